What follows belongs to an exercise in optimizing a design on an open flow for small area and a short achievable clock period; a production flow would make more cautious choices. Where RTL was checked, it was by simulation tests only, not by an equivalence proof against the original. The runs stand in the order in which they began. Some may have run side by side, so a run need not build on the results above it, and the first need not be the original design. Not every run is shown, and edits may drop behaviour that the tests do not exercise. No functional check of the RTL was part of runs 2, 4, 6 and 8. Power figures rest on the tool's default switching activity, not on a simulated workload.

File: design/flow/config.mk
export PLATFORM = sky130hd
export DESIGN_NAME = id_stage
export DESIGN_NICKNAME = id_stage
export VERILOG_FILES = /design/flow/design.v
export SDC_FILE = /design/flow/constraint.sdc
export NUM_CORES = 4
export LEC_CHECK = 0
export CAP_MARGIN = 20
export CORE_MARGIN = 2
export CORE_UTILIZATION = 40
export SLEW_MARGIN = 20
File: design/flow/constraint.sdc
create_clock -name core_clock -period 6.5 [get_ports {clk}]
set_input_delay 1.3000 -clock core_clock [delete_from_list [all_inputs] [get_ports {clk}]]
set_output_delay 1.3000 -clock core_clock [all_outputs]
set_load 0.01 [all_outputs]
File: design/flow/design.v
module id_stage #(
   parameter logic [31:0] NOP_WORD = 32'h0000_0000
) (
   input  logic        clk,
   input  logic        rst,
   input  logic [31:0] if_instruction,
   input  logic [31:0] if_pc,
   input  logic        freeze,
   input  logic        wb_en,
   input  logic [4:0]  wb_dest,
   input  logic [31:0] wb_value,
   output logic        branch_taken,
   output logic [31:0] branch_address,
   output logic [3:0]  ex_cmd,
   output logic [31:0] ex_val1,
   output logic [31:0] ex_val2,
   output logic [31:0] ex_st_val,
   output logic [4:0]  ex_dest,
   output logic        ex_wb_en,
   output logic        ex_mem_r_en,
   output logic        ex_mem_w_en,
   output logic [31:0] ex_pc
);
   localparam logic [5:0] OP_ADD  = 6'b000001, OP_SUB  = 6'b000011, OP_AND  = 6'b000101,
                          OP_OR   = 6'b000110, OP_NOR  = 6'b000111, OP_XOR  = 6'b001000,
                          OP_SLA  = 6'b001001, OP_SLL  = 6'b001010, OP_SRA  = 6'b001011,
                          OP_SRL  = 6'b001100, OP_ADDI = 6'b100000, OP_SUBI = 6'b100001,
                          OP_LD   = 6'b100100, OP_ST   = 6'b100101, OP_BEZ  = 6'b101000,
                          OP_BNE  = 6'b101001, OP_JMP  = 6'b101010;
   localparam logic [3:0] CMD_ADD = 4'b0000, CMD_SUB = 4'b0010, CMD_AND = 4'b0100,
                          CMD_OR  = 4'b0101, CMD_NOR = 4'b0110, CMD_XOR = 4'b0111,
                          CMD_SLA = 4'b1000, CMD_SLL = 4'b1001, CMD_SRA = 4'b1010,
                          CMD_SRL = 4'b1011;
   logic [31:0] id_ir;
   logic [31:0] id_pc;
   logic [31:0] rf [32];
   logic [5:0]  op;
   logic [4:0]  rs, rt, rd;
   logic [31:0] imm_sext;
   logic [31:0] rs_val, rt_val;
   logic [3:0]  d_cmd;
   logic [4:0]  d_dest;
   logic        d_wb, d_mr, d_mw, use_imm, is_br, br_cond;
   logic [31:0] target;
   assign op       = id_ir[31:26];
   assign rs       = id_ir[25:21];
   assign rt       = id_ir[20:16];
   assign rd       = id_ir[15:11];
   assign imm_sext = {{16{id_ir[15]}}, id_ir[15:0]};
   always_ff @(posedge clk) begin
      if (wb_en && wb_dest != 5'd0)
         rf[wb_dest] <= wb_value;
   end
   always_comb begin
      rs_val = rf[rs];
      if (rs == 5'd0)
         rs_val = 32'd0;
      else if (wb_en && wb_dest == rs)
         rs_val = wb_value;
      rt_val = rf[rt];
      if (rt == 5'd0)
         rt_val = 32'd0;
      else if (wb_en && wb_dest == rt)
         rt_val = wb_value;
   end
   always_comb begin
      d_cmd   = CMD_ADD;
      d_dest  = 5'd0;
      d_wb    = 1'b0;
      d_mr    = 1'b0;
      d_mw    = 1'b0;
      use_imm = 1'b0;
      is_br   = 1'b0;
      br_cond = 1'b0;
      case (op)
         OP_ADD:  begin d_cmd = CMD_ADD; d_dest = rd; d_wb = 1'b1; end
         OP_SUB:  begin d_cmd = CMD_SUB; d_dest = rd; d_wb = 1'b1; end
         OP_AND:  begin d_cmd = CMD_AND; d_dest = rd; d_wb = 1'b1; end
         OP_OR:   begin d_cmd = CMD_OR;  d_dest = rd; d_wb = 1'b1; end
         OP_NOR:  begin d_cmd = CMD_NOR; d_dest = rd; d_wb = 1'b1; end
         OP_XOR:  begin d_cmd = CMD_XOR; d_dest = rd; d_wb = 1'b1; end
         OP_SLA:  begin d_cmd = CMD_SLA; d_dest = rd; d_wb = 1'b1; end
         OP_SLL:  begin d_cmd = CMD_SLL; d_dest = rd; d_wb = 1'b1; end
         OP_SRA:  begin d_cmd = CMD_SRA; d_dest = rd; d_wb = 1'b1; end
         OP_SRL:  begin d_cmd = CMD_SRL; d_dest = rd; d_wb = 1'b1; end
         OP_ADDI: begin d_cmd = CMD_ADD; d_dest = rt; d_wb = 1'b1; use_imm = 1'b1; end
         OP_SUBI: begin d_cmd = CMD_SUB; d_dest = rt; d_wb = 1'b1; use_imm = 1'b1; end
         OP_LD:   begin d_cmd = CMD_ADD; d_dest = rt; d_wb = 1'b1; d_mr = 1'b1; use_imm = 1'b1; end
         OP_ST:   begin d_cmd = CMD_ADD; d_mw = 1'b1; use_imm = 1'b1; end
         OP_BEZ:  begin is_br = 1'b1; br_cond = (rs_val == 32'd0); end
         OP_BNE:  begin is_br = 1'b1; br_cond = (rs_val != rt_val); end
         OP_JMP:  begin is_br = 1'b1; br_cond = 1'b1; end
         default: ;
      endcase
      if (d_dest == 5'd0)
         d_wb = 1'b0;
   end
   assign target         = id_pc + 32'd4 + {imm_sext[29:0], 2'b00};
   assign branch_taken   = is_br & br_cond & ~freeze & ~rst;
   assign branch_address = is_br ? target : 32'd0;
   always_ff @(posedge clk) begin
      if (rst || branch_taken) begin
         id_ir <= NOP_WORD;
         id_pc <= 32'd0;
      end else if (!freeze) begin
         id_ir <= if_instruction;
         id_pc <= if_pc;
      end
   end
   always_ff @(posedge clk) begin
      if (rst || (!freeze && is_br)) begin
         ex_cmd      <= 4'd0;
         ex_val1     <= 32'd0;
         ex_val2     <= 32'd0;
         ex_st_val   <= 32'd0;
         ex_dest     <= 5'd0;
         ex_wb_en    <= 1'b0;
         ex_mem_r_en <= 1'b0;
         ex_mem_w_en <= 1'b0;
         ex_pc       <= 32'd0;
      end else if (!freeze) begin
         ex_cmd      <= d_cmd;
         ex_val1     <= rs_val;
         ex_val2     <= use_imm ? imm_sext : rt_val;
         ex_st_val   <= rt_val;
         ex_dest     <= d_dest;
         ex_wb_en    <= d_wb;
         ex_mem_r_en <= d_mr;
         ex_mem_w_en <= d_mw;
         ex_pc       <= id_pc;
      end
   end
endmodule
File: design/flow/run.sh
#!/bin/bash
# synth_recipe.tcl (not shown) runs the flow's synth.tcl, then flattens the netlist and writes it again
# the make line also repeats each setting of config.mk as NAME=value (left out here)
make -C /OpenROAD-flow-scripts/flow DESIGN_CONFIG=/design/flow/config.mk WORK_HOME=/design/flow/orfs CLKGATE_MAP_FILE= SYNTH_SCRIPT=/design/flow/synth_recipe.tcl finish
==> reports/metrics.cfg, run 1 <==
[sta]
finalCriticalPeriod_ns = 6.36
hold_ws_ns = 0.465
rsz0062_at_grt = false
timing_worst_slew_pin_value_ns = 1.22
slew_viol_final = 0
headroom_to_the_max_slew_limit_pct = 18.7
report.final.setup_viol = 0
fin_crit_sh_pct = 97.8
slack_of_the_critical_path_ns = 0.144
finalSetupTns_ns = 0
fmaxAchievable_mhz = 157
final.setup_skew_ns = 0.0354
timing.final.hold_violations = 0

[worst_setup_path]
critical_path.top_delay_family = simple AND/OR/NAND/NOR gates
timing.setup.critical_path_class = reg2out
standard_cell_with_the_maximum_stage_delay_on_the_critical_path = sky130_fd_sc_hd__dfxtp_2
timing.critical_path.slowest_cell_delay_ns = 0.62
worst_setup_path_end_kind = output port
cp.arrival_ns = 5.06
crit_fanout = 11
critPathRequiredTime_ns = 5.20
path_buf_inv = 3
cp_cell_sequence = buf_4 -> nand2b_1 -> o22ai_1 -> nor2_1 -> a221oi_1 -> and4bb_2 -> a221oi_1 -> buf_4 -> nor4_1 -> nand4_1 -> a31o_4 -> nor2b_1 -> clkbuf_2
cp-start-kind = flop

[clock_network]
worstSkewPairLatency_ns = 0.80
cts-root-buf = sky130_fd_sc_hd__clkbuf_16
cts.reportedPaths.clkPinSlew_ns = 0.06
cts_sinks = 1238
htree_num_levels = 4
max-clock-path-buffers = 3
tritoncts = done
tritoncts.num_buffers = 136

[pwr]
total_switching_power_uw = 5070
p_int_uw = 14500
power.share.sequential_pct = 45.6
total_leakage_power_uw = 0.0236
comb_power_share_pct = 13.9
max-vdd-ir-drop_mv = 0.210
power_frac_clock_pct = 40.4
switching_share_pct = 25.9
power_per_cell_area_nw_per_um2 = 275

[synth]
yosysSeqAreaShare_pct = 59.4
synth.cells.most_frequent = sky130_fd_sc_hd__edfxtp_1, sky130_fd_sc_hd__mux4_2, sky130_fd_sc_hd__mux2i_1, sky130_fd_sc_hd__nor2_1, sky130_fd_sc_hd__dfxtp_1
yosysWarnings = 1
number_of_enable_type_register_cells_in_the_synthesized_netlist = 1024
post_synth.cell_area_avg_um2 = 15.7
post-synth-top-area-fraction_pct = 52.1
synthDistinctLibCells = 84
post_synth_top_area_cell = sky130_fd_sc_hd__edfxtp_1
post-synth-top-count-cell = sky130_fd_sc_hd__edfxtp_1
netlist_instances = 3763
synth_top_cells_by_area = sky130_fd_sc_hd__edfxtp_1, sky130_fd_sc_hd__mux4_2, sky130_fd_sc_hd__dfxtp_1, sky130_fd_sc_hd__mux2i_1, sky130_fd_sc_hd__nor2_1
flops_latches_synth = 1238
cell_area_synth_um2 = 59000
post_synthesis_async_set_or_reset_flop_share_pct = 0
synth-main-ff-cell = sky130_fd_sc_hd__edfxtp_1

[placed_design]
hpwl_um = 147000
io_buffers = 277
pre_cts_ws_ns = -0.267
post-place-cells = 6068
place_congestion = 0.972

[global_route]
globalRoute.totalOverflow = 0
via_count_of_the_first_global_routing_pass = 39400
global_route_wire_length_before_repair_um = 307000
grt.total_usage_pct = 29.0
antenna_found_initial = 9
maximum_number_of_pins_on_one_net_before_global_route_repair = 96

[outcome]
status = finished clean

[cells_and_area]
num-fill-cells = 12400
stdcell_count = 6341
area_delta_synth_final_pct = 20.3
layout.nets = 4476
post-route-util_pct = 48.6
final_layout_size_suffix_gt1_share_pct = 27.1

[die]
fp.dieH_um = 388
floorplan.rows = 140
placeableCoreArea_um2 = 146000
initial_utilization_pct = 40.4
design.die.area_um2 = 151000
die_w_um = 388
num_io_pins = 278

[route]
drtAntennaViolNets = 0
route.vias.total = 40400
drt_iter0_markers = 5484
viasPerCell = 6.37
drt_pass1_iterations = 8
postRouteWirelength_um = 223000
wl_per_cell_um = 35.1
detail_route.drc_violations = 0

[run]
drv.max_cap_violation_count = 0

[worst_hold_path]
worstHoldPathType = reg2reg

-- through the flow --
step	total power (uW)	area, um2
floorplan	10400	59100
global placement	11700	66000
detailed placement	11700	66000
CTS	19500	70800
global route	20000	71000
finish	19500	71000
-- area by class of cell --
type | instances | area [um2] | share of cell area [%]
Tap cell | 1917 | 2400 | 3.38
Sequential cell | 1238 | 35100 | 49.4
Clock buffer | 171 | 3670 | 5.17
Timing Repair Buffer | 667 | 6260 | 8.83
Clock inverter | 75 | 842 | 1.19
Multi-Input combinational cell | 2236 | 22600 | 31.8
Antenna cell | 3 | 7.51 | 0.0106
Inverter | 34 | 128 | 0.180
-- routing by layer --
metal  wire (um)  GRT usage [%]
met5          61              0
met4       12800           14.3
met3       27100           8.96
met2       98200           43.6
met1       84500           38.2
-- state kept, by name, indices dropped and copies added, names as in the netlist, 4 cells and up, named ones only --
name / flops
id_ir: 32
ex_val2: 32
id_pc: 32
ex_pc: 32
ex_dest: 5
ex_st_val: 32
rf: 1024
ex_val1: 32
ex_cmd: 4
-- path summary, 6_finish.rpt --
check                              startpoint            end  slack [ns]  cells after the start
worst max register to register           flop           flop        1.20                     16
worst min-delay path            ex_st_val[18]  ex_st_val[18]        0.46                      2
worst max-delay path                     flop   branch_taken        0.14                     13
worst min register to register  ex_st_val[18]  ex_st_val[18]        0.46                      2
-- tightest hold or removal path, cell delays in order, from the launching register on --
cell	delay, ns
sky130_fd_sc_hd__dfxtp_1	0.31
sky130_fd_sc_hd__nand2_1	0.06
sky130_fd_sc_hd__a21oi_1	0.05
-- timing repair --
| action | in CTS | in global routing |
|---|---|---|
| setup buffers | 11 | 11 |
| setup endpoints to repair | 4 | 7 |
| hold buffers | 0 | 0 |
| cloned | 0 | 1 |
| resized for setup | 15 | 11 |
| pin swaps | 0 | 2 |
-- power groups by stage --
| stage | clock, uW | sequential (uW) | combinational, uW |
|---|---|---|---|
| 5_1_grt | 8260 | 8930 | 2840 |
| 4_1_cts | 7980 | 8920 | 2660 |
| 3_3_place_gp | 0 | 9090 | 2600 |
| 2_1_floorplan | 0 | 9030 | 1400 |
| 3_5_place_dp | 0 | 9090 | 2610 |
| 6_report | 7890 | 8910 | 2720 |
-- kinds of logic after synthesis --
group	synth area share, %
adder cells (fa/ha/maj)	1.24
XOR/XNOR	0.906
buffers and inverters	2.99
other	0.00636
flip-flops	59.4
AND/OR/NAND/NOR	6.28
AO/OA/AOI/OAI	6.71
multiplexers	22.5
-- cells in the final DEF, fill, tap and decap left out, types with 118 or more instances in the layout --
cell and instances:
sky130_fd_sc_hd__buf_4 346, sky130_fd_sc_hd__nor2_1 262, sky130_fd_sc_hd__mux4_2 454, sky130_fd_sc_hd__dfxtp_1 204, sky130_fd_sc_hd__clkbuf_16 140, sky130_fd_sc_hd__clkdlybuf4s50_1 273, sky130_fd_sc_hd__nand2_1 146, sky130_fd_sc_hd__mux2i_1 285
sky130_fd_sc_hd__a21oi_1 152, sky130_fd_sc_hd__edfxtp_1 1024, sky130_fd_sc_hd__a22oi_1 118
==> inputs of run 2 (changes only) <==
--- a/design/flow/design.v
+++ b/design/flow/design.v
@@ -31,38 +31,45 @@
                           CMD_OR  = 4'b0101, CMD_NOR = 4'b0110, CMD_XOR = 4'b0111,
                           CMD_SLA = 4'b1000, CMD_SLL = 4'b1001, CMD_SRA = 4'b1010,
                           CMD_SRL = 4'b1011;
-   logic [31:0] id_ir;
-   logic [31:0] id_pc;
-   logic [31:0] rf [32];
+   logic [31:1][31:0] rf;
+   for (genvar i = 1; i < 32; i++) begin : g_rf
+      always_ff @(posedge clk)
+         if (wb_en && wb_dest == 5'(i))
+            rf[i] <= wb_value;
+   end
+   function automatic logic [31:0] rf_read(input logic [4:0] idx);
+      rf_read = 32'd0;
+      for (int i = 1; i < 32; i++)
+         rf_read = rf_read | ({32{idx == 5'(i)}} & rf[i]);
+   endfunction
+   logic [31:0] ir;
+   logic [31:0] pc_id;
+   logic        valid;
+   logic [31:0] a_q, b_q;       
    logic [5:0]  op;
    logic [4:0]  rs, rt, rd;
    logic [31:0] imm_sext;
+   assign op       = ir[31:26];
+   assign rs       = ir[25:21];
+   assign rt       = ir[20:16];
+   assign rd       = ir[15:11];
+   assign imm_sext = {{16{ir[15]}}, ir[15:0]};
+   logic        hit_a, hit_b;
    logic [31:0] rs_val, rt_val;
+   assign hit_a  = wb_en && wb_dest == rs && rs != 5'd0;
+   assign hit_b  = wb_en && wb_dest == rt && rt != 5'd0;
+   assign rs_val = hit_a ? wb_value : a_q;
+   assign rt_val = hit_b ? wb_value : b_q;
+   logic [4:0]  nrs, nrt;
+   logic        nhit_a, nhit_b;
+   assign nrs    = if_instruction[25:21];
+   assign nrt    = if_instruction[20:16];
+   assign nhit_a = wb_en && wb_dest == nrs && nrs != 5'd0;
+   assign nhit_b = wb_en && wb_dest == nrt && nrt != 5'd0;
    logic [3:0]  d_cmd;
    logic [4:0]  d_dest;
-   logic        d_wb, d_mr, d_mw, use_imm, is_br, br_cond;
-   logic [31:0] target;
-   assign op       = id_ir[31:26];
-   assign rs       = id_ir[25:21];
-   assign rt       = id_ir[20:16];
-   assign rd       = id_ir[15:11];
-   assign imm_sext = {{16{id_ir[15]}}, id_ir[15:0]};
-   always_ff @(posedge clk) begin
-      if (wb_en && wb_dest != 5'd0)
-         rf[wb_dest] <= wb_value;
-   end
-   always_comb begin
-      rs_val = rf[rs];
-      if (rs == 5'd0)
-         rs_val = 32'd0;
-      else if (wb_en && wb_dest == rs)
-         rs_val = wb_value;
-      rt_val = rf[rt];
-      if (rt == 5'd0)
-         rt_val = 32'd0;
-      else if (wb_en && wb_dest == rt)
-         rt_val = wb_value;
-   end
+   logic        d_wb, d_mr, d_mw, use_imm;
+   logic        is_bez, is_bne, is_jmp, is_br;
    always_comb begin
       d_cmd   = CMD_ADD;
       d_dest  = 5'd0;
@@ -70,8 +77,6 @@
       d_mr    = 1'b0;
       d_mw    = 1'b0;
       use_imm = 1'b0;
-      is_br   = 1'b0;
-      br_cond = 1'b0;
       case (op)
          OP_ADD:  begin d_cmd = CMD_ADD; d_dest = rd; d_wb = 1'b1; end
          OP_SUB:  begin d_cmd = CMD_SUB; d_dest = rd; d_wb = 1'b1; end
@@ -87,28 +92,50 @@
          OP_SUBI: begin d_cmd = CMD_SUB; d_dest = rt; d_wb = 1'b1; use_imm = 1'b1; end
          OP_LD:   begin d_cmd = CMD_ADD; d_dest = rt; d_wb = 1'b1; d_mr = 1'b1; use_imm = 1'b1; end
          OP_ST:   begin d_cmd = CMD_ADD; d_mw = 1'b1; use_imm = 1'b1; end
-         OP_BEZ:  begin is_br = 1'b1; br_cond = (rs_val == 32'd0); end
-         OP_BNE:  begin is_br = 1'b1; br_cond = (rs_val != rt_val); end
-         OP_JMP:  begin is_br = 1'b1; br_cond = 1'b1; end
          default: ;
       endcase
       if (d_dest == 5'd0)
          d_wb = 1'b0;
    end
-   assign target         = id_pc + 32'd4 + {imm_sext[29:0], 2'b00};
-   assign branch_taken   = is_br & br_cond & ~freeze & ~rst;
+   assign is_bez = valid && op == OP_BEZ;
+   assign is_bne = valid && op == OP_BNE;
+   assign is_jmp = valid && op == OP_JMP;
+   assign is_br  = is_bez | is_bne | is_jmp;
+   logic a_zero, a_ne_b;
+   always_comb begin
+      a_zero = hit_a ? (wb_value == 32'd0) : (a_q == 32'd0);
+      if (hit_a && hit_b)
+         a_ne_b = 1'b0;                        
+      else if (hit_a)
+         a_ne_b = wb_value != b_q;
+      else if (hit_b)
+         a_ne_b = a_q != wb_value;
+      else
+         a_ne_b = a_q != b_q;
+   end
+   logic [31:0] target;
+   logic [30:0] tsum;
+   assign tsum   = {pc_id[31:2], 1'b1} + {imm_sext[29:0], 1'b1};
+   assign target = {tsum[30:1], pc_id[1:0]};
+   assign branch_taken   = ~freeze & ~rst & (is_jmp | (is_bez & a_zero) | (is_bne & a_ne_b));
    assign branch_address = is_br ? target : 32'd0;
    always_ff @(posedge clk) begin
-      if (rst || branch_taken) begin
-         id_ir <= NOP_WORD;
-         id_pc <= 32'd0;
-      end else if (!freeze) begin
-         id_ir <= if_instruction;
-         id_pc <= if_pc;
+      if (!freeze) begin
+         ir    <= if_instruction;
+         pc_id <= if_pc;
+         a_q   <= nhit_a ? wb_value : rf_read(nrs);
+         b_q   <= nhit_b ? wb_value : rf_read(nrt);
+      end else begin
+         a_q   <= rs_val;
+         b_q   <= rt_val;
       end
+      if (rst || branch_taken)
+         valid <= 1'b0;
+      else if (!freeze)
+         valid <= 1'b1;
    end
    always_ff @(posedge clk) begin
-      if (rst || (!freeze && is_br)) begin
+      if (rst || (!freeze && (is_br || !valid))) begin
          ex_cmd      <= 4'd0;
          ex_val1     <= 32'd0;
          ex_val2     <= 32'd0;
@@ -127,7 +154,7 @@
          ex_wb_en    <= d_wb;
          ex_mem_r_en <= d_mr;
          ex_mem_w_en <= d_mw;
-         ex_pc       <= id_pc;
+         ex_pc       <= pc_id;
       end
    end
 endmodule
--- a/design/flow/config.mk
+++ b/design/flow/config.mk
@@ -8,4 +8,5 @@
 export CAP_MARGIN = 20
 export CORE_MARGIN = 2
 export CORE_UTILIZATION = 40
+export SETUP_SLACK_MARGIN = 2.5
 export SLEW_MARGIN = 20
==> run 2 against run 1 <==
Net effect:
- still clean on timing, DRC and antenna
- register-to-register slack better by 2.0 ns
- global-route usage increased by 11 points
- sequential power up 3.6%
- critical path depth shrank 1
- power decreased by 1.3%
- combinational power shrank 18%
- clock power is 0.8% lower
- via count grew 21%
- clock skew grew 0.011 ns
- core utilization up 1.4 points
- clock-buffer cell count rose by 5
- flip-flop and latch count grew 23
- critical endpoint unchanged
==> reports/metrics.cfg, run 2 <==
[outcome]
status = finished clean

[clock_network]
post_cts_hold_buffer_count = 0
tritoncts.num_buffers = 135
cts-root-buf = sky130_fd_sc_hd__clkbuf_16
worstSkewPairLatency_ns = 0.82
cts.reportedPaths.clkPinSlew_ns = 0.06
cts_sinks = 1261
htree_num_levels = 4
max-clock-path-buffers = 3
tritoncts = done

[synth]
post-synth-top-area-fraction_pct = 58.1
synth-main-ff-cell = sky130_fd_sc_hd__edfxtp_1
synth.cells.most_frequent = sky130_fd_sc_hd__edfxtp_1, sky130_fd_sc_hd__a22oi_1, sky130_fd_sc_hd__nand2_1
post_synthesis_async_set_or_reset_flop_share_pct = 0
synth_top_cells_by_area = sky130_fd_sc_hd__edfxtp_1, sky130_fd_sc_hd__a22oi_1, sky130_fd_sc_hd__dfxtp_1, sky130_fd_sc_hd__nand2_1, sky130_fd_sc_hd__nor2_1
post_synth.cell_area_avg_um2 = 12.4
post-synth-top-count-cell = sky130_fd_sc_hd__edfxtp_1
yosysSeqAreaShare_pct = 65.6
synthDistinctLibCells = 65
number_of_enable_type_register_cells_in_the_synthesized_netlist = 1056
post_synth_top_area_cell = sky130_fd_sc_hd__edfxtp_1
yosysWarnings = 1
flops_latches_synth = 1261
netlist_instances = 4413
cell_area_synth_um2 = 54600

[route]
drtAntennaViolNets = 0
routedLengthMet1_um = 96600
wl_met2_um = 112000
highest_metal_layer_used_by_the_detailed_router = met5
detail_route.drc_violations = 0
detailroute.wirelength.met3_um = 51600
viasPerCell = 7.23
drt_iter0_markers = 12200
drt_pass1_iterations = 13
postRouteWirelength_um = 286000
route.vias.total = 49000
wl_per_cell_um = 42.2

[die]
fp.dieH_um = 373
placeableCoreArea_um2 = 135000
die_w_um = 373
design.die.area_um2 = 139000
num_io_pins = 278
floorplan.rows = 135
initial_utilization_pct = 40.3

[sta]
finalCriticalPeriod_ns = 5.00
fmaxAchievable_mhz = 200
slew_viol_final = 0
slack_of_the_critical_path_ns = 1.50
report.final.setup_viol = 0
timing.final.hold_violations = 0
timing_worst_slew_pin_value_ns = 1.20
fin_crit_sh_pct = 76.9
rsz0062_at_grt = true
final.setup_skew_ns = 0.0465
finalSetupTns_ns = 0
headroom_to_the_max_slew_limit_pct = 17.5

[global_route]
global_route_wire_length_before_repair_um = 381000
grt.total_usage_pct = 39.6
antenna_found_initial = 20
maximum_number_of_pins_on_one_net_before_global_route_repair = 114
globalRoute.totalOverflow = 0
via_count_of_the_first_global_routing_pass = 45100

[worst_setup_path]
cp-start-kind = input pin
critical_path.top_delay_family = compound AO/OA/AOI/OAI gates
standard_cell_with_the_maximum_stage_delay_on_the_critical_path = sky130_fd_sc_hd__o31ai_2
timing.setup.critical_path_class = in2out
cp.arrival_ns = 3.70
cp_cell_sequence = dlygate4sd2_1 -> buf_6 -> nor2_4 -> a21oi_4 -> buf_4 -> o31ai_2 -> o22ai_2 -> o22a_1 -> nand4_1 -> o311ai_4 -> a211oi_4 -> buf_2
critPathRequiredTime_ns = 5.20
worst_setup_path_end_kind = output port
crit_fanout = 3
timing.critical_path.slowest_cell_delay_ns = 0.41
path_buf_inv = 4

[placed_design]
pre_cts_ws_ns = 0.318
post-place-cells = 6390
place_congestion = 1.07
io_buffers = 277
hpwl_um = 177000

[worst_hold_path]
worstHoldPathType = reg2reg

[pwr]
max-vdd-ir-drop_mv = 0.206
power_uw = 19300
total_leakage_power_uw = 0.0232
power_per_cell_area_nw_per_um2 = 285

[run]
drv.max_cap_violation_count = 0

[cells_and_area]
layout.nets = 5010
post-route-util_pct = 50.0
stdcell_count = 6779
area_delta_synth_final_pct = 24.1
biggest_register = rf
largest_register_ff_count = 992
final_layout_size_suffix_gt1_share_pct = 17.3
num-fill-cells = 11600
layout.cells.most_common_list = sky130_fd_sc_hd__edfxtp_1, sky130_fd_sc_hd__a22oi_1, sky130_fd_sc_hd__nand2_1, sky130_fd_sc_hd__buf_4, sky130_fd_sc_hd__nor2_1
layout.cells.most_common = sky130_fd_sc_hd__edfxtp_1

## run 2: changes by cell type after synthesis, moves of 50 or more
cell | before | now
sky130_fd_sc_hd__a22oi_1 | 118 | 906
sky130_fd_sc_hd__mux4_2 | 454 | 0
sky130_fd_sc_hd__nand2_1 | 146 | 408
sky130_fd_sc_hd__mux2i_1 | 285 | 62
sky130_fd_sc_hd__clkbuf_1 | 123 | 310
sky130_fd_sc_hd__nand3_1 | 35 | 143
sky130_fd_sc_hd__a222oi_1 | 0 | 66
sky130_fd_sc_hd__nand4_1 | 20 | 81
sky130_fd_sc_hd__o21ai_0 | 76 | 137
sky130_fd_sc_hd__nor4_1 | 16 | 74
sky130_fd_sc_hd__buf_2 | 67 | 12
sky130_fd_sc_hd__nor3_2 | 50 | 0
## run 2: stage by stage
step | hold slack (ns) | area (um2)
after floorplan | 0.470 | 54700
after global placement | 0.451 | 61200
after detailed placement | 0.455 | 61300
after CTS | 0.463 | 66500
after global routing | 0.476 | 67700
final | 0.459 | 67800
## run 2: metal layers
layer / up-vias / GRT usage (%)
met5: - / 0.549
met4: 24 / 25.8
met3: 1637 / 19.7
met2: 5608 / 54.3
met1: 23300 / 48.9
li1: 18500 / -
## run 2: cell families after synthesis
kind of cell	synth area share, %
AO/OA/AOI/OAI	18.3
flip-flops	65.6
AND/OR/NAND/NOR	9.79
buffers and inverters	2.54
XOR/XNOR	1.56
multiplexers	1.49
adder cells (fa/ha/maj)	0.701
## run 2: cell type report
class                           instances  area [um2]  area share [%]
Multi-Input combinational cell       2787       18900            27.8
Antenna cell                           12        30.0          0.0443
Tap cell                             1781        2230            3.29
Sequential cell                      1261       35800            52.9
Inverter                               35         136           0.201
Clock inverter                         72         752            1.11
Clock buffer                          176        3700            5.46
Timing Repair Buffer                  655        6240            9.21
## run 2: final timing paths
kind	from	to	slack (ns)	cells after the start
max	wb_dest[4]	branch_taken	1.50	12
min	ex_val1[31]	ex_val1[31]	0.46	2
max reg2reg	ir[19]	ex_val2[5]	3.18	10
min reg2reg	ex_val1[31]	ex_val1[31]	0.46	2
## run 2: worst min-delay path, delay by kind of cell (launching register included)
family	cells	cell delay (ns)
and+or+nand+nor	1	0.06
DFF	1	0.31
AOI/OAI and AO/OA	1	0.05
## run 2: timing repair
action	CTS	global route
cloned	2	1
endpoints found under the setup margin	40	74
gates resized for setup	302	80
pin swaps	75	78
setup buffers	37	87
## run 2: power by group
group	switching (uW)	internal [uW]	leakage, uW
registers	238	8990	0.0112
logic	1460	758	0.00979
clock network	3410	4420	0.00215
==> inputs of run 3 (changes only) <==
--- a/design/flow/design.v
+++ b/design/flow/design.v
@@ -1,3 +1,42 @@
+module id_ne32 (
+   input  logic [31:0] a,
+   input  logic [31:0] b,
+   output logic        y
+);
+   assign y = a != b;
+endmodule
+module id_z32 (
+   input  logic [31:0] a,
+   output logic        y
+);
+   assign y = a == 32'd0;
+endmodule
+module id_br_sel (
+   input  logic       freeze,
+   input  logic       rst,
+   input  logic       wb_en,
+   input  logic [4:0] wb_dest,
+   input  logic [4:0] rs,
+   input  logic [4:0] rt,
+   input  logic       rs_nz,
+   input  logic       rt_nz,
+   input  logic       is_bez,
+   input  logic       is_bne,
+   input  logic       is_jmp,
+   input  logic       z_wb,       
+   input  logic       z_a,        
+   input  logic       ne_ab,      
+   input  logic       ne_wb_b,    
+   input  logic       ne_a_wb,    
+   output logic       taken
+);
+   logic hit_a, hit_b, a_zero, a_ne_b;
+   assign hit_a  = wb_en && wb_dest == rs && rs_nz;
+   assign hit_b  = wb_en && wb_dest == rt && rt_nz;
+   assign a_zero = hit_a ? z_wb : z_a;
+   assign a_ne_b = hit_a ? (!hit_b && ne_wb_b) : (hit_b ? ne_a_wb : ne_ab);
+   assign taken  = !freeze && !rst && (is_jmp || (is_bez && a_zero) || (is_bne && a_ne_b));
+endmodule
 module id_stage #(
    parameter logic [31:0] NOP_WORD = 32'h0000_0000
 ) (
@@ -37,15 +76,13 @@
          if (wb_en && wb_dest == 5'(i))
             rf[i] <= wb_value;
    end
-   function automatic logic [31:0] rf_read(input logic [4:0] idx);
-      rf_read = 32'd0;
-      for (int i = 1; i < 32; i++)
-         rf_read = rf_read | ({32{idx == 5'(i)}} & rf[i]);
-   endfunction
    logic [31:0] ir;
    logic [31:0] pc_id;
+   logic [31:2] tgt_q;         
    logic        valid;
-   logic [31:0] a_q, b_q;       
+   logic        bez_q, bne_q, jmp_q;    
+   logic        rs_nz, rt_nz;           
+   logic [31:0] a_q, b_q;               
    logic [5:0]  op;
    logic [4:0]  rs, rt, rd;
    logic [31:0] imm_sext;
@@ -54,22 +91,35 @@
    assign rt       = ir[20:16];
    assign rd       = ir[15:11];
    assign imm_sext = {{16{ir[15]}}, ir[15:0]};
-   logic        hit_a, hit_b;
-   logic [31:0] rs_val, rt_val;
-   assign hit_a  = wb_en && wb_dest == rs && rs != 5'd0;
-   assign hit_b  = wb_en && wb_dest == rt && rt != 5'd0;
-   assign rs_val = hit_a ? wb_value : a_q;
-   assign rt_val = hit_b ? wb_value : b_q;
+   logic hit_a, hit_b;
+   assign hit_a = wb_en && wb_dest == rs && rs_nz;
+   assign hit_b = wb_en && wb_dest == rt && rt_nz;
    logic [4:0]  nrs, nrt;
    logic        nhit_a, nhit_b;
+   logic [31:0] a_sel, b_sel;
+   logic        a_en, b_en;
    assign nrs    = if_instruction[25:21];
    assign nrt    = if_instruction[20:16];
    assign nhit_a = wb_en && wb_dest == nrs && nrs != 5'd0;
    assign nhit_b = wb_en && wb_dest == nrt && nrt != 5'd0;
+   assign a_en   = !freeze || hit_a;
+   assign b_en   = !freeze || hit_b;
+   always_comb begin
+      a_sel[0] = freeze ? hit_a : nhit_a;
+      b_sel[0] = freeze ? hit_b : nhit_b;
+      for (int i = 1; i < 32; i++) begin
+         a_sel[i] = !freeze && !nhit_a && nrs == 5'(i);
+         b_sel[i] = !freeze && !nhit_b && nrt == 5'(i);
+      end
+   end
+   function automatic logic [31:0] rf_pick(input logic [31:0] sel);
+      rf_pick = {32{sel[0]}} & wb_value;
+      for (int i = 1; i < 32; i++)
+         rf_pick = rf_pick | ({32{sel[i]}} & rf[i]);
+   endfunction
    logic [3:0]  d_cmd;
    logic [4:0]  d_dest;
    logic        d_wb, d_mr, d_mw, use_imm;
-   logic        is_bez, is_bne, is_jmp, is_br;
    always_comb begin
       d_cmd   = CMD_ADD;
       d_dest  = 5'd0;
@@ -97,64 +147,71 @@
       if (d_dest == 5'd0)
          d_wb = 1'b0;
    end
-   assign is_bez = valid && op == OP_BEZ;
-   assign is_bne = valid && op == OP_BNE;
-   assign is_jmp = valid && op == OP_JMP;
-   assign is_br  = is_bez | is_bne | is_jmp;
-   logic a_zero, a_ne_b;
-   always_comb begin
-      a_zero = hit_a ? (wb_value == 32'd0) : (a_q == 32'd0);
-      if (hit_a && hit_b)
-         a_ne_b = 1'b0;                        
-      else if (hit_a)
-         a_ne_b = wb_value != b_q;
-      else if (hit_b)
-         a_ne_b = a_q != wb_value;
-      else
-         a_ne_b = a_q != b_q;
-   end
-   logic [31:0] target;
-   logic [30:0] tsum;
-   assign tsum   = {pc_id[31:2], 1'b1} + {imm_sext[29:0], 1'b1};
-   assign target = {tsum[30:1], pc_id[1:0]};
-   assign branch_taken   = ~freeze & ~rst & (is_jmp | (is_bez & a_zero) | (is_bne & a_ne_b));
-   assign branch_address = is_br ? target : 32'd0;
+   logic is_br;
+   assign is_br = bez_q | bne_q | jmp_q;
+   logic z_wb, z_a, ne_ab, ne_wb_b, ne_a_wb;
+   id_z32  u_z_wb    (.a(wb_value), .y(z_wb));
+   id_z32  u_z_a     (.a(a_q), .y(z_a));
+   id_ne32 u_ne_ab   (.a(a_q), .b(b_q), .y(ne_ab));
+   id_ne32 u_ne_wb_b (.a(wb_value), .b(b_q), .y(ne_wb_b));
+   id_ne32 u_ne_a_wb (.a(a_q), .b(wb_value), .y(ne_a_wb));
+   id_br_sel u_br (
+      .freeze(freeze), .rst(rst), .wb_en(wb_en), .wb_dest(wb_dest), .rs(rs), .rt(rt),
+      .rs_nz(rs_nz), .rt_nz(rt_nz), .is_bez(bez_q), .is_bne(bne_q), .is_jmp(jmp_q),
+      .z_wb(z_wb), .z_a(z_a), .ne_ab(ne_ab), .ne_wb_b(ne_wb_b), .ne_a_wb(ne_a_wb),
+      .taken(branch_taken)
+   );
+   assign branch_address = is_br ? {tgt_q, pc_id[1:0]} : 32'd0;
+   logic [5:0]  nop;
+   logic [30:0] ntsum;
+   assign nop   = if_instruction[31:26];
+   assign ntsum = {if_pc[31:2], 1'b1} + {{14{if_instruction[15]}}, if_instruction[15:0], 1'b1};
    always_ff @(posedge clk) begin
       if (!freeze) begin
          ir    <= if_instruction;
          pc_id <= if_pc;
-         a_q   <= nhit_a ? wb_value : rf_read(nrs);
-         b_q   <= nhit_b ? wb_value : rf_read(nrt);
-      end else begin
-         a_q   <= rs_val;
-         b_q   <= rt_val;
-      end
-      if (rst || branch_taken)
+         tgt_q <= ntsum[30:1];
+         rs_nz <= nrs != 5'd0;
+         rt_nz <= nrt != 5'd0;
+      end
+      if (a_en)
+         a_q <= rf_pick(a_sel);
+      if (b_en)
+         b_q <= rf_pick(b_sel);
+      if (rst || branch_taken) begin
          valid <= 1'b0;
-      else if (!freeze)
+         bez_q <= 1'b0;
+         bne_q <= 1'b0;
+         jmp_q <= 1'b0;
+      end else if (!freeze) begin
          valid <= 1'b1;
-   end
+         bez_q <= nop == OP_BEZ;
+         bne_q <= nop == OP_BNE;
+         jmp_q <= nop == OP_JMP;
+      end
+   end
+   logic        ex_clr, ex_ld, ex_imm_sel;
+   logic [15:0] ex_imm;
+   logic        va_wb, va_q, vb_wb, vb_q;
+   assign ex_clr = rst || (!freeze && (is_br || !valid));
+   assign ex_ld  = !freeze || rst;
+   assign va_wb  = !ex_clr && hit_a;
+   assign va_q   = !ex_clr && !hit_a;
+   assign vb_wb  = !ex_clr && hit_b;
+   assign vb_q   = !ex_clr && !hit_b;
    always_ff @(posedge clk) begin
-      if (rst || (!freeze && (is_br || !valid))) begin
-         ex_cmd      <= 4'd0;
-         ex_val1     <= 32'd0;
-         ex_val2     <= 32'd0;
-         ex_st_val   <= 32'd0;
-         ex_dest     <= 5'd0;
-         ex_wb_en    <= 1'b0;
-         ex_mem_r_en <= 1'b0;
-         ex_mem_w_en <= 1'b0;
-         ex_pc       <= 32'd0;
-      end else if (!freeze) begin
-         ex_cmd      <= d_cmd;
-         ex_val1     <= rs_val;
-         ex_val2     <= use_imm ? imm_sext : rt_val;
-         ex_st_val   <= rt_val;
-         ex_dest     <= d_dest;
-         ex_wb_en    <= d_wb;
-         ex_mem_r_en <= d_mr;
-         ex_mem_w_en <= d_mw;
-         ex_pc       <= pc_id;
-      end
-   end
-endmodule
+      if (ex_ld) begin
+         ex_cmd      <= ex_clr ? 4'd0 : d_cmd;
+         ex_val1     <= ({32{va_wb}} & wb_value) | ({32{va_q}} & a_q);
+         ex_st_val   <= ({32{vb_wb}} & wb_value) | ({32{vb_q}} & b_q);
+         ex_imm_sel  <= !ex_clr && use_imm;
+         ex_imm      <= ir[15:0];
+         ex_dest     <= ex_clr ? 5'd0 : d_dest;
+         ex_wb_en    <= !ex_clr && d_wb;
+         ex_mem_r_en <= !ex_clr && d_mr;
+         ex_mem_w_en <= !ex_clr && d_mw;
+         ex_pc       <= ex_clr ? 32'd0 : pc_id;
+      end
+   end
+   assign ex_val2 = ex_imm_sel ? {{16{ex_imm[15]}}, ex_imm} : ex_st_val;
+endmodule
--- a/design/flow/config.mk
+++ b/design/flow/config.mk
@@ -8,5 +8,6 @@
 export CAP_MARGIN = 20
 export CORE_MARGIN = 2
 export CORE_UTILIZATION = 40
-export SETUP_SLACK_MARGIN = 2.5
+export SETUP_SLACK_MARGIN = 3.0
 export SLEW_MARGIN = 20
+export SYNTH_HIERARCHICAL = 1
==> run 3 against run 2 <==
Net effect:
- routed wire length grew 5.2%
- non-clock buffer count increased by 176
- critical path depth shrank 4
- still clean
- synthesized cell count fell by 9.6%
- worst setup slack gained 0.51 ns
- die area grew 3.9%
- clock skew down 0.0086 ns
==> reports/metrics.cfg, run 3 <==
[sta]
rsz0062_at_grt = true
fin_crit_sh_pct = 69.0
timing.final.hold_violations = 0
finalCriticalPeriod_ns = 4.49
headroom_to_the_max_slew_limit_pct = 15.6
report.final.setup_viol = 0
final.setup_skew_ns = 0.0380
slew_viol_final = 0
timing_worst_slew_pin_value_ns = 1.26
fmaxAchievable_mhz = 223
finalSetupTns_ns = 0

[worst_setup_path]
timing.reg2reg.setup_slack_ns = 3.38
cp-start-kind = input pin
startpoint_of_the_worst_setup_timing_path = wb_value[1]
r2r_end = b_q[27]
timing.setup.critical_path_class = in2out
regToRegStartpoint = ir[20]
cp_cell_sequence = buf_2 -> nor4_2 -> nand4_1 -> nor2_2 -> and4_1 -> o21ai_2 -> a311oi_4 -> buf_2
cp-endpoint = branch_taken
timing.critical_path.slowest_cell_delay_ns = 0.39
critPathRequiredTime_ns = 5.20
worst_setup_path_end_kind = output port
standard_cell_with_the_maximum_stage_delay_on_the_critical_path = sky130_fd_sc_hd__a311oi_4
cpMostUsedCell = sky130_fd_sc_hd__buf_2
path_buf_inv = 2
cp.depth = 8
cp.arrival_ns = 3.19
timing.reg2reg.worst_path_depth = 6
critical_path.top_delay_family = simple AND/OR/NAND/NOR gates
crit_fanout = 4

[cells_and_area]
final_layout_size_suffix_gt1_share_pct = 23.5
biggest_register = rf
stdcell_count = 6714
layout.cells.most_common_list = sky130_fd_sc_hd__edfxtp_1, sky130_fd_sc_hd__a22oi_1, sky130_fd_sc_hd__buf_4, sky130_fd_sc_hd__nand2_1, sky130_fd_sc_hd__clkdlybuf4s50_1
layout.nets = 4818
largest_register_ff_count = 992
area_delta_synth_final_pct = 29.0
layout.cells.most_common = sky130_fd_sc_hd__edfxtp_1

[synth]
yosys.area_share.adder_pct = 0.675
synth-main-ff-cell = sky130_fd_sc_hd__edfxtp_1
synth_top_cells_by_area = sky130_fd_sc_hd__edfxtp_1, sky130_fd_sc_hd__a22oi_1, sky130_fd_sc_hd__a22o_1, sky130_fd_sc_hd__a221oi_1, sky130_fd_sc_hd__xnor2_1
synth.cells.most_frequent = sky130_fd_sc_hd__edfxtp_1, sky130_fd_sc_hd__a22oi_1, sky130_fd_sc_hd__clkbuf_1
synth_xor_area_share_pct = 2.28
share_of_synthesized_area_spent_on_multiplexers_pct = 1.80
post-synth-top-count-cell = sky130_fd_sc_hd__edfxtp_1
yosysWarnings = 7
synthesized_area_fraction_occupied_by_and_or_nand_nor_cells_pct = 9.47
netlist_instances = 3988
post_synthesis_async_set_or_reset_flop_share_pct = 0
flops_latches_synth = 1281
synthDistinctLibCells = 79
post-synth-top-area-fraction_pct = 67.6
post_synth_top_area_cell = sky130_fd_sc_hd__edfxtp_1
combinational_family_with_the_most_area_after_synthesis = compound AO/OA/AOI/OAI gates
cell_area_synth_um2 = 56700
yosysSeqAreaShare_pct = 67.7
compound_gate_portion_of_the_synthesized_area_pct = 15.9
post_synth.cell_area_avg_um2 = 14.2
number_of_enable_type_register_cells_in_the_synthesized_netlist = 1277

[global_route]
via_count_of_the_first_global_routing_pass = 45700
antenna_found_initial = 27
maximum_number_of_pins_on_one_net_before_global_route_repair = 78
globalRoute.totalOverflow = 0
global_route_wire_length_before_repair_um = 393000
grt.total_usage_pct = 39.8

[run]
drv.max_cap_violation_count = 0

[clock_network]
tritoncts = done
tritoncts.num_buffers = 136
cts-root-buf = sky130_fd_sc_hd__clkbuf_16
worstSkewPairLatency_ns = 0.82
cts.reportedPaths.clkPinSlew_ns = 0.06
post_cts_hold_buffer_count = 0
max-clock-path-buffers = 3
htree_num_levels = 4
cts_sinks = 1281

[placed_design]
hpwl_um = 187000
place_congestion = 1.03
post-place-cells = 6179
io_buffers = 277

[route]
wl_per_cell_um = 44.8
drt_iter0_markers = 11600
route.vias.total = 49900
viasPerCell = 7.44
postRouteWirelength_um = 301000
drt_pass1_iterations = 20
detail_route.drc_violations = 0
drtAntennaViolNets = 0

[worst_hold_path]
worstHoldPathType = reg2reg
whs_path_depth = 0
timing.hold.worst.start = ir[4]

[outcome]
status = finished clean

[die]
design.die.area_um2 = 145000
placeableCoreArea_um2 = 141000
num_io_pins = 278
fp.dieH_um = 381
initial_utilization_pct = 40.2
floorplan.rows = 138
die_w_um = 381

[pwr]
total_leakage_power_uw = 0.0253
power_per_cell_area_nw_per_um2 = 263
max-vdd-ir-drop_mv = 0.278

run 3: changes by cell type after synthesis, moves of 97 or more:
cell,before,now
sky130_fd_sc_hd__xnor2_1,27,124
sky130_fd_sc_hd__a22oi_1,906,447
sky130_fd_sc_hd__and3_1,4,106
sky130_fd_sc_hd__a22o_1,1,158
sky130_fd_sc_hd__nor2_1,332,152
sky130_fd_sc_hd__nand2_1,408,169
sky130_fd_sc_hd__dfxtp_1,205,4
sky130_fd_sc_hd__a221oi_1,4,132
sky130_fd_sc_hd__edfxtp_1,1056,1277
run 3: area by class of cell:
cell class | instances | area, um2
clock buffers | 162 | 3520
multi-input cells | 2389 | 19500
clock inverters | 82 | 842
fillers | 11800 | 68100
repair buffers | 831 | 8270
well taps | 1890 | 2360
flip-flops and latches | 1281 | 38400
inverters | 44 | 178
diodes | 35 | 87.6
run 3: routing by layer:
layer  share of wire (%)  vias up  track usage [%]
li1                    -    18100                -
met1                  33    24200             48.0
met2                  39     6000             53.7
met3                  19     1615             22.3
met4                 8.7       18             27.0
met5               0.081        -                0
run 3: worst min path at each step:
stage / slack, ns / endpoint
floorplan: 0.40 / ex_imm[0]
global placement: 0.40 / ex_imm[2]
detailed placement: 0.41 / ex_imm[5]
CTS: 0.42 / ex_imm[8]
global route: 0.42 / ex_imm[9]
finish: 0.42 / ex_imm[4]
run 3: cells by family (layout without fill, tap and decap cells):
| kind of cell | Yosys count | after routing |
|---|---|---|
| flip-flops | 1281 | 1281 |
| multiplexers | 98 | 98 |
| AO/OA/AOI/OAI | 1127 | 1129 |
| adder cells (fa/ha/maj) | 30 | 30 |
| buffers and inverters | 320 | 1119 |
| XOR/XNOR | 148 | 148 |
| other | 0 | 35 |
| AND/OR/NAND/NOR | 984 | 984 |
run 3: per-module statistics from Yosys (local to each module, per instance):
module	area [um2]	cells
id_z32	72.6	11
id_ne32	347	43
id_stage	55300	3806
id_br_sel	239	31
run 3: where the power goes:
group / internal [uW] / total (uW) / switching [uW]
logic: 698 / 1830 / 1130
registers: 9380 / 9630 / 244
clock network: 4350 / 7810 / 3450
run 3: metrics by stage:
stage               util, %  cell area, um2  hold WS [ns]  setup WS [ns]  power, uW
detailed placement     45.8           64700         0.405          0.493      11300
global placement       45.8           64700         0.400          0.475      11300
global route           51.8           73100         0.423           2.00      19600
finish                 51.8           73200         0.420           2.01      19300
floorplan                 -           57700         0.400           2.50      10400
CTS                    50.8           71700         0.420           2.13      19100
run 3: repair_timing:
| item | 4_1_cts | 5_1_grt |
|---|---|---|
| setup buffers | 167 | 74 |
| resized for setup | 523 | 140 |
| cloned | 8 | 6 |
| setup endpoints to repair | 590 | 105 |
| pin swaps | 76 | 68 |
==> inputs of run 4 (changes only) <==
--- a/design/flow/design.v
+++ b/design/flow/design.v
@@ -11,7 +11,7 @@
 );
    assign y = a == 32'd0;
 endmodule
-module id_br_sel (
+module id_br_ctl (
    input  logic       freeze,
    input  logic       rst,
    input  logic       wb_en,
@@ -23,19 +23,40 @@
    input  logic       is_bez,
    input  logic       is_bne,
    input  logic       is_jmp,
-   input  logic       z_wb,       
-   input  logic       z_a,        
-   input  logic       ne_ab,      
-   input  logic       ne_wb_b,    
-   input  logic       ne_a_wb,    
-   output logic       taken
-);
-   logic hit_a, hit_b, a_zero, a_ne_b;
-   assign hit_a  = wb_en && wb_dest == rs && rs_nz;
-   assign hit_b  = wb_en && wb_dest == rt && rt_nz;
-   assign a_zero = hit_a ? z_wb : z_a;
-   assign a_ne_b = hit_a ? (!hit_b && ne_wb_b) : (hit_b ? ne_a_wb : ne_ab);
-   assign taken  = !freeze && !rst && (is_jmp || (is_bez && a_zero) || (is_bne && a_ne_b));
+   output logic       k_jmp,      
+   output logic       k_z_wb,     
+   output logic       k_z_a,      
+   output logic       k_ne_wb_b,  
+   output logic       k_ne_a_wb,  
+   output logic       k_ne_ab     
+);
+   logic go, hit_a, hit_b;
+   assign go        = !freeze && !rst;
+   assign hit_a     = wb_en && wb_dest == rs && rs_nz;
+   assign hit_b     = wb_en && wb_dest == rt && rt_nz;
+   assign k_jmp     = go && is_jmp;
+   assign k_z_wb    = go && is_bez && hit_a;
+   assign k_z_a     = go && is_bez && !hit_a;
+   assign k_ne_wb_b = go && is_bne && hit_a && !hit_b;
+   assign k_ne_a_wb = go && is_bne && !hit_a && hit_b;
+   assign k_ne_ab   = go && is_bne && !hit_a && !hit_b;
+endmodule
+module id_br_or (
+   input  logic k_jmp,
+   input  logic k_z_wb,
+   input  logic k_z_a,
+   input  logic k_ne_wb_b,
+   input  logic k_ne_a_wb,
+   input  logic k_ne_ab,
+   input  logic z_wb,
+   input  logic z_a,
+   input  logic ne_wb_b,
+   input  logic ne_a_wb,
+   input  logic ne_ab,
+   output logic taken
+);
+   assign taken = k_jmp | (k_z_wb & z_wb) | (k_z_a & z_a) | (k_ne_wb_b & ne_wb_b) |
+                  (k_ne_a_wb & ne_a_wb) | (k_ne_ab & ne_ab);
 endmodule
 module id_stage #(
    parameter logic [31:0] NOP_WORD = 32'h0000_0000
@@ -155,22 +176,40 @@
    id_ne32 u_ne_ab   (.a(a_q), .b(b_q), .y(ne_ab));
    id_ne32 u_ne_wb_b (.a(wb_value), .b(b_q), .y(ne_wb_b));
    id_ne32 u_ne_a_wb (.a(a_q), .b(wb_value), .y(ne_a_wb));
-   id_br_sel u_br (
+   logic k_jmp, k_z_wb, k_z_a, k_ne_wb_b, k_ne_a_wb, k_ne_ab;
+   id_br_ctl u_br_ctl (
       .freeze(freeze), .rst(rst), .wb_en(wb_en), .wb_dest(wb_dest), .rs(rs), .rt(rt),
       .rs_nz(rs_nz), .rt_nz(rt_nz), .is_bez(bez_q), .is_bne(bne_q), .is_jmp(jmp_q),
-      .z_wb(z_wb), .z_a(z_a), .ne_ab(ne_ab), .ne_wb_b(ne_wb_b), .ne_a_wb(ne_a_wb),
-      .taken(branch_taken)
+      .k_jmp(k_jmp), .k_z_wb(k_z_wb), .k_z_a(k_z_a), .k_ne_wb_b(k_ne_wb_b),
+      .k_ne_a_wb(k_ne_a_wb), .k_ne_ab(k_ne_ab)
+   );
+   id_br_or u_br_or (
+      .k_jmp(k_jmp), .k_z_wb(k_z_wb), .k_z_a(k_z_a), .k_ne_wb_b(k_ne_wb_b),
+      .k_ne_a_wb(k_ne_a_wb), .k_ne_ab(k_ne_ab), .z_wb(z_wb), .z_a(z_a),
+      .ne_wb_b(ne_wb_b), .ne_a_wb(ne_a_wb), .ne_ab(ne_ab), .taken(branch_taken)
    );
    assign branch_address = is_br ? {tgt_q, pc_id[1:0]} : 32'd0;
    logic [5:0]  nop;
-   logic [30:0] ntsum;
-   assign nop   = if_instruction[31:26];
-   assign ntsum = {if_pc[31:2], 1'b1} + {{14{if_instruction[15]}}, if_instruction[15:0], 1'b1};
+   assign nop = if_instruction[31:26];
+   logic [17:0] nt_lo;
+   logic [13:0] nt_hi, pc_inc, pc_dec;
+   logic [14:0] c_inc, c_dec;
+   assign nt_lo    = {1'b0, if_pc[17:2], 1'b1} + {1'b0, if_instruction[15:0], 1'b1};
+   assign c_inc[0] = 1'b1;
+   assign c_dec[0] = 1'b1;
+   for (genvar i = 0; i < 14; i++) begin : g_tgt_hi
+      assign pc_inc[i]  = if_pc[18+i] ^ c_inc[i];
+      assign c_inc[i+1] = if_pc[18+i] & c_inc[i];
+      assign pc_dec[i]  = if_pc[18+i] ^ c_dec[i];
+      assign c_dec[i+1] = ~if_pc[18+i] & c_dec[i];
+   end
+   assign nt_hi = (nt_lo[17] == if_instruction[15]) ? if_pc[31:18] :
+                  nt_lo[17] ? pc_inc : pc_dec;
    always_ff @(posedge clk) begin
       if (!freeze) begin
          ir    <= if_instruction;
          pc_id <= if_pc;
-         tgt_q <= ntsum[30:1];
+         tgt_q <= {nt_hi, nt_lo[16:1]};
          rs_nz <= nrs != 5'd0;
          rt_nz <= nrt != 5'd0;
       end
==> design/flow/flow/run.sh (new file) <==
#!/bin/bash
# Layout: the standard ORFS flow (standard.sh: standard synthesis, floorplan, power
# grid, placement, CTS, routing), with two changes:
#  * ports are buffered with buf_1 instead of the delay cell buffer_ports picks by default
#    (repair_design/repair_timing still resize them where needed);
#  * the clock tree is built from clkbuf_8 without dummy loads.
# Each tool's full output stays under orfs/logs/; make's own output goes to standard.log.
set -euo pipefail
export BUFFER_PORTS_ARGS="-buffer_cell sky130_fd_sc_hd__buf_1"
export CTS_ARGS="-sink_clustering_enable -repair_clock_nets -buf_list sky130_fd_sc_hd__clkbuf_8 -dont_use_dummy_load"
bash standard.sh > standard.log 2>&1
==> design/flow/standard.sh (new file) <==
#!/bin/bash
# synth_recipe.tcl (not shown) runs the flow's synth.tcl, then flattens the netlist and writes it again
# the make line also repeats each setting of config.mk as NAME=value (left out here)
make -C /OpenROAD-flow-scripts/flow DESIGN_CONFIG=/design/flow/config.mk WORK_HOME=/design/flow/orfs CLKGATE_MAP_FILE= SYNTH_SCRIPT=/design/flow/synth_recipe.tcl "${@:-finish}"
--- a/design/flow/config.mk
+++ b/design/flow/config.mk
@@ -7,7 +7,8 @@
 export LEC_CHECK = 0
 export CAP_MARGIN = 20
 export CORE_MARGIN = 2
-export CORE_UTILIZATION = 40
+export CORE_UTILIZATION = 35
+export PLACE_DENSITY = 0.5
 export SETUP_SLACK_MARGIN = 3.0
 export SLEW_MARGIN = 20
 export SYNTH_HIERARCHICAL = 1
removed: design/flow/run.sh
==> run 4 against run 3 <==
Net effect:
- largest cell class unchanged
- highest routed layer unchanged
- first-iteration DRC count is 5.9% lower
- combinational power is 11% lower
- sequential share of layout area is 4.3 points higher
- worst hold slack worse by 0.0056 ns
- routed wire length is 3.1% higher
- sequential power is 0.5% lower
==> reports/metrics.cfg, run 4 <==
[outcome]
status = finished clean

[placed_design]
place_congestion = 1.01
pre_cts_ws_ns = 0.961
post-place-cells = 6201
hpwl_um = 192000
io_buffers = 277

[cells_and_area]
seq_area_um2 = 38400
layout.cells.most_common = sky130_fd_sc_hd__edfxtp_1
num-fill-cells = 14400
layout.nets = 4622
area_delta_synth_final_pct = 20.8
layout.cells.most_common_list = sky130_fd_sc_hd__edfxtp_1, sky130_fd_sc_hd__a22oi_1, sky130_fd_sc_hd__buf_4, sky130_fd_sc_hd__clkbuf_8
biggest_register = rf
multiInputGateArea_um2 = 18000
largest_register_ff_count = 992
stdcell_count = 6582
final_layout_size_suffix_gt1_share_pct = 21.0

[pwr]
p_int_uw = 12800
power_uw = 17200
power.share.sequential_pct = 55.8
comb_power_share_pct = 9.5
switching_share_pct = 25.5
power_frac_clock_pct = 34.7
total_switching_power_uw = 4380
total_leakage_power_uw = 0.0220
max-vdd-ir-drop_mv = 0.246
power_per_cell_area_nw_per_um2 = 254

[clock_network]
cts.reportedPaths.clkPinSlew_ns = 0.07
htree_num_levels = 4
cts-root-buf = sky130_fd_sc_hd__clkbuf_8
cts_sinks = 1281
max-clock-path-buffers = 3
tritoncts.num_buffers = 214
post_cts_hold_buffer_count = 0
worstSkewPairLatency_ns = 1.01
tritoncts = done

[sta]
slack_of_the_critical_path_ns = 2.15
fmaxAchievable_mhz = 230
slew_viol_final = 0
headroom_to_the_max_slew_limit_pct = 19.3
rsz0062_at_grt = true
finalCriticalPeriod_ns = 4.35
timing.final.hold_violations = 0
timing_worst_slew_pin_value_ns = 1.21
fin_crit_sh_pct = 66.9
report.final.setup_viol = 0
finalSetupTns_ns = 0
final.setup_skew_ns = 0.112

[synth]
netlist_instances = 3865
post_synth.cell_area_avg_um2 = 14.5
cell_area_synth_um2 = 56000
number_of_enable_type_register_cells_in_the_synthesized_netlist = 1277
synth-main-ff-cell = sky130_fd_sc_hd__edfxtp_1
synth.cells.most_frequent = sky130_fd_sc_hd__edfxtp_1, sky130_fd_sc_hd__a22oi_1, sky130_fd_sc_hd__nand2_1
post_synthesis_async_set_or_reset_flop_share_pct = 0
yosysSeqAreaShare_pct = 68.6
post-synth-top-count-cell = sky130_fd_sc_hd__edfxtp_1
synth_top_cells_by_area = sky130_fd_sc_hd__edfxtp_1, sky130_fd_sc_hd__a22oi_1, sky130_fd_sc_hd__a22o_1, sky130_fd_sc_hd__a221oi_1, sky130_fd_sc_hd__xnor2_1
post_synth_top_area_cell = sky130_fd_sc_hd__edfxtp_1
flops_latches_synth = 1281
post-synth-top-area-fraction_pct = 68.4
synthDistinctLibCells = 78
yosysWarnings = 7

[route]
drt_iter0_markers = 10900
drt_pass1_iterations = 10
drtAntennaViolNets = 0
viasPerCell = 7.18
wl_per_cell_um = 47.1
detail_route.drc_violations = 0
route.vias.total = 47200
postRouteWirelength_um = 310000

[worst_setup_path]
timing.setup.critical_path_class = reg2out
crit_fanout = 2
cp_cell_sequence = buf_6 -> xnor2_2 -> nand4_1 -> nor4_4 -> nand2_2 -> a22oi_2 -> nand3_2 -> buf_6
worst_setup_path_end_kind = output port
standard_cell_with_the_maximum_stage_delay_on_the_critical_path = sky130_fd_sc_hd__edfxtp_1
path_buf_inv = 2
cp.arrival_ns = 3.05
critPathRequiredTime_ns = 5.20
timing.critical_path.slowest_cell_delay_ns = 0.54
cp-start-kind = flop
cpMostUsedCell = sky130_fd_sc_hd__buf_6
critical_path.top_delay_family = simple AND/OR/NAND/NOR gates

[global_route]
maximum_number_of_pins_on_one_net_before_global_route_repair = 126
global_route.usage.met1_pct = 44.1
met3_usage_pct = 15.6
globalRoute.totalOverflow = 0
antenna_found_initial = 23
grtUsageMet2_pct = 53.0
global_route_wire_length_before_repair_um = 399000
grt.total_usage_pct = 36.4
via_count_of_the_first_global_routing_pass = 44400
busiest_layer = met2

[die]
initial_utilization_pct = 35.3
fp.dieH_um = 404
num_io_pins = 278
design.die.area_um2 = 163000
placeableCoreArea_um2 = 159000
die_w_um = 404
floorplan.rows = 146

[worst_hold_path]
worstHoldPathType = reg2reg

[run]
drv.max_cap_violation_count = 0

run 4: cell types whose count changed after synthesis, sizes merged, moves of 22 or more:
cell / change
a2111oi: -36
a211oi: +22
a21oi: +26
a222oi: +26
a22oi: +66
and3: -79
buf: +60
clkbuf: -73
nand2: +43
nand3: -24
nor2: -25
run 4: per-stage QoR:
step / cell area (um2) / hold slack [ns] / utilization (%)
finish: 67700 / 0.414 / 42.6
CTS: 66400 / 0.408 / 41.8
global placement: 62000 / 0.402 / 39.0
floorplan: 56900 / 0.400 / -
global route: 67700 / 0.415 / 42.6
detailed placement: 62100 / 0.405 / 39.1
run 4: final cells by class:
type	instances	area share [%]
Antenna cell	12	0.0444
Timing Repair Buffer	681	8.15
Tap cell	2072	3.83
Clock buffer	214	4.35
Inverter	34	0.259
Sequential cell	1281	56.8
Multi-Input combinational cell	2288	26.6
run 4: path summary, 6_finish.rpt:
kind / startpoint / depth (start not counted) / to / slack (ns)
worst max-delay path: b_q[22] / 8 / branch_taken / 2.15
worst min-delay path: ir[0] / 0 / ex_imm[0] / 0.41
worst max register to register: ir[25] / 9 / a_q[24] / 3.28
worst min register to register: ir[0] / 0 / ex_imm[0] / 0.41
run 4: power by group through the flow:
stage          sequential [uW]  combinational, uW  clock, uW
4_1_cts                   9580               1480       5980
3_3_place_gp              9800               1320          0
2_1_floorplan             9670                615          0
3_5_place_dp              9800               1320          0
6_report                  9580               1630       5950
5_1_grt                   9580               1670       6270
run 4: cells by family after synthesis:
group | count (synthesis) | share of synthesized area, %
buffers and inverters | 297 | 2.32
flip-flops | 1281 | 68.6
AO/OA/AOI/OAI | 1187 | 16.8
adder cells (fa/ha/maj) | 17 | 0.393
AND/OR/NAND/NOR | 859 | 8.16
multiplexers | 73 | 1.35
XOR/XNOR | 151 | 2.36
run 4: what timing repair did:
| action | CTS | global route |
|---|---|---|
| setup endpoints to repair | 190 | 65 |
| cloned | 2 | 9 |
| pin swaps | 26 | 36 |
| setup buffers | 79 | 63 |
| resized for setup | 138 | 130 |
run 4: modules after synthesis, one instance, submodules excluded:
module / flip-flops and latches / cells / area (um2)
id_br_or: 0 / 4 / 25.0
id_ne32: 0 / 43 / 347
id_stage: 1281 / 3685 / 54600
id_br_ctl: 0 / 25 / 174
id_z32: 0 / 11 / 72.6
run 4: metal layers:
layer	vias to the layer above	part of all wire (%)
li1	17300	-
met1	23400	34
met2	5086	41
met3	1490	16
met4	16	8.5
met5	-	0.037
==> inputs of run 5 (changes only) <==
==> design/flow/design.v: back to that of run 3 <==
--- a/design/flow/config.mk
+++ b/design/flow/config.mk
@@ -7,8 +7,7 @@
 export LEC_CHECK = 0
 export CAP_MARGIN = 20
 export CORE_MARGIN = 2
-export CORE_UTILIZATION = 35
-export PLACE_DENSITY = 0.5
+export CORE_UTILIZATION = 40
 export SETUP_SLACK_MARGIN = 3.0
 export SLEW_MARGIN = 20
 export SYNTH_HIERARCHICAL = 1
==> run 5 against run 4 <==
Net effect:
- worst hold slack improved by 0.0024 ns
- global-route usage increased by 2.3 points
- clock power decreased by 3.7%
- design area increased by 1.5%
- register-to-register slack improved by 0.12 ns
- sequential share of layout area decreased by 0.82 points
- routed wire length decreased by 5.7%
- sequential power about the same
- clock-buffer cell count decreased by 10
- critical endpoint unchanged
- largest cell class unchanged
- largest power group unchanged
==> reports/metrics.cfg, run 5 <==
[outcome]
status = finished clean

[die]
design.die.area_um2 = 145000
placeableCoreArea_um2 = 141000
num_io_pins = 278
floorplan.rows = 138
initial_utilization_pct = 40.2
fp.dieH_um = 381
die_w_um = 381

[synth]
post_synthesis_async_set_or_reset_flop_share_pct = 0
yosysSeqAreaShare_pct = 67.7
synth_xor_area_share_pct = 2.28
post_synth.cell_area_avg_um2 = 14.2
synth_top_cells_by_area = sky130_fd_sc_hd__edfxtp_1, sky130_fd_sc_hd__a22oi_1, sky130_fd_sc_hd__a22o_1, sky130_fd_sc_hd__a221oi_1, sky130_fd_sc_hd__xnor2_1
yosysWarnings = 7
yosys.area_share.adder_pct = 0.675
number_of_enable_type_register_cells_in_the_synthesized_netlist = 1277
netlist_instances = 3988
post-synth-top-count-cell = sky130_fd_sc_hd__edfxtp_1
synth-main-ff-cell = sky130_fd_sc_hd__edfxtp_1
combinational_family_with_the_most_area_after_synthesis = compound AO/OA/AOI/OAI gates
post_synth_top_area_cell = sky130_fd_sc_hd__edfxtp_1
share_of_synthesized_area_spent_on_multiplexers_pct = 1.80
synthesized_area_fraction_occupied_by_and_or_nand_nor_cells_pct = 9.47
compound_gate_portion_of_the_synthesized_area_pct = 15.9
synthDistinctLibCells = 79
post-synth-top-area-fraction_pct = 67.6
synth.cells.most_frequent = sky130_fd_sc_hd__edfxtp_1, sky130_fd_sc_hd__a22oi_1, sky130_fd_sc_hd__clkbuf_1
flops_latches_synth = 1281
cell_area_synth_um2 = 56700

[worst_setup_path]
crit_fanout = 4
cp-endpoint = branch_taken
cp-start-kind = input pin
timing.setup.critical_path_class = in2out
cp.arrival_ns = 3.09
timing.reg2reg.setup_slack_ns = 3.40
worst_setup_path_end_kind = output port
critPathRequiredTime_ns = 5.20
r2r_end = a_q[7]
startpoint_of_the_worst_setup_timing_path = wb_value[3]
regToRegStartpoint = ir[22]
timing.reg2reg.worst_path_depth = 8

[cells_and_area]
final_layout_size_suffix_gt1_share_pct = 21.4
final_design_area_no_fill_um2 = 68700
area_delta_synth_final_pct = 21.1
biggest_register = rf
layout.cells.most_common_list = sky130_fd_sc_hd__edfxtp_1, sky130_fd_sc_hd__a22oi_1, sky130_fd_sc_hd__buf_4, sky130_fd_sc_hd__buf_1, sky130_fd_sc_hd__clkbuf_8
largest_register_ff_count = 992
layout.cells.most_common = sky130_fd_sc_hd__edfxtp_1
post-route-util_pct = 48.6
stdcell_count = 6558
layout.nets = 4779

[pwr]
max-vdd-ir-drop_mv = 0.196
p_int_uw = 12700
power_uw = 17000
total_leakage_power_uw = 0.0231
comb_power_share_pct = 10.3
power_per_cell_area_nw_per_um2 = 248
power.share.sequential_pct = 56.1
total_switching_power_uw = 4340
switching_share_pct = 25.5
power_frac_clock_pct = 33.6

[placed_design]
hpwl_um = 186000
post-place-cells = 6138
place_congestion = 1.04
placement.cell_area_um2 = 62600
io_buffers = 277

[sta]
fmaxAchievable_mhz = 228
slew_viol_final = 0
finalCriticalPeriod_ns = 4.39
timing_worst_slew_pin_value_ns = 1.38
final.setup_skew_ns = 0.119
report.final.setup_viol = 0
rsz0062_at_grt = true
finalSetupTns_ns = 0
fin_crit_sh_pct = 67.5
headroom_to_the_max_slew_limit_pct = 7.87
timing.final.hold_violations = 0

[route]
drt_iter0_markers = 11300
drt_pass1_iterations = 14
postRouteWirelength_um = 292000
wl_per_cell_um = 44.5
detail_route.drc_violations = 0
route.vias.total = 48400
drtAntennaViolNets = 0
viasPerCell = 7.38

[clock_network]
cts-root-buf = sky130_fd_sc_hd__clkbuf_8
max-clock-path-buffers = 3
tritoncts.num_buffers = 204
htree_num_levels = 4
worstSkewPairLatency_ns = 0.99
cts.reportedPaths.clkPinSlew_ns = 0.06
tritoncts = done
post_cts_hold_buffer_count = 0
cts_sinks = 1281

[global_route]
global_route_wire_length_before_repair_um = 383000
grt.total_usage_pct = 38.7
maximum_number_of_pins_on_one_net_before_global_route_repair = 78
antenna_found_initial = 26
via_count_of_the_first_global_routing_pass = 44600
globalRoute.totalOverflow = 0

[worst_hold_path]
worstHoldPathType = reg2reg

[run]
drv.max_cap_violation_count = 0

[run 5: cell types whose count changed after synthesis, moves of 35 or more]
| cell | previous run | this run |
|---|---|---|
| sky130_fd_sc_hd__a2111oi_0 | 9 | 44 |
| sky130_fd_sc_hd__a22oi_1 | 512 | 447 |
| sky130_fd_sc_hd__and3_1 | 26 | 106 |
| sky130_fd_sc_hd__buf_2 | 72 | 19 |
| sky130_fd_sc_hd__clkbuf_1 | 159 | 232 |
| sky130_fd_sc_hd__nand2_1 | 212 | 169 |
[run 5: layer usage]
layer	vias up	GRT usage [%]	routed length, um
met2	5555	52.8	116000
met4	24	24.9	23200
met1	23600	46.9	98100
li1	17800	-	-
met3	1436	21.5	54000
met5	-	0	425
[run 5: cells by family (layout without fill, tap and decap cells)]
kind of cell | after synthesis | count (layout)
other | 0 | 26
XOR/XNOR | 148 | 148
buffers and inverters | 320 | 972
adder cells (fa/ha/maj) | 30 | 30
AO/OA/AOI/OAI | 1127 | 1128
flip-flops | 1281 | 1281
AND/OR/NAND/NOR | 984 | 985
multiplexers | 98 | 98
[run 5: layout make-up]
type,instances,area (um2)
tap,1890,2360
timing repair buffer,724,5680
inverter,44,178
antenna,26,65.1
clock buffer,204,2810
fill,12200,72600
multi-input combinational,2389,19200
sequential,1281,38400
[run 5: worst max-delay path, stage by stage]
cell	delay, ns
sky130_fd_sc_hd__clkbuf_4	0.26
sky130_fd_sc_hd__nor4_2	0.26
sky130_fd_sc_hd__nand4_1	0.20
sky130_fd_sc_hd__nor2_1	0.18
sky130_fd_sc_hd__and4_1	0.20
sky130_fd_sc_hd__o21ai_1	0.09
sky130_fd_sc_hd__a311oi_2	0.38
sky130_fd_sc_hd__buf_2	0.20
[run 5: worst min path at each step]
| stage | slack (ns) | cells past startpoint | endpoint | start |
|---|---|---|---|---|
| 4_1_cts | 0.42 | 0 | ex_imm[10] | ir[10] |
| 2_1_floorplan | 0.40 | 0 | ex_imm[0] | ir[0] |
| 5_1_grt | 0.43 | 0 | ex_imm[2] | ir[2] |
| 3_5_place_dp | 0.40 | 0 | ex_imm[7] | ir[7] |
| 6_report | 0.42 | 0 | ex_imm[10] | ir[10] |
| 3_3_place_gp | 0.40 | 0 | ex_imm[2] | ir[2] |
[run 5: modules after synthesis, one instance, submodules excluded]
module     cells  copies in the design
id_ne32       43                     3
id_br_sel     31                     1
id_z32        11                     2
id_stage    3806                     1
[run 5: power groups by stage]
| stage | combinational, uW | sequential, uW | clock [uW] |
|---|---|---|---|
| 6_report | 1750 | 9550 | 5730 |
| 5_1_grt | 1780 | 9570 | 6030 |
| 4_1_cts | 1590 | 9550 | 5730 |
| 3_5_place_dp | 1370 | 9800 | 0 |
| 3_3_place_gp | 1360 | 9790 | 0 |
| 2_1_floorplan | 679 | 9680 | 0 |
[run 5: timing repair]
action	in CTS	in global routing
resized for setup	173	121
gates cloned	5	5
endpoints found under the setup margin	129	70
pin swaps	45	60
setup buffers	131	46
[run 5: stage by stage]
| stage | hold slack [ns] | setup slack [ns] |
|---|---|---|
| after global routing | 0.431 | 2.06 |
| after CTS | 0.420 | 2.12 |
| after global placement | 0.401 | 0.908 |
| final | 0.416 | 2.11 |
| after floorplan | 0.400 | 2.50 |
| after detailed placement | 0.405 | 0.831 |
==> inputs of run 6 (changes only) <==
==> design/flow/design.v (replaced) <==
module id_ld32 (
   input  logic        ld,
   input  logic        hold,
   input  logic [31:0] d,
   input  logic [31:0] q,
   output logic [31:0] y
);
   assign y = ({32{ld}} & d) | ({32{hold}} & q);
endmodule
module id_ld32x3 (
   input  logic        s0,
   input  logic        s1,
   input  logic        s2,
   input  logic [31:0] d0,
   input  logic [31:0] d1,
   input  logic [31:0] d2,
   output logic [31:0] y
);
   assign y = ({32{s0}} & d0) | ({32{s1}} & d1) | ({32{s2}} & d2);
endmodule
module id_xor32 (
   input  logic [31:0] a,
   input  logic [31:0] b,
   output logic [31:0] y
);
   assign y = a ^ b;
endmodule
module id_nor2x16 (
   input  logic [31:0] a,
   output logic [15:0] y
);
   for (genvar i = 0; i < 16; i++) begin : g
      assign y[i] = ~(a[2*i] | a[2*i+1]);
   end
endmodule
module id_nand2x8 (
   input  logic [15:0] a,
   output logic [7:0]  y
);
   for (genvar i = 0; i < 8; i++) begin : g
      assign y[i] = ~(a[2*i] & a[2*i+1]);
   end
endmodule
module id_nor2x4 (
   input  logic [7:0] a,
   output logic [3:0] y
);
   for (genvar i = 0; i < 4; i++) begin : g
      assign y[i] = ~(a[2*i] | a[2*i+1]);
   end
endmodule
module id_nand2x2 (
   input  logic [3:0] a,
   output logic [1:0] y
);
   for (genvar i = 0; i < 2; i++) begin : g
      assign y[i] = ~(a[2*i] & a[2*i+1]);
   end
endmodule
module id_nor2x1 (
   input  logic [1:0] a,
   output logic       y
);
   assign y = ~(a[0] | a[1]);
endmodule
module id_nz32h (
   input  logic [31:0] x,
   output logic [1:0]  y
);
   logic [15:0] l1;
   logic [7:0]  l2;
   logic [3:0]  l3;
   id_nor2x16 u1 (.a(x),  .y(l1));
   id_nand2x8 u2 (.a(l1), .y(l2));
   id_nor2x4  u3 (.a(l2), .y(l3));
   id_nand2x2 u4 (.a(l3), .y(y));
endmodule
module id_zero32 (
   input  logic [31:0] x,
   output logic        y
);
   logic [1:0] h;
   id_nz32h  u_h (.x(x), .y(h));
   id_nor2x1 u_5 (.a(h), .y(y));
endmodule
module id_ne32h (
   input  logic [31:0] a,
   input  logic [31:0] b,
   output logic [1:0]  y
);
   logic [31:0] x;
   id_xor32 u_x (.a(a), .b(b), .y(x));
   id_nz32h u_h (.x(x), .y(y));
endmodule
module id_dec5 (
   input  logic [4:0]  a,
   output logic [31:0] y
);
   for (genvar i = 0; i < 32; i++) begin : g
      assign y[i] = a == 5'(i);
   end
endmodule
module id_br_hit (
   input  logic       wb_en,
   input  logic [4:0] wb_dest,
   input  logic [4:0] r,
   input  logic       r_nz,
   output logic       h,
   output logic       h_n
);
   assign h   = wb_en && wb_dest == r && r_nz;
   assign h_n = !h;
endmodule
module id_t_z (
   input  logic g,
   input  logic c,
   input  logic z,
   output logic y
);
   assign y = ~(g & c & z);
endmodule
module id_t_ne (
   input  logic       g,
   input  logic       c1,
   input  logic       c2,
   input  logic [1:0] a,
   output logic       y
);
   assign y = ~(g & c1 & c2 & (a[0] | a[1]));
endmodule
module id_nand6 (
   input  logic [5:0] a,
   output logic       y
);
   assign y = ~(&a);
endmodule
module id_br_or (
   input  logic       g_bez,
   input  logic       g_bne,
   input  logic       g_jmp,
   input  logic       ha,
   input  logic       ha_n,
   input  logic       hb,
   input  logic       hb_n,
   input  logic       z_wb,
   input  logic       z_a,
   input  logic [1:0] ne_wb_b,
   input  logic [1:0] ne_a_wb,
   input  logic [1:0] ne_ab,
   output logic       taken
);
   logic [5:0] t;    
   id_t_z  u_t0 (.g(g_bez), .c(ha),   .z(z_wb), .y(t[0]));
   id_t_z  u_t1 (.g(g_bez), .c(ha_n), .z(z_a),  .y(t[1]));
   id_t_ne u_t2 (.g(g_bne), .c1(ha),   .c2(hb_n), .a(ne_wb_b), .y(t[2]));
   id_t_ne u_t3 (.g(g_bne), .c1(ha_n), .c2(hb),   .a(ne_a_wb), .y(t[3]));
   id_t_ne u_t4 (.g(g_bne), .c1(ha_n), .c2(hb_n), .a(ne_ab),   .y(t[4]));
   assign t[5] = ~g_jmp;
   id_nand6 u_or (.a(t), .y(taken));
endmodule
module id_stage #(
   parameter logic [31:0] NOP_WORD = 32'h0000_0000
) (
   input  logic        clk,
   input  logic        rst,
   input  logic [31:0] if_instruction,
   input  logic [31:0] if_pc,
   input  logic        freeze,
   input  logic        wb_en,
   input  logic [4:0]  wb_dest,
   input  logic [31:0] wb_value,
   output logic        branch_taken,
   output logic [31:0] branch_address,
   output logic [3:0]  ex_cmd,
   output logic [31:0] ex_val1,
   output logic [31:0] ex_val2,
   output logic [31:0] ex_st_val,
   output logic [4:0]  ex_dest,
   output logic        ex_wb_en,
   output logic        ex_mem_r_en,
   output logic        ex_mem_w_en,
   output logic [31:0] ex_pc
);
   localparam logic [5:0] OP_ADD  = 6'b000001, OP_SUB  = 6'b000011, OP_AND  = 6'b000101,
                          OP_OR   = 6'b000110, OP_NOR  = 6'b000111, OP_XOR  = 6'b001000,
                          OP_SLA  = 6'b001001, OP_SLL  = 6'b001010, OP_SRA  = 6'b001011,
                          OP_SRL  = 6'b001100, OP_ADDI = 6'b100000, OP_SUBI = 6'b100001,
                          OP_LD   = 6'b100100, OP_ST   = 6'b100101, OP_BEZ  = 6'b101000,
                          OP_BNE  = 6'b101001, OP_JMP  = 6'b101010;
   localparam logic [3:0] CMD_ADD = 4'b0000, CMD_SUB = 4'b0010, CMD_AND = 4'b0100,
                          CMD_OR  = 4'b0101, CMD_NOR = 4'b0110, CMD_XOR = 4'b0111,
                          CMD_SLA = 4'b1000, CMD_SLL = 4'b1001, CMD_SRA = 4'b1010,
                          CMD_SRL = 4'b1011;
   logic [31:1][31:0] rf, rf_d;
   logic [31:1]       rf_we, rf_hold;
   logic              pw_en;
   logic [4:0]        pw_dest;
   logic [31:0]       pw_val;
   logic [31:0]       pw_dec, wb_dec;
   always_ff @(posedge clk) begin
      pw_en   <= wb_en && wb_dest != 5'd0;
      pw_dest <= wb_dest;
      pw_val  <= wb_value;
   end
   id_dec5 u_dec_pw (.a(pw_dest), .y(pw_dec));
   id_dec5 u_dec_wb (.a(wb_dest), .y(wb_dec));
   for (genvar i = 1; i < 32; i++) begin : g_rf
      assign rf_we[i]   = pw_en && pw_dec[i];
      assign rf_hold[i] = !rf_we[i];
      id_ld32 u_ld (.ld(rf_we[i]), .hold(rf_hold[i]), .d(pw_val), .q(rf[i]), .y(rf_d[i]));
      always_ff @(posedge clk)
         rf[i] <= rf_d[i];
   end
   logic [31:0] ir;
   logic [31:0] pc_id;
   logic [31:2] tgt_q;         
   logic        valid;
   logic        bez_q, bne_q, jmp_q;    
   logic        rs_nz, rt_nz;           
   logic [31:0] a_q, b_q;               
   logic [5:0]  op;
   logic [4:0]  rs, rt, rd;
   logic [31:0] imm_sext;
   assign op       = ir[31:26];
   assign rs       = ir[25:21];
   assign rt       = ir[20:16];
   assign rd       = ir[15:11];
   assign imm_sext = {{16{ir[15]}}, ir[15:0]};
   logic hit_a, hit_b;
   assign hit_a = wb_en && wb_dest == rs && rs_nz;
   assign hit_b = wb_en && wb_dest == rt && rt_nz;
   logic [4:0]  nrs, nrt;
   logic        nhit_a, nhit_b;
   logic [33:0] a_sel, b_sel;
   logic [31:0] nrs_dec, nrt_dec;
   assign nrs    = if_instruction[25:21];
   assign nrt    = if_instruction[20:16];
   assign nhit_a = wb_en && wb_dest == nrs && nrs != 5'd0;
   assign nhit_b = wb_en && wb_dest == nrt && nrt != 5'd0;
   id_dec5 u_dec_rs (.a(nrs), .y(nrs_dec));
   id_dec5 u_dec_rt (.a(nrt), .y(nrt_dec));
   always_comb begin
      a_sel[0]  = freeze ? hit_a : nhit_a;
      b_sel[0]  = freeze ? hit_b : nhit_b;
      a_sel[32] = freeze && !hit_a;
      b_sel[32] = freeze && !hit_b;
      a_sel[33] = !freeze && !nhit_a && pw_en && pw_dest == nrs;
      b_sel[33] = !freeze && !nhit_b && pw_en && pw_dest == nrt;
      for (int i = 1; i < 32; i++) begin
         a_sel[i] = !freeze && nrs_dec[i] && !(wb_en && wb_dec[i]) && !rf_we[i];
         b_sel[i] = !freeze && nrt_dec[i] && !(wb_en && wb_dec[i]) && !rf_we[i];
      end
   end
   function automatic logic [31:0] rf_pick(input logic [33:0] sel, input logic [31:0] q);
      rf_pick = ({32{sel[0]}} & wb_value) | ({32{sel[32]}} & q) | ({32{sel[33]}} & pw_val);
      for (int i = 1; i < 32; i++)
         rf_pick = rf_pick | ({32{sel[i]}} & rf[i]);
   endfunction
   logic [3:0]  d_cmd;
   logic [4:0]  d_dest;
   logic        d_wb, d_mr, d_mw, use_imm;
   always_comb begin
      d_cmd   = CMD_ADD;
      d_dest  = 5'd0;
      d_wb    = 1'b0;
      d_mr    = 1'b0;
      d_mw    = 1'b0;
      use_imm = 1'b0;
      case (op)
         OP_ADD:  begin d_cmd = CMD_ADD; d_dest = rd; d_wb = 1'b1; end
         OP_SUB:  begin d_cmd = CMD_SUB; d_dest = rd; d_wb = 1'b1; end
         OP_AND:  begin d_cmd = CMD_AND; d_dest = rd; d_wb = 1'b1; end
         OP_OR:   begin d_cmd = CMD_OR;  d_dest = rd; d_wb = 1'b1; end
         OP_NOR:  begin d_cmd = CMD_NOR; d_dest = rd; d_wb = 1'b1; end
         OP_XOR:  begin d_cmd = CMD_XOR; d_dest = rd; d_wb = 1'b1; end
         OP_SLA:  begin d_cmd = CMD_SLA; d_dest = rd; d_wb = 1'b1; end
         OP_SLL:  begin d_cmd = CMD_SLL; d_dest = rd; d_wb = 1'b1; end
         OP_SRA:  begin d_cmd = CMD_SRA; d_dest = rd; d_wb = 1'b1; end
         OP_SRL:  begin d_cmd = CMD_SRL; d_dest = rd; d_wb = 1'b1; end
         OP_ADDI: begin d_cmd = CMD_ADD; d_dest = rt; d_wb = 1'b1; use_imm = 1'b1; end
         OP_SUBI: begin d_cmd = CMD_SUB; d_dest = rt; d_wb = 1'b1; use_imm = 1'b1; end
         OP_LD:   begin d_cmd = CMD_ADD; d_dest = rt; d_wb = 1'b1; d_mr = 1'b1; use_imm = 1'b1; end
         OP_ST:   begin d_cmd = CMD_ADD; d_mw = 1'b1; use_imm = 1'b1; end
         default: ;
      endcase
      if (d_dest == 5'd0)
         d_wb = 1'b0;
   end
   logic is_br;
   assign is_br = bez_q | bne_q | jmp_q;
   logic       z_wb, z_a;
   logic [1:0] ne_ab, ne_wb_b, ne_a_wb;
   id_zero32 u_z_wb    (.x(wb_value), .y(z_wb));
   id_zero32 u_z_a     (.x(a_q), .y(z_a));
   id_ne32h  u_ne_ab   (.a(a_q), .b(b_q), .y(ne_ab));
   id_ne32h  u_ne_wb_b (.a(wb_value), .b(b_q), .y(ne_wb_b));
   id_ne32h  u_ne_a_wb (.a(a_q), .b(wb_value), .y(ne_a_wb));
   logic ha, ha_n, hb, hb_n, g_bez, g_bne, g_jmp;
   id_br_hit u_hit_a (.wb_en(wb_en), .wb_dest(wb_dest), .r(rs), .r_nz(rs_nz), .h(ha), .h_n(ha_n));
   id_br_hit u_hit_b (.wb_en(wb_en), .wb_dest(wb_dest), .r(rt), .r_nz(rt_nz), .h(hb), .h_n(hb_n));
   assign g_bez = !freeze && !rst && bez_q;
   assign g_bne = !freeze && !rst && bne_q;
   assign g_jmp = !freeze && !rst && jmp_q;
   logic taken_int;
   id_br_or u_br_or (
      .g_bez(g_bez), .g_bne(g_bne), .g_jmp(g_jmp), .ha(ha), .ha_n(ha_n), .hb(hb), .hb_n(hb_n),
      .z_wb(z_wb), .z_a(z_a), .ne_wb_b(ne_wb_b), .ne_a_wb(ne_a_wb), .ne_ab(ne_ab),
      .taken(branch_taken)
   );
   id_br_or u_br_or_int (
      .g_bez(g_bez), .g_bne(g_bne), .g_jmp(g_jmp), .ha(ha), .ha_n(ha_n), .hb(hb), .hb_n(hb_n),
      .z_wb(z_wb), .z_a(z_a), .ne_wb_b(ne_wb_b), .ne_a_wb(ne_a_wb), .ne_ab(ne_ab),
      .taken(taken_int)
   );
   assign branch_address = is_br ? {tgt_q, pc_id[1:0]} : 32'd0;
   logic [5:0]  nop;
   assign nop = if_instruction[31:26];
   logic [17:0] nt_lo;
   logic [13:0] nt_hi, pc_inc, pc_dec;
   logic [14:0] c_inc, c_dec;
   assign nt_lo    = {1'b0, if_pc[17:2], 1'b1} + {1'b0, if_instruction[15:0], 1'b1};
   assign c_inc[0] = 1'b1;
   assign c_dec[0] = 1'b1;
   for (genvar i = 0; i < 14; i++) begin : g_tgt_hi
      assign pc_inc[i]  = if_pc[18+i] ^ c_inc[i];
      assign c_inc[i+1] = if_pc[18+i] & c_inc[i];
      assign pc_dec[i]  = if_pc[18+i] ^ c_dec[i];
      assign c_dec[i+1] = ~if_pc[18+i] & c_dec[i];
   end
   assign nt_hi = (nt_lo[17] == if_instruction[15]) ? if_pc[31:18] :
                  nt_lo[17] ? pc_inc : pc_dec;
   logic        if_ld, if_hold;
   logic [31:0] ir_d, pc_d, tgt_d;
   assign if_ld   = !freeze;
   assign if_hold = freeze;
   id_ld32 u_ld_ir  (.ld(if_ld), .hold(if_hold), .d(if_instruction), .q(ir), .y(ir_d));
   id_ld32 u_ld_pc  (.ld(if_ld), .hold(if_hold), .d(if_pc), .q(pc_id), .y(pc_d));
   id_ld32 u_ld_tgt (.ld(if_ld), .hold(if_hold), .d({nt_hi, nt_lo[16:1], 2'b00}), .q({tgt_q, 2'b00}),
                     .y(tgt_d));
   always_ff @(posedge clk) begin
      ir    <= ir_d;
      pc_id <= pc_d;
      tgt_q <= tgt_d[31:2];
      a_q   <= rf_pick(a_sel, a_q);
      b_q   <= rf_pick(b_sel, b_q);
      if (!freeze) begin
         rs_nz <= nrs != 5'd0;
         rt_nz <= nrt != 5'd0;
      end
      if (rst || taken_int) begin
         valid <= 1'b0;
         bez_q <= 1'b0;
         bne_q <= 1'b0;
         jmp_q <= 1'b0;
      end else if (!freeze) begin
         valid <= 1'b1;
         bez_q <= nop == OP_BEZ;
         bne_q <= nop == OP_BNE;
         jmp_q <= nop == OP_JMP;
      end
   end
   logic        ex_clr, ex_ld, ex_hold, ex_isel, ex_nsel, ex_hisel;
   logic [15:0] ex_imm;
   logic        va_wb, va_q, vb_wb, vb_q, ex_pc_ld;
   logic [31:0] ex_val1_d, ex_st_val_d, ex_pc_d, ex_imm_d;
   assign ex_clr   = rst || (!freeze && (is_br || !valid));
   assign ex_ld    = !freeze || rst;
   assign ex_hold  = !ex_ld;
   assign va_wb    = ex_ld && !ex_clr && hit_a;
   assign va_q     = ex_ld && !ex_clr && !hit_a;
   assign vb_wb    = ex_ld && !ex_clr && hit_b;
   assign vb_q     = ex_ld && !ex_clr && !hit_b;
   assign ex_pc_ld = ex_ld && !ex_clr;
   id_ld32x3 u_ld_v1 (.s0(va_wb), .s1(va_q), .s2(ex_hold), .d0(wb_value), .d1(a_q),
                      .d2(ex_val1), .y(ex_val1_d));
   id_ld32x3 u_ld_st (.s0(vb_wb), .s1(vb_q), .s2(ex_hold), .d0(wb_value), .d1(b_q),
                      .d2(ex_st_val), .y(ex_st_val_d));
   id_ld32   u_ld_pcx (.ld(ex_pc_ld), .hold(ex_hold), .d(pc_id), .q(ex_pc), .y(ex_pc_d));
   id_ld32   u_ld_imm (.ld(ex_ld), .hold(ex_hold), .d({16'd0, ir[15:0]}), .q({16'd0, ex_imm}),
                       .y(ex_imm_d));
   always_ff @(posedge clk) begin
      ex_val1   <= ex_val1_d;
      ex_st_val <= ex_st_val_d;
      ex_pc     <= ex_pc_d;
      ex_imm    <= ex_imm_d[15:0];
      if (ex_ld) begin
         ex_cmd      <= ex_clr ? 4'd0 : d_cmd;
         ex_isel     <= !ex_clr && use_imm;
         ex_nsel     <= !ex_clr && !use_imm;
         ex_hisel    <= !ex_clr && use_imm && ir[15];
         ex_dest     <= ex_clr ? 5'd0 : d_dest;
         ex_wb_en    <= !ex_clr && d_wb;
         ex_mem_r_en <= !ex_clr && d_mr;
         ex_mem_w_en <= !ex_clr && d_mw;
      end
   end
   assign ex_val2[15:0]  = ({16{ex_isel}} & ex_imm) | ({16{ex_nsel}} & ex_st_val[15:0]);
   assign ex_val2[31:16] = {16{ex_hisel}} | ({16{ex_nsel}} & ex_st_val[31:16]);
endmodule
==> design/flow/flow/run.sh (replaced) <==
#!/bin/bash
# Layout: the standard ORFS flow (standard.sh: standard synthesis, floorplan, power
# grid, placement, CTS, routing), with three changes:
#  * ports are buffered with buf_1 instead of the delay cell buffer_ports picks by default
#    (repair_design/repair_timing still resize them where needed);
#  * the clock tree is built from clkbuf_16 in larger sink clusters, without dummy loads;
#  * the resizer may change a cell's footprint when sizing (MATCH_CELL_FOOTPRINT=0), so
#    flip-flops on critical paths can take a stronger drive.
# Each tool's full output stays under orfs/logs/; make's own output goes to standard.log.
set -euo pipefail
export BUFFER_PORTS_ARGS="-buffer_cell sky130_fd_sc_hd__buf_1"
export CTS_ARGS="-sink_clustering_enable -repair_clock_nets -buf_list sky130_fd_sc_hd__clkbuf_16 -sink_clustering_size 24 -sink_clustering_max_diameter 80 -dont_use_dummy_load"
export MAKEFLAGS="MATCH_CELL_FOOTPRINT=0"
bash standard.sh > standard.log 2>&1
--- a/design/flow/config.mk
+++ b/design/flow/config.mk
@@ -7,7 +7,9 @@
 export LEC_CHECK = 0
 export CAP_MARGIN = 20
 export CORE_MARGIN = 2
-export CORE_UTILIZATION = 40
+export CORE_UTILIZATION = 35
+export PLACE_DENSITY = 0.5
 export SETUP_SLACK_MARGIN = 3.0
 export SLEW_MARGIN = 20
 export SYNTH_HIERARCHICAL = 1
+export TNS_END_PERCENT = 5
==> run 6 against run 5 <==
Net effect:
- non-clock buffer count decreased by 177
- largest cell class is now multi-input gates
- via count increased by 23%
- largest power group unchanged
- critical path depth unchanged
- synthesized cell count increased by 38%
- clock-buffer cell count decreased by 123
- synthesized area increased by 2.2%
- register-to-register slack got worse by 0.74 ns
- sequential power increased by 17%
- critical endpoint unchanged
==> reports/metrics.cfg, run 6 <==
[outcome]
status = finished clean

[clock_network]
post_cts_hold_buffer_count = 0
tritoncts = done
cts.reportedPaths.clkPinSlew_ns = 0.09
cts_sinks = 1321
worstSkewPairLatency_ns = 0.78
cts-root-buf = sky130_fd_sc_hd__clkbuf_16
max-clock-path-buffers = 3
tritoncts.num_buffers = 81
htree_num_levels = 3

[worst_setup_path]
critPathRequiredTime_ns = 5.20
standard_cell_with_the_maximum_stage_delay_on_the_critical_path = sky130_fd_sc_hd__dfxtp_1
cp_cell_sequence = nor2_1 -> nand2_1 -> nor2_1 -> nand2_1 -> nor2_1 -> nand3_1 -> nand3_4 -> buf_6
cpMostUsedCell = sky130_fd_sc_hd__nor2_1
cp.arrival_ns = 3.03
worst_setup_path_end_kind = output port
crit_fanout = 5
timing.critical_path.slowest_cell_delay_ns = 0.49
cp-start-kind = flop
timing.setup.critical_path_class = reg2out

[die]
num_io_pins = 278
fp.dieH_um = 411
design.die.area_um2 = 169000
placeableCoreArea_um2 = 165000
initial_utilization_pct = 35.2
floorplan.rows = 149
die_w_um = 411

[route]
wl_per_cell_um = 45.6
drt_iter0_markers = 14400
postRouteWirelength_um = 355000
route.vias.total = 59500
drt_pass1_iterations = 20
drtAntennaViolNets = 0
viasPerCell = 7.64
detail_route.drc_violations = 0

[synth]
netlist_instances = 5506
post_synth.cell_area_avg_um2 = 10.5
cell_area_synth_um2 = 58000
yosysWarnings = 7

[sta]
slew_viol_final = 0
report.final.setup_viol = 0
final.setup_skew_ns = 0.0834
timing_worst_slew_pin_value_ns = 1.26
rsz0062_at_grt = true
fmaxAchievable_mhz = 231
fin_crit_sh_pct = 66.7
finalCriticalPeriod_ns = 4.33
headroom_to_the_max_slew_limit_pct = 16.1
finalSetupTns_ns = 0
timing.final.hold_violations = 0

[placed_design]
hpwl_um = 210000
place_congestion = 0.998
io_buffers = 277

[global_route]
global_route_wire_length_before_repair_um = 469000
via_count_of_the_first_global_routing_pass = 53200
maximum_number_of_pins_on_one_net_before_global_route_repair = 79
antenna_found_initial = 20
globalRoute.totalOverflow = 0
grt.total_usage_pct = 39.7

[worst_hold_path]
worstHoldPathType = reg2reg

[cells_and_area]
layout.nets = 5709
layout.cells.most_common = sky130_fd_sc_hd__dfxtp_1
multiInputGateArea_um2 = 27300
biggest_register = rf
seq_area_um2 = 26600
area_delta_synth_final_pct = 8.01
num-fill-cells = 16300
final_layout_size_suffix_gt1_share_pct = 12.9
largest_register_ff_count = 992
layout.cells.most_common_list = sky130_fd_sc_hd__dfxtp_1, sky130_fd_sc_hd__a22o_1, sky130_fd_sc_hd__a22oi_1, sky130_fd_sc_hd__buf_4, sky130_fd_sc_hd__nor2_1

[pwr]
power.share.sequential_pct = 59.5
switching_share_pct = 30.9
p_int_uw = 13000
max-vdd-ir-drop_mv = 0.237
total_leakage_power_uw = 0.0251
comb_power_share_pct = 12.9
power_frac_clock_pct = 27.6
power_per_cell_area_nw_per_um2 = 300
total_switching_power_uw = 5810
power_uw = 18800

[run]
drv.max_cap_violation_count = 0

-- run 6: what timing repair did --
item | CTS | global route
setup buffers | 7 | 23
endpoints found under the setup margin | 157 | 175
cloned | 0 | 1
gates resized for setup | 150 | 71
pin swaps | 19 | 22
-- run 6: power by group through the flow --
stage               combinational (uW)  clock (uW)  sequential [uW]
floorplan                         1700           0            10600
global placement                  2230           0            11200
detailed placement                2270           0            11200
CTS                               2300        5120            11000
global route                      2560        5410            11200
finish                            2420        5180            11200
-- run 6: stage by stage --
| step | setup WS, ns | std cells | utilization [%] | hold WS (ns) | cell area, um2 |
|---|---|---|---|---|---|
| finish | 2.17 | 7795 | 38.0 | 0.461 | 62600 |
| global route | 2.19 | 7779 | 38.0 | 0.478 | 62600 |
| CTS | 2.28 | 7750 | 37.7 | 0.461 | 62200 |
| detailed placement | 1.42 | 7662 | 36.3 | 0.444 | 59900 |
| global placement | 1.41 | 7662 | 36.3 | 0.447 | 59800 |
| floorplan | 2.78 | 5506 | - | 0.431 | 58000 |
-- run 6: final cells by class --
| cell class | count | area share (%) |
|---|---|---|
| flip-flops and latches | 1321 | 42.5 |
| diodes | 21 | 0.0839 |
| multi-input cells | 3527 | 43.6 |
| repair buffers | 547 | 5.51 |
| well taps | 2189 | 4.37 |
| inverters | 109 | 0.677 |
| clock buffers | 81 | 3.24 |
-- run 6: per-layer routing --
metal  track usage (%)  share of wire, %
met2              53.3                38
met5              1.36             0.068
met4              28.9               9.1
met1              49.8                36
met3              17.4                16
-- run 6: final timing paths --
path              startpoint           end  slack, ns  depth (start not counted)
setup reg to reg       pw_en       rf[758]       2.66                          6
hold reg to reg    tgt_q[23]     tgt_q[23]       0.46                          1
hold / removal     tgt_q[23]     tgt_q[23]       0.46                          1
setup / recovery     a_q[26]  branch_taken       2.17                          8
-- run 6: critical path, delay by kind of cell (launching register included) --
kind	cells	cell delay (ns)
and+or+nand+nor	7	1.66
DFF	1	0.49
buffers and inverters	1	0.12
==> inputs of run 7 (changes only) <==
--- a/design/flow/design.v
+++ b/design/flow/design.v
@@ -92,6 +92,20 @@
    id_xor32 u_x (.a(a), .b(b), .y(x));
    id_nz32h u_h (.x(x), .y(y));
 endmodule
+module id_o21ai (
+   input  logic [1:0] a,
+   input  logic       k,
+   output logic       y
+);
+   assign y = ~(k & (a[0] | a[1]));
+endmodule
+module id_nand2 (
+   input  logic a,
+   input  logic k,
+   output logic y
+);
+   assign y = ~(k & a);
+endmodule
 module id_dec5 (
    input  logic [4:0]  a,
    output logic [31:0] y
@@ -100,48 +114,60 @@
       assign y[i] = a == 5'(i);
    end
 endmodule
-module id_br_hit (
+module id_br_ctl (
+   input  logic       freeze,
+   input  logic       rst,
    input  logic       wb_en,
    input  logic [4:0] wb_dest,
-   input  logic [4:0] r,
-   input  logic       r_nz,
-   output logic       h,
-   output logic       h_n
-);
-   assign h   = wb_en && wb_dest == r && r_nz;
-   assign h_n = !h;
-endmodule
-module id_t_z (
-   input  logic g,
+   input  logic [4:0] rs,
+   input  logic [4:0] rt,
+   input  logic       rs_nz,
+   input  logic       rt_nz,
+   input  logic       is_bez,
+   input  logic       is_bne,
+   input  logic       is_jmp,
+   output logic       k_jmp,      
+   output logic       k_z_wb,     
+   output logic       k_z_a,      
+   output logic       k_ne_wb_b,  
+   output logic       k_ne_a_wb,  
+   output logic       k_ne_ab     
+);
+   logic go, hit_a, hit_b;
+   assign go        = !freeze && !rst;
+   assign hit_a     = wb_en && wb_dest == rs && rs_nz;
+   assign hit_b     = wb_en && wb_dest == rt && rt_nz;
+   assign k_jmp     = go && is_jmp;
+   assign k_z_wb    = go && is_bez && hit_a;
+   assign k_z_a     = go && is_bez && !hit_a;
+   assign k_ne_wb_b = go && is_bne && hit_a && !hit_b;
+   assign k_ne_a_wb = go && is_bne && !hit_a && hit_b;
+   assign k_ne_ab   = go && is_bne && !hit_a && !hit_b;
+endmodule
+module id_and3 (
+   input  logic a,
+   input  logic b,
    input  logic c,
-   input  logic z,
    output logic y
 );
-   assign y = ~(g & c & z);
-endmodule
-module id_t_ne (
-   input  logic       g,
-   input  logic       c1,
-   input  logic       c2,
-   input  logic [1:0] a,
-   output logic       y
-);
-   assign y = ~(g & c1 & c2 & (a[0] | a[1]));
+   assign y = a & b & c;
 endmodule
-module id_nand6 (
-   input  logic [5:0] a,
-   output logic       y
+module id_nand4 (
+   input  logic a,
+   input  logic b,
+   input  logic c,
+   input  logic d,
+   output logic y
 );
-   assign y = ~(&a);
+   assign y = ~(a & b & c & d);
 endmodule
 module id_br_or (
-   input  logic       g_bez,
-   input  logic       g_bne,
-   input  logic       g_jmp,
-   input  logic       ha,
-   input  logic       ha_n,
-   input  logic       hb,
-   input  logic       hb_n,
+   input  logic       k_jmp,
+   input  logic       k_z_wb,
+   input  logic       k_z_a,
+   input  logic       k_ne_wb_b,
+   input  logic       k_ne_a_wb,
+   input  logic       k_ne_ab,
    input  logic       z_wb,
    input  logic       z_a,
    input  logic [1:0] ne_wb_b,
@@ -150,13 +176,15 @@
    output logic       taken
 );
    logic [5:0] t;    
-   id_t_z  u_t0 (.g(g_bez), .c(ha),   .z(z_wb), .y(t[0]));
-   id_t_z  u_t1 (.g(g_bez), .c(ha_n), .z(z_a),  .y(t[1]));
-   id_t_ne u_t2 (.g(g_bne), .c1(ha),   .c2(hb_n), .a(ne_wb_b), .y(t[2]));
-   id_t_ne u_t3 (.g(g_bne), .c1(ha_n), .c2(hb),   .a(ne_a_wb), .y(t[3]));
-   id_t_ne u_t4 (.g(g_bne), .c1(ha_n), .c2(hb_n), .a(ne_ab),   .y(t[4]));
-   assign t[5] = ~g_jmp;
-   id_nand6 u_or (.a(t), .y(taken));
+   logic       u;
+   id_nand2 u_t0 (.a(z_wb), .k(k_z_wb), .y(t[0]));
+   id_nand2 u_t1 (.a(z_a),  .k(k_z_a),  .y(t[1]));
+   id_o21ai u_t2 (.a(ne_wb_b), .k(k_ne_wb_b), .y(t[2]));
+   id_o21ai u_t3 (.a(ne_a_wb), .k(k_ne_a_wb), .y(t[3]));
+   id_o21ai u_t4 (.a(ne_ab),   .k(k_ne_ab),   .y(t[4]));
+   assign t[5] = ~k_jmp;
+   id_and3  u_u  (.a(t[1]), .b(t[4]), .c(t[5]), .y(u));
+   id_nand4 u_or (.a(t[0]), .b(t[2]), .c(t[3]), .d(u), .y(taken));
 endmodule
 module id_stage #(
    parameter logic [31:0] NOP_WORD = 32'h0000_0000
@@ -193,21 +221,12 @@
                           CMD_SRL = 4'b1011;
    logic [31:1][31:0] rf, rf_d;
    logic [31:1]       rf_we, rf_hold;
-   logic              pw_en;
-   logic [4:0]        pw_dest;
-   logic [31:0]       pw_val;
-   logic [31:0]       pw_dec, wb_dec;
-   always_ff @(posedge clk) begin
-      pw_en   <= wb_en && wb_dest != 5'd0;
-      pw_dest <= wb_dest;
-      pw_val  <= wb_value;
-   end
-   id_dec5 u_dec_pw (.a(pw_dest), .y(pw_dec));
+   logic [31:0] wb_dec;
    id_dec5 u_dec_wb (.a(wb_dest), .y(wb_dec));
    for (genvar i = 1; i < 32; i++) begin : g_rf
-      assign rf_we[i]   = pw_en && pw_dec[i];
+      assign rf_we[i]   = wb_en && wb_dec[i];
       assign rf_hold[i] = !rf_we[i];
-      id_ld32 u_ld (.ld(rf_we[i]), .hold(rf_hold[i]), .d(pw_val), .q(rf[i]), .y(rf_d[i]));
+      id_ld32 u_ld (.ld(rf_we[i]), .hold(rf_hold[i]), .d(wb_value), .q(rf[i]), .y(rf_d[i]));
       always_ff @(posedge clk)
          rf[i] <= rf_d[i];
    end
@@ -231,12 +250,12 @@
    assign hit_b = wb_en && wb_dest == rt && rt_nz;
    logic [4:0]  nrs, nrt;
    logic        nhit_a, nhit_b;
-   logic [33:0] a_sel, b_sel;
-   logic [31:0] nrs_dec, nrt_dec;
+   logic [32:0] a_sel, b_sel;
    assign nrs    = if_instruction[25:21];
    assign nrt    = if_instruction[20:16];
    assign nhit_a = wb_en && wb_dest == nrs && nrs != 5'd0;
    assign nhit_b = wb_en && wb_dest == nrt && nrt != 5'd0;
+   logic [31:0] nrs_dec, nrt_dec;
    id_dec5 u_dec_rs (.a(nrs), .y(nrs_dec));
    id_dec5 u_dec_rt (.a(nrt), .y(nrt_dec));
    always_comb begin
@@ -244,15 +263,13 @@
       b_sel[0]  = freeze ? hit_b : nhit_b;
       a_sel[32] = freeze && !hit_a;
       b_sel[32] = freeze && !hit_b;
-      a_sel[33] = !freeze && !nhit_a && pw_en && pw_dest == nrs;
-      b_sel[33] = !freeze && !nhit_b && pw_en && pw_dest == nrt;
       for (int i = 1; i < 32; i++) begin
-         a_sel[i] = !freeze && nrs_dec[i] && !(wb_en && wb_dec[i]) && !rf_we[i];
-         b_sel[i] = !freeze && nrt_dec[i] && !(wb_en && wb_dec[i]) && !rf_we[i];
+         a_sel[i] = !freeze && nrs_dec[i] && !rf_we[i];
+         b_sel[i] = !freeze && nrt_dec[i] && !rf_we[i];
       end
    end
-   function automatic logic [31:0] rf_pick(input logic [33:0] sel, input logic [31:0] q);
-      rf_pick = ({32{sel[0]}} & wb_value) | ({32{sel[32]}} & q) | ({32{sel[33]}} & pw_val);
+   function automatic logic [31:0] rf_pick(input logic [32:0] sel, input logic [31:0] q);
+      rf_pick = ({32{sel[0]}} & wb_value) | ({32{sel[32]}} & q);
       for (int i = 1; i < 32; i++)
          rf_pick = rf_pick | ({32{sel[i]}} & rf[i]);
    endfunction
@@ -295,22 +312,23 @@
    id_ne32h  u_ne_ab   (.a(a_q), .b(b_q), .y(ne_ab));
    id_ne32h  u_ne_wb_b (.a(wb_value), .b(b_q), .y(ne_wb_b));
    id_ne32h  u_ne_a_wb (.a(a_q), .b(wb_value), .y(ne_a_wb));
-   logic ha, ha_n, hb, hb_n, g_bez, g_bne, g_jmp;
-   id_br_hit u_hit_a (.wb_en(wb_en), .wb_dest(wb_dest), .r(rs), .r_nz(rs_nz), .h(ha), .h_n(ha_n));
-   id_br_hit u_hit_b (.wb_en(wb_en), .wb_dest(wb_dest), .r(rt), .r_nz(rt_nz), .h(hb), .h_n(hb_n));
-   assign g_bez = !freeze && !rst && bez_q;
-   assign g_bne = !freeze && !rst && bne_q;
-   assign g_jmp = !freeze && !rst && jmp_q;
+   logic k_jmp, k_z_wb, k_z_a, k_ne_wb_b, k_ne_a_wb, k_ne_ab;
+   id_br_ctl u_br_ctl (
+      .freeze(freeze), .rst(rst), .wb_en(wb_en), .wb_dest(wb_dest), .rs(rs), .rt(rt),
+      .rs_nz(rs_nz), .rt_nz(rt_nz), .is_bez(bez_q), .is_bne(bne_q), .is_jmp(jmp_q),
+      .k_jmp(k_jmp), .k_z_wb(k_z_wb), .k_z_a(k_z_a), .k_ne_wb_b(k_ne_wb_b),
+      .k_ne_a_wb(k_ne_a_wb), .k_ne_ab(k_ne_ab)
+   );
    logic taken_int;
    id_br_or u_br_or (
-      .g_bez(g_bez), .g_bne(g_bne), .g_jmp(g_jmp), .ha(ha), .ha_n(ha_n), .hb(hb), .hb_n(hb_n),
-      .z_wb(z_wb), .z_a(z_a), .ne_wb_b(ne_wb_b), .ne_a_wb(ne_a_wb), .ne_ab(ne_ab),
-      .taken(branch_taken)
+      .k_jmp(k_jmp), .k_z_wb(k_z_wb), .k_z_a(k_z_a), .k_ne_wb_b(k_ne_wb_b),
+      .k_ne_a_wb(k_ne_a_wb), .k_ne_ab(k_ne_ab), .z_wb(z_wb), .z_a(z_a),
+      .ne_wb_b(ne_wb_b), .ne_a_wb(ne_a_wb), .ne_ab(ne_ab), .taken(branch_taken)
    );
    id_br_or u_br_or_int (
-      .g_bez(g_bez), .g_bne(g_bne), .g_jmp(g_jmp), .ha(ha), .ha_n(ha_n), .hb(hb), .hb_n(hb_n),
-      .z_wb(z_wb), .z_a(z_a), .ne_wb_b(ne_wb_b), .ne_a_wb(ne_a_wb), .ne_ab(ne_ab),
-      .taken(taken_int)
+      .k_jmp(k_jmp), .k_z_wb(k_z_wb), .k_z_a(k_z_a), .k_ne_wb_b(k_ne_wb_b),
+      .k_ne_a_wb(k_ne_a_wb), .k_ne_ab(k_ne_ab), .z_wb(z_wb), .z_a(z_a),
+      .ne_wb_b(ne_wb_b), .ne_a_wb(ne_a_wb), .ne_ab(ne_ab), .taken(taken_int)
    );
    assign branch_address = is_br ? {tgt_q, pc_id[1:0]} : 32'd0;
    logic [5:0]  nop;
==> run 7 against run 6 <==
Net effect:
- worst hold slack better by 0.00083 ns
- sequential power hardly changed
- combinational power increased by 6%
- final cell count down 4.1%
- largest cell class unchanged
- core utilization is 0.28 points higher
- clock skew up 0.0046 ns
- critical endpoint unchanged
- clock-buffer cell count decreased by 9
- power decreased by 1.5%
- flip-flop and latch count shrank 38
- sequential share of layout area up 0.20 points
- global-route usage decreased by 0.45 points
- still clean
==> reports/metrics.cfg, run 7 <==
[sta]
fmaxAchievable_mhz = 239
finalCriticalPeriod_ns = 4.18
fin_crit_sh_pct = 64.3
final.setup_skew_ns = 0.0880
report.final.setup_viol = 0
slew_viol_final = 0
timing.final.hold_violations = 0
headroom_to_the_max_slew_limit_pct = 15.1
rsz0062_at_grt = true
finalSetupTns_ns = 0
timing_worst_slew_pin_value_ns = 1.27

[run]
drv.max_cap_violation_count = 0

[route]
postRouteWirelength_um = 337000
drt_iter0_markers = 14200
detail_route.drc_violations = 0
route.vias.total = 56500
drt_pass1_iterations = 14
drtAntennaViolNets = 0
viasPerCell = 7.56
wl_per_cell_um = 45.1

[placed_design]
place_congestion = 0.985
io_buffers = 277
hpwl_um = 198000

[worst_setup_path]
cp-start-kind = flop
critical_path.top_delay_family = flip-flops
cp_cell_sequence = xor2_1 -> nor2_1 -> nand2_1 -> nor2_1 -> nand2_1 -> o21ai_1 -> and3_1 -> nand4_1 -> buf_4
cp.arrival_ns = 2.88
timing.critical_path.slowest_cell_delay_ns = 0.85
worst_setup_path_end_kind = output port
timing.setup.critical_path_class = reg2out
standard_cell_with_the_maximum_stage_delay_on_the_critical_path = sky130_fd_sc_hd__dfxtp_1
timing.reg2reg.setup_slack_ns = 3.25
crit_fanout = 5
critPathRequiredTime_ns = 5.20
path_buf_inv = 1

[clock_network]
cts_sinks = 1283
cts.reportedPaths.clkPinSlew_ns = 0.10
cts-root-buf = sky130_fd_sc_hd__clkbuf_16
max-clock-path-buffers = 3
tritoncts = done
htree_num_levels = 3
worstSkewPairLatency_ns = 0.75
tritoncts.num_buffers = 72

[global_route]
global_route_wire_length_before_repair_um = 445000
antenna_found_initial = 15
grt.total_usage_pct = 39.3
maximum_number_of_pins_on_one_net_before_global_route_repair = 89
globalRoute.totalOverflow = 0
via_count_of_the_first_global_routing_pass = 51400

[cells_and_area]
layout.cells.most_common = sky130_fd_sc_hd__dfxtp_1
num-fill-cells = 15500
multiInputGateArea_um2 = 26400
post-route-util_pct = 38.3
layout.nets = 5505
final_layout_size_suffix_gt1_share_pct = 11.9
layout.cells.most_common_list = sky130_fd_sc_hd__dfxtp_1, sky130_fd_sc_hd__a22o_1, sky130_fd_sc_hd__a22oi_1, sky130_fd_sc_hd__a222oi_1, sky130_fd_sc_hd__buf_1
seq_area_um2 = 25900
largest_register_ff_count = 992
biggest_register = rf
area_delta_synth_final_pct = 8.98

[pwr]
total_leakage_power_uw = 0.0247
max-vdd-ir-drop_mv = 0.240
power_per_cell_area_nw_per_um2 = 306

[die]
floorplan.rows = 146
num_io_pins = 278
design.die.area_um2 = 162000
fp.dieH_um = 402
placeableCoreArea_um2 = 158000
die_w_um = 402
initial_utilization_pct = 35.1

[synth]
post_synth.cell_area_avg_um2 = 10.5
cell_area_synth_um2 = 55500
yosysWarnings = 7
netlist_instances = 5292

[worst_hold_path]
worstHoldPathType = reg2reg

[outcome]
status = finished clean

[run 7: where the power goes]
| part | internal [uW] | switching, uW |
|---|---|---|
| combinational | 1270 | 1280 |
| clock | 1980 | 2830 |
| sequential | 9300 | 1830 |
| total | 12600 | 5950 |
[run 7: tightest hold or removal path: cells and delay by family, from the launching register on]
family,cells,cell delay [ns]
flip-flops,1,0.32
AO/OA/AOI/OAI,1,0.06
buffers and inverters,1,0.05
[run 7: final timing paths]
kind | start | endpoint | depth (start not counted)
max | a_q[16] | branch_taken | 9
min | ex_val1[17] | ex_val1[17] | 2
max reg2reg | jmp_q | ex_val1[17] | 9
min reg2reg | ex_val1[17] | ex_val1[17] | 2
[run 7: per-stage QoR]
stage	setup WS [ns]	instance area, um2	power [uW]	instances	hold WS, ns
finish	2.32	60500	18500	7474	0.462
global placement	1.41	57300	13500	7297	0.445
global route	2.32	60500	18900	7455	0.491
floorplan	2.62	55500	12000	5292	0.431
detailed placement	1.41	57300	13500	7297	0.447
CTS	2.50	59800	18200	7405	0.459
[run 7: final cells by class]
class                           count  share of cell area [%]
Timing Repair Buffer              534                    5.63
Clock buffer                       72                    2.98
Multi-Input combinational cell   3384                    43.6
Inverter                          108                   0.693
Tap cell                         2072                    4.28
Antenna cell                       21                  0.0868
Sequential cell                  1283                    42.7
[run 7: timing repair]
item / 4_1_cts / 5_1_grt
endpoints found under the hold margin: 0 / 0
resized for setup: 160 / 65
cloned: 8 / 6
endpoints found under the setup margin: 388 / 303
hold buffers: 0 / 0
setup buffers: 28 / 41
pin swaps: 17 / 14
[run 7: layer usage]
metal / global-route usage, % / vias up / routed length (um)
met1: 50.1 / 27500 / 125000
met3: 16.1 / 1774 / 50900
met2: 52.2 / 5893 / 128000
li1: - / 21300 / -
met4: 29.0 / 8 / 33100
met5: 1.52 / - / 299
==> inputs of run 8 (changes only) <==
--- a/design/flow/design.v
+++ b/design/flow/design.v
@@ -221,12 +221,21 @@
                           CMD_SRL = 4'b1011;
    logic [31:1][31:0] rf, rf_d;
    logic [31:1]       rf_we, rf_hold;
-   logic [31:0] wb_dec;
+   logic              pw_en;
+   logic [4:0]        pw_dest;
+   logic [31:0]       pw_val;
+   logic [31:0]       pw_dec, wb_dec;
+   always_ff @(posedge clk) begin
+      pw_en   <= wb_en && wb_dest != 5'd0;
+      pw_dest <= wb_dest;
+      pw_val  <= wb_value;
+   end
+   id_dec5 u_dec_pw (.a(pw_dest), .y(pw_dec));
    id_dec5 u_dec_wb (.a(wb_dest), .y(wb_dec));
    for (genvar i = 1; i < 32; i++) begin : g_rf
-      assign rf_we[i]   = wb_en && wb_dec[i];
+      assign rf_we[i]   = pw_en && pw_dec[i];
       assign rf_hold[i] = !rf_we[i];
-      id_ld32 u_ld (.ld(rf_we[i]), .hold(rf_hold[i]), .d(wb_value), .q(rf[i]), .y(rf_d[i]));
+      id_ld32 u_ld (.ld(rf_we[i]), .hold(rf_hold[i]), .d(pw_val), .q(rf[i]), .y(rf_d[i]));
       always_ff @(posedge clk)
          rf[i] <= rf_d[i];
    end
@@ -250,12 +259,12 @@
    assign hit_b = wb_en && wb_dest == rt && rt_nz;
    logic [4:0]  nrs, nrt;
    logic        nhit_a, nhit_b;
-   logic [32:0] a_sel, b_sel;
+   logic [33:0] a_sel, b_sel;
+   logic [31:0] nrs_dec, nrt_dec;
    assign nrs    = if_instruction[25:21];
    assign nrt    = if_instruction[20:16];
    assign nhit_a = wb_en && wb_dest == nrs && nrs != 5'd0;
    assign nhit_b = wb_en && wb_dest == nrt && nrt != 5'd0;
-   logic [31:0] nrs_dec, nrt_dec;
    id_dec5 u_dec_rs (.a(nrs), .y(nrs_dec));
    id_dec5 u_dec_rt (.a(nrt), .y(nrt_dec));
    always_comb begin
@@ -263,13 +272,15 @@
       b_sel[0]  = freeze ? hit_b : nhit_b;
       a_sel[32] = freeze && !hit_a;
       b_sel[32] = freeze && !hit_b;
+      a_sel[33] = !freeze && !nhit_a && pw_en && pw_dest == nrs;
+      b_sel[33] = !freeze && !nhit_b && pw_en && pw_dest == nrt;
       for (int i = 1; i < 32; i++) begin
-         a_sel[i] = !freeze && nrs_dec[i] && !rf_we[i];
-         b_sel[i] = !freeze && nrt_dec[i] && !rf_we[i];
+         a_sel[i] = !freeze && nrs_dec[i] && !(wb_en && wb_dec[i]) && !rf_we[i];
+         b_sel[i] = !freeze && nrt_dec[i] && !(wb_en && wb_dec[i]) && !rf_we[i];
       end
    end
-   function automatic logic [31:0] rf_pick(input logic [32:0] sel, input logic [31:0] q);
-      rf_pick = ({32{sel[0]}} & wb_value) | ({32{sel[32]}} & q);
+   function automatic logic [31:0] rf_pick(input logic [33:0] sel, input logic [31:0] q);
+      rf_pick = ({32{sel[0]}} & wb_value) | ({32{sel[32]}} & q) | ({32{sel[33]}} & pw_val);
       for (int i = 1; i < 32; i++)
          rf_pick = rf_pick | ({32{sel[i]}} & rf[i]);
    endfunction
==> run 8 against run 7 <==
Net effect:
- still clean on timing, DRC and antenna
- clock skew is 0.011 ns lower
- clock-buffer cell count is 1 higher
- core utilization is 0.21 points lower
- flip-flop and latch count is 38 higher
- sequential share of layout area is 0.25 points higher
- critical path depth stayed put
- register-to-register slack worse by 0.66 ns
- clock power is 1% higher
- critical endpoint unchanged
==> reports/metrics.cfg, run 8 <==
[clock_network]
cts-root-buf = sky130_fd_sc_hd__clkbuf_16
worstSkewPairLatency_ns = 0.75
post_cts_hold_buffer_count = 0
max-clock-path-buffers = 3
cts_sinks = 1321
tritoncts = done
htree_num_levels = 3
cts.reportedPaths.clkPinSlew_ns = 0.09
tritoncts.num_buffers = 73

[outcome]
status = finished clean

[route]
wl_per_cell_um = 46.4
postRouteWirelength_um = 361000
viasPerCell = 7.72
route.vias.total = 60100
drt_pass1_iterations = 12
drtAntennaViolNets = 0
detail_route.drc_violations = 0
drt_iter0_markers = 15200

[die]
design.die.area_um2 = 167000
die_w_um = 409
fp.dieH_um = 409
num_io_pins = 278
placeableCoreArea_um2 = 163000
initial_utilization_pct = 35.3
floorplan.rows = 148

[worst_setup_path]
crit_fanout = 5
cp_cell_sequence = xor2_1 -> nor2_1 -> nand2_1 -> nor2_1 -> nand2_1 -> o21ai_1 -> and3_1 -> nand4_1 -> buf_2
path_buf_inv = 1
critPathRequiredTime_ns = 5.20
cp-start-kind = flop
cp.arrival_ns = 2.73
timing.critical_path.slowest_cell_delay_ns = 0.77
standard_cell_with_the_maximum_stage_delay_on_the_critical_path = sky130_fd_sc_hd__dfxtp_1
timing.setup.critical_path_class = reg2out
worst_setup_path_end_kind = output port
critical_path.top_delay_family = flip-flops

[cells_and_area]
multiInputGateArea_um2 = 27000
num-fill-cells = 16200
layout.cells.most_common = sky130_fd_sc_hd__dfxtp_1
final_layout_size_suffix_gt1_share_pct = 11.9
layout.nets = 5691
seq_area_um2 = 26700
largest_register_ff_count = 992
area_delta_synth_final_pct = 7.99
biggest_register = rf
final_design_area_no_fill_um2 = 62100
layout.cells.most_common_list = sky130_fd_sc_hd__dfxtp_1, sky130_fd_sc_hd__a22o_1, sky130_fd_sc_hd__a22oi_1, sky130_fd_sc_hd__nor2_1, sky130_fd_sc_hd__buf_1
stdcell_count = 7778

[sta]
final.setup_skew_ns = 0.0772
fmaxAchievable_mhz = 248
rsz0062_at_grt = true
finalCriticalPeriod_ns = 4.03
timing.final.hold_violations = 0
timing_worst_slew_pin_value_ns = 1.26
headroom_to_the_max_slew_limit_pct = 15.8
slew_viol_final = 0
fin_crit_sh_pct = 61.9
hold_ws_ns = 0.471
report.final.setup_viol = 0
finalSetupTns_ns = 0

[pwr]
power.share.sequential_pct = 60.8
total_switching_power_uw = 5900
total_leakage_power_uw = 0.0247
switching_share_pct = 31.6
max-vdd-ir-drop_mv = 0.240
power_uw = 18700
power_frac_clock_pct = 26.2
power_per_cell_area_nw_per_um2 = 301
p_int_uw = 12800
comb_power_share_pct = 13.0

[global_route]
antenna_found_initial = 36
maximum_number_of_pins_on_one_net_before_global_route_repair = 98
globalRoute.totalOverflow = 0
grtUsageMet2_pct = 54.9
grt.total_usage_pct = 40.8
met3_usage_pct = 20.9
global_route.usage.met1_pct = 50.8
global_route_wire_length_before_repair_um = 476000
via_count_of_the_first_global_routing_pass = 53300
busiest_layer = met2

[run]
drv.max_cap_violation_count = 0

[synth]
cell_area_synth_um2 = 57500
yosysWarnings = 7
post_synth.cell_area_avg_um2 = 10.4
netlist_instances = 5513

[placed_design]
place_congestion = 1.00
post-place-cells = 7639
hpwl_um = 207000
placement.cell_area_um2 = 59400
io_buffers = 277

[worst_hold_path]
worstHoldPathType = reg2reg

run 8: cell types whose count changed in the layout (fill, tap and decap cells not counted), moves of 16 or more:
| cell | before | now |
|---|---|---|
| sky130_fd_sc_hd__a22o_1 | 1257 | 1114 |
| sky130_fd_sc_hd__dfxtp_2 | 6 | 41 |
| sky130_fd_sc_hd__a222oi_1 | 253 | 128 |
| sky130_fd_sc_hd__a22oi_1 | 361 | 836 |
| sky130_fd_sc_hd__a2111oi_0 | 0 | 61 |
| sky130_fd_sc_hd__and3_4 | 55 | 0 |
| sky130_fd_sc_hd__nand2_2 | 19 | 35 |
| sky130_fd_sc_hd__and2_2 | 0 | 40 |
| sky130_fd_sc_hd__a221oi_1 | 170 | 119 |
| sky130_fd_sc_hd__and3_2 | 19 | 0 |
| sky130_fd_sc_hd__nand2_1 | 200 | 142 |
| sky130_fd_sc_hd__nor3_1 | 67 | 15 |
| sky130_fd_sc_hd__and2_4 | 0 | 27 |
| sky130_fd_sc_hd__nor2_1 | 222 | 253 |
run 8: power groups by stage:
| stage | Combinational, uW | Clock (uW) | Sequential (uW) |
|---|---|---|---|
| floorplan | 1670 | 0 | 10600 |
| global placement | 2230 | 0 | 11400 |
| detailed placement | 2280 | 0 | 11300 |
| CTS | 2300 | 4860 | 11200 |
| global route | 2560 | 5120 | 11400 |
| finish | 2430 | 4890 | 11400 |
run 8: metrics by stage:
step                utilization [%]  setup WS [ns]
finish                         38.1           2.47
global route                   38.0           2.41
CTS                            37.8           2.53
detailed placement             36.4           1.71
global placement               36.4           1.66
floorplan                         -           2.99
run 8: worst paths after layout:
path | startpoint | to | slack, ns | cells past startpoint
hold / removal | tgt_q[15] | tgt_q[15] | 0.47 | 1
setup reg to reg | pw_dest[4] | b_q[16] | 2.59 | 11
hold reg to reg | tgt_q[15] | tgt_q[15] | 0.47 | 1
setup / recovery | a_q[12] | branch_taken | 2.47 | 9
run 8: timing repair:
item                                   4_1_cts  5_1_grt
pin swaps                                   13       17
setup endpoints to repair                   73       95
setup buffers                               11       16
endpoints found under the hold margin        0        0
gates resized for setup                    146       83
gates cloned                                 0        2
run 8: routing by layer:
layer | share of wire (%) | routed length [um]
met4 | 8.7 | 31200
met1 | 36 | 131000
met3 | 17 | 60700
met5 | 0.080 | 288
met2 | 38 | 137000
run 8: final cells by class:
cell class,count,share of cell area [%]
multi-input cells,3534,43.5
flip-flops and latches,1321,43.0
diodes,36,0.145
clock buffers,73,2.94
repair buffers,529,5.38
inverters,110,0.702
well taps,2175,4.39
==> inputs of run 9 (changes only) <==
==> design/flow/design.v: back to that of run 7 <==
==> design/flow/flow/run.sh (replaced) <==
#!/bin/bash
# Layout: the standard ORFS flow (standard.sh: standard synthesis, floorplan, power
# grid, placement, CTS, routing), with two changes:
#  * ports are buffered with buf_1 instead of the delay cell buffer_ports picks by default
#    (repair_design/repair_timing still resize them where needed);
#  * the clock tree is built from clkbuf_16 in larger sink clusters, without dummy loads.
# Each tool's full output stays under orfs/logs/; make's own output goes to standard.log.
set -euo pipefail
export BUFFER_PORTS_ARGS="-buffer_cell sky130_fd_sc_hd__buf_1"
export CTS_ARGS="-sink_clustering_enable -repair_clock_nets -buf_list sky130_fd_sc_hd__clkbuf_16 -sink_clustering_size 24 -sink_clustering_max_diameter 80 -dont_use_dummy_load"
bash standard.sh > standard.log 2>&1
==> run 9 against run 8 <==
Net effect:
- still clean
- synthesized cell count decreased by 4.0%
- flip-flop and latch count shrank 38
- clock power is 2% lower
- synthesized area shrank 3.4%
- first-iteration DRC count decreased by 4.3%
- sequential power barely moved
- design area fell by 2.3%
- largest cell class unchanged
==> reports/metrics.cfg, run 9 <==
[clock_network]
worstSkewPairLatency_ns = 0.74
cts_sinks = 1283
tritoncts.num_buffers = 71
cts.reportedPaths.clkPinSlew_ns = 0.04
htree_num_levels = 3
cts-root-buf = sky130_fd_sc_hd__clkbuf_16
max-clock-path-buffers = 3
tritoncts = done
post_cts_hold_buffer_count = 0

[global_route]
global_route_wire_length_before_repair_um = 444000
maximum_number_of_pins_on_one_net_before_global_route_repair = 85
globalRoute.totalOverflow = 0
antenna_found_initial = 22
grt.total_usage_pct = 39.1
via_count_of_the_first_global_routing_pass = 51400

[pwr]
total_leakage_power_uw = 0.0247
p_int_uw = 12500
comb_power_share_pct = 13.9
power_per_cell_area_nw_per_um2 = 305
power_frac_clock_pct = 26.0
switching_share_pct = 32.2
power.share.sequential_pct = 60.1
total_switching_power_uw = 5960
max-vdd-ir-drop_mv = 0.215

[worst_setup_path]
timing.critical_path.slowest_cell_delay_ns = 0.23
cp_cell_sequence = clkbuf_8 -> xor2_1 -> nor2_1 -> nand2_1 -> nor2_1 -> nand2_2 -> o21ai_1 -> nand4_1 -> buf_4
cp.arrival_ns = 2.79
standard_cell_with_the_maximum_stage_delay_on_the_critical_path = sky130_fd_sc_hd__clkbuf_8
timing.setup.critical_path_class = in2out
crit_fanout = 38
cp-start-kind = input pin
critPathRequiredTime_ns = 5.20
worst_setup_path_end_kind = output port
cpMostUsedCell = sky130_fd_sc_hd__nor2_1

[sta]
slew_viol_final = 0
finalSetupTns_ns = 0
headroom_to_the_max_slew_limit_pct = 16.2
fmaxAchievable_mhz = 244
rsz0062_at_grt = true
final.setup_skew_ns = 0.0792
finalCriticalPeriod_ns = 4.09
timing.final.hold_violations = 0
timing_worst_slew_pin_value_ns = 1.26
slack_of_the_critical_path_ns = 2.41
report.final.setup_viol = 0
fin_crit_sh_pct = 62.9

[worst_hold_path]
worstHoldPathType = reg2reg

[synth]
cell_area_synth_um2 = 55500
yosysWarnings = 7
post_synth.cell_area_avg_um2 = 10.5
netlist_instances = 5292

[placed_design]
pre_cts_ws_ns = 1.37
placement.cell_area_um2 = 57300
post-place-cells = 7297
place_congestion = 0.985
io_buffers = 277
hpwl_um = 198000

[route]
viasPerCell = 7.60
detail_route.drc_violations = 0
postRouteWirelength_um = 337000
drt_pass1_iterations = 13
route.vias.total = 56900
wl_per_cell_um = 45.0
drtAntennaViolNets = 0
drt_iter0_markers = 14500

[cells_and_area]
layout.cells.most_common = sky130_fd_sc_hd__dfxtp_1
final_design_area_no_fill_um2 = 60700
area_delta_synth_final_pct = 9.25
stdcell_count = 7485
num-fill-cells = 15400
largest_register_ff_count = 992
layout.cells.most_common_list = sky130_fd_sc_hd__dfxtp_1, sky130_fd_sc_hd__a22o_1, sky130_fd_sc_hd__a22oi_1, sky130_fd_sc_hd__a222oi_1, sky130_fd_sc_hd__buf_4
post-route-util_pct = 38.4
layout.nets = 5512
final_layout_size_suffix_gt1_share_pct = 12.0
biggest_register = rf

[outcome]
status = finished clean

[die]
num_io_pins = 278
fp.dieH_um = 402
placeableCoreArea_um2 = 158000
initial_utilization_pct = 35.1
die_w_um = 402
floorplan.rows = 146
design.die.area_um2 = 162000

[run]
drv.max_cap_violation_count = 0

-- run 9: cell count changes in the layout (fill, tap and decap cells not counted), sizes merged, moves of 59 or more --
cell,previous run,this run
a2111oi,64,0
and2,71,5
a22o,1184,1327
a22oi,836,363
nor3,18,77
a222oi,128,253
and3,3,77
-- run 9: worst paths after layout --
check,from,to,slack (ns),depth (start not counted)
worst max register to register,bne_q,ex_val1[17],3.26,9
worst max-delay path,wb_value[7],branch_taken,2.41,9
worst min-delay path,ex_val1[17],ex_val1[17],0.47,2
worst min register to register,ex_val1[17],ex_val1[17],0.47,2
-- run 9: per-stage QoR --
stage | hold WS [ns] | total power (uW)
2_1_floorplan | 0.431 | 12000
3_3_place_gp | 0.445 | 13500
3_5_place_dp | 0.449 | 13500
4_1_cts | 0.464 | 18200
5_1_grt | 0.486 | 18900
6_report | 0.466 | 18500
-- run 9: area by class of cell --
class                           count  area (um2)  share of cell area [%]
Clock buffer                       71        1780                    2.93
Sequential cell                  1283       25900                    42.6
Antenna cell                       25        62.6                   0.103
Inverter                          108         419                   0.691
Tap cell                         2072        2590                    4.27
Multi-Input combinational cell   3381       26400                    43.4
Timing Repair Buffer              545        3600                    5.93
-- run 9: repair_timing --
item | 4_1_cts | 5_1_grt
endpoints found under the setup margin | 389 | 223
setup buffers | 31 | 47
resized for setup | 158 | 34
hold endpoints to repair | 0 | 0
pin swaps | 30 | 19
cloned | 8 | 5
-- run 9: per-layer routing --
layer	up-vias	share of wire, %	global-route usage, %
li1	21400	-	-
met1	27900	37	49.6
met2	5863	38	52.3
met3	1696	15	16.7
met4	18	9.4	28.1
met5	-	0.10	0.743
-- run 9: critical path: cells and delay by family --
kind                   cells  cell delay (ns)
AND/OR/NAND/NOR            5             0.64
AO/OA/AOI/OAI              1             0.18
XOR/XNOR                   1             0.22
buffers and inverters      2             0.40
-- run 9: power by group through the flow --
stage               clock network (uW)  logic [uW]  registers (uW)
floorplan                            0        1720           10300
global placement                     0        2350           11200
detailed placement                   0        2400           11100
CTS                               4770        2450           10900
global route                      5020        2730           11100
finish                            4810        2570           11100
==> inputs of run 10 (changes only) <==
--- a/design/flow/config.mk
+++ b/design/flow/config.mk
@@ -5,11 +5,11 @@
 export SDC_FILE = /design/flow/constraint.sdc
 export NUM_CORES = 4
 export LEC_CHECK = 0
-export CAP_MARGIN = 20
+export CAP_MARGIN = 10
 export CORE_MARGIN = 2
 export CORE_UTILIZATION = 35
 export PLACE_DENSITY = 0.5
 export SETUP_SLACK_MARGIN = 3.0
-export SLEW_MARGIN = 20
+export SLEW_MARGIN = 10
 export SYNTH_HIERARCHICAL = 1
 export TNS_END_PERCENT = 5
==> run 10 against run 9 <==
Net effect:
- fmax down 1.8%
- core utilization up 0.26 points
- clock-buffer cell count up 1
- synthesized area unchanged
- combinational power about the same
- power up 0.25%
- critical path type is now reg2out
- critical endpoint unchanged
- largest cell class unchanged
==> reports/metrics.cfg, run 10 <==
[die]
initial_utilization_pct = 35.1
placeableCoreArea_um2 = 158000
die_w_um = 402
floorplan.rows = 146
fp.dieH_um = 402
num_io_pins = 278
design.die.area_um2 = 162000

[worst_setup_path]
regToRegStartpoint = a_q[16]
crit_fanout = 4
worst_setup_path_end_kind = output port
cp-start-kind = flop
startpoint_of_the_worst_setup_timing_path = b_q[19]
cp.arrival_ns = 2.87
critPathRequiredTime_ns = 5.20
timing.setup.critical_path_class = reg2out
timing.reg2reg.setup_slack_ns = 2.77

[sta]
fin_crit_sh_pct = 64.1
fmaxAchievable_mhz = 240
headroom_to_the_max_slew_limit_pct = 12.3
timing_worst_slew_pin_value_ns = 1.32
finalSetupTns_ns = 0
hold_ws_ns = 0.461
final.setup_skew_ns = 0.0891
finalCriticalPeriod_ns = 4.17
timing.final.hold_violations = 0
rsz0062_at_grt = true
report.final.setup_viol = 0
slew_viol_final = 0

[pwr]
power_per_cell_area_nw_per_um2 = 304
total_leakage_power_uw = 0.0249
max-vdd-ir-drop_mv = 0.241

[synth]
yosysWarnings = 7
netlist_instances = 5292
cell_area_synth_um2 = 55500
post_synth.cell_area_avg_um2 = 10.5

[global_route]
grt.total_usage_pct = 39.4
via_count_of_the_first_global_routing_pass = 51600
globalRoute.totalOverflow = 0
global_route_wire_length_before_repair_um = 447000
antenna_found_initial = 19
maximum_number_of_pins_on_one_net_before_global_route_repair = 88

[cells_and_area]
final_layout_size_suffix_gt1_share_pct = 12.5
biggest_register = rf
layout.cells.most_common_list = sky130_fd_sc_hd__a22o_1, sky130_fd_sc_hd__dfxtp_1, sky130_fd_sc_hd__a22oi_1, sky130_fd_sc_hd__a222oi_1, sky130_fd_sc_hd__buf_4
largest_register_ff_count = 992
area_delta_synth_final_pct = 10.0
layout.nets = 5535
num-fill-cells = 15500

[placed_design]
place_congestion = 0.985
io_buffers = 277
hpwl_um = 198000

[clock_network]
worstSkewPairLatency_ns = 0.75
tritoncts = done
tritoncts.num_buffers = 72
cts-root-buf = sky130_fd_sc_hd__clkbuf_16
post_cts_hold_buffer_count = 0
cts.reportedPaths.clkPinSlew_ns = 0.08
cts_sinks = 1283
htree_num_levels = 3
max-clock-path-buffers = 3

[outcome]
status = finished clean

[route]
postRouteWirelength_um = 339000
drt_pass1_iterations = 13
drt_iter0_markers = 14400
detail_route.drc_violations = 0
drtAntennaViolNets = 0
viasPerCell = 7.57
wl_per_cell_um = 45.2
route.vias.total = 56800

[worst_hold_path]
worstHoldPathType = reg2reg
timing.hold.worst.start = ex_val1[17]

[run]
drv.max_cap_violation_count = 0

[run 10: worst max-delay path, cell delays in order, from the launching register on]
cell and delay, ns:
sky130_fd_sc_hd__dfxtp_1 0.84, sky130_fd_sc_hd__xor2_1 0.14, sky130_fd_sc_hd__nor2_1 0.13, sky130_fd_sc_hd__nand2_1 0.19
sky130_fd_sc_hd__nor2_1 0.14, sky130_fd_sc_hd__nand2_1 0.11, sky130_fd_sc_hd__o21ai_1 0.14, sky130_fd_sc_hd__and3_1 0.18
sky130_fd_sc_hd__nand4_1 0.10, sky130_fd_sc_hd__buf_4 0.17
[run 10: cell type report]
cell class	count	area [um2]	share of cell area, %
diodes	24	60.1	0.0983
clock buffers	72	1800	2.95
flip-flops and latches	1283	25900	42.4
inverters	108	422	0.690
repair buffers	567	3990	6.53
multi-input cells	3381	26300	43.1
well taps	2072	2590	4.24
[run 10: layer usage]
metal	vias to the layer above	GRT usage [%]	routed length, um
met4	16	28.1	32100
met2	5952	52.8	129000
li1	21400	-	-
met5	-	0.208	219
met1	27700	50.2	125000
met3	1775	16.6	52000
[run 10: worst paths after layout]
| path | end | cells past startpoint |
|---|---|---|
| hold / removal | ex_val1[17] | 2 |
| setup reg to reg | valid | 25 |
| setup / recovery | branch_taken | 9 |
| hold reg to reg | ex_val1[17] | 2 |
[run 10: through the flow]
step	util [%]	instances	area (um2)	power, uW	worst slack [ns]
global placement	36.2	7297	57300	13500	1.41
finish	38.7	7507	61100	18600	2.33
detailed placement	36.2	7297	57300	13500	1.41
global route	38.6	7488	61000	19000	2.35
CTS	38.2	7444	60400	18200	2.52
floorplan	-	5292	55500	12000	2.62
[run 10: where the power goes]
part / internal (uW) / total [uW] / switching (uW)
registers: 9300 / 11100 / 1820
logic: 1300 / 2600 / 1300
clock network: 1980 / 4820 / 2840
total: 12600 / 18600 / 5960
[run 10: what timing repair did]
action / CTS / global route
pin swaps: 34 / 11
resized for setup: 159 / 77
gates cloned: 12 / 7
setup endpoints to repair: 388 / 244
setup buffers: 63 / 32
==> inputs of run 11 (changes only) <==
--- a/design/flow/config.mk
+++ b/design/flow/config.mk
@@ -7,8 +7,8 @@
 export LEC_CHECK = 0
 export CAP_MARGIN = 10
 export CORE_MARGIN = 2
-export CORE_UTILIZATION = 35
-export PLACE_DENSITY = 0.5
+export CORE_UTILIZATION = 40
+export PLACE_DENSITY = 0.6
 export SETUP_SLACK_MARGIN = 3.0
 export SLEW_MARGIN = 10
 export SYNTH_HIERARCHICAL = 1
==> run 11 against run 10 <==
Net effect:
- the layout now fails its checks (max-capacitance violations, max-slew violations)
- flip-flop and latch count unchanged
- clock power is 4.6% lower
- via count up 4.1%
- combinational power hardly changed
- clock skew is 0.0083 ns lower
- synthesized cell count did not move
- final cell count shrank 3.1%
- sequential power hardly changed
- largest cell class unchanged
==> reports/metrics.cfg, run 11 <==
[outcome]
status = failed layout checks
layout.failed_checks = max-capacitance violations, max-slew violations

[worst_setup_path]
cp.arrival_ns = 2.75
timing.setup.critical_path_class = reg2out
critPathRequiredTime_ns = 5.20
crit_fanout = 4
timing.reg2reg.setup_slack_ns = 3.86
worst_setup_path_end_kind = output port
cp-start-kind = flop

[clock_network]
max-clock-path-buffers = 3
cts-root-buf = sky130_fd_sc_hd__clkbuf_16
htree_num_levels = 3
tritoncts = done
tritoncts.num_buffers = 67
worstSkewPairLatency_ns = 0.76
cts.reportedPaths.clkPinSlew_ns = 0.11
cts_sinks = 1283

[route]
wl_met2_um = 120000
detail_route.drc_violations = 0
drtAntennaViolNets = 0
wl_per_cell_um = 45.7
detailroute.wirelength.met3_um = 60800
drt_pass1_iterations = 15
viasPerCell = 8.14
routedLengthMet1_um = 116000
postRouteWirelength_um = 332000
drt_iter0_markers = 16900
highest_metal_layer_used_by_the_detailed_router = met5
route.vias.total = 59200

[global_route]
globalRoute.totalOverflow = 0
via_count_of_the_first_global_routing_pass = 52300
antenna_found_initial = 31
maximum_number_of_pins_on_one_net_before_global_route_repair = 116
global_route_wire_length_before_repair_um = 438000
grt.total_usage_pct = 44.1

[placed_design]
placement.cell_area_um2 = 56900
hpwl_um = 188000
io_buffers = 277
place_congestion = 1.04

[cells_and_area]
largest_register_ff_count = 992
post-route-util_pct = 44.5
layout.cells.most_common = sky130_fd_sc_hd__dfxtp_1
layout.nets = 5560
biggest_register = rf
num-fill-cells = 12900
final_layout_size_suffix_gt1_share_pct = 12.8
layout.cells.most_common_list = sky130_fd_sc_hd__dfxtp_1, sky130_fd_sc_hd__a22o_1, sky130_fd_sc_hd__a22oi_1, sky130_fd_sc_hd__buf_4, sky130_fd_sc_hd__a222oi_1
area_delta_synth_final_pct = 10.2
final_design_area_no_fill_um2 = 61200

[sta]
finalSetupTns_ns = 0
rsz0062_at_grt = true
report.final.setup_viol = 0
headroom_to_the_max_slew_limit_pct = -1.82
finalCriticalPeriod_ns = 4.05
slew_viol_final = 33
final.setup_skew_ns = 0.0808
fin_crit_sh_pct = 62.4
timing.final.hold_violations = 0
fmaxAchievable_mhz = 247
timing_worst_slew_pin_value_ns = 1.53

[synth]
netlist_instances = 5292
yosysWarnings = 7
cell_area_synth_um2 = 55500
post_synth.cell_area_avg_um2 = 10.5

[run]
drv.max_cap_violation_count = 1

[die]
num_io_pins = 278
design.die.area_um2 = 142000
floorplan.rows = 136
fp.dieH_um = 377
initial_utilization_pct = 40.3
die_w_um = 377
placeableCoreArea_um2 = 138000

[pwr]
max-vdd-ir-drop_mv = 0.225
power_frac_clock_pct = 25.1
switching_share_pct = 31.9
comb_power_share_pct = 14.0
total_switching_power_uw = 5850
power_per_cell_area_nw_per_um2 = 299
p_int_uw = 12500
power.share.sequential_pct = 60.8
total_leakage_power_uw = 0.0251
power_uw = 18300

[worst_hold_path]
worstHoldPathType = reg2reg

[run 11: layer usage]
metal / global-route usage (%) / vias up
li1: - / 21500
met1: 53.0 / 28300
met2: 56.0 / 6939
met3: 27.2 / 2384
met4: 32.1 / 25
met5: 3.36 / -
[run 11: area by class of cell]
class	count	area, um2	share of cell area (%)
clock buffers	67	1680	2.74
diodes	41	103	0.168
repair buffers	589	4440	7.25
flip-flops and latches	1283	25900	42.3
well taps	1794	2240	3.67
inverters	108	413	0.675
multi-input cells	3389	26500	43.2
[run 11: final timing paths]
path | start | endpoint | cells after the start
worst max register to register | jmp_q | ex_val1[16] | 8
worst max-delay path | b_q[16] | branch_taken | 9
worst min-delay path | ex_val1[0] | ex_val1[0] | 2
worst min register to register | ex_val1[0] | ex_val1[0] | 2
[run 11: power by group through the flow]
stage               Combinational [uW]  Sequential (uW)  Clock, uW
floorplan                         1720            10300          0
global placement                  2270            11100          0
detailed placement                2330            11100          0
CTS                               2420            10900       4520
global route                      2710            11100       4800
finish                            2570            11100       4600
[run 11: timing repair]
item | 4_1_cts | 5_1_grt
endpoints found under the hold margin | 0 | 0
setup buffers | 61 | 51
endpoints found under the setup margin | 444 | 139
gates resized for setup | 190 | 63
cloned | 19 | 7
pin swaps | 38 | 31
hold buffers | 0 | 0
[run 11: metrics by stage]
stage / worst slack, ns / hold slack, ns / cells
after floorplan: 2.62 / 0.431 / 5292
after global placement: 1.22 / 0.445 / 7025
after detailed placement: 1.26 / 0.444 / 7025
after CTS: 2.54 / 0.466 / 7172
after global routing: 2.40 / 0.481 / 7240
final: 2.45 / 0.470 / 7271
[run 11: critical path, cell delays in order (launching register included)]
cell                      delay (ns)
sky130_fd_sc_hd__dfxtp_1        0.74
sky130_fd_sc_hd__xor2_1         0.14
sky130_fd_sc_hd__nor2_1         0.12
sky130_fd_sc_hd__nand2_1        0.18
sky130_fd_sc_hd__nor2_1         0.14
sky130_fd_sc_hd__nand2_1        0.12
sky130_fd_sc_hd__o21ai_1        0.15
sky130_fd_sc_hd__and3_1         0.17
sky130_fd_sc_hd__nand4_1        0.09
sky130_fd_sc_hd__buf_6          0.15

## re-timing with driven ports
No port has a modelled driver above. Below, the same layouts with a new extraction and two added sets of constraints. Step 1: set_driving_cell puts a clkbuf_16 on clk and a buf_2 on each other input, an assumption about the parent block. Step 2 moves the port delays by t, midway between the first and last clock arrival at a register: inputs arrive t later, outputs are due t later. That takes back most of the time a late clock gives input paths. Three values: no drivers, after step 1, after step 2; two values: the first two.
run | t (ns) | slack for setup (ns) | latest minus earliest clock arrival (ns) | slew at the worst register clock pin (ns) | pins driven straight from the clock port
run 1 | 0.863 | 0.144 / 0.068 / 0.115 | 0.035 / 0.036 | 0.07 / 0.07 | 1
run 2 | 0.871 | 1.504 / 1.449 / 1.449 | 0.054 / 0.053 | 0.07 / 0.07 | 1
run 3 | 0.877 | 2.015 / 1.981 / 1.966 | 0.057 / 0.057 | 0.07 / 0.07 | 1
run 4 | 1.031 | 2.152 / 2.070 / 1.677 | 0.134 / 0.134 | 0.07 / 0.07 | 1
run 5 | 1.019 | 2.114 / 2.041 / 1.884 | 0.128 / 0.128 | 0.07 / 0.07 | 1
run 6 | 0.823 | 2.168 / 2.078 / 1.726 | 0.097 / 0.098 | 0.11 / 0.11 | 1
run 7 | 0.789 | 2.323 / 2.241 / 1.757 | 0.089 / 0.089 | 0.11 / 0.11 | 1
run 8 | 0.797 | 2.475 / 2.389 / 1.775 | 0.081 / 0.081 | 0.11 / 0.11 | 1
run 9 | 0.791 | 2.409 / 2.327 / 1.788 | 0.098 / 0.098 | 0.11 / 0.11 | 1
run 10 | 0.800 | 2.335 / 2.245 / 1.750 | 0.091 / 0.090 | 0.11 / 0.11 | 1
run 11 | 0.799 | 2.446 / 2.318 / 1.712 | 0.096 / 0.096 | 0.11 / 0.11 | 1
The setup slack of run 11, which loses most, moves by -0.128 ns with the drivers and by -0.734 ns with both steps.
